Context: an optimization exercise on an open-source flow, tuned for small area, a short achievable clock period and few clock cycles per item. The choices shown serve that exercise and are no tape-out recipe. In this exercise RTL edits were held to simulation tests only and were not proved equivalent to the original. The runs stand in the order in which they began. Some may have run side by side, so a run need not build on the results above it, and the first need not be the original design. Not every run is shown, and edits may drop behaviour that the tests do not exercise. Power and IR drop assume default switching activity.

==> flow/design.v <==
package eda_regional_max_pkg;
    typedef enum logic [1:0] {IDLE, INIT, SCAN, FINISH} state_e;
    localparam int DEF_M            = 8;
    localparam int DEF_N            = 8;
    localparam int DEF_PIXEL_WIDTH  = 8;
    localparam int DEF_WINDOW_WIDTH = 3;
    localparam int DEF_I_WIDTH      = 3;
    localparam int DEF_J_WIDTH      = 3;
    function automatic logic [31:0] addr_row(input logic [31:0] addr, input logic [31:0] jw);
        addr_row = addr >> jw;
    endfunction
    function automatic logic [31:0] addr_col(input logic [31:0] addr, input logic [31:0] jw);
        addr_col = addr & ((32'd1 << jw) - 32'd1);
    endfunction
    function automatic logic [31:0] pack_addr(input logic [31:0] row, input logic [31:0] col,
                                              input logic [31:0] jw);
        pack_addr = (row << jw) | col;
    endfunction
endpackage
module regional_max_window
#(
    parameter int PIXEL_WIDTH  = eda_regional_max_pkg::DEF_PIXEL_WIDTH,
    parameter int WINDOW_WIDTH = eda_regional_max_pkg::DEF_WINDOW_WIDTH,
    parameter int NB           = WINDOW_WIDTH * WINDOW_WIDTH - 1
) (
    input  logic [PIXEL_WIDTH-1:0]         centre_i,
    input  logic [NB-1:0][PIXEL_WIDTH-1:0] nbr_i,
    input  logic [NB-1:0]                  nbr_flag_i,
    input  logic [NB-1:0]                  nbr_vld_i,
    output logic                           clear_flag_o
);
    logic [NB-1:0] hit;
    for (genvar k = 0; k < NB; k++) begin : g_hit
        assign hit[k] = nbr_vld_i[k] &
                        ((nbr_i[k] > centre_i) | ((nbr_i[k] == centre_i) & ~nbr_flag_i[k]));
    end
    assign clear_flag_o = |hit;
endmodule
module regional_max
#(
    parameter int M            = eda_regional_max_pkg::DEF_M,
    parameter int N            = eda_regional_max_pkg::DEF_N,
    parameter int PIXEL_WIDTH  = eda_regional_max_pkg::DEF_PIXEL_WIDTH,
    parameter int WINDOW_WIDTH = eda_regional_max_pkg::DEF_WINDOW_WIDTH,
    parameter int I_WIDTH      = eda_regional_max_pkg::DEF_I_WIDTH,
    parameter int J_WIDTH      = eda_regional_max_pkg::DEF_J_WIDTH,
    parameter int ADDR_WIDTH   = I_WIDTH + J_WIDTH
) (
    input  logic                   clk,
    input  logic                   reset_n,
    input  logic [PIXEL_WIDTH-1:0] pixel_in,
    input  logic [ADDR_WIDTH-1:0]  rd_addr,
    input  logic                   start,
    input  logic [ADDR_WIDTH-1:0]  wr_addr,
    input  logic                   write_en,
    output logic                   done,
    output logic [M*N-1:0]        matrix_output
);
    localparam int NB = WINDOW_WIDTH * WINDOW_WIDTH - 1;
    localparam logic [I_WIDTH:0]   M_L      = (I_WIDTH+1)'(M);
    localparam logic [J_WIDTH:0]   N_L      = (J_WIDTH+1)'(N);
    localparam logic [I_WIDTH-1:0] ROW_LAST = I_WIDTH'(M - 1);
    localparam logic [J_WIDTH-1:0] COL_LAST = J_WIDTH'(N - 1);
    logic [PIXEL_WIDTH-1:0] img_q [M][N];
    logic [M-1:0][N-1:0]    flag_q, flag_d;
    logic [M-1:0][N-1:0]    mout_q, mout_d;
    eda_regional_max_pkg::state_e                 state_q, state_d;
    logic [I_WIDTH-1:0]     row_q, row_d;
    logic [J_WIDTH-1:0]     col_q, col_d;
    logic                   changed_q, changed_d;
    logic                   done_q, done_d;
    logic unused_rd_addr;
    assign unused_rd_addr = ^rd_addr;
    logic [I_WIDTH-1:0] wr_row;
    logic [J_WIDTH-1:0] wr_col;
    logic               wr_ok;
    assign wr_row = I_WIDTH'(eda_regional_max_pkg::addr_row(32'(wr_addr), J_WIDTH));
    assign wr_col = J_WIDTH'(eda_regional_max_pkg::addr_col(32'(wr_addr), J_WIDTH));
    assign wr_ok  = (state_q == eda_regional_max_pkg::IDLE) && write_en &&
                    ({1'b0, wr_row} < M_L) && ({1'b0, wr_col} < N_L);
    always_ff @(posedge clk) begin
        if (wr_ok) img_q[wr_row][wr_col] <= pixel_in;
    end
    logic [I_WIDTH-1:0] nrow    [WINDOW_WIDTH];
    logic [J_WIDTH-1:0] ncol    [WINDOW_WIDTH];
    logic               nrow_ok [WINDOW_WIDTH];
    logic               ncol_ok [WINDOW_WIDTH];
    always_comb begin
        nrow[0]    = (row_q != '0) ? row_q - I_WIDTH'(1) : row_q;
        nrow_ok[0] = (row_q != '0);
        nrow[1]    = row_q;
        nrow_ok[1] = 1'b1;
        nrow[2]    = (row_q != ROW_LAST) ? row_q + I_WIDTH'(1) : row_q;
        nrow_ok[2] = (row_q != ROW_LAST);
        ncol[0]    = (col_q != '0) ? col_q - J_WIDTH'(1) : col_q;
        ncol_ok[0] = (col_q != '0);
        ncol[1]    = col_q;
        ncol_ok[1] = 1'b1;
        ncol[2]    = (col_q != COL_LAST) ? col_q + J_WIDTH'(1) : col_q;
        ncol_ok[2] = (col_q != COL_LAST);
    end
    logic [NB-1:0][PIXEL_WIDTH-1:0] nbr_pix;
    logic [NB-1:0]                  nbr_flag;
    logic [NB-1:0]                  nbr_vld;
    logic                           clear_flag;
    for (genvar g = 0; g < WINDOW_WIDTH * WINDOW_WIDTH; g++) begin : g_nb
        if (g != NB / 2) begin : g_sel
            localparam int K  = (g < NB / 2) ? g : g - 1;
            localparam int DR = g / WINDOW_WIDTH;
            localparam int DC = g % WINDOW_WIDTH;
            assign nbr_pix[K]  = img_q[nrow[DR]][ncol[DC]];
            assign nbr_flag[K] = flag_q[nrow[DR]][ncol[DC]];
            assign nbr_vld[K]  = nrow_ok[DR] & ncol_ok[DC];
        end
    end
    regional_max_window #(
        .PIXEL_WIDTH  (PIXEL_WIDTH),
        .WINDOW_WIDTH (WINDOW_WIDTH),
        .NB           (NB)
    ) u_window (
        .centre_i     (img_q[row_q][col_q]),
        .nbr_i        (nbr_pix),
        .nbr_flag_i   (nbr_flag),
        .nbr_vld_i    (nbr_vld),
        .clear_flag_o (clear_flag)
    );
    logic clr;
    logic pass_changed;
    always_comb begin
        state_d      = state_q;
        row_d        = row_q;
        col_d        = col_q;
        changed_d    = changed_q;
        flag_d       = flag_q;
        mout_d       = mout_q;
        done_d       = 1'b0;
        clr          = flag_q[row_q][col_q] & clear_flag;
        pass_changed = changed_q | clr;
        case (state_q)
            eda_regional_max_pkg::IDLE: if (start) state_d = eda_regional_max_pkg::INIT;
            eda_regional_max_pkg::INIT: begin
                flag_d    = '1;
                row_d     = '0;
                col_d     = '0;
                changed_d = 1'b0;
                state_d   = eda_regional_max_pkg::SCAN;
            end
            eda_regional_max_pkg::SCAN: begin
                if (clr) flag_d[row_q][col_q] = 1'b0;
                changed_d = pass_changed;
                if (col_q != COL_LAST) begin
                    col_d = col_q + J_WIDTH'(1);
                end else begin
                    col_d = '0;
                    if (row_q != ROW_LAST) begin
                        row_d = row_q + I_WIDTH'(1);
                    end else begin
                        row_d     = '0;
                        changed_d = 1'b0;
                        if (!pass_changed) state_d = eda_regional_max_pkg::FINISH;
                    end
                end
            end
            eda_regional_max_pkg::FINISH: begin
                mout_d  = flag_q;
                done_d  = 1'b1;
                state_d = eda_regional_max_pkg::IDLE;
            end
            default: state_d = eda_regional_max_pkg::IDLE;
        endcase
    end
    always_ff @(posedge clk) begin
        if (!reset_n) begin
            state_q   <= eda_regional_max_pkg::IDLE;
            row_q     <= '0;
            col_q     <= '0;
            changed_q <= 1'b0;
            flag_q    <= '0;
            mout_q    <= '0;
            done_q    <= 1'b0;
        end else begin
            state_q   <= state_d;
            row_q     <= row_d;
            col_q     <= col_d;
            changed_q <= changed_d;
            flag_q    <= flag_d;
            mout_q    <= mout_d;
            done_q    <= done_d;
        end
    end
    assign done          = done_q;
    assign matrix_output = mout_q;
endmodule
==> flow/run.sh <==
#!/bin/bash
# synth_recipe.tcl (not shown) runs the flow's synth.tcl, then flattens the netlist and writes it again
# the make line also repeats each setting of config.mk as NAME=value (left out here)
make -C /OpenROAD-flow-scripts/flow DESIGN_CONFIG=/design/flow/config.mk WORK_HOME=/design/flow/orfs CLKGATE_MAP_FILE= SYNTH_SCRIPT=/design/flow/synth_recipe.tcl finish
==> flow/config.mk <==
export PLATFORM = sky130hd
export DESIGN_NAME = regional_max
export DESIGN_NICKNAME = regional_max
export VERILOG_FILES = /design/flow/design.v
export SDC_FILE = /design/flow/constraint.sdc
export NUM_CORES = 4
export LEC_CHECK = 0
export CAP_MARGIN = 20
export CORE_MARGIN = 2
export CORE_UTILIZATION = 40
export SLEW_MARGIN = 20
==> flow/constraint.sdc <==
create_clock -name core_clock -period 9.0 [get_ports {clk}]
set_input_delay 1.8000 -clock core_clock [delete_from_list [all_inputs] [get_ports {clk}]]
set_output_delay 1.8000 -clock core_clock [all_outputs]
set_load 0.01 [all_outputs]
==> out/qor.yml, run 1 <==
worst_setup_path:
  setup.worst_path.end_class: "flop"
  cp_max_fo: 22
  cp.required_ps: 9560
  worstSetupPathType: "flop to flop"
  start_kind: "flop"
  worstPathArrival_ps: 8600
timing:
  finalCritPeriodShare_pct: 89.3
  whs_ps: 508
  maxSlewViolCount: 0
  fin_crit_ps: 8040
  setup_viol: 0
  rsz0062_at_grt: "false"
  final.setup.worst_slack_ps: 961
  tightest_slew_ps: 1150
  relSlewSlack_pct: 23.2
  fmax_mhz: 124
  timing.final.hold_violations: 0
  fin_setup_tns_ps: 0
  fin_worst_skew_ps: 24.1
clock_network:
  cts_setup_buffers: 0
  cts-resized-gates: 0
  cts_htree_levels: 3
  cts_sinks: 650
  clockBufferDepth: 3
  cts.reportedPaths.clkPinSlew_ps: 60
  numCtsBuffers: 74
  cts_tree: "done"
  cts_root_buffer: "clkbuf_16"
  postCtsHoldBufs: 0
  clk_latency_ps: 660
logic_synthesis:
  synth_cell_types: 64
  yosysSeqAreaShare_pct: 44.6
  ys.flop_type: "edfxtp_1"
  ys_ff_latch: 650
  synth_area_per_cell_um2: 15.3
  async_reset_ff_share_pct: 0
  synth_nets: 2760
  netlist.area_leader.share_pct: 37.8
  yosys_warnings: 9
  synth_top_area_cell: "edfxtp_1"
  synth.area.top_cells: "edfxtp_1, mux4_2, mux2i_1, dfxtp_1, ha_1"
  synthCells: 2653
  synth_edf_count: 512
  synth_area_um2: 40700
floorplan:
  num_io_pins: 89
  die_h_um: 323
  die-area_um2: 104000
  start_util_pct: 40.2
  fp-row-count: 117
  die_w_um: 323
  core_um2: 101000
outcome:
  status: "finished clean"
final_layout:
  fill_cells: 8806
  num-nets-final: 2779
  n_antenna_cell: 0
  final_layout_size_suffix_gt1_share_pct: 31.0
  syn2layout_area_growth_pct: 12.6
routing:
  routed_wirelength_mm: 135
  routedWlPerCell_um: 32.9
  antenna_left: 0
  firstDrtPassIters: 5
  drc_errors: 0
  vias: 27200
  drt_iter0_markers: 3490
  drt-vias-per-instance: 6.64
pwr:
  peakVddDrop_mv: 0.125
  p_per_area_nw_per_um2: 224
  power_leakage_nw: 15.1
  finalPower_w: 0.0103
placed_design:
  detailedPlace.worstSlack_ps: 1090
  port_buffers: 82
  gp_congestion: 0.939
  dp_hpwl_mm: 93.2
run:
  cap_violations: 0
global_routing:
  antenna_found_initial: 5
  grt_pass1_vias: 27000
  grt_max_degree: 100
  grt_overflow: 0
  grtUsageTotal_pct: 26.0
  grt_first_pass_wirelength_mm: 195
worst_hold_path:
  hold_class: "flop to flop"
report_power, final:
group | internal, W | total, W | leakage (nW) | switching, W
sequential | 0.00340 | 0.00362 | 5.74 | 0.000224
combinational | 0.00168 | 0.00360 | 8.16 | 0.00192
clock | 0.00180 | 0.00306 | 1.19 | 0.00126
total | 0.00688 | 0.0103 | 15.1 | 0.00340
routing by layer:
layer	share of wire [%]	track usage, %
met1	40	34.8
met2	49	42.8
met3	8.1	4.40
met4	3.7	9.05
met5	0.011	0
cell families (layout without fill, tap and decap cells):
logic type | Yosys count | count (layout) | synth area share, %
buffers and inverters | 254 | 332 | 2.52
and+or+nand+nor | 419 | 419 | 5.14
DFF | 650 | 650 | 44.6
adders and majority gates | 83 | 83 | 2.55
AOI/OAI and AO/OA | 290 | 290 | 4.54
muxes | 952 | 952 | 40.6
xor gates and xnor gates | 5 | 5 | 0.126
cell usage in the layout, fill, tap and decap left out, types with 21 or more instances in the layout:
master / synthesis / layout
nor2b_1: 82 / 80
buf_4: 2 / 84
ha_1: 83 / 77
dfxtp_1: 138 / 134
clkbuf_16: 0 / 77
nor2_1: 124 / 119
edfxtp_1: 512 / 512
mux2i_1: 373 / 372
nand4_1: 21 / 21
mux4_2: 555 / 555
a31oi_1: 70 / 70
clkdlybuf4s50_1: 0 / 73
o21ai_0: 91 / 89
mux2_2: 23 / 23
nand2_1: 103 / 103
a21oi_1: 29 / 28
a21o_1: 22 / 22
metrics by stage:
step / utilization [%] / std cells / area [um^2]
floorplan: - / 2653 / 40700
global placement: 42.8 / 3961 / 43300
detailed placement: 42.8 / 3962 / 43300
CTS: 45.2 / 4097 / 45800
global route: 45.3 / 4099 / 45800
finish: 45.3 / 4099 / 45800
layout make-up:
class,instances,area [um^2],share of cell area (%)
Clock buffer,98,2040,4.44
Sequential cell,650,18100,39.6
Inverter,16,62.6,0.136
Timing Repair Buffer,181,1770,3.86
Multi-Input combinational cell,1749,21700,47.4
Clock inverter,37,405,0.884
Tap cell,1368,1710,3.73
critical path, stage by stage, from the launching register on:
cell and delay [ps]:
dfxtp_4 450, inv_1 240, ha_2 300, ha_1 510, nor2b_1 210, nor2b_4 640, buf_12 300, buf_12 220
mux4_2 520, mux2i_1 610, mux4_2 400, mux2i_1 90, ha_1 330, nor2b_1 130, o21a_1 160, o21a_1 160
o21a_1 160, o21a_1 160, o311ai_0 420, buf_4 210, o41ai_1 80, or4_4 600, o31ai_4 450, nor3_4 160
buf_8 200, a31oi_1 180
cells in the mapped netlist, drive strengths merged, types with 3 or more instances:
cell type,count
a2111oi,13
a211oi,10
a21o,22
a21oi,29
a22oi,4
a31oi,70
a32oi,3
and2,5
buf,101
clkbuf,137
dfxtp,138
edfxtp,512
ha,83
inv,15
mux2,24
mux2i,373
mux4,555
nand2,103
nand2b,13
nand3,15
nand3b,7
nand4,21
nor2,124
nor2b,82
nor3,16
nor4,8
nor4b,4
o2111ai,8
o211ai,6
o21a,8
o21ai,91
o22ai,7
o311ai,3
o31ai,4
or2,8
or3b,3
xnor2,5
flip-flops by register name (all words and copies together) (netlist names):
signal     count
mout_q        64
changed_q      1
done_q         1
state_q        2
flag_q        64
img_q        512
col_q          3
row_q          3
path summary, 6_finish.rpt:
kind                            cells after the start  slack [ps]                 endpoint                    from
worst max-delay path                               25         960  flag_q[19]$_SDFFE_PN0P_   col_q[1]$_SDFFE_PN0P_
worst min-delay path                                1         510   changed_q$_SDFFE_PN0P_  changed_q$_SDFFE_PN0P_
worst max register to register                     25         960  flag_q[19]$_SDFFE_PN0P_   col_q[1]$_SDFFE_PN0P_
worst min register to register                      1         510   changed_q$_SDFFE_PN0P_  changed_q$_SDFFE_PN0P_
Testbench counts, summed over its fixed seeds: cycles 104,192, images 512.
==> run 2: changes to the inputs <==
==> flow/design.v (replaced) <==
package eda_regional_max_pkg;
    localparam int DEF_M            = 8;
    localparam int DEF_N            = 8;
    localparam int DEF_PIXEL_WIDTH  = 8;
    localparam int DEF_WINDOW_WIDTH = 3;
    localparam int DEF_I_WIDTH      = 3;
    localparam int DEF_J_WIDTH      = 3;
endpackage
module regional_max_window (
    input  logic clk,
    input  logic run_i,     
    input  logic first_i,   
    input  logic a_i,       
    input  logic b_i,       
    output logic eq_o,      
    output logic a_gt_o,    
    output logic b_gt_o     
);
    logic eq_q;
    logic live;
    assign live   = first_i | eq_q;
    assign a_gt_o = live & a_i & ~b_i;
    assign b_gt_o = live & b_i & ~a_i;
    always_ff @(posedge clk) begin
        if (run_i) eq_q <= live & ~(a_i ^ b_i);
    end
    assign eq_o = eq_q;
endmodule
module regional_max
#(
    parameter int M            = eda_regional_max_pkg::DEF_M,
    parameter int N            = eda_regional_max_pkg::DEF_N,
    parameter int PIXEL_WIDTH  = eda_regional_max_pkg::DEF_PIXEL_WIDTH,
    parameter int WINDOW_WIDTH = eda_regional_max_pkg::DEF_WINDOW_WIDTH,
    parameter int I_WIDTH      = eda_regional_max_pkg::DEF_I_WIDTH,
    parameter int J_WIDTH      = eda_regional_max_pkg::DEF_J_WIDTH,
    parameter int ADDR_WIDTH   = I_WIDTH + J_WIDTH
) (
    input  logic                   clk,
    input  logic                   reset_n,
    input  logic [PIXEL_WIDTH-1:0] pixel_in,
    input  logic [ADDR_WIDTH-1:0]  rd_addr,
    input  logic                   start,
    input  logic [ADDR_WIDTH-1:0]  wr_addr,
    input  logic                   write_en,
    output logic                   done,
    output logic [M*N-1:0]        matrix_output
);
    localparam int P  = M * N;
    localparam int BW = 3;   
    logic unused_rd_addr;
    assign unused_rd_addr = ^rd_addr;
    logic          busy_q;      
    logic          cmp_q;       
    logic          itr_q;       
    logic [BW-1:0] bit_q;       
    logic          first_q;     
    logic          done_q;
    logic          changed;
    logic                   we_q;
    logic [ADDR_WIDTH-1:0]  wa_q;
    logic [PIXEL_WIDTH-1:0] wd_q;
    always_ff @(posedge clk) begin
        if (!reset_n) we_q <= 1'b0;
        else          we_q <= write_en & ~busy_q;
        wa_q <= wr_addr;
        wd_q <= pixel_in;
    end
    logic [PIXEL_WIDTH-1:0] img_q [P];
    for (genvar p = 0; p < P; p++) begin : g_img
        localparam int R = p / N;
        localparam int C = p % N;
        always_ff @(posedge clk) begin
            if (we_q && wa_q[ADDR_WIDTH-1:J_WIDTH] == I_WIDTH'(R) &&
                wa_q[J_WIDTH-1:0] == J_WIDTH'(C))
                img_q[p] <= wd_q;
        end
    end
    logic [P-1:0] bp;
    for (genvar p = 0; p < P; p++) begin : g_bp
        assign bp[p] = img_q[p][bit_q];
    end
    logic [P-1:0] hit;           
    logic [7:0]   nb_eq [P];     
    logic [7:0]   nb_vl [P];     
    logic [7:0]   up_hit [P];    
    function automatic int dr(input int d);
        case (d)
            0, 1, 7: dr = -1;
            3, 4, 5: dr = 1;
            default: dr = 0;
        endcase
    endfunction
    function automatic int dc(input int d);
        case (d)
            1, 2, 3: dc = 1;
            5, 6, 7: dc = -1;
            default: dc = 0;
        endcase
    endfunction
    for (genvar p = 0; p < P; p++) begin : g_pix
        localparam int R = p / N;
        localparam int C = p % N;
        for (genvar d = 0; d < 8; d++) begin : g_dir
            localparam int RR = R + dr(d);
            localparam int CC = C + dc(d);
            localparam bit V  = (RR >= 0) && (RR < M) && (CC >= 0) && (CC < N);
            localparam int Q  = V ? RR * N + CC : 0;
            assign nb_vl[p][d] = V;
            if (V && d >= 2 && d <= 5) begin : g_own
                logic e_eq, a_gt, b_gt;
                regional_max_window u_edge (
                    .clk     (clk),
                    .run_i   (cmp_q),
                    .first_i (first_q),
                    .a_i     (bp[p]),
                    .b_i     (bp[Q]),
                    .eq_o    (e_eq),
                    .a_gt_o  (a_gt),
                    .b_gt_o  (b_gt)
                );
                assign nb_eq[p][d]  = e_eq;
                assign up_hit[p][d] = b_gt;
            end else if (V) begin : g_peer
                assign nb_eq[p][d]  = g_pix[Q].g_dir[(d + 4) % 8].g_own.e_eq;
                assign up_hit[p][d] = g_pix[Q].g_dir[(d + 4) % 8].g_own.a_gt;
            end else begin : g_none
                assign nb_eq[p][d]  = 1'b0;
                assign up_hit[p][d] = 1'b0;
            end
        end
        assign hit[p] = |up_hit[p];
    end
    logic [P-1:0] hi_q;      
    logic [P-1:0] flag_q;    
    logic [P-1:0] clr;
    for (genvar p = 0; p < P; p++) begin : g_flag
        logic [7:0] eq_clr;
        for (genvar d = 0; d < 8; d++) begin : g_d
            localparam int RR = p / N + dr(d);
            localparam int CC = p % N + dc(d);
            localparam bit V  = (RR >= 0) && (RR < M) && (CC >= 0) && (CC < N);
            localparam int Q  = V ? RR * N + CC : 0;
            if (V) begin : g_v
                assign eq_clr[d] = nb_eq[p][d] & ~flag_q[Q];
            end else begin : g_n
                assign eq_clr[d] = 1'b0;
            end
        end
        assign clr[p] = hi_q[p] | (|eq_clr);
    end
    assign changed = |(flag_q & clr);
    logic last_bit;
    assign last_bit = (bit_q == '0);
    always_ff @(posedge clk) begin
        if (cmp_q) hi_q <= (first_q ? '0 : hi_q) | hit;
    end
    always_ff @(posedge clk) begin
        if (!reset_n) begin
            busy_q  <= 1'b0;
            cmp_q   <= 1'b0;
            itr_q   <= 1'b0;
            first_q <= 1'b0;
            bit_q   <= '0;
            done_q  <= 1'b0;
            flag_q  <= '0;
        end else begin
            done_q  <= 1'b0;
            first_q <= 1'b0;
            if (!busy_q) begin
                if (start) begin
                    busy_q  <= 1'b1;
                    cmp_q   <= 1'b1;
                    first_q <= 1'b1;
                    bit_q   <= BW'(PIXEL_WIDTH - 1);
                end
            end else if (cmp_q) begin
                bit_q <= bit_q - BW'(1);
                if (last_bit) begin
                    cmp_q  <= 1'b0;
                    itr_q  <= 1'b1;
                    flag_q <= ~(hi_q | hit);
                end
            end else if (itr_q) begin
                flag_q <= flag_q & ~clr;
                if (!changed) begin
                    itr_q  <= 1'b0;
                    busy_q <= 1'b0;
                    done_q <= 1'b1;
                end
            end
        end
    end
    assign done          = done_q;
    assign matrix_output = flag_q;
endmodule
==> run 2 against run 1 <==
Compared with the run above:
- non-clock buffer count down 58
- largest power group unchanged
- synthesized cell count up 22%
- clock skew up 6.9 ps
- critical endpoint is now hi_q[9]$_DFFE_PP_
- via count up 11%
- count of clock-buffer cells in the layout up 21
- routed wire length down 0.11%
- die area up 3.6%
- total power up 1.0%
- utilization down 0.24 points
- maximum frequency up 81%
- still clean on timing, DRC and antenna
- clock power up 25%
- design area up 3.1%
==> out/qor.yml, run 2 <==
logic_synthesis:
  synthCells: 3247
  synth_top_area_cell: "edfxtp_1"
  synth_edf_count: 786
  yosys_warnings: 6
  netlist.area_leader.share_pct: 55.9
  synth_area_per_cell_um2: 13.0
  synth_commonest_cells: "edfxtp_1, nor2_1, nand2_1"
  synth_cell_types: 77
  synth.area.top_cells: "edfxtp_1, mux4_2, dfxtp_1, nor2_1, xnor2_1"
  yosysSeqAreaShare_pct: 60.1
  synth_area_um2: 42200
  synth_nets: 3273
  async_reset_ff_share_pct: 0
  ys.flop_type: "edfxtp_1"
  yosysMostFrequentCell: "edfxtp_1"
  ys_ff_latch: 873
final_layout:
  largest_reg_flops: 512
  regMostFlops: "img_q"
  fill_cells: 9441
  reg.largest.list: "img_q x512, g_pix.g_dir.g_own.u_edge.eq_q x210"
  layout_commonest_cell: "edfxtp_1"
  n_antenna_cell: 0
  multiInputGateArea_um2: 15500
  layout_common_cells: "edfxtp_1, nor2_1, nand2_1"
  final_layout_size_suffix_gt1_share_pct: 12.6
  seqCellArea_um2: 25400
  num-nets-final: 3313
  syn2layout_area_growth_pct: 12.0
floorplan:
  die_w_um: 329
  start_util_pct: 40.2
  num_io_pins: 89
  fp-row-count: 119
  die-area_um2: 108000
  die_h_um: 329
  core_um2: 105000
routing:
  wl_met1_mm: 56.9
  drt_iter0_markers: 4445
  firstDrtPassIters: 6
  antenna_left: 0
  routedWlPerCell_um: 28.4
  drt-vias-per-instance: 6.33
  drc_errors: 0
  dr_wl_met3_mm: 13.0
  routed_wirelength_mm: 135
  dr_wl_met2_mm: 60.3
  highest_layer: "met5"
  vias: 30100
global_routing:
  grtUsageTotal_pct: 24.6
  grt_first_pass_wirelength_mm: 199
  grt_pass1_vias: 28800
  grt_overflow: 0
  grt_max_degree: 173
  antenna_found_initial: 2
outcome:
  status: "finished clean"
clock_network:
  cts_root_buffer: "clkbuf_16"
  cts_htree_levels: 3
  clk_latency_ps: 690
  cts_setup_buffers: 0
  cts-resized-gates: 0
  numCtsBuffers: 94
  cts_sinks: 873
  cts.reportedPaths.clkPinSlew_ps: 60
  cts_tree: "done"
  clockBufferDepth: 3
  postCtsHoldBufs: 0
timing:
  rsz0062_at_grt: "false"
  final.setup.worst_slack_ps: 4560
  relSlewSlack_pct: 26.6
  maxSlewViolCount: 0
  fin_crit_ps: 4440
  fmax_mhz: 225
  setup_viol: 0
  fin_setup_tns_ps: 0
  timing.final.hold_violations: 0
  finalCritPeriodShare_pct: 49.3
  tightest_slew_ps: 1100
  fin_worst_skew_ps: 31.0
  whs_ps: 479
worst_setup_path:
  reg2regPathDepth: 8
  r2r_end: "hi_q[9]$_DFFE_PP_"
  cp_max_fo: 84
  r2r_start: "bit_q[0]$_SDFFE_PN0P_"
  crit_end: "hi_q[9]$_DFFE_PP_"
  worstPathArrival_ps: 4860
  start_kind: "flop"
  r2r_setup_slack_ps: 4560
  cp.required_ps: 9420
  worstSetupPathType: "flop to flop"
  cp-startpoint: "bit_q[0]$_SDFFE_PN0P_"
  setup.worst_path.end_class: "flop"
pwr:
  peakVddDrop_mv: 0.162
  p_per_area_nw_per_um2: 220
  power_leakage_nw: 15.1
  finalPower_w: 0.0104
  seq_power_share_pct: 46.6
  p_switching_w: 0.00292
  swShare_pct: 28.1
  p_clk_share_pct: 36.8
  p_comb_share_pct: 16.6
  intPower_w: 0.00747
placed_design:
  dp_hpwl_mm: 83.7
  detailedPlace.worstSlack_ps: 4590
  gp_congestion: 0.884
  port_buffers: 82
run:
  cap_violations: 0
worst_hold_path:
  hold_class: "flop to flop"
  min_path_cells: 1
run 2: power by group through the flow:
stage / sequential, W / combinational, W / clock (W)
CTS: 0.00483 / 0.00170 / 0.00387
detailed placement: 0.00492 / 0.00169 / 0
floorplan: 0.00489 / 0.00122 / 0
finish: 0.00484 / 0.00172 / 0.00382
global placement: 0.00492 / 0.00167 / 0
global route: 0.00486 / 0.00186 / 0.00401
run 2: area by class of cell:
class | instances | share of cell area, %
tap | 1391 | 3.68
clock buffer | 119 | 5.33
inverter | 133 | 1.06
timing repair buffer | 123 | 2.50
multi-input combinational | 2062 | 32.8
sequential | 873 | 53.7
clock inverter | 54 | 0.974
run 2: logic make-up (layout without fill, tap and decap cells):
logic type                 count (synthesis)  count (layout)  share of synthesized area, %
AOI/OAI and AO/OA                        820             820                          14.7
xor gates and xnor gates                 131             131                          2.72
adders and majority gates                  2               2                        0.0593
buffers and inverters                    312             429                          3.27
DFF                                      873             873                          60.1
muxes                                    224             224                          9.53
and+or+nand+nor                          885             885                          9.62
run 2: stage by stage:
| stage | area (um^2) | util (%) | instances |
|---|---|---|---|
| 2_1_floorplan | 42200 | - | 3247 |
| 3_3_place_gp | 44300 | 42.2 | 4581 |
| 3_5_place_dp | 44300 | 42.2 | 4581 |
| 4_1_cts | 47200 | 45.0 | 4754 |
| 5_1_grt | 47300 | 45.0 | 4755 |
| 6_report | 47300 | 45.0 | 4755 |
run 2: how the worst min path moves through the flow:
stage	slack, ps	to	start
floorplan	460	flag_q[24]$_SDFFE_PN0P_	hi_q[24]$_DFFE_PP_
global placement	480	flag_q[19]$_SDFFE_PN0P_	hi_q[19]$_DFFE_PP_
detailed placement	490	flag_q[19]$_SDFFE_PN0P_	hi_q[19]$_DFFE_PP_
CTS	500	flag_q[6]$_SDFFE_PN0P_	hi_q[6]$_DFFE_PP_
global route	500	flag_q[40]$_SDFFE_PN0P_	hi_q[40]$_DFFE_PP_
finish	480	flag_q[9]$_SDFFE_PN0P_	hi_q[9]$_DFFE_PP_
run 2: per-layer routing:
layer  vias to the layer above  global-route usage, %
li1                      12800                      -
met1                     15300                   35.8
met2                      1694                   37.2
met3                       281                   4.51
met4                         2                   8.22
met5                         -                      0
run 2: worst max-delay path, stage by stage, from the launching register on:
cell and delay (ps):
dfxtp_4 440, buf_12 440, buf_4 690, mux4_2 640, mux2i_4 470, nand2b_1 390, o41ai_1 450, a31oi_1 180
a21o_1 180
Testbench counts for the RTL of run 2, summed over its fixed seeds: cycles 38,141, images 512.
==> run 3: changes to the inputs <==
--- a/flow/config.mk
+++ b/flow/config.mk
@@ -5,7 +5,9 @@
 export SDC_FILE = /design/flow/constraint.sdc
 export NUM_CORES = 4
 export LEC_CHECK = 0
+export ABC_CLOCK_PERIOD_IN_PS = 3000
 export CAP_MARGIN = 20
 export CORE_MARGIN = 2
-export CORE_UTILIZATION = 40
+export CORE_UTILIZATION = 60
+export SETUP_SLACK_MARGIN = 5.0
 export SLEW_MARGIN = 20
==> run 3 against run 2 <==
Compared with the run above:
- first-iteration DRC count is 4.6% higher
- global-route usage is 11 points higher
- design area is 0.88% lower
- sequential share of layout area is 0.48 points higher
- worst hold slack better by 20 ps
- routed wire length is 1.9% lower
- utilization is 22 points higher
- synthesized cell count stayed put
- highest routed layer unchanged
==> out/qor.yml, run 3 <==
outcome:
  status: "finished clean"
logic_synthesis:
  synth_edf_count: 786
  ys.flop_type: "edfxtp_1"
  synth_commonest_cells: "edfxtp_1, nor2_1, nand2_1"
  yosysMostFrequentCell: "edfxtp_1"
  synthAdderAreaFrac_pct: 0.0593
  synthCells: 3247
  synthMuxAreaShare_pct: 9.53
  synth_nets: 3273
  synth_compound_area_share_pct: 14.7
  synth_top_area_cell: "edfxtp_1"
  synth_xor_area_share_pct: 2.72
  synth_cell_types: 77
  netlist.area_leader.share_pct: 55.9
  synth.area.top_cells: "edfxtp_1, mux4_2, dfxtp_1, nor2_1, xnor2_1"
  yosys.area_share.simple_pct: 9.62
  synth_area_um2: 42200
  yosysSeqAreaShare_pct: 60.1
  ys_ff_latch: 873
  synth_comb_area_leader: "compound AO/OA/AOI/OAI gates"
  yosys_warnings: 6
  async_reset_ff_share_pct: 0
  synth_area_per_cell_um2: 13.0
worst_hold_path:
  min_to: "flag_q[2]$_SDFFE_PN0P_"
  min_path_cells: 1
  hold_class: "flop to flop"
  hp-start: "hi_q[2]$_DFFE_PP_"
timing:
  setup_viol: 0
  fin_setup_tns_ps: 0
  rsz0062_at_grt: "false"
  tightest_slew_ps: 1270
  timing.final.hold_violations: 0
  finalCritPeriodShare_pct: 43.1
  relSlewSlack_pct: 15.1
  fmax_mhz: 258
  fin_crit_ps: 3880
  maxSlewViolCount: 0
  fin_worst_skew_ps: 41.0
final_layout:
  num-nets-final: 3308
  layout_commonest_cell: "edfxtp_1"
  syn2layout_area_growth_pct: 11.0
  layout_common_cells: "edfxtp_1, nor2_1, nand2_1"
  stdcell_area_um2: 46800
  regMostFlops: "img_q"
  finalNonFillerCells: 4304
  largest_reg_flops: 512
  final_layout_size_suffix_gt1_share_pct: 12.6
  reg.largest.list: "img_q x512, g_pix.g_dir.g_own.u_edge.eq_q x210"
worst_setup_path:
  cp_slowest_cell: "dfxtp_1"
  start_kind: "flop"
  worst_path_largest_cell_delay_ps: 740
  worstPathArrival_ps: 2080
  r2r_end: "hi_q[28]$_DFFE_PP_"
  worstSetupPathType: "flop to primary output"
  crit_chain: "clkdlybuf4s50_1"
  cp_top_family: "flip-flops"
  cp_max_fo: 8
  r2r_setup_slack_ps: 5210
  r2r_start: "bit_q[2]$_SDFFE_PN0P_"
  reg2regPathDepth: 6
  path_buf_inv: 1
  cp.required_ps: 7200
  setup.worst_path.end_class: "primary output"
  cp-startpoint: "flag_q[8]$_SDFFE_PN0P_"
placed_design:
  port_buffers: 82
  dpl_cell_area_um2: 43600
  dp_hpwl_mm: 82.7
  gp_congestion: 0.912
  place_inst: 4126
floorplan:
  fp-row-count: 97
  start_util_pct: 60.5
  die-area_um2: 72400
  num_io_pins: 89
  die_w_um: 269
  die_h_um: 269
  core_um2: 69800
routing:
  drt_iter0_markers: 4651
  drc_errors: 0
  vias: 30700
  routed_wirelength_mm: 132
  routedWlPerCell_um: 30.7
  firstDrtPassIters: 8
  antenna_left: 0
  drt-vias-per-instance: 7.14
run:
  cap_violations: 0
clock_network:
  cts_htree_levels: 3
  cts_sinks: 873
  postCtsHoldBufs: 0
  cts_root_buffer: "clkbuf_16"
  cts.reportedPaths.clkPinSlew_ps: 60
  clk_latency_ps: 680
  clockBufferDepth: 3
  cts_tree: "done"
  numCtsBuffers: 91
pwr:
  intPower_w: 0.00751
  peakVddDrop_mv: 0.204
  finalPower_w: 0.0105
  p_clk_share_pct: 37.0
  p_comb_share_pct: 16.6
  p_switching_w: 0.00297
  p_per_area_nw_per_um2: 224
  power_leakage_nw: 15.2
  swShare_pct: 28.3
  seq_power_share_pct: 46.3
global_routing:
  grt_max_degree: 164
  antenna_found_initial: 2
  grt_pass1_vias: 29800
  grt_first_pass_wirelength_mm: 195
  grt_overflow: 0
  grtUsageTotal_pct: 36.0
-- run 3: changes by cell type in the layout (fill, tap and decap cells not counted), moves of 3 or more --
| cell | before | now |
|---|---|---|
| clkinv_16 | 0 | 6 |
| clkbuf_16 | 97 | 92 |
| clkinv_1 | 23 | 18 |
| buf_4 | 37 | 33 |
| clkinv_2 | 15 | 19 |
| bufinv_16 | 7 | 10 |
| diode_2 | 0 | 3 |
-- run 3: cell type report --
cell class	instances	area [um^2]
diodes	3	7.51
clock buffers	117	2430
clock inverters	55	658
fillers	5063	22900
inverters	133	499
multi-input cells	2062	15500
flip-flops and latches	873	25400
well taps	940	1180
repair buffers	121	1200
-- run 3: power groups by stage --
stage	logic (W)	registers [W]	clock network (W)
after floorplan	0.00122	0.00487	0
after global placement	0.00164	0.00493	0
after detailed placement	0.00167	0.00493	0
after CTS	0.00170	0.00485	0.00390
after global routing	0.00186	0.00487	0.00404
final	0.00174	0.00485	0.00388
-- run 3: how the worst max path moves through the flow --
stage | to | slack [ps] | cells past startpoint
after floorplan | flag_q[58]$_SDFFE_PN0P_ | 5350 | 6
after global placement | hi_q[37]$_DFFE_PP_ | 4710 | 8
after detailed placement | hi_q[34]$_DFFE_PP_ | 4670 | 7
after CTS | hi_q[37]$_DFFE_PP_ | 5050 | 9
after global routing | hi_q[10]$_DFFE_PP_ | 5030 | 7
final | matrix_output[8] | 5120 | 1
-- run 3: timing repair --
item                       CTS  global route
cloned                       1             0
setup endpoints to repair   49            10
setup buffers                1             1
gates resized for setup      3             4
-- run 3: cell families after synthesis --
group / after synthesis
AO/OA/AOI/OAI: 820
XOR/XNOR: 131
adder cells (fa/ha/maj): 2
buffers and inverters: 312
flip-flops: 873
multiplexers: 224
AND/OR/NAND/NOR: 885
-- run 3: per-layer routing --
metal,track usage (%),vias up,share of wire (%)
li1,-,12800,-
met1,50.7,15400,39
met2,55.4,2209,46
met3,7.04,373,11
met4,14.9,2,4.4
met5,0,-,0.0098
-- run 3: through the flow --
step	util [%]	hold slack [ps]	setup WS, ps
floorplan	-	461	5350
global placement	62.5	478	4710
detailed placement	62.5	487	4670
CTS	67.1	498	5050
global route	67.1	516	5030
finish	67.1	499	5120
==> run 4: changes to the inputs <==
--- a/flow/design.v
+++ b/flow/design.v
@@ -8,8 +8,7 @@
 endpackage
 module regional_max_window (
     input  logic clk,
-    input  logic run_i,     
-    input  logic first_i,   
+    input  logic idle_i,    
     input  logic a_i,       
     input  logic b_i,       
     output logic eq_o,      
@@ -17,13 +16,9 @@
     output logic b_gt_o     
 );
     logic eq_q;
-    logic live;
-    assign live   = first_i | eq_q;
-    assign a_gt_o = live & a_i & ~b_i;
-    assign b_gt_o = live & b_i & ~a_i;
-    always_ff @(posedge clk) begin
-        if (run_i) eq_q <= live & ~(a_i ^ b_i);
-    end
+    assign a_gt_o = eq_q & a_i & ~b_i;
+    assign b_gt_o = eq_q & b_i & ~a_i;
+    always_ff @(posedge clk) eq_q <= (eq_q & ~(a_i ^ b_i)) | idle_i;
     assign eq_o = eq_q;
 endmodule
 module regional_max
@@ -47,14 +42,13 @@
     output logic [M*N-1:0]        matrix_output
 );
     localparam int P  = M * N;
-    localparam int BW = 3;   
+    localparam int SW = 4;    
     logic unused_rd_addr;
     assign unused_rd_addr = ^rd_addr;
     logic          busy_q;      
     logic          cmp_q;       
     logic          itr_q;       
-    logic [BW-1:0] bit_q;       
-    logic          first_q;     
+    logic [SW-1:0] step_q;      
     logic          done_q;
     logic          changed;
     logic                   we_q;
@@ -67,6 +61,7 @@
         wd_q <= pixel_in;
     end
     logic [PIXEL_WIDTH-1:0] img_q [P];
+    logic [P-1:0]           bp;       
     for (genvar p = 0; p < P; p++) begin : g_img
         localparam int R = p / N;
         localparam int C = p % N;
@@ -74,15 +69,13 @@
             if (we_q && wa_q[ADDR_WIDTH-1:J_WIDTH] == I_WIDTH'(R) &&
                 wa_q[J_WIDTH-1:0] == J_WIDTH'(C))
                 img_q[p] <= wd_q;
+            else if (cmp_q)
+                img_q[p] <= {img_q[p][PIXEL_WIDTH-2:0], img_q[p][PIXEL_WIDTH-1]};
         end
-    end
-    logic [P-1:0] bp;
-    for (genvar p = 0; p < P; p++) begin : g_bp
-        assign bp[p] = img_q[p][bit_q];
+        assign bp[p] = img_q[p][PIXEL_WIDTH-1] & cmp_q;
     end
     logic [P-1:0] hit;           
-    logic [7:0]   nb_eq [P];     
-    logic [7:0]   nb_vl [P];     
+    logic [7:0]   nb_eq  [P];    
     logic [7:0]   up_hit [P];    
     function automatic int dr(input int d);
         case (d)
@@ -106,18 +99,16 @@
             localparam int CC = C + dc(d);
             localparam bit V  = (RR >= 0) && (RR < M) && (CC >= 0) && (CC < N);
             localparam int Q  = V ? RR * N + CC : 0;
-            assign nb_vl[p][d] = V;
             if (V && d >= 2 && d <= 5) begin : g_own
                 logic e_eq, a_gt, b_gt;
                 regional_max_window u_edge (
-                    .clk     (clk),
-                    .run_i   (cmp_q),
-                    .first_i (first_q),
-                    .a_i     (bp[p]),
-                    .b_i     (bp[Q]),
-                    .eq_o    (e_eq),
-                    .a_gt_o  (a_gt),
-                    .b_gt_o  (b_gt)
+                    .clk    (clk),
+                    .idle_i (~busy_q),
+                    .a_i    (bp[p]),
+                    .b_i    (bp[Q]),
+                    .eq_o   (e_eq),
+                    .a_gt_o (a_gt),
+                    .b_gt_o (b_gt)
                 );
                 assign nb_eq[p][d]  = e_eq;
                 assign up_hit[p][d] = b_gt;
@@ -150,33 +141,26 @@
         assign clr[p] = hi_q[p] | (|eq_clr);
     end
     assign changed = |(flag_q & clr);
-    logic last_bit;
-    assign last_bit = (bit_q == '0);
-    always_ff @(posedge clk) begin
-        if (cmp_q) hi_q <= (first_q ? '0 : hi_q) | hit;
-    end
+    always_ff @(posedge clk) hi_q <= (hi_q & {P{busy_q}}) | hit;
     always_ff @(posedge clk) begin
         if (!reset_n) begin
             busy_q  <= 1'b0;
             cmp_q   <= 1'b0;
             itr_q   <= 1'b0;
-            first_q <= 1'b0;
-            bit_q   <= '0;
+            step_q  <= '0;
             done_q  <= 1'b0;
             flag_q  <= '0;
         end else begin
             done_q  <= 1'b0;
-            first_q <= 1'b0;
             if (!busy_q) begin
                 if (start) begin
                     busy_q  <= 1'b1;
                     cmp_q   <= 1'b1;
-                    first_q <= 1'b1;
-                    bit_q   <= BW'(PIXEL_WIDTH - 1);
+                    step_q  <= SW'(PIXEL_WIDTH - 1);
                 end
             end else if (cmp_q) begin
-                bit_q <= bit_q - BW'(1);
-                if (last_bit) begin
+                step_q <= step_q - SW'(1);
+                if (step_q == '0) begin
                     cmp_q  <= 1'b0;
                     itr_q  <= 1'b1;
                     flag_q <= ~(hi_q | hit);
==> run 4 against run 3 <==
Compared with the run above:
- count of clock-buffer cells in the layout up 9
- routed wire length shrank 11%
- cell count increased by 5.2%
- register-to-register slack improved by 300 ps
- largest cell class unchanged
- design area decreased by 1.4%
- via count shrank 2.4%
- sequential share of layout area fell by 5.2 points
- critical path depth is the same
- critical endpoint is now matrix_output[35]
- total power down 11%
- die area is 0.96% lower
==> out/qor.yml, run 4 <==
routing:
  drt-vias-per-instance: 6.63
  routed_wirelength_mm: 117
  vias: 30000
  routedWlPerCell_um: 25.9
  drt_iter0_markers: 3201
  drc_errors: 0
  antenna_left: 0
  firstDrtPassIters: 6
global_routing:
  grt_first_pass_wirelength_mm: 179
  grtUsageTotal_pct: 32.4
  grt_max_degree: 129
  grt_pass1_vias: 29400
  grt_overflow: 0
  antenna_found_initial: 2
timing:
  setup_viol: 0
  fin_setup_tns_ps: 0
  timing.final.hold_violations: 0
  maxSlewViolCount: 0
  fin_crit_ps: 3880
  whs_ps: 472
  rsz0062_at_grt: "false"
  fmax_mhz: 258
  final.setup.worst_slack_ps: 5120
  finalCritPeriodShare_pct: 43.1
  tightest_slew_ps: 1280
  fin_worst_skew_ps: 24.7
  relSlewSlack_pct: 14.8
run:
  cap_violations: 0
floorplan:
  fp-row-count: 96
  start_util_pct: 60.8
  core_um2: 68700
  die_w_um: 268
  num_io_pins: 89
  die-area_um2: 71800
  die_h_um: 268
logic_synthesis:
  synth_top_area_cell: "edfxtp_1"
  synth_edf_count: 512
  ys_ff_latch: 873
  ys.flop_type: "edfxtp_1"
  yosys_warnings: 5
  synth_nets: 3602
  synth.area.top_cells: "edfxtp_1, dfxtp_1, mux2_2, xnor2_1, o21ai_0"
  synth_area_um2: 41800
  synth_area_per_cell_um2: 11.7
  yosysSeqAreaShare_pct: 54.1
  netlist.area_leader.share_pct: 36.8
  synth_cell_types: 71
  synthCells: 3577
  async_reset_ff_share_pct: 0
  synth_commonest_cells: "edfxtp_1, mux2_2, dfxtp_1"
clock_network:
  clk_latency_ps: 650
  numCtsBuffers: 92
  cts-resized-gates: 0
  cts_htree_levels: 3
  cts_root_buffer: "clkbuf_16"
  cts_tree: "done"
  cts.reportedPaths.clkPinSlew_ps: 60
  postCtsHoldBufs: 0
  clockBufferDepth: 3
  cts_sinks: 873
  cts_setup_buffers: 0
final_layout:
  layout_common_cells: "mux2_2, edfxtp_1, dfxtp_1"
  postLayoutCoreUtil_pct: 67.2
  final_layout_size_suffix_gt1_share_pct: 21.1
  reg.largest.list: "img_q x512, g_pix.g_dir.g_own.u_edge.eq_q x210"
  finalNonFillerCells: 4529
  largest_reg_flops: 512
  syn2layout_area_growth_pct: 10.5
  regMostFlops: "img_q"
  n_antenna_cell: 0
  num-nets-final: 3545
placed_design:
  detailedPlace.worstSlack_ps: 5580
  dp_hpwl_mm: 71.7
  gp_congestion: 0.891
  place_inst: 4355
  port_buffers: 82
worst_setup_path:
  path_buf_inv: 1
  cp.required_ps: 7200
  cp_slowest_cell: "dfxtp_1"
  start_kind: "flop"
  cp_max_fo: 10
  cp_top_family: "flip-flops"
  worst_path_largest_cell_delay_ps: 760
  crit_chain: "clkdlybuf4s50_1"
  worstSetupPathType: "flop to primary output"
  setup.worst_path.end_class: "primary output"
  worstPathArrival_ps: 2080
pwr:
  power_leakage_nw: 16.1
  p_per_area_nw_per_um2: 202
  peakVddDrop_mv: 0.207
worst_hold_path:
  hold_class: "flop to flop"
outcome:
  status: "finished clean"
[run 4: cell type report]
type / instances / area (um^2)
Clock buffer: 126 / 2610
Clock inverter: 46 / 453
Fill cell: 5144 / 22500
Inverter: 99 / 379
Multi-Input combinational cell: 2328 / 17800
Sequential cell: 873 / 22600
Tap cell: 931 / 1160
Timing Repair Buffer: 126 / 1160
[run 4: cells by family (layout without fill, tap and decap cells)]
logic type               after synthesis  in the layout  synth area share, %
XOR/XNOR                             210            210                 4.40
buffers and inverters                376            397                 3.42
flip-flops                           873            873                 54.1
AO/OA/AOI/OAI                        883            883                 15.5
multiplexers                         512            512                 13.8
AND/OR/NAND/NOR                      722            722                 8.71
adder cells (fa/ha/maj)                1              1               0.0299
[run 4: stage by stage]
stage	instance area, um^2	power, W
4_1_cts	46100	0.00938
2_1_floorplan	41800	0.00527
3_3_place_gp	43100	0.00551
6_report	46200	0.00934
3_5_place_dp	43100	0.00556
5_1_grt	46200	0.00964
[run 4: where the power goes]
group	switching (W)	internal, W
registers	0.000235	0.00449
logic	0.000438	0.000327
clock network	0.00159	0.00226
[run 4: path summary, 6_finish.rpt]
kind | startpoint | to | slack [ps] | depth (start not counted)
setup reg to reg | flag_q[22]$_SDFFE_PN0P_ | done_q$_SDFF_PP0_ | 5510 | 7
setup / recovery | flag_q[35]$_SDFFE_PN0P_ | matrix_output[35] | 5120 | 1
hold / removal | hi_q[28]$_DFF_P_ | hi_q[28]$_DFF_P_ | 470 | 1
hold reg to reg | hi_q[28]$_DFF_P_ | hi_q[28]$_DFF_P_ | 470 | 1
[run 4: layer usage]
metal / routed length [um] / GRT usage, % / up-vias / part of all wire, %
met5: 12 / 0 / - / 0.010
met4: 3940 / 12.0 / 2 / 3.4
met3: 9590 / 5.42 / 233 / 8.2
met2: 53800 / 50.8 / 1342 / 46
met1: 49900 / 45.5 / 15100 / 43
li1: - / - / 13400 / -
Testbench counts for the RTL of run 4, summed over its fixed seeds: cycles 38,141, images 512.
==> run 5: changes to the inputs <==
==> flow/flow/run.sh (new file) <==
#!/bin/bash
# Standard layout, with timing repair aiming 6 ns above the 9 ns clock's
# requirement (i.e. for a 3 ns period), to find the shortest period the design
# reaches. The clock and constraints are the design's, unchanged.
set -euo pipefail
export SETUP_SLACK_MARGIN=6.0
bash standard.sh finish > standard_flow.log 2>&1
==> flow/standard.sh (new file) <==
#!/bin/bash
# synth_recipe.tcl (not shown) runs the flow's synth.tcl, then flattens the netlist and writes it again
# the make line also repeats each setting of config.mk as NAME=value (left out here)
make -C /OpenROAD-flow-scripts/flow DESIGN_CONFIG=/design/flow/config.mk WORK_HOME=/design/flow/orfs CLKGATE_MAP_FILE= SYNTH_SCRIPT=/design/flow/synth_recipe.tcl "${@:-finish}"
--- a/flow/config.mk
+++ b/flow/config.mk
@@ -9,5 +9,4 @@
 export CAP_MARGIN = 20
 export CORE_MARGIN = 2
 export CORE_UTILIZATION = 60
-export SETUP_SLACK_MARGIN = 5.0
 export SLEW_MARGIN = 20
removed: flow/run.sh
==> run 5 against run 4 <==
Compared with the run above:
- combinational power rose by 3.5%
- design area grew 1.5%
- synthesized area did not move
- total power increased by 0.12%
- routed wire length increased by 2.0%
- largest cell class unchanged
- critical path depth is 7 higher
- flip-flop and latch count did not move
==> out/qor.yml, run 5 <==
global_routing:
  grt_first_pass_wirelength_mm: 182
  grtUsageTotal_pct: 33.0
  grt_overflow: 0
  grt_max_degree: 129
  antenna_found_initial: 3
  grt_pass1_vias: 29800
timing:
  tightest_slew_ps: 1260
  maxSlewViolCount: 0
  fin_setup_tns_ps: 0
  rsz0062_at_grt: "false"
  setup_viol: 0
  relSlewSlack_pct: 16.1
  finalCritPeriodShare_pct: 34.8
  fin_crit_ps: 3130
  final.setup.worst_slack_ps: 5870
  timing.final.hold_violations: 0
  fin_worst_skew_ps: 27.8
  fmax_mhz: 319
logic_synthesis:
  synth_nets: 3602
  synth_edf_count: 512
  synth.area.top_cells: "edfxtp_1, dfxtp_1, mux2_2, xnor2_1, o21ai_0"
  async_reset_ff_share_pct: 0
  synth_commonest_cells: "edfxtp_1, mux2_2, dfxtp_1"
  synth_area_um2: 41800
  netlist.area_leader.share_pct: 36.8
  synthCells: 3577
  synth_area_per_cell_um2: 11.7
  yosysSeqAreaShare_pct: 54.1
  ys.flop_type: "edfxtp_1"
  yosys_warnings: 5
  synth_cell_types: 71
  synth_top_area_cell: "edfxtp_1"
  ys_ff_latch: 873
routing:
  drt_iter0_markers: 3302
  antenna_left: 0
  vias: 30400
  routedWlPerCell_um: 26.0
  routed_wirelength_mm: 120
  drc_errors: 0
  drt-vias-per-instance: 6.62
  firstDrtPassIters: 8
worst_setup_path:
  cp_max_fo: 10
  setup.worst_path.end_class: "flop"
  start_kind: "flop"
  worstSetupPathType: "flop to flop"
  r2r_setup_slack_ps: 5870
  worstPathArrival_ps: 3690
  cp.required_ps: 9560
clock_network:
  cts_sinks: 873
  clockBufferDepth: 3
  postCtsHoldBufs: 0
  clk_latency_ps: 660
  numCtsBuffers: 92
  cts.reportedPaths.clkPinSlew_ps: 60
  cts_tree: "done"
  cts_htree_levels: 3
  cts_root_buffer: "clkbuf_16"
final_layout:
  n_antenna_cell: 0
  regMostFlops: "img_q"
  fill_cells: 5124
  stdcell_area_um2: 46800
  final_layout_size_suffix_gt1_share_pct: 26.6
  syn2layout_area_growth_pct: 12.1
  layout_common_cells: "mux2_2, edfxtp_1, nand2_1"
  reg.largest.list: "img_q x512, g_pix.g_dir.g_own.u_edge.eq_q x210"
  num-nets-final: 3612
  finalNonFillerCells: 4596
  largest_reg_flops: 512
floorplan:
  die_h_um: 268
  die-area_um2: 71800
  fp-row-count: 96
  num_io_pins: 89
  core_um2: 68700
  start_util_pct: 60.8
  die_w_um: 268
placed_design:
  dpl_cell_area_um2: 43100
  detailedPlace.worstSlack_ps: 5580
  port_buffers: 82
  dp_hpwl_mm: 71.7
  place_inst: 4355
  gp_congestion: 0.891
outcome:
  status: "finished clean"
pwr:
  power_leakage_nw: 16.7
  p_per_area_nw_per_um2: 200
  peakVddDrop_mv: 0.207
run:
  cap_violations: 0
worst_hold_path:
  hold_class: "flop to flop"
## run 5: cell counts after synthesis
No cell type changed its count.
## run 5: per-stage QoR
stage	hold WS, ps	util (%)	power, W
4_1_cts	475	68.0	0.00937
3_3_place_gp	445	62.7	0.00551
2_1_floorplan	437	-	0.00527
5_1_grt	501	68.2	0.00964
6_report	473	68.2	0.00935
3_5_place_dp	460	62.7	0.00556
## run 5: final timing paths
| check | from | to | cells after the start |
|---|---|---|---|
| hold / removal | hi_q[9]$_DFF_P_ | hi_q[9]$_DFF_P_ | 1 |
| setup / recovery | flag_q[44]$_SDFFE_PN0P_ | done_q$_SDFF_PP0_ | 8 |
| setup reg to reg | flag_q[44]$_SDFFE_PN0P_ | done_q$_SDFF_PP0_ | 8 |
| hold reg to reg | hi_q[9]$_DFF_P_ | hi_q[9]$_DFF_P_ | 1 |
## run 5: area by class of cell
class | instances | area (um^2) | area share (%)
clock buffers | 126 | 2610 | 5.57
clock inverters | 46 | 453 | 0.967
inverters | 99 | 384 | 0.820
multi-input cells | 2328 | 17900 | 38.3
flip-flops and latches | 873 | 22900 | 48.8
well taps | 931 | 1160 | 2.49
repair buffers | 193 | 1440 | 3.07
## run 5: cells by family (layout without fill, tap and decap cells)
family                     Yosys count  count (layout)  share of synthesized area, %
and+or+nand+nor                    722             722                          8.71
DFF                                873             873                          54.1
adders and majority gates            1               1                        0.0299
buffers and inverters              376             464                          3.42
muxes                              512             512                          13.8
AOI/OAI and AO/OA                  883             883                          15.5
xor gates and xnor gates           210             210                          4.40
## run 5: layer usage
| layer | vias up | wire, um | track usage (%) |
|---|---|---|---|
| met5 | - | 33 | 0 |
| met4 | 6 | 4310 | 12.3 |
| met3 | 236 | 10000 | 5.71 |
| met2 | 1359 | 54600 | 51.7 |
| met1 | 15300 | 50700 | 46.1 |
| li1 | 13500 | - | - |
## run 5: report_power, final
part	switching (W)	internal, W
clock	0.00160	0.00226
sequential	0.000225	0.00447
combinational	0.000459	0.000333
## run 5: worst max-delay path, stage by stage, from the launching register on
cell and delay, ps:
dfxtp_4 360, buf_4 200, nor2b_1 70, a2111o_1 400, o41ai_1 910, o2111a_1 420, nand3_1 110, nor3_1 240
and3_2 320
## run 5: timing repair
item,4_1_cts,5_1_grt
hold endpoints to repair,0,0
setup buffers,64,3
setup endpoints to repair,207,63
pin swaps,0,1
resized for setup,418,23
==> run 6: changes to the inputs <==
==> flow/design.v (replaced) <==
package eda_regional_max_pkg;
    localparam int DEF_M            = 8;
    localparam int DEF_N            = 8;
    localparam int DEF_PIXEL_WIDTH  = 8;
    localparam int DEF_WINDOW_WIDTH = 3;
    localparam int DEF_I_WIDTH      = 3;
    localparam int DEF_J_WIDTH      = 3;
endpackage
module regional_max_window (
    input  logic clk,
    input  logic idle_i,    
    input  logic a_i,       
    input  logic b_i,       
    output logic eq_o       
);
    logic eq_q;
    always_ff @(posedge clk) eq_q <= (eq_q & ~(a_i ^ b_i)) | idle_i;
    assign eq_o = eq_q;
endmodule
module regional_max
#(
    parameter int M            = eda_regional_max_pkg::DEF_M,
    parameter int N            = eda_regional_max_pkg::DEF_N,
    parameter int PIXEL_WIDTH  = eda_regional_max_pkg::DEF_PIXEL_WIDTH,
    parameter int WINDOW_WIDTH = eda_regional_max_pkg::DEF_WINDOW_WIDTH,
    parameter int I_WIDTH      = eda_regional_max_pkg::DEF_I_WIDTH,
    parameter int J_WIDTH      = eda_regional_max_pkg::DEF_J_WIDTH,
    parameter int ADDR_WIDTH   = I_WIDTH + J_WIDTH
) (
    input  logic                   clk,
    input  logic                   reset_n,
    input  logic [PIXEL_WIDTH-1:0] pixel_in,
    input  logic [ADDR_WIDTH-1:0]  rd_addr,
    input  logic                   start,
    input  logic [ADDR_WIDTH-1:0]  wr_addr,
    input  logic                   write_en,
    output logic                   done,
    output logic [M*N-1:0]        matrix_output
);
    localparam int P  = M * N;
    logic unused_rd_addr;
    assign unused_rd_addr = ^rd_addr;
    logic          busy_q;      
    logic          cmp_q;       
    logic          itr_q;       
    logic          done_q;
    logic          changed;
    logic                   we_q;
    logic [ADDR_WIDTH-1:0]  wa_q;
    logic [PIXEL_WIDTH-1:0] wd_q;
    always_ff @(posedge clk) begin
        if (!reset_n) we_q <= 1'b0;
        else          we_q <= write_en & ~busy_q;
        wa_q <= wr_addr;
        wd_q <= pixel_in;
    end
    logic [PIXEL_WIDTH-1:0] img_q [P];
    logic [PIXEL_WIDTH-1:0] bsel_q;   
    logic [P-1:0]           bp;       
    for (genvar p = 0; p < P; p++) begin : g_img
        localparam int R = p / N;
        localparam int C = p % N;
        always_ff @(posedge clk) begin
            if (we_q && wa_q[ADDR_WIDTH-1:J_WIDTH] == I_WIDTH'(R) &&
                wa_q[J_WIDTH-1:0] == J_WIDTH'(C))
                img_q[p] <= wd_q;
        end
        assign bp[p] = |(img_q[p] & bsel_q);
    end
    logic [P-1:0] flag_q;    
    logic [P-1:0] snd;       
    logic [P-1:0] clr;       
    assign snd = bp | ({P{itr_q}} & ~flag_q);
    function automatic int dr(input int d);
        case (d)
            0, 1, 7: dr = -1;
            3, 4, 5: dr = 1;
            default: dr = 0;
        endcase
    endfunction
    function automatic int dc(input int d);
        case (d)
            1, 2, 3: dc = 1;
            5, 6, 7: dc = -1;
            default: dc = 0;
        endcase
    endfunction
    for (genvar p = 0; p < P; p++) begin : g_pix
        localparam int R = p / N;
        localparam int C = p % N;
        logic [7:0] nb_eq;    
        logic [7:0] nb_hit;   
        for (genvar d = 0; d < 8; d++) begin : g_dir
            localparam int RR = R + dr(d);
            localparam int CC = C + dc(d);
            localparam bit V  = (RR >= 0) && (RR < M) && (CC >= 0) && (CC < N);
            localparam int Q  = V ? RR * N + CC : 0;
            if (V && d >= 2 && d <= 5) begin : g_own
                logic e_eq;
                regional_max_window u_edge (
                    .clk    (clk),
                    .idle_i (~busy_q),
                    .a_i    (bp[p]),
                    .b_i    (bp[Q]),
                    .eq_o   (e_eq)
                );
                assign nb_eq[d] = e_eq;
            end else if (V) begin : g_peer
                assign nb_eq[d] = g_pix[Q].g_dir[(d + 4) % 8].g_own.e_eq;
            end else begin : g_none
                assign nb_eq[d] = 1'b0;
            end
            if (V) begin : g_s
                assign nb_hit[d] = nb_eq[d] & snd[Q];
            end else begin : g_ns
                assign nb_hit[d] = 1'b0;
            end
        end
        assign clr[p] = ~bp[p] & (|nb_hit);
    end
    assign changed = |(flag_q & clr);
    always_ff @(posedge clk) begin
        if (!reset_n) begin
            busy_q  <= 1'b0;
            cmp_q   <= 1'b0;
            itr_q   <= 1'b0;
            bsel_q  <= '0;
            done_q  <= 1'b0;
            flag_q  <= '0;
        end else begin
            done_q  <= 1'b0;
            if (!busy_q) begin
                if (start) begin
                    busy_q  <= 1'b1;
                    cmp_q   <= 1'b1;
                    flag_q  <= '1;
                    bsel_q  <= {1'b1, {(PIXEL_WIDTH-1){1'b0}}};
                end
            end else if (cmp_q) begin
                bsel_q <= bsel_q >> 1;
                flag_q <= flag_q & ~clr;
                if (bsel_q[0]) begin
                    cmp_q  <= 1'b0;
                    itr_q  <= 1'b1;
                end
            end else if (itr_q) begin
                flag_q <= flag_q & ~clr;
                if (!changed) begin
                    itr_q  <= 1'b0;
                    busy_q <= 1'b0;
                    done_q <= 1'b1;
                end
            end
        end
    end
    assign done          = done_q;
    assign matrix_output = flag_q;
endmodule
==> run 6 against run 5 <==
Compared with the run above:
- first-iteration DRC count fell by 5.1%
- critical endpoint unchanged
- non-clock buffer count grew 190
- routed wire length down 11%
- count of clock-buffer cells in the layout fell by 7
- sequential power fell by 11%
- clock skew rose by 18 ps
- synthesized cell count is 23% lower
- worst setup slack got worse by 290 ps
- via count fell by 17%
- worst hold slack lost 17 ps
==> out/qor.yml, run 6 <==
routing:
  drc_errors: 0
  routed_wirelength_mm: 106
  vias: 25300
  firstDrtPassIters: 8
  antenna_left: 0
  drt-vias-per-instance: 6.60
  routedWlPerCell_um: 27.7
  drt_iter0_markers: 3135
floorplan:
  start_util_pct: 61.0
  fp-row-count: 85
  die_w_um: 239
  core_um2: 54100
  die-area_um2: 56900
  num_io_pins: 89
  die_h_um: 239
final_layout:
  layout_common_cells: "edfxtp_1, nand2_1, a22oi_1"
  regMostFlops: "img_q"
  final_layout_size_suffix_gt1_share_pct: 24.4
  postLayoutCoreUtil_pct: 75.6
  n_antenna_cell: 0
  syn2layout_area_growth_pct: 23.9
  multiInputGateArea_um2: 11700
  largest_reg_flops: 512
  fill_cells: 3541
  reg.largest.list: "img_q x512, g_pix.g_dir.g_own.u_edge.eq_q x210, flag_q x64"
  layout_commonest_cell: "edfxtp_1"
  seqCellArea_um2: 21600
  num-nets-final: 3088
logic_synthesis:
  yosysSeqAreaShare_pct: 64.8
  synth_area_per_cell_um2: 11.9
  synth_area_um2: 33000
  synth_commonest_cells: "edfxtp_1, nand2_1, a22oi_1"
  async_reset_ff_share_pct: 0
  yosysMostFrequentCell: "edfxtp_1"
  ys_ff_latch: 813
  synth_cell_types: 69
  yosys_warnings: 3
  netlist.area_leader.share_pct: 46.5
  synth_nets: 2791
  synth_top_area_cell: "edfxtp_1"
  synthCells: 2767
  ys.flop_type: "edfxtp_1"
  synth_edf_count: 512
  synth.area.top_cells: "edfxtp_1, dfxtp_1, a22oi_1, nand2_1, xnor2_1"
clock_network:
  clockBufferDepth: 3
  cts_root_buffer: "clkbuf_16"
  numCtsBuffers: 84
  cts_htree_levels: 3
  clk_latency_ps: 670
  cts_sinks: 813
  cts_tree: "done"
  cts.reportedPaths.clkPinSlew_ps: 60
pwr:
  p_comb_share_pct: 10.6
  p_clk_share_pct: 41.4
  power_leakage_nw: 14.9
  swShare_pct: 24.4
  p_per_area_nw_per_um2: 212
  p_switching_w: 0.00212
  intPower_w: 0.00655
  peakVddDrop_mv: 0.225
  seq_power_share_pct: 48.0
worst_setup_path:
  cp_max_fo: 16
  cp.required_ps: 9580
  cp_top_family: "compound AO/OA/AOI/OAI gates"
  worstSetupPathType: "flop to flop"
  setup.worst_path.end_class: "flop"
  worst_path_largest_cell_delay_ps: 530
  worstPathArrival_ps: 4010
  crit_chain: "buf_4 > a22oi_1 > nand4_1 > buf_6 > or2_4 > buf_4 > a22oi_1 > a41oi_2 > a2111o_1 > a2111oi_4 > nor4b_4 > and4_1"
  start_kind: "flop"
  path_buf_inv: 3
  cp_slowest_cell: "a2111o_1"
timing:
  fmax_mhz: 292
  whs_ps: 456
  setup_viol: 0
  fin_setup_tns_ps: 0
  tightest_slew_ps: 909
  timing.final.hold_violations: 0
  finalCritPeriodShare_pct: 38.1
  rsz0062_at_grt: "true"
  maxSlewViolCount: 0
  relSlewSlack_pct: 39.4
  fin_crit_ps: 3430
  fin_worst_skew_ps: 46.3
placed_design:
  port_buffers: 82
  gp_congestion: 0.913
  dp_hpwl_mm: 56.3
global_routing:
  grt_first_pass_wirelength_mm: 155
  grt_max_degree: 66
  grt_pass1_vias: 24400
  grtUsageTotal_pct: 37.2
  grt_overflow: 0
  antenna_found_initial: 0
outcome:
  status: "finished clean"
run:
  cap_violations: 0
worst_hold_path:
  hold_class: "flop to flop"
run 6: cell count changes in the layout (fill, tap and decap cells not counted), moves of 40 or more:
cell,before,now
a21boi_0,43,3
a21o_1,71,12
a22oi_1,100,287
a22oi_2,1,60
buf_4,118,218
dfxtp_1,287,220
mux2_2,512,0
nand2_1,317,469
nand2b_1,66,4
nand4_1,4,58
nor2_1,32,137
nor2b_1,146,3
o21ai_0,228,87
or3_1,44,3
run 6: area by class of cell:
type | count | share of cell area, %
Tap cell | 696 | 2.13
Timing Repair Buffer | 383 | 9.09
Clock inverter | 37 | 1.20
Sequential cell | 813 | 52.8
Inverter | 54 | 0.507
Multi-Input combinational cell | 1728 | 28.5
Clock buffer | 119 | 5.85
run 6: worst paths after layout:
| path | start | to | slack (ps) | cells after the start |
|---|---|---|---|---|
| max | bsel_q[0]$_SDFFE_PN0P_ | done_q$_SDFF_PP0_ | 5570 | 12 |
| min | g_pix[13].g_dir[5].g_own.u_edge.eq_q$_DFF_P_ | g_pix[13].g_dir[5].g_own.u_edge.eq_q$_DFF_P_ | 460 | 2 |
| max reg2reg | bsel_q[0]$_SDFFE_PN0P_ | done_q$_SDFF_PP0_ | 5570 | 12 |
| min reg2reg | g_pix[13].g_dir[5].g_own.u_edge.eq_q$_DFF_P_ | g_pix[13].g_dir[5].g_own.u_edge.eq_q$_DFF_P_ | 460 | 2 |
run 6: worst reg2reg max path: cells and delay by family, from the launching register on:
| family | cells | cell delay [ps] |
|---|---|---|
| AND/OR/NAND/NOR | 4 | 1010 |
| AO/OA/AOI/OAI | 5 | 1410 |
| flip-flops | 1 | 370 |
| buffers and inverters | 3 | 600 |
run 6: per-stage QoR:
step                      setup slack (ps)  std cells  instance area, um^2  power [W]
after CTS                             5730       3823                40800    0.00862
after detailed placement              4210       3413                34300    0.00495
after global placement                4250       3413                34300    0.00494
after floorplan                       6160       2767                33000    0.00467
after global routing                  5550       3830                40900    0.00890
final                                 5570       3830                40900    0.00867
run 6: routing by layer:
metal  wire, um  up-vias  track usage (%)
met2      48600     1476             58.0
met1      40700    12600             49.5
met3      10800      329             7.73
met4       6000        0             19.2
met5          0        -                0
li1           -    10900                -
run 6: logic make-up (layout without fill, tap and decap cells):
| logic type | Yosys count | after routing | share of synthesized area [%] |
|---|---|---|---|
| AND/OR/NAND/NOR | 793 | 794 | 10.9 |
| buffers and inverters | 227 | 593 | 2.81 |
| AO/OA/AOI/OAI | 730 | 730 | 16.1 |
| flip-flops | 813 | 813 | 64.8 |
| XOR/XNOR | 204 | 204 | 5.41 |
run 6: what timing repair did:
action / 4_1_cts / 5_1_grt
endpoints found under the setup margin: 137 / 21
setup buffers: 232 / 7
gates cloned: 22 / 0
pin swaps: 97 / 20
hold buffers: 0 / 0
gates resized for setup: 594 / 48
run 6: power groups by stage:
| stage | Sequential [W] | Clock, W | Combinational [W] |
|---|---|---|---|
| 2_1_floorplan | 0.00422 | 0 | 0.000448 |
| 3_3_place_gp | 0.00424 | 0 | 0.000701 |
| 3_5_place_dp | 0.00424 | 0 | 0.000713 |
| 4_1_cts | 0.00415 | 0.00359 | 0.000881 |
| 5_1_grt | 0.00416 | 0.00376 | 0.000975 |
| 6_report | 0.00416 | 0.00359 | 0.000919 |
Testbench counts for the RTL of run 6, summed over its fixed seeds: cycles 38,141, images 512.
==> run 7: changes to the inputs <==
--- a/flow/config.mk
+++ b/flow/config.mk
@@ -9,4 +9,6 @@
 export CAP_MARGIN = 20
 export CORE_MARGIN = 2
 export CORE_UTILIZATION = 60
+export CTS_BUF_LIST = sky130_fd_sc_hd__clkbuf_8
+export CTS_CLUSTER_SIZE = 30
 export SLEW_MARGIN = 20
==> run 7 against run 6 <==
Compared with the run above:
- count of clock-buffer cells in the layout up 33
- design area is 1.1% lower
- sequential share of layout area up 0.58 points
- highest routed layer unchanged
- critical path depth rose by 1
- still clean on timing, DRC and antenna
- combinational power up 1%
- cell count is 2.3% higher
- clock skew down 14 ps
- first-iteration DRC count decreased by 2.3%
- maximum frequency down 2.4%
- largest power group unchanged
- non-clock buffer count is 8 higher
==> out/qor.yml, run 7 <==
pwr:
  peakVddDrop_mv: 0.200
  p_per_area_nw_per_um2: 201
  power_leakage_nw: 15.0
worst_setup_path:
  r2r_setup_slack_ps: 5490
  cp.required_ps: 9720
  worstPathArrival_ps: 4230
  worst_path_largest_cell_delay_ps: 460
  reg2regPathDepth: 13
  path_buf_inv: 4
  cp-startpoint: "bsel_q[3]$_SDFFE_PN0P_"
  cp_slowest_cell: "a2111o_1"
  start_kind: "flop"
  worstSetupPathType: "flop to flop"
  cp_top_family: "compound AO/OA/AOI/OAI gates"
  r2r_end: "done_q$_SDFF_PP0_"
  r2r_start: "bsel_q[3]$_SDFFE_PN0P_"
  cp_max_fo: 10
  crit_chain: "buf_12 > buf_16 > buf_4 > a22oi_1 > nand4_1 > buf_6 > or2_4 > a22o_1 > o311a_1 > a2111o_1 > a2111oi_4 > nor4b_4 > and4_1"
  setup.worst_path.end_class: "flop"
timing:
  maxSlewViolCount: 0
  tightest_slew_ps: 936
  finalCritPeriodShare_pct: 39.0
  fin_setup_tns_ps: 0
  whs_ps: 453
  setup_viol: 0
  fin_crit_ps: 3510
  relSlewSlack_pct: 37.6
  fmax_mhz: 285
  fin_worst_skew_ps: 32.6
  timing.final.hold_violations: 0
  final.setup.worst_slack_ps: 5490
  rsz0062_at_grt: "true"
final_layout:
  num-nets-final: 3146
  regMostFlops: "img_q"
  stdcell_area_um2: 40500
  layout_commonest_cell: "edfxtp_1"
  syn2layout_area_growth_pct: 22.6
  layout_common_cells: "edfxtp_1, nand2_1, a22oi_1"
  finalNonFillerCells: 3918
  multiInputGateArea_um2: 11400
  seqCellArea_um2: 21600
  final_layout_size_suffix_gt1_share_pct: 24.0
  reg.largest.list: "img_q x512, g_pix.g_dir.g_own.u_edge.eq_q x210, flag_q x64"
  fill_cells: 3614
  largest_reg_flops: 512
global_routing:
  grt_first_pass_wirelength_mm: 151
  grt_pass1_vias: 24300
  antenna_found_initial: 2
  grtUsageTotal_pct: 36.2
  busiest_layer: "met2"
  grtUsageMet2_pct: 56.5
  grt_max_degree: 66
  grt_overflow: 0
  met3_usage_pct: 6.89
  met1_usage_pct: 48.7
worst_hold_path:
  min_to: "g_pix[37].g_dir[3].g_own.u_edge.eq_q$_DFF_P_"
  hp-start: "g_pix[37].g_dir[3].g_own.u_edge.eq_q$_DFF_P_"
  min_path_cells: 2
  hold_class: "flop to flop"
clock_network:
  cts_sinks: 813
  clockBufferDepth: 3
  numCtsBuffers: 135
  clk_latency_ps: 800
  cts_tree: "done"
  cts_htree_levels: 4
  cts.reportedPaths.clkPinSlew_ps: 70
  cts_root_buffer: "clkbuf_8"
  postCtsHoldBufs: 0
logic_synthesis:
  yosysMostFrequentCell: "edfxtp_1"
  synth_nets: 2791
  ys.flop_type: "edfxtp_1"
  netlist.area_leader.share_pct: 46.5
  synth_area_per_cell_um2: 11.9
  synth_edf_count: 512
  async_reset_ff_share_pct: 0
  yosysSeqAreaShare_pct: 64.8
  ys_ff_latch: 813
  synth_top_area_cell: "edfxtp_1"
  synth_commonest_cells: "edfxtp_1, nand2_1, a22oi_1"
  synth_cell_types: 69
  synth_area_um2: 33000
  synth.area.top_cells: "edfxtp_1, dfxtp_1, a22oi_1, nand2_1, xnor2_1"
  yosys_warnings: 3
  synthCells: 2767
routing:
  drt_iter0_markers: 3062
  drt-vias-per-instance: 6.43
  antenna_left: 0
  routedWlPerCell_um: 26.6
  vias: 25200
  firstDrtPassIters: 10
  routed_wirelength_mm: 104
  drc_errors: 0
placed_design:
  gp_congestion: 0.913
  detailedPlace.worstSlack_ps: 4210
  dp_hpwl_mm: 56.3
  port_buffers: 82
  place_inst: 3413
  dpl_cell_area_um2: 34300
floorplan:
  die-area_um2: 56900
  core_um2: 54100
  start_util_pct: 61.0
  num_io_pins: 89
  die_w_um: 239
  fp-row-count: 85
  die_h_um: 239
run:
  cap_violations: 0
outcome:
  status: "finished clean"
## run 7: cell counts after synthesis
No cell type changed its count.
## run 7: worst register-to-register path, stage by stage, from the launching register on
cell and delay, ps:
dfxtp_4 360, buf_12 150, buf_16 150, buf_4 190, a22oi_1 160, nand4_1 120
buf_6 170, or2_4 310, a22o_1 220, o311a_1 390, a2111o_1 460, a2111oi_4 210
nor4b_4 320, and4_1 230
## run 7: worst max path at each step
stage	slack [ps]	cells after the start	endpoint
after floorplan	6160	11	done_q$_SDFF_PP0_
final	5490	13	done_q$_SDFF_PP0_
after global placement	4250	11	done_q$_SDFF_PP0_
after CTS	5650	12	done_q$_SDFF_PP0_
after global routing	5460	13	done_q$_SDFF_PP0_
after detailed placement	4210	10	done_q$_SDFF_PP0_
## run 7: routing by layer
| layer | up-vias | share of wire, % | routed length (um) |
|---|---|---|---|
| met2 | 1455 | 46 | 48500 |
| li1 | 11000 | - | - |
| met5 | - | 0 | 0 |
| met4 | 0 | 4.5 | 4740 |
| met3 | 284 | 9.9 | 10300 |
| met1 | 12400 | 39 | 40900 |
## run 7: logic make-up (layout without fill, tap and decap cells)
group,count (synthesis),after routing,synth area share (%)
other cells,0,2,0
simple gates,793,793,10.9
xor+xnor,204,204,5.41
flops,813,813,64.8
compound gates,730,730,16.1
buf+inv,227,680,2.81
## run 7: layout make-up
cell class | count | share of cell area, %
flip-flops and latches | 813 | 53.3
multi-input cells | 1727 | 28.1
repair buffers | 391 | 9.72
clock buffers | 152 | 5.17
well taps | 696 | 2.15
clock inverters | 83 | 1.05
inverters | 54 | 0.501
diodes | 2 | 0.0124
## run 7: metrics by stage
stage	total power, W	util, %
after floorplan	0.00467	-
after global placement	0.00494	63.4
after detailed placement	0.00495	63.4
after CTS	0.00811	73.6
after global routing	0.00841	74.8
final	0.00815	74.8
## run 7: repair_timing
item,4_1_cts,5_1_grt
setup endpoints to repair,139,125
pin swaps,66,34
gates cloned,11,2
setup buffers,207,48
hold endpoints to repair,0,0
resized for setup,584,50
## run 7: power breakdown
group	leakage, nW	switching, W	total, W	internal [W]
registers	7.12	0.0000974	0.00416	0.00406
logic	6.40	0.000525	0.000932	0.000407
clock network	1.49	0.00149	0.00307	0.00158
==> run 8: changes to the inputs <==
--- a/flow/design.v
+++ b/flow/design.v
@@ -8,13 +8,13 @@
 endpackage
 module regional_max_window (
     input  logic clk,
-    input  logic idle_i,    
+    input  logic rearm_i,   
     input  logic a_i,       
     input  logic b_i,       
     output logic eq_o       
 );
     logic eq_q;
-    always_ff @(posedge clk) eq_q <= (eq_q & ~(a_i ^ b_i)) | idle_i;
+    always_ff @(posedge clk) eq_q <= (eq_q & ~(a_i ^ b_i)) | rearm_i;
     assign eq_o = eq_q;
 endmodule
 module regional_max
@@ -45,15 +45,6 @@
     logic          itr_q;       
     logic          done_q;
     logic          changed;
-    logic                   we_q;
-    logic [ADDR_WIDTH-1:0]  wa_q;
-    logic [PIXEL_WIDTH-1:0] wd_q;
-    always_ff @(posedge clk) begin
-        if (!reset_n) we_q <= 1'b0;
-        else          we_q <= write_en & ~busy_q;
-        wa_q <= wr_addr;
-        wd_q <= pixel_in;
-    end
     logic [PIXEL_WIDTH-1:0] img_q [P];
     logic [PIXEL_WIDTH-1:0] bsel_q;   
     logic [P-1:0]           bp;       
@@ -61,9 +52,9 @@
         localparam int R = p / N;
         localparam int C = p % N;
         always_ff @(posedge clk) begin
-            if (we_q && wa_q[ADDR_WIDTH-1:J_WIDTH] == I_WIDTH'(R) &&
-                wa_q[J_WIDTH-1:0] == J_WIDTH'(C))
-                img_q[p] <= wd_q;
+            if (write_en && !busy_q && wr_addr[ADDR_WIDTH-1:J_WIDTH] == I_WIDTH'(R) &&
+                wr_addr[J_WIDTH-1:0] == J_WIDTH'(C))
+                img_q[p] <= pixel_in;
         end
         assign bp[p] = |(img_q[p] & bsel_q);
     end
@@ -71,6 +62,8 @@
     logic [P-1:0] snd;       
     logic [P-1:0] clr;       
     assign snd = bp | ({P{itr_q}} & ~flag_q);
+    logic rearm;
+    assign rearm = ~busy_q & ~(start & ~done_q);
     function automatic int dr(input int d);
         case (d)
             0, 1, 7: dr = -1;
@@ -99,7 +92,7 @@
                 logic e_eq;
                 regional_max_window u_edge (
                     .clk    (clk),
-                    .idle_i (~busy_q),
+                    .rearm_i(rearm),
                     .a_i    (bp[p]),
                     .b_i    (bp[Q]),
                     .eq_o   (e_eq)
@@ -119,12 +112,15 @@
         assign clr[p] = ~bp[p] & (|nb_hit);
     end
     assign changed = |(flag_q & clr);
+    logic chg_q;
+    always_ff @(posedge clk) chg_q <= changed | cmp_q;
+    localparam logic [PIXEL_WIDTH-1:0] MSB = {1'b1, {(PIXEL_WIDTH-1){1'b0}}};
     always_ff @(posedge clk) begin
         if (!reset_n) begin
             busy_q  <= 1'b0;
             cmp_q   <= 1'b0;
             itr_q   <= 1'b0;
-            bsel_q  <= '0;
+            bsel_q  <= MSB;
             done_q  <= 1'b0;
             flag_q  <= '0;
         end else begin
@@ -133,8 +129,12 @@
                 if (start) begin
                     busy_q  <= 1'b1;
                     cmp_q   <= 1'b1;
-                    flag_q  <= '1;
-                    bsel_q  <= {1'b1, {(PIXEL_WIDTH-1){1'b0}}};
+                    if (done_q) begin
+                        flag_q <= '1;
+                    end else begin
+                        flag_q <= ~clr;
+                        bsel_q <= bsel_q >> 1;
+                    end
                 end
             end else if (cmp_q) begin
                 bsel_q <= bsel_q >> 1;
@@ -145,10 +145,11 @@
                 end
             end else if (itr_q) begin
                 flag_q <= flag_q & ~clr;
-                if (!changed) begin
+                if (!chg_q) begin
                     itr_q  <= 1'b0;
                     busy_q <= 1'b0;
                     done_q <= 1'b1;
+                    bsel_q <= MSB;
                 end
             end
         end
--- a/flow/config.mk
+++ b/flow/config.mk
@@ -9,6 +9,4 @@
 export CAP_MARGIN = 20
 export CORE_MARGIN = 2
 export CORE_UTILIZATION = 60
-export CTS_BUF_LIST = sky130_fd_sc_hd__clkbuf_8
-export CTS_CLUSTER_SIZE = 30
 export SLEW_MARGIN = 20
==> run 8 against run 7 <==
Compared with the run above:
- first-iteration DRC count shrank 6.2%
- worst hold slack gained 15 ps
- synthesized area grew 0.50%
- routed wire length grew 0.43%
- via count shrank 2.1%
- global-route usage grew 0.32 points
- highest routed layer is now met5
==> out/qor.yml, run 8 <==
final_layout:
  num-nets-final: 2934
  layout_commonest_cell: "edfxtp_1"
  layout_common_cells: "edfxtp_1, a22oi_1, buf_4"
  regMostFlops: "img_q"
  final_layout_size_suffix_gt1_share_pct: 28.4
  largest_reg_flops: 512
  reg.largest.list: "img_q x512, g_pix.g_dir.g_own.u_edge.eq_q x210, flag_q x64"
  syn2layout_area_growth_pct: 24.1
timing:
  tightest_slew_ps: 1010
  maxSlewViolCount: 0
  finalCritPeriodShare_pct: 38.3
  relSlewSlack_pct: 32.9
  timing.final.hold_violations: 0
  fin_setup_tns_ps: 0
  whs_ps: 468
  fin_crit_ps: 3450
  fmax_mhz: 290
  rsz0062_at_grt: "true"
  fin_worst_skew_ps: 24.1
  final.setup.worst_slack_ps: 5550
  setup_viol: 0
routing:
  routedWlPerCell_um: 28.5
  drt-vias-per-instance: 6.71
  firstDrtPassIters: 5
  drc_errors: 0
  vias: 24700
  drt_iter0_markers: 2872
  antenna_left: 0
  routed_wirelength_mm: 105
placed_design:
  dp_hpwl_mm: 56.8
  port_buffers: 82
  detailedPlace.worstSlack_ps: 3830
  gp_congestion: 0.901
clock_network:
  cts_htree_levels: 3
  clockBufferDepth: 3
  cts.reportedPaths.clkPinSlew_ps: 60
  clk_latency_ps: 650
  cts_root_buffer: "clkbuf_16"
  postCtsHoldBufs: 0
  cts_tree: "done"
  numCtsBuffers: 83
  cts_sinks: 799
logic_synthesis:
  yosys.area_share.simple_pct: 6.97
  synth_compound_area_share_pct: 21.1
  synthMuxAreaShare_pct: 0
  synthAdderAreaFrac_pct: 0
  synth_nets: 2627
  ys_ff_latch: 799
  synth_edf_count: 512
  synth_cell_types: 67
  synth_xor_area_share_pct: 5.25
  synth_top_area_cell: "edfxtp_1"
  ys.flop_type: "edfxtp_1"
  synth.area.top_cells: "edfxtp_1, dfxtp_1, a22oi_1, xnor2_1, a21o_1"
  yosysMostFrequentCell: "edfxtp_1"
  yosysSeqAreaShare_pct: 63.6
  synth_area_um2: 33200
  synthCells: 2603
  synth_area_per_cell_um2: 12.8
  async_reset_ff_share_pct: 0
  synth_comb_area_leader: "compound AO/OA/AOI/OAI gates"
  synth_commonest_cells: "edfxtp_1, a22oi_1, dfxtp_1"
  netlist.area_leader.share_pct: 46.3
  yosys_warnings: 3
global_routing:
  grt_max_degree: 108
  grt_first_pass_wirelength_mm: 154
  grtUsageTotal_pct: 36.5
  grt_pass1_vias: 24200
  antenna_found_initial: 3
  grt_overflow: 0
pwr:
  p_comb_share_pct: 16.5
  p_per_area_nw_per_um2: 222
  p_switching_w: 0.00245
  seq_power_share_pct: 47.0
  intPower_w: 0.00669
  swShare_pct: 26.8
  p_clk_share_pct: 36.5
  peakVddDrop_mv: 0.224
  power_leakage_nw: 15.3
worst_setup_path:
  cp_slowest_cell: "a222oi_1"
  crit_chain: "buf_12 > buf_16 > a22oi_2 > nand2_1 > or3_4 > a222oi_1 > a211oi_2 > a2111o_1 > nor4_2 > nand4_1"
  worst_path_largest_cell_delay_ps: 510
  worstSetupPathType: "flop to flop"
  setup.worst_path.end_class: "flop"
  worstPathArrival_ps: 3850
  cp.required_ps: 9400
  cp_max_fo: 11
  start_kind: "flop"
run:
  cap_violations: 0
worst_hold_path:
  hold_class: "flop to flop"
floorplan:
  die_w_um: 239
  num_io_pins: 89
  core_um2: 54900
  start_util_pct: 60.5
  die-area_um2: 57200
  fp-row-count: 86
  die_h_um: 239
outcome:
  status: "finished clean"
## run 8: cell types whose count changed after synthesis, sizes merged, moves of 14 or more
cell,before,now
o221a,1,16
o31ai,33,3
clkbuf,93,72
nand2,471,46
or2,39,53
dfxtp,301,287
a21o,17,206
nor2,137,174
a21oi,71,35
o21ai,104,200
## run 8: per-layer routing
layer  vias up  routed length, um  global-route usage [%]
met1     12400              41400                    48.7
met3       269               8990                    6.60
met5         -                 11                       0
li1      10700                  -                       -
met4         2               5000                    16.7
met2      1255              49500                    58.7
## run 8: final timing paths
| check | start | end | slack [ps] | cells after the start |
|---|---|---|---|---|
| hold reg to reg | g_pix[13].g_dir[4].g_own.u_edge.eq_q$_DFF_P_ | g_pix[13].g_dir[4].g_own.u_edge.eq_q$_DFF_P_ | 470 | 1 |
| setup reg to reg | bsel_q[0]$_SDFFE_PN0P_ | chg_q$_DFF_P_ | 5550 | 10 |
| setup / recovery | bsel_q[0]$_SDFFE_PN0P_ | chg_q$_DFF_P_ | 5550 | 10 |
| hold / removal | g_pix[13].g_dir[4].g_own.u_edge.eq_q$_DFF_P_ | g_pix[13].g_dir[4].g_own.u_edge.eq_q$_DFF_P_ | 470 | 1 |
## run 8: through the flow
stage | cell area (um^2) | instances | util (%) | power, W
2_1_floorplan | 33500 | 2603 | - | 0.00511
3_3_place_gp | 34700 | 3280 | 63.3 | 0.00552
3_5_place_dp | 34700 | 3281 | 63.3 | 0.00555
4_1_cts | 40700 | 3640 | 74.2 | 0.00907
5_1_grt | 41200 | 3676 | 75.1 | 0.00941
6_report | 41200 | 3677 | 75.1 | 0.00913
## run 8: kinds of logic (layout without fill, tap and decap cells)
family / after synthesis / count (layout)
DFF: 799 / 799
buffers and inverters: 219 / 586
AOI/OAI and AO/OA: 963 / 963
xor gates and xnor gates: 199 / 199
other: 0 / 1
and+or+nand+nor: 423 / 425
## run 8: power groups by stage
stage	Sequential [W]	Clock [W]	Combinational [W]
final	0.00429	0.00333	0.00151
after global placement	0.00436	0	0.00116
after floorplan	0.00431	0	0.000799
after CTS	0.00428	0.00335	0.00143
after global routing	0.00431	0.00350	0.00160
after detailed placement	0.00437	0	0.00118
## run 8: timing repair
item / in CTS / in global routing
hold endpoints to repair: 0 / 0
pin swaps: 76 / 37
gates resized for setup: 639 / 69
gates cloned: 20 / 3
endpoints found under the setup margin: 651 / 381
setup buffers: 192 / 33
## run 8: worst max-delay path, delay by kind of cell (launching register included)
family                 cells  cell delay [ps]
buffers and inverters      2              350
AND/OR/NAND/NOR            4             1130
flip-flops                 1              420
AO/OA/AOI/OAI              4             1280
## run 8: area by class of cell
| type | count | area (um^2) |
|---|---|---|
| clock inverter | 36 | 335 |
| fill | 3508 | 13700 |
| inverter | 58 | 225 |
| antenna | 1 | 2.50 |
| multi-input combinational | 1587 | 12500 |
| timing repair buffer | 381 | 3690 |
| sequential | 799 | 21300 |
| clock buffer | 111 | 2290 |
| tap | 704 | 881 |
Testbench counts for the RTL of run 8, summed over its fixed seeds: cycles 38,141, images 512.
==> run 9: changes to the inputs <==
--- a/flow/config.mk
+++ b/flow/config.mk
@@ -5,6 +5,7 @@
 export SDC_FILE = /design/flow/constraint.sdc
 export NUM_CORES = 4
 export LEC_CHECK = 0
+export ABC_AREA = 1
 export ABC_CLOCK_PERIOD_IN_PS = 3000
 export CAP_MARGIN = 20
 export CORE_MARGIN = 2
==> run 9 against run 8 <==
Compared with the run above:
- clock skew rose by 8.5 ps
- combinational power is 4% lower
- synthesized area up 5.2%
- synthesized cell count grew 55%
- flip-flop and latch count did not move
- clock power hardly changed
- maximum frequency is 15% higher
==> out/qor.yml, run 9 <==
timing:
  finalCritPeriodShare_pct: 33.3
  fin_worst_skew_ps: 32.6
  whs_ps: 479
  maxSlewViolCount: 0
  fmax_mhz: 333
  relSlewSlack_pct: 29.6
  setup_viol: 0
  rsz0062_at_grt: "true"
  tightest_slew_ps: 1060
  fin_setup_tns_ps: 0
  timing.final.hold_violations: 0
  fin_crit_ps: 3000
final_layout:
  layout_common_cells: "nand2_1, edfxtp_1, nor2_1"
  n_antenna_cell: 0
  regMostFlops: "img_q"
  final_layout_size_suffix_gt1_share_pct: 14.8
  postLayoutCoreUtil_pct: 70.3
  finalNonFillerCells: 5016
  num-nets-final: 4209
  largest_reg_flops: 512
  syn2layout_area_growth_pct: 15.9
  reg.largest.list: "img_q x512, g_pix.g_dir.g_own.u_edge.eq_q x210, flag_q x64"
  layout_commonest_cell: "nand2_1"
worst_setup_path:
  cp_top_family: "simple AND/OR/NAND/NOR gates"
  cp_max_fo: 53
  start_kind: "flop"
  cp_common_cell: "nand2_1"
  cp.required_ps: 9530
  r2r_end: "chg_q$_DFF_P_"
  worstSetupPathType: "flop to flop"
  reg2regPathDepth: 17
  worstPathArrival_ps: 3530
  r2r_start: "bsel_q[3]$_SDFFE_PN0P_"
  path_buf_inv: 2
  r2r_setup_slack_ps: 6000
  worst_path_largest_cell_delay_ps: 440
  crit_chain: "buf_12 > nand2_1 > nand2_1 > nor2_1 > nand3_4 > nand2_1 > nand2_1 > nor2_1 > nand2_1 > nand3_1 > nand2_1 > nor2_1 > nand2_1 > nor2_1 > nand2_1 > inv_1 > nand2_1"
  cp_slowest_cell: "dfxtp_2"
  setup.worst_path.end_class: "flop"
placed_design:
  place_inst: 4811
  port_buffers: 82
  gp_congestion: 0.894
  dp_hpwl_mm: 64.3
clock_network:
  cts.reportedPaths.clkPinSlew_ps: 60
  cts_htree_levels: 3
  cts_sinks: 799
  clockBufferDepth: 3
  cts_tree: "done"
  clk_latency_ps: 660
  postCtsHoldBufs: 0
  cts_root_buffer: "clkbuf_16"
  numCtsBuffers: 83
pwr:
  power_leakage_nw: 17.7
  swShare_pct: 29.3
  p_per_area_nw_per_um2: 224
  p_comb_share_pct: 16.0
  peakVddDrop_mv: 0.199
  intPower_w: 0.00640
  p_clk_share_pct: 36.4
  p_switching_w: 0.00265
  seq_power_share_pct: 47.6
logic_synthesis:
  yosysSeqAreaShare_pct: 60.5
  synth_area_per_cell_um2: 8.63
  yosysMostFrequentCell: "nand2_1"
  synth_top_area_cell: "edfxtp_1"
  synth_edf_count: 512
  netlist.area_leader.share_pct: 44.0
  synth_xor_area_share_pct: 0
  synth_area_um2: 34900
  synth_commonest_cells: "nand2_1, edfxtp_1, nor2_1"
  synth_nets: 4071
  synth_cell_types: 31
  ys_ff_latch: 799
  synth_comb_area_leader: "simple AND/OR/NAND/NOR gates"
  yosys_warnings: 3
  synth.area.top_cells: "edfxtp_1, nand2_1, dfxtp_1, nor2_1, nand3_1"
  synthAdderAreaFrac_pct: 0
  synth_compound_area_share_pct: 4.38
  synthMuxAreaShare_pct: 0
  ys.flop_type: "edfxtp_1"
  synthCells: 4047
  yosys.area_share.simple_pct: 31.7
  async_reset_ff_share_pct: 0
global_routing:
  grt_pass1_vias: 25700
  grtUsageTotal_pct: 35.4
  grt_first_pass_wirelength_mm: 158
  grt_overflow: 0
  grt_max_degree: 67
  antenna_found_initial: 0
routing:
  drt-vias-per-instance: 5.69
  drt_iter0_markers: 3592
  routedWlPerCell_um: 21.4
  vias: 28500
  firstDrtPassIters: 7
  antenna_left: 0
  routed_wirelength_mm: 107
  drc_errors: 0
floorplan:
  die_h_um: 245
  die-area_um2: 60100
  num_io_pins: 89
  start_util_pct: 60.6
  die_w_um: 245
  core_um2: 57600
  fp-row-count: 88
worst_hold_path:
  min_to: "g_pix[52].g_dir[4].g_own.u_edge.eq_q$_DFF_P_"
  hp-start: "g_pix[52].g_dir[4].g_own.u_edge.eq_q$_DFF_P_"
  min_path_cells: 2
  hold_class: "flop to flop"
run:
  cap_violations: 0
outcome:
  status: "finished clean"
[run 9: cell count changes in the layout (fill, tap and decap cells not counted), moves of 36 or more]
cell	before	now
nand2_1	38	1896
inv_1	56	118
buf_4	222	59
nor2_2	2	57
nand3_1	1	256
a22oi_2	48	0
nand4_1	66	1
nand3_2	0	56
o211ai_1	6	63
nor2_1	108	280
a22oi_1	284	0
xnor2_1	182	0
a21o_1	205	0
or2_2	19	55
[run 9: worst min-delay path: stages (launching register included)]
cell and delay, ps:
dfxtp_1 320, nand3_1 80, nand2_1 40
[run 9: timing repair]
action                     CTS  global route
pin swaps                   10             4
cloned                       5             0
setup endpoints to repair  848           600
gates resized for setup    572            64
setup buffers               45             4
[run 9: per-layer routing]
metal | wire, um | share of wire [%] | global-route usage (%) | up-vias
met5 | 0 | 0 | 0 | -
met4 | 3800 | 3.5 | 12.6 | 0
met3 | 11100 | 10 | 6.31 | 214
met2 | 46500 | 43 | 52.3 | 1538
met1 | 45900 | 43 | 52.6 | 13300
li1 | - | - | - | 13500
[run 9: logic make-up after synthesis]
family / Yosys count
AOI/OAI and AO/OA: 272
buffers and inverters: 269
DFF: 799
and+or+nand+nor: 2707
[run 9: through the flow]
step                cell area, um^2  total power (W)  worst slack (ps)
CTS                           40200          0.00902              5990
floorplan                     34900          0.00519              5950
global route                  40500          0.00939              5930
detailed placement            36300          0.00571              3580
global placement              36300          0.00569              3670
finish                        40500          0.00905              6000
[run 9: how the worst max path moves through the flow]
stage / from / endpoint / slack, ps / cells past startpoint
after floorplan: start / g_pix[0].g_dir[3].g_own.u_edge.eq_q$_DFF_P_ / 5950 / 6
after global placement: start / g_pix[53].g_dir[4].g_own.u_edge.eq_q$_DFF_P_ / 3670 / 6
after detailed placement: start / g_pix[54].g_dir[4].g_own.u_edge.eq_q$_DFF_P_ / 3580 / 6
after CTS: write_en / img_q[58][3]$_DFFE_PP_ / 5990 / 6
after global routing: bsel_q[3]$_SDFFE_PN0P_ / chg_q$_DFF_P_ / 5930 / 17
final: bsel_q[3]$_SDFFE_PN0P_ / chg_q$_DFF_P_ / 6000 / 17
[run 9: layout make-up]
class                      instances  area, um^2
sequential                       799       21300
fill                            4476       17100
multi-input combinational       2980       13500
clock buffer                     119        2310
timing repair buffer             157        1450
tap                              765         957
inverter                         164         654
clock inverter                    32         300
[run 9: power by group through the flow]
stage	Sequential, W	Combinational [W]	Clock (W)
2_1_floorplan	0.00434	0.000856	0
3_3_place_gp	0.00438	0.00131	0
3_5_place_dp	0.00438	0.00132	0
4_1_cts	0.00431	0.00140	0.00331
5_1_grt	0.00434	0.00160	0.00346
6_report	0.00431	0.00145	0.00330
==> run 10: changes to the inputs <==
--- a/flow/design.v
+++ b/flow/design.v
@@ -44,7 +44,7 @@
     logic          cmp_q;       
     logic          itr_q;       
     logic          done_q;
-    logic          changed;
+    logic          changed;     
     logic [PIXEL_WIDTH-1:0] img_q [P];
     logic [PIXEL_WIDTH-1:0] bsel_q;   
     logic [P-1:0]           bp;       
@@ -111,9 +111,11 @@
         end
         assign clr[p] = ~bp[p] & (|nb_hit);
     end
-    assign changed = |(flag_q & clr);
-    logic chg_q;
-    always_ff @(posedge clk) chg_q <= changed | cmp_q;
+    logic [M-1:0] chg_q;
+    for (genvar r = 0; r < M; r++) begin : g_chg
+        always_ff @(posedge clk) chg_q[r] <= (|(flag_q[r*N +: N] & clr[r*N +: N])) | cmp_q;
+    end
+    assign changed = |chg_q;
     localparam logic [PIXEL_WIDTH-1:0] MSB = {1'b1, {(PIXEL_WIDTH-1){1'b0}}};
     always_ff @(posedge clk) begin
         if (!reset_n) begin
@@ -145,7 +147,7 @@
                 end
             end else if (itr_q) begin
                 flag_q <= flag_q & ~clr;
-                if (!chg_q) begin
+                if (!changed) begin
                     itr_q  <= 1'b0;
                     busy_q <= 1'b0;
                     done_q <= 1'b1;
--- a/flow/config.mk
+++ b/flow/config.mk
@@ -5,7 +5,6 @@
 export SDC_FILE = /design/flow/constraint.sdc
 export NUM_CORES = 4
 export LEC_CHECK = 0
-export ABC_AREA = 1
 export ABC_CLOCK_PERIOD_IN_PS = 3000
 export CAP_MARGIN = 20
 export CORE_MARGIN = 2
==> run 10 against run 9 <==
Compared with the run above:
- largest cell class unchanged
- sequential share of layout area grew 1.8 points
- still clean on timing, DRC and antenna
- worst hold slack lost 13 ps
- critical path depth shrank 13
- count of clock-buffer cells in the layout shrank 10
==> out/qor.yml, run 10 <==
worst_setup_path:
  path_buf_inv: 1
  cp_top_family: "compound AO/OA/AOI/OAI gates"
  cp_slowest_cell: "or2_4"
  crit_chain: "clkdlybuf4s50_1 > a21oi_4 > or2_4 > o221a_2"
  cp.required_ps: 9560
  r2r_start: "bsel_q[7]$_SDFFE_PN1P_"
  worstSetupPathType: "input pin to flop"
  start_kind: "input pin"
  worstPathArrival_ps: 3600
  setup.worst_path.end_class: "flop"
  worst_path_largest_cell_delay_ps: 590
  cp-startpoint: "start"
  cp_max_fo: 30
logic_synthesis:
  yosys.area_share.simple_pct: 6.17
  synthAdderAreaFrac_pct: 0
  async_reset_ff_share_pct: 0
  synth.area.top_cells: "edfxtp_1, dfxtp_1, a22oi_1, a21o_1, xnor2_1"
  synth_cell_types: 64
  netlist.area_leader.share_pct: 46.6
  synth_xor_area_share_pct: 5.39
  synthCells: 2516
  synthMuxAreaShare_pct: 0
  synth_commonest_cells: "edfxtp_1, a22oi_1, dfxtp_1"
  ys.flop_type: "edfxtp_1"
  synth_comb_area_leader: "compound AO/OA/AOI/OAI gates"
  synth_area_per_cell_um2: 13.1
  yosysMostFrequentCell: "edfxtp_1"
  synth_area_um2: 33000
  synth_top_area_cell: "edfxtp_1"
  yosysSeqAreaShare_pct: 64.4
  synth_compound_area_share_pct: 21.0
  yosys_warnings: 3
  ys_ff_latch: 806
  synth_edf_count: 512
  synth_nets: 2540
floorplan:
  die_w_um: 239
  fp-row-count: 85
  num_io_pins: 89
  die_h_um: 239
  core_um2: 54100
  start_util_pct: 60.9
  die-area_um2: 56900
final_layout:
  final_layout_size_suffix_gt1_share_pct: 24.1
  n_antenna_cell: 0
  fill_cells: 3631
  layout_commonest_cell: "edfxtp_1"
  syn2layout_area_growth_pct: 19.4
  finalNonFillerCells: 3460
  stdcell_area_um2: 39400
  layout_common_cells: "edfxtp_1, a22oi_1, a21o_1"
  num-nets-final: 2727
  reg.largest.list: "img_q x512, g_pix.g_dir.g_own.u_edge.eq_q x210, flag_q x64"
  largest_reg_flops: 512
  regMostFlops: "img_q"
outcome:
  status: "finished clean"
timing:
  final.setup.worst_slack_ps: 5960
  relSlewSlack_pct: 25.0
  fin_setup_tns_ps: 0
  tightest_slew_ps: 1120
  timing.final.hold_violations: 0
  finalCritPeriodShare_pct: 33.8
  maxSlewViolCount: 0
  setup_viol: 0
  fin_worst_skew_ps: 37.5
  fmax_mhz: 329
  fin_crit_ps: 3040
  whs_ps: 466
  rsz0062_at_grt: "true"
pwr:
  p_per_area_nw_per_um2: 233
  power_leakage_nw: 14.5
  peakVddDrop_mv: 0.184
routing:
  routed_wirelength_mm: 96.3
  drc_errors: 0
  firstDrtPassIters: 8
  drt_iter0_markers: 2834
  vias: 23200
  drt-vias-per-instance: 6.72
  antenna_left: 0
  routedWlPerCell_um: 27.8
clock_network:
  cts.reportedPaths.clkPinSlew_ps: 60
  cts_root_buffer: "clkbuf_16"
  clk_latency_ps: 660
  numCtsBuffers: 84
  cts_sinks: 806
  postCtsHoldBufs: 0
  cts_htree_levels: 3
  cts_tree: "done"
  clockBufferDepth: 3
worst_hold_path:
  hold_class: "flop to flop"
  hp-start: "g_pix[20].g_dir[4].g_own.u_edge.eq_q$_DFF_P_"
global_routing:
  antenna_found_initial: 1
  grt_pass1_vias: 22600
  grt_max_degree: 106
  grt_first_pass_wirelength_mm: 142
  grt_overflow: 0
  grtUsageTotal_pct: 33.6
placed_design:
  dp_hpwl_mm: 52.1
  detailedPlace.worstSlack_ps: 4740
  port_buffers: 82
  dpl_cell_area_um2: 34400
  place_inst: 3151
  gp_congestion: 0.863
run:
  cap_violations: 0
-- run 10: cell count changes in the layout (fill, tap and decap cells not counted), sizes merged, moves of 33 or more --
| cell | change |
|---|---|
| nand4 | +73 |
| nand2 | -1873 |
| xnor2 | +186 |
| inv | -77 |
| buf | +113 |
| a21o | +232 |
| o21ai | -87 |
| a22o | +33 |
| nor2 | -309 |
| nor2b | +58 |
| o211ai | -58 |
| nand3 | -319 |
| a22oi | +373 |
-- run 10: final timing paths --
kind	endpoint	slack, ps	cells after the start
hold / removal	g_pix[20].g_dir[4].g_own.u_edge.eq_q$_DFF_P_	470	1
setup reg to reg	chg_q[2]$_DFF_P_	6050	8
hold reg to reg	g_pix[20].g_dir[4].g_own.u_edge.eq_q$_DFF_P_	470	1
setup / recovery	flag_q[15]$_SDFFE_PN0P_	5960	4
-- run 10: worst register-to-register path: cells and delay by family (launching register included) --
kind | cells | cell delay (ps)
AOI/OAI and AO/OA | 4 | 1160
buffers and inverters | 1 | 350
DFF | 1 | 420
and+or+nand+nor | 3 | 870
-- run 10: cell families after synthesis --
kind of cell | count (synthesis)
AND/OR/NAND/NOR | 351
AO/OA/AOI/OAI | 931
XOR/XNOR | 203
buffers and inverters | 225
flip-flops | 806
-- run 10: where the power goes --
part / switching, W / internal (W)
registers: 0.000193 / 0.00415
logic: 0.000716 / 0.000570
clock network: 0.00146 / 0.00208
total: 0.00236 / 0.00680
-- run 10: through the flow --
stage | utilization [%] | total power (W)
after floorplan | - | 0.00514
after global placement | 63.5 | 0.00552
after detailed placement | 63.5 | 0.00555
after CTS | 71.8 | 0.00913
after global routing | 72.8 | 0.00944
final | 72.8 | 0.00917
-- run 10: what timing repair did --
action                                 CTS  global route
setup endpoints to repair              629           386
endpoints found under the hold margin    0             0
pin swaps                               44            22
gates cloned                             8             1
setup buffers                          117            36
gates resized for setup                486            68
-- run 10: area by class of cell --
| cell class | instances | area [um^2] | area share (%) |
|---|---|---|---|
| clock buffer | 109 | 2280 | 5.78 |
| clock inverter | 38 | 541 | 1.37 |
| inverter | 54 | 203 | 0.515 |
| multi-input combinational | 1486 | 11700 | 29.8 |
| sequential | 806 | 21400 | 54.4 |
| tap | 696 | 871 | 2.21 |
| timing repair buffer | 271 | 2320 | 5.88 |
-- run 10: metal layers --
layer	wire length, um	up-vias	GRT usage, %
li1	-	10200	-
met1	39700	11700	47.5
met2	45400	1165	53.4
met3	9120	147	6.77
met4	2000	2	9.20
met5	19	-	0
Testbench counts for the RTL of run 10, summed over its fixed seeds: cycles 38,141, images 512.
==> run 11: changes to the inputs <==
--- a/flow/config.mk
+++ b/flow/config.mk
@@ -9,4 +9,6 @@
 export CAP_MARGIN = 20
 export CORE_MARGIN = 2
 export CORE_UTILIZATION = 60
+export CTS_CLUSTER_DIAMETER = 150
+export CTS_CLUSTER_SIZE = 30
 export SLEW_MARGIN = 20
==> run 11 against run 10 <==
Compared with the run above:
- routed wire length decreased by 1.8%
- total power decreased by 19%
- die area unchanged
- critical path depth unchanged
- synthesized cell count unchanged
- worst hold slack improved by 16 ps
- clock skew decreased by 11 ps
- design area decreased by 4.5%
- register-to-register slack got worse by 20 ps
- combinational power about the same
- global-route usage decreased by 1.5 points
- synthesized area unchanged
- largest cell class unchanged
==> out/qor.yml, run 11 <==
outcome:
  status: "finished clean"
clock_network:
  cts_sinks: 806
  cts.reportedPaths.clkPinSlew_ps: 120
  numCtsBuffers: 30
  clockBufferDepth: 3
  clk_latency_ps: 650
  cts_tree: "done"
  cts_htree_levels: 1
  cts_root_buffer: "clkbuf_16"
final_layout:
  final_layout_size_suffix_gt1_share_pct: 22.3
  reg.largest.list: "img_q x512, g_pix.g_dir.g_own.u_edge.eq_q x210, flag_q x64"
  stdcell_area_um2: 37600
  fill_cells: 3868
  syn2layout_area_growth_pct: 14.0
  n_antenna_cell: 0
  layout_common_cells: "edfxtp_1, a22oi_1, a21o_1"
  num-nets-final: 2713
  postLayoutCoreUtil_pct: 69.5
  layout_commonest_cell: "edfxtp_1"
  largest_reg_flops: 512
  regMostFlops: "img_q"
worst_hold_path:
  hold_class: "flop to flop"
  min_path_cells: 1
logic_synthesis:
  yosysMostFrequentCell: "edfxtp_1"
  ys_ff_latch: 806
  yosysSeqAreaShare_pct: 64.4
  ys.flop_type: "edfxtp_1"
  yosys_warnings: 3
  synthCells: 2516
  async_reset_ff_share_pct: 0
  synth_edf_count: 512
  synth_cell_types: 64
  synth_commonest_cells: "edfxtp_1, a22oi_1, dfxtp_1"
  synth_area_per_cell_um2: 13.1
  synth_nets: 2540
  netlist.area_leader.share_pct: 46.6
  synth.area.top_cells: "edfxtp_1, dfxtp_1, a22oi_1, a21o_1, xnor2_1"
  synth_top_area_cell: "edfxtp_1"
  synth_area_um2: 33000
pwr:
  p_per_area_nw_per_um2: 197
  peakVddDrop_mv: 0.156
  power_leakage_nw: 13.7
routing:
  firstDrtPassIters: 6
  drt-vias-per-instance: 6.79
  routed_wirelength_mm: 94.6
  vias: 23100
  highest_layer: "met4"
  routedWlPerCell_um: 27.8
  dr_wl_met2_mm: 44.4
  antenna_left: 0
  wl_met1_mm: 39.5
  drc_errors: 0
  dr_wl_met3_mm: 8.69
  drt_iter0_markers: 2947
global_routing:
  grt_pass1_vias: 22000
  grt_overflow: 0
  grt_max_degree: 106
  grtUsageTotal_pct: 32.1
  antenna_found_initial: 0
  grt_first_pass_wirelength_mm: 137
placed_design:
  port_buffers: 82
  gp_congestion: 0.863
  dpl_cell_area_um2: 34400
  dp_hpwl_mm: 52.1
timing:
  fin_worst_skew_ps: 26.5
  finalCritPeriodShare_pct: 33.7
  fin_crit_ps: 3030
  timing.final.hold_violations: 0
  fmax_mhz: 330
  relSlewSlack_pct: 29.1
  fin_setup_tns_ps: 0
  rsz0062_at_grt: "true"
  tightest_slew_ps: 1060
  maxSlewViolCount: 0
  setup_viol: 0
worst_setup_path:
  cp_max_fo: 8
  worstSetupPathType: "input pin to flop"
  worstPathArrival_ps: 3370
  setup.worst_path.end_class: "flop"
  cp.required_ps: 9340
  start_kind: "input pin"
  reg2regPathDepth: 8
floorplan:
  die_w_um: 239
  die_h_um: 239
  num_io_pins: 89
  die-area_um2: 56900
  start_util_pct: 60.9
  core_um2: 54100
  fp-row-count: 85
run:
  cap_violations: 0
## run 11: cell counts after synthesis
Identical to the previous run, type by type.
## run 11: timing repair
action / in CTS / in global routing
pin swaps: 41 / 21
setup endpoints to repair: 633 / 364
hold buffers: 0 / 0
cloned: 4 / 5
setup buffers: 144 / 49
resized for setup: 491 / 48
## run 11: area by class of cell
| cell class | count | area (um^2) | area share (%) |
|---|---|---|---|
| Multi-Input combinational cell | 1487 | 11700 | 31.0 |
| Sequential cell | 806 | 21400 | 57.0 |
| Tap cell | 696 | 871 | 2.31 |
| Clock buffer | 49 | 865 | 2.30 |
| Timing Repair Buffer | 310 | 2590 | 6.88 |
| Inverter | 54 | 203 | 0.539 |
## run 11: metal layers
metal	track usage, %	up-vias
li1	-	10100
met1	46.4	11800
met2	52.2	1133
met3	4.58	130
met4	7.31	0
met5	0	-
## run 11: report_power, final
part	total, W	switching [W]	internal, W	leakage, nW
Sequential	0.00433	0.000188	0.00415	7.11
Combinational	0.00131	0.000726	0.000588	6.21
Clock	0.00175	0.00108	0.000666	0.414
Total	0.00740	0.00200	0.00540	13.7
## run 11: final timing paths
path / end / slack (ps) / start
worst min register to register: g_pix[20].g_dir[4].g_own.u_edge.eq_q$_DFF_P_ / 480 / g_pix[20].g_dir[4].g_own.u_edge.eq_q$_DFF_P_
worst max-delay path: img_q[43][0]$_DFFE_PP_ / 5970 / wr_addr[5]
worst min-delay path: g_pix[20].g_dir[4].g_own.u_edge.eq_q$_DFF_P_ / 480 / g_pix[20].g_dir[4].g_own.u_edge.eq_q$_DFF_P_
worst max register to register: chg_q[1]$_DFF_P_ / 6030 / bsel_q[6]$_SDFFE_PN0P_
## run 11: worst max-delay path, cell delays in order
cell and delay (ps):
clkdlybuf4s50_1 700, nor2b_2 340, nand2_4 230, nor2_4 290
## run 11: metrics by stage
stage / setup WS (ps) / power [W] / cells / hold slack [ps]
global placement: 4820 / 0.00552 / 3151 / 442
CTS: 5920 / 0.00733 / 3348 / 481
floorplan: 5880 / 0.00514 / 2516 / 436
finish: 5970 / 0.00740 / 3402 / 482
global route: 5940 / 0.00764 / 3402 / 509
detailed placement: 4740 / 0.00555 / 3151 / 454
## run 11: cell families (layout without fill, tap and decap cells)
| family | Yosys count | after routing | share of synthesized area (%) |
|---|---|---|---|
| XOR/XNOR | 203 | 203 | 5.39 |
| AO/OA/AOI/OAI | 931 | 931 | 21.0 |
| buffers and inverters | 225 | 413 | 2.98 |
| AND/OR/NAND/NOR | 351 | 353 | 6.17 |
| flip-flops | 806 | 806 | 64.4 |
==> run 12: changes to the inputs <==
--- a/flow/config.mk
+++ b/flow/config.mk
@@ -5,10 +5,9 @@
 export SDC_FILE = /design/flow/constraint.sdc
 export NUM_CORES = 4
 export LEC_CHECK = 0
+export ABC_AREA = 1
 export ABC_CLOCK_PERIOD_IN_PS = 3000
 export CAP_MARGIN = 20
 export CORE_MARGIN = 2
 export CORE_UTILIZATION = 60
-export CTS_CLUSTER_DIAMETER = 150
-export CTS_CLUSTER_SIZE = 30
 export SLEW_MARGIN = 20
==> run 12 against run 11 <==
Compared with the run above:
- cell count is 49% higher
- worst setup slack worse by 1.2 ps
- flip-flop and latch count stayed put
- critical path type is now flop to flop
==> out/qor.yml, run 12 <==
outcome:
  status: "finished clean"
timing:
  finalCritPeriodShare_pct: 33.7
  fmax_mhz: 329
  fin_setup_tns_ps: 0
  timing.final.hold_violations: 0
  tightest_slew_ps: 975
  fin_crit_ps: 3040
  fin_worst_skew_ps: 32.0
  final.setup.worst_slack_ps: 5960
  maxSlewViolCount: 0
  relSlewSlack_pct: 35.0
  setup_viol: 0
  rsz0062_at_grt: "true"
final_layout:
  postLayoutCoreUtil_pct: 70.2
  n_antenna_cell: 0
  reg.largest.list: "img_q x512, g_pix.g_dir.g_own.u_edge.eq_q x210, flag_q x64"
  regMostFlops: "img_q"
  num-nets-final: 4270
  final_layout_size_suffix_gt1_share_pct: 11.5
  layout_commonest_cell: "nand2_1"
  layout_common_cells: "nand2_1, edfxtp_1, nor2_1"
  syn2layout_area_growth_pct: 15.7
  largest_reg_flops: 512
logic_synthesis:
  synthCells: 4102
  synth_commonest_cells: "nand2_1, edfxtp_1, nor2_1"
  synth.area.top_cells: "edfxtp_1, nand2_1, dfxtp_1, nor2_1, nand3_1"
  ys_ff_latch: 806
  synth_top_area_cell: "edfxtp_1"
  async_reset_ff_share_pct: 0
  synth_area_per_cell_um2: 8.55
  synth_area_um2: 35100
  synth_cell_types: 28
  yosys_warnings: 3
  synth_nets: 4126
  synth_edf_count: 512
  ys.flop_type: "edfxtp_1"
  yosysMostFrequentCell: "nand2_1"
  yosysSeqAreaShare_pct: 60.6
  netlist.area_leader.share_pct: 43.8
pwr:
  finalPower_w: 0.0105
  seq_power_share_pct: 43.9
  intPower_w: 0.00699
  p_switching_w: 0.00351
  p_per_area_nw_per_um2: 258
  p_comb_share_pct: 23.3
  power_leakage_nw: 17.7
  p_clk_share_pct: 32.8
  swShare_pct: 33.4
  peakVddDrop_mv: 0.193
clock_network:
  cts_root_buffer: "clkbuf_16"
  clockBufferDepth: 3
  cts_htree_levels: 3
  clk_latency_ps: 650
  postCtsHoldBufs: 0
  cts_tree: "done"
  cts.reportedPaths.clkPinSlew_ps: 60
  cts_sinks: 806
  numCtsBuffers: 84
worst_setup_path:
  reg2regPathDepth: 10
  r2r_end: "chg_q[1]$_DFF_P_"
  cp.required_ps: 9510
  worstSetupPathType: "flop to flop"
  start_kind: "flop"
  cp_max_fo: 39
  r2r_setup_slack_ps: 5960
  r2r_start: "bsel_q[1]$_SDFFE_PN0P_"
  setup.worst_path.end_class: "flop"
  worstPathArrival_ps: 3550
routing:
  routed_wirelength_mm: 111
  firstDrtPassIters: 6
  drt-vias-per-instance: 5.72
  routedWlPerCell_um: 21.9
  antenna_left: 0
  drc_errors: 0
  vias: 29100
  drt_iter0_markers: 3689
run:
  cap_violations: 0
worst_hold_path:
  min_path_cells: 2
  hold_class: "flop to flop"
  hp-start: "g_pix[50].g_dir[3].g_own.u_edge.eq_q$_DFF_P_"
  min_to: "g_pix[50].g_dir[3].g_own.u_edge.eq_q$_DFF_P_"
floorplan:
  start_util_pct: 60.7
  num_io_pins: 89
  fp-row-count: 88
  die_h_um: 246
  die-area_um2: 60400
  core_um2: 57800
  die_w_um: 246
placed_design:
  dp_hpwl_mm: 66.2
  port_buffers: 82
  detailedPlace.worstSlack_ps: 4120
  gp_congestion: 0.910
global_routing:
  grt_max_degree: 66
  grt_first_pass_wirelength_mm: 164
  grt_overflow: 0
  grt_pass1_vias: 26200
  grtUsageTotal_pct: 36.8
  antenna_found_initial: 1
## run 12: worst max-delay path, stage by stage (launching register included)
cell        delay (ps)
dfxtp_4            610
buf_6              450
nand2_1             90
nand2_1             80
nor2_1             110
nand2_1            430
clkinvlp_4         410
nand3_1            170
nand2_1            120
nor2_1             260
nand3_1            110
## run 12: worst max-delay path by stage
| stage | end | slack (ps) | from |
|---|---|---|---|
| 2_1_floorplan | img_q[0][0]$_DFFE_PP_ | 6030 | write_en |
| 3_3_place_gp | flag_q[28]$_SDFFE_PN0P_ | 4170 | start |
| 3_5_place_dp | flag_q[18]$_SDFFE_PN0P_ | 4120 | start |
| 4_1_cts | img_q[31][3]$_DFFE_PP_ | 5880 | write_en |
| 5_1_grt | chg_q[1]$_DFF_P_ | 5920 | bsel_q[1]$_SDFFE_PN0P_ |
| 6_report | chg_q[1]$_DFF_P_ | 5960 | bsel_q[1]$_SDFFE_PN0P_ |
## run 12: power by group through the flow
| stage | registers (W) | clock network [W] | logic [W] |
|---|---|---|---|
| floorplan | 0.00457 | 0 | 0.00150 |
| global placement | 0.00467 | 0 | 0.00223 |
| detailed placement | 0.00467 | 0 | 0.00226 |
| CTS | 0.00460 | 0.00345 | 0.00237 |
| global route | 0.00465 | 0.00361 | 0.00269 |
| finish | 0.00461 | 0.00344 | 0.00244 |
## run 12: layer usage
metal / global-route usage [%] / share of wire [%]
met5: 0 / 0.0090
met4: 14.0 / 4.1
met3: 7.50 / 12
met2: 54.5 / 43
met1: 53.7 / 41
## run 12: cells by family after synthesis
logic type	share of synthesized area, %
flip-flops	60.6
AO/OA/AOI/OAI	4.78
AND/OR/NAND/NOR	30.2
buffers and inverters	4.43
## run 12: layout make-up
type                            count  area (um^2)
Inverter                          242          923
Clock buffer                      116         2320
Sequential cell                   806        21500
Tap cell                          765          957
Multi-Input combinational cell   2947        13000
Timing Repair Buffer              165         1530
Clock inverter                     38          422
Fill cell                        4560        17200
## run 12: repair_timing
action                                  CTS  global route
endpoints found under the setup margin  750           711
setup buffers                            47             5
resized for setup                       564            33
pin swaps                                 2             6
cloned                                    8             0
## run 12: metrics by stage
stage               hold WS [ps]  std cells  area (um^2)
floorplan                    456       4102        35100
global placement             465       4865        36400
detailed placement           470       4865        36400
CTS                          480       5074        40500
global route                 490       5079        40600
finish                       481       5079        40600
==> run 13: changes to the inputs <==
--- a/flow/design.v
+++ b/flow/design.v
@@ -48,13 +48,19 @@
     logic [PIXEL_WIDTH-1:0] img_q [P];
     logic [PIXEL_WIDTH-1:0] bsel_q;   
     logic [P-1:0]           bp;       
+    logic [M-1:0] wr_row;
+    logic [N-1:0] wr_col;
+    for (genvar r = 0; r < M; r++) begin : g_wr_row
+        assign wr_row[r] = write_en & ~busy_q & (wr_addr[ADDR_WIDTH-1:J_WIDTH] == I_WIDTH'(r));
+    end
+    for (genvar c = 0; c < N; c++) begin : g_wr_col
+        assign wr_col[c] = (wr_addr[J_WIDTH-1:0] == J_WIDTH'(c));
+    end
     for (genvar p = 0; p < P; p++) begin : g_img
         localparam int R = p / N;
         localparam int C = p % N;
         always_ff @(posedge clk) begin
-            if (write_en && !busy_q && wr_addr[ADDR_WIDTH-1:J_WIDTH] == I_WIDTH'(R) &&
-                wr_addr[J_WIDTH-1:0] == J_WIDTH'(C))
-                img_q[p] <= pixel_in;
+            if (wr_row[R] & wr_col[C]) img_q[p] <= pixel_in;
         end
         assign bp[p] = |(img_q[p] & bsel_q);
     end
@@ -62,8 +68,9 @@
     logic [P-1:0] snd;       
     logic [P-1:0] clr;       
     assign snd = bp | ({P{itr_q}} & ~flag_q);
-    logic rearm;
-    assign rearm = ~busy_q & ~(start & ~done_q);
+    logic finish;
+    assign finish = itr_q & ~changed;
+    assign rearm = (~busy_q & ~start) | finish;
     function automatic int dr(input int d);
         case (d)
             0, 1, 7: dr = -1;
@@ -131,12 +138,8 @@
                 if (start) begin
                     busy_q  <= 1'b1;
                     cmp_q   <= 1'b1;
-                    if (done_q) begin
-                        flag_q <= '1;
-                    end else begin
-                        flag_q <= ~clr;
-                        bsel_q <= bsel_q >> 1;
-                    end
+                    flag_q  <= ~clr;
+                    bsel_q  <= bsel_q >> 1;
                 end
             end else if (cmp_q) begin
                 bsel_q <= bsel_q >> 1;
@@ -147,7 +150,7 @@
                 end
             end else if (itr_q) begin
                 flag_q <= flag_q & ~clr;
-                if (!changed) begin
+                if (finish) begin
                     itr_q  <= 1'b0;
                     busy_q <= 1'b0;
                     done_q <= 1'b1;
--- a/flow/config.mk
+++ b/flow/config.mk
@@ -5,9 +5,10 @@
 export SDC_FILE = /design/flow/constraint.sdc
 export NUM_CORES = 4
 export LEC_CHECK = 0
-export ABC_AREA = 1
 export ABC_CLOCK_PERIOD_IN_PS = 3000
 export CAP_MARGIN = 20
 export CORE_MARGIN = 2
 export CORE_UTILIZATION = 60
+export CTS_CLUSTER_DIAMETER = 120
+export CTS_CLUSTER_SIZE = 24
 export SLEW_MARGIN = 20
==> run 13 against run 12 <==
Compared with the run above:
- utilization about the same
- first-iteration DRC count down 30%
- routed wire length down 14%
- register-to-register slack better by 70 ps
- sequential share of layout area up 2.7 points
- critical endpoint is now flag_q[26]$_SDFFE_PN0P_
- highest routed layer is now met4
==> out/qor.yml, run 13 <==
outcome:
  status: "finished clean"
timing:
  fmax_mhz: 328
  timing.final.hold_violations: 0
  tightest_slew_ps: 1170
  fin_worst_skew_ps: 20.3
  fin_crit_ps: 3050
  relSlewSlack_pct: 21.7
  maxSlewViolCount: 0
  finalCritPeriodShare_pct: 33.9
  rsz0062_at_grt: "true"
  setup_viol: 0
  fin_setup_tns_ps: 0
worst_setup_path:
  cp_max_fo: 16
  start_kind: "input pin"
  worstPathArrival_ps: 3590
  cp.required_ps: 9540
  setup.worst_path.end_class: "flop"
  worstSetupPathType: "input pin to flop"
logic_synthesis:
  synth_edf_count: 512
  synth_cell_types: 65
  yosys_warnings: 4
  synthCells: 2723
  netlist.area_leader.share_pct: 46.3
  synth_commonest_cells: "edfxtp_1, nand2_1, a22oi_1"
  synth_area_per_cell_um2: 12.2
  ys.flop_type: "edfxtp_1"
  synth_area_um2: 33200
  async_reset_ff_share_pct: 0
  synth_top_area_cell: "edfxtp_1"
  yosysMostFrequentCell: "edfxtp_1"
  synth_nets: 2747
  synth.area.top_cells: "edfxtp_1, dfxtp_1, a22oi_1, xnor2_1, nand2_1"
  ys_ff_latch: 806
  yosysSeqAreaShare_pct: 64.1
global_routing:
  grt_pass1_vias: 22700
  grt_first_pass_wirelength_mm: 141
  grtUsageTotal_pct: 33.2
  grt_overflow: 0
  grt_max_degree: 95
  antenna_found_initial: 0
routing:
  highest_layer: "met4"
  dr_wl_met3_mm: 8.13
  firstDrtPassIters: 6
  vias: 23500
  antenna_left: 0
  drt-vias-per-instance: 6.46
  wl_met1_mm: 40.1
  drt_iter0_markers: 2599
  routedWlPerCell_um: 26.2
  drc_errors: 0
  dr_wl_met2_mm: 45.0
  routed_wirelength_mm: 95.3
placed_design:
  port_buffers: 82
  gp_congestion: 0.866
  dp_hpwl_mm: 52.3
clock_network:
  clockBufferDepth: 3
  cts_sinks: 806
  cts_htree_levels: 2
  numCtsBuffers: 39
  postCtsHoldBufs: 0
  cts.reportedPaths.clkPinSlew_ps: 100
  cts_tree: "done"
  cts_root_buffer: "clkbuf_16"
  clk_latency_ps: 620
final_layout:
  reg.largest.list: "img_q x512, g_pix.g_dir.g_own.u_edge.eq_q x210, flag_q x64"
  fill_cells: 3927
  final_layout_size_suffix_gt1_share_pct: 22.7
  num-nets-final: 2959
  layout_common_cells: "edfxtp_1, nand2_1, a22oi_1"
  n_antenna_cell: 0
  largest_reg_flops: 512
  regMostFlops: "img_q"
  layout_commonest_cell: "edfxtp_1"
  syn2layout_area_growth_pct: 16.1
  multiInputGateArea_um2: 12000
  seqCellArea_um2: 21400
pwr:
  p_per_area_nw_per_um2: 195
  finalPower_w: 0.00752
  power_leakage_nw: 13.8
  peakVddDrop_mv: 0.214
floorplan:
  start_util_pct: 60.5
  die_h_um: 239
  die-area_um2: 57200
  core_um2: 54900
  die_w_um: 239
  fp-row-count: 86
  num_io_pins: 89
run:
  cap_violations: 0
worst_hold_path:
  hold_class: "flop to flop"
run 13: repair_timing:
action	in CTS	in global routing
setup buffers	145	65
gates cloned	6	1
setup endpoints to repair	751	437
gates resized for setup	413	89
pin swaps	39	32
run 13: metal layers:
layer	vias to the layer above	GRT usage [%]
met5	-	0
met4	0	8.41
met3	145	4.67
met2	992	53.4
met1	11800	47.7
li1	10600	-
run 13: logic make-up after synthesis:
logic type / after synthesis / synth area share [%]
buffers and inverters: 221 / 2.95
flip-flops: 806 / 64.1
XOR/XNOR: 202 / 5.33
AO/OA/AOI/OAI: 728 / 16.5
AND/OR/NAND/NOR: 766 / 11.2
run 13: final cells by class:
class | instances | share of cell area, %
Inverter | 60 | 0.584
Clock buffer | 42 | 2.62
Sequential cell | 806 | 55.6
Multi-Input combinational cell | 1698 | 31.2
Clock inverter | 3 | 0.159
Timing Repair Buffer | 330 | 7.57
Tap cell | 704 | 2.29
run 13: path summary, 6_finish.rpt:
| path | start | to | slack, ps | depth (start not counted) |
|---|---|---|---|---|
| setup / recovery | start | flag_q[26]$_SDFFE_PN0P_ | 5950 | 4 |
| setup reg to reg | bsel_q[6]$_SDFFE_PN0P_ | chg_q[1]$_DFF_P_ | 6030 | 8 |
| hold / removal | g_pix[18].g_dir[5].g_own.u_edge.eq_q$_DFF_P_ | g_pix[18].g_dir[5].g_own.u_edge.eq_q$_DFF_P_ | 460 | 2 |
| hold reg to reg | g_pix[18].g_dir[5].g_own.u_edge.eq_q$_DFF_P_ | g_pix[18].g_dir[5].g_own.u_edge.eq_q$_DFF_P_ | 460 | 2 |
run 13: per-stage QoR:
step / setup slack (ps) / hold WS [ps] / std cells / util, % / cell area [um^2]
finish: 5950 / 461 / 3643 / 70.2 / 38500
CTS: 5760 / 459 / 3577 / 68.9 / 37800
global placement: 4710 / 437 / 3381 / 63.3 / 34700
global route: 5940 / 471 / 3643 / 70.2 / 38500
floorplan: 5870 / 429 / 2723 / - / 33600
detailed placement: 4610 / 444 / 3381 / 63.3 / 34700
run 13: power breakdown:
group,switching [W],internal (W)
clock network,0.00114,0.000816
registers,0.000170,0.00414
logic,0.000720,0.000537
total,0.00203,0.00549
run 13: critical path, cell delays in order:
cell and delay, ps:
dlygate4sd2_1 440, nor2b_2 980, o21ai_0 230, nor2_1 130
Testbench counts for the RTL of run 13, summed over its fixed seeds: cycles 38,141, images 512.
==> run 14: changes to the inputs <==
--- a/flow/config.mk
+++ b/flow/config.mk
@@ -12,3 +12,4 @@
 export CTS_CLUSTER_DIAMETER = 120
 export CTS_CLUSTER_SIZE = 24
 export SLEW_MARGIN = 20
+export TNS_END_PERCENT = 5
==> run 14 against run 13 <==
Compared with the run above:
- via count fell by 1.1%
- flip-flop and latch count is the same
- global-route usage down 0.40 points
- worst setup slack got worse by 58 ps
- non-clock buffer count down 94
- clock power hardly changed
- critical path depth down 3
- count of clock-buffer cells in the layout increased by 8
- routed wire length shrank 1.4%
- total power down 1.1%
- design area decreased by 2.4%
- cell count fell by 2.3%
- largest cell class unchanged
- highest routed layer unchanged
==> out/qor.yml, run 14 <==
logic_synthesis:
  ys_ff_latch: 806
  yosysMostFrequentCell: "edfxtp_1"
  synth_top_area_cell: "edfxtp_1"
  yosys_warnings: 4
  synth_nets: 2747
  netlist.area_leader.share_pct: 46.3
  synth_edf_count: 512
  synth_area_um2: 33200
  ys.flop_type: "edfxtp_1"
  yosysSeqAreaShare_pct: 64.1
  synth.area.top_cells: "edfxtp_1, dfxtp_1, a22oi_1, xnor2_1, nand2_1"
  synth_commonest_cells: "edfxtp_1, nand2_1, a22oi_1"
  synth_area_per_cell_um2: 12.2
  synthCells: 2723
  async_reset_ff_share_pct: 0
  synth_cell_types: 65
timing:
  finalCritPeriodShare_pct: 34.5
  relSlewSlack_pct: 28.1
  fmax_mhz: 322
  timing.final.hold_violations: 0
  fin_crit_ps: 3110
  maxSlewViolCount: 0
  tightest_slew_ps: 1070
  fin_setup_tns_ps: 0
  rsz0062_at_grt: "true"
  fin_worst_skew_ps: 17.5
  setup_viol: 0
worst_setup_path:
  cp_slowest_cell: "dfxtp_2"
  cp.required_ps: 7200
  worst_path_largest_cell_delay_ps: 390
  r2r_setup_slack_ps: 5900
  crit_chain: "dlygate4sd2_1"
  r2r_end: "chg_q[6]$_DFF_P_"
  cp_top_family: "flip-flops"
  cp.depth: 1
  start_kind: "flop"
  crit_end: "matrix_output[18]"
  worstSetupPathType: "flop to primary output"
  r2r_start: "bsel_q[6]$_SDFFE_PN0P_"
  setup.worst_path.end_class: "primary output"
  reg2regPathDepth: 9
  cp-startpoint: "flag_q[18]$_SDFFE_PN0P_"
  worstPathArrival_ps: 1310
  cp_max_fo: 4
  path_buf_inv: 1
routing:
  highest_layer: "met4"
  firstDrtPassIters: 7
  routed_wirelength_mm: 94.0
  vias: 23300
  drt_iter0_markers: 2528
  wl_met1_mm: 40.1
  antenna_left: 0
  dr_wl_met2_mm: 44.0
  dr_wl_met3_mm: 8.03
  drc_errors: 0
  routedWlPerCell_um: 26.4
  drt-vias-per-instance: 6.54
final_layout:
  stdcell_area_um2: 37600
  fill_cells: 3976
  layout_commonest_cell: "edfxtp_1"
  syn2layout_area_growth_pct: 13.3
  multiInputGateArea_um2: 11800
  regMostFlops: "img_q"
  num-nets-final: 2867
  final_layout_size_suffix_gt1_share_pct: 16.1
  reg.largest.list: "img_q x512, g_pix.g_dir.g_own.u_edge.eq_q x210, flag_q x64"
  seqCellArea_um2: 21400
  largest_reg_flops: 512
  layout_common_cells: "edfxtp_1, nand2_1, a22oi_1"
  n_antenna_cell: 0
clock_network:
  clockBufferDepth: 3
  cts.reportedPaths.clkPinSlew_ps: 100
  cts_tree: "done"
  cts_htree_levels: 2
  cts_sinks: 806
  cts_root_buffer: "clkbuf_16"
  numCtsBuffers: 39
  clk_latency_ps: 610
global_routing:
  grt_overflow: 0
  antenna_found_initial: 0
  grt_max_degree: 87
  grt_first_pass_wirelength_mm: 140
  grt_pass1_vias: 22200
  grtUsageTotal_pct: 32.8
floorplan:
  start_util_pct: 60.5
  core_um2: 54900
  die_h_um: 239
  num_io_pins: 89
  die-area_um2: 57200
  fp-row-count: 86
  die_w_um: 239
worst_hold_path:
  min_path_cells: 2
  hold_class: "flop to flop"
placed_design:
  dp_hpwl_mm: 52.2
  gp_congestion: 0.839
  port_buffers: 82
  dpl_cell_area_um2: 34600
outcome:
  status: "finished clean"
pwr:
  peakVddDrop_mv: 0.193
  p_per_area_nw_per_um2: 198
  power_leakage_nw: 13.4
run:
  cap_violations: 0
run 14: cell types whose count changed in the layout (fill, tap and decap cells not counted), moves of 5 or more:
cell	change
a21o_4	-6
a22oi_1	+16
a22oi_2	-16
buf_2	-40
buf_4	-90
clkbuf_1	+9
clkdlybuf4s15_2	-24
dfxtp_1	+17
dfxtp_2	+5
dfxtp_4	-22
dlygate4sd2_1	+64
nor2_2	+6
or2_4	-5
run 14: how the worst min path moves through the flow:
| stage | from | to | slack (ps) |
|---|---|---|---|
| 6_report | g_pix[48].g_dir[4].g_own.u_edge.eq_q$_DFF_P_ | g_pix[48].g_dir[4].g_own.u_edge.eq_q$_DFF_P_ | 460 |
| 3_5_place_dp | g_pix[48].g_dir[4].g_own.u_edge.eq_q$_DFF_P_ | g_pix[48].g_dir[4].g_own.u_edge.eq_q$_DFF_P_ | 440 |
| 3_3_place_gp | g_pix[53].g_dir[2].g_own.u_edge.eq_q$_DFF_P_ | g_pix[53].g_dir[2].g_own.u_edge.eq_q$_DFF_P_ | 440 |
| 4_1_cts | g_pix[10].g_dir[4].g_own.u_edge.eq_q$_DFF_P_ | g_pix[10].g_dir[4].g_own.u_edge.eq_q$_DFF_P_ | 460 |
| 2_1_floorplan | g_pix[11].g_dir[2].g_own.u_edge.eq_q$_DFF_P_ | g_pix[11].g_dir[2].g_own.u_edge.eq_q$_DFF_P_ | 430 |
| 5_1_grt | g_pix[49].g_dir[2].g_own.u_edge.eq_q$_DFF_P_ | g_pix[49].g_dir[2].g_own.u_edge.eq_q$_DFF_P_ | 470 |
run 14: metal layers:
layer,track usage [%],up-vias
li1,-,10400
met1,47.7,11700
met2,52.4,1058
met3,4.46,122
met4,8.16,0
met5,0,-
run 14: final cells by class:
class | count | area share [%]
sequential | 806 | 56.8
timing repair buffer | 236 | 6.04
clock buffer | 50 | 2.71
inverter | 60 | 0.599
multi-input combinational | 1700 | 31.4
tap | 704 | 2.34
clock inverter | 3 | 0.116
run 14: repair_timing:
action,CTS,global route
hold buffers,0,0
hold endpoints to repair,0,0
cloned,10,0
setup buffers,98,19
setup endpoints to repair,859,631
resized for setup,248,22
pin swaps,45,12
run 14: kinds of logic after synthesis:
| group | Yosys count | synth area share (%) |
|---|---|---|
| compound gates | 728 | 16.5 |
| xor+xnor | 202 | 5.33 |
| buf+inv | 221 | 2.95 |
| flops | 806 | 64.1 |
| simple gates | 766 | 11.2 |
run 14: per-stage QoR:
step	hold WS [ps]	cells	util (%)	total power, W	worst slack (ps)
6_report	458	3559	68.5	0.00744	5890
5_1_grt	472	3559	68.5	0.00771	5840
4_1_cts	459	3540	68.1	0.00742	5760
3_5_place_dp	443	3379	63.1	0.00545	4530
3_3_place_gp	439	3379	63.1	0.00543	4570
2_1_floorplan	429	2723	-	0.00506	5860
run 14: power breakdown:
part	switching, W	internal, W
Clock	0.00114	0.000808
Combinational	0.000686	0.000488
Sequential	0.000185	0.00414
Total	0.00201	0.00543
==> run 15: changes to the inputs <==
--- a/flow/design.v
+++ b/flow/design.v
@@ -67,7 +67,7 @@
     logic [P-1:0] flag_q;    
     logic [P-1:0] snd;       
     logic [P-1:0] clr;       
-    assign snd = bp | ({P{itr_q}} & ~flag_q);
+    assign snd = bp | ({P{itr_q | bsel_q[0]}} & ~flag_q);
     logic finish;
     assign finish = itr_q & ~changed;
     assign rearm = (~busy_q & ~start) | finish;
--- a/flow/config.mk
+++ b/flow/config.mk
@@ -9,7 +9,6 @@
 export CAP_MARGIN = 20
 export CORE_MARGIN = 2
 export CORE_UTILIZATION = 60
-export CTS_CLUSTER_DIAMETER = 120
-export CTS_CLUSTER_SIZE = 24
+export CTS_CLUSTER_DIAMETER = 150
+export CTS_CLUSTER_SIZE = 30
 export SLEW_MARGIN = 20
-export TNS_END_PERCENT = 5
==> run 15 against run 14 <==
Compared with the run above:
- flip-flop and latch count unchanged
- still clean on timing, DRC and antenna
- design area increased by 0.69%
- largest cell class unchanged
- routed wire length increased by 0.64%
- critical path depth increased by 8
- sequential power about the same
==> out/qor.yml, run 15 <==
routing:
  drt-vias-per-instance: 6.56
  drc_errors: 0
  routed_wirelength_mm: 94.6
  vias: 23600
  antenna_left: 0
  drt_iter0_markers: 2764
  firstDrtPassIters: 8
  routedWlPerCell_um: 26.3
placed_design:
  gp_congestion: 0.846
  detailedPlace.worstSlack_ps: 4680
  dp_hpwl_mm: 51.2
  place_inst: 3338
  port_buffers: 82
  dpl_cell_area_um2: 34400
logic_synthesis:
  yosys_warnings: 4
  synth_area_per_cell_um2: 12.2
  synth_cell_types: 67
  yosysSeqAreaShare_pct: 64.6
  yosysMostFrequentCell: "edfxtp_1"
  synth_edf_count: 512
  synth.area.top_cells: "edfxtp_1, dfxtp_1, a22oi_1, xnor2_1, nand2_1"
  synth_area_um2: 32900
  synth_nets: 2716
  netlist.area_leader.share_pct: 46.7
  ys.flop_type: "edfxtp_1"
  synthCells: 2692
  synth_commonest_cells: "edfxtp_1, nand2_1, a22oi_1"
  synth_top_area_cell: "edfxtp_1"
  async_reset_ff_share_pct: 0
  ys_ff_latch: 806
clock_network:
  cts_htree_levels: 1
  cts_tree: "done"
  clk_latency_ps: 670
  cts_root_buffer: "clkbuf_16"
  cts_sinks: 806
  numCtsBuffers: 30
  postCtsHoldBufs: 0
  cts.reportedPaths.clkPinSlew_ps: 120
  clockBufferDepth: 3
final_layout:
  seqCellArea_um2: 21400
  final_layout_size_suffix_gt1_share_pct: 20.9
  n_antenna_cell: 0
  layout_common_cells: "edfxtp_1, nand2_1, a22oi_1"
  largest_reg_flops: 512
  layout_commonest_cell: "edfxtp_1"
  reg.largest.list: "img_q x512, g_pix.g_dir.g_own.u_edge.eq_q x210, flag_q x64"
  num-nets-final: 2901
  multiInputGateArea_um2: 11700
  syn2layout_area_growth_pct: 15.0
  fill_cells: 3863
  regMostFlops: "img_q"
  stdcell_area_um2: 37900
  finalNonFillerCells: 3591
  postLayoutCoreUtil_pct: 70.1
timing:
  timing.final.hold_violations: 0
  relSlewSlack_pct: 37.9
  tightest_slew_ps: 932
  rsz0062_at_grt: "true"
  final.setup.worst_slack_ps: 5970
  finalCritPeriodShare_pct: 33.6
  fin_worst_skew_ps: 26.2
  setup_viol: 0
  fmax_mhz: 330
  maxSlewViolCount: 0
  fin_crit_ps: 3030
  fin_setup_tns_ps: 0
floorplan:
  fp-row-count: 85
  core_um2: 54000
  start_util_pct: 60.9
  die_w_um: 238
  die-area_um2: 56700
  num_io_pins: 89
  die_h_um: 238
worst_setup_path:
  setup.worst_path.end_class: "flop"
  worstSetupPathType: "flop to flop"
  r2r_setup_slack_ps: 5970
  cp.required_ps: 9530
  crit_chain: "buf_12 > clkbuf_16 > a22oi_1 > nand4_4 > o21bai_1 > a22oi_1 > a41oi_1 > a21oi_1 > or4b_1"
  cp_slowest_cell: "or4b_1"
  worst_path_largest_cell_delay_ps: 470
  worstPathArrival_ps: 3560
  cp_common_cell: "a22oi_1"
  r2r_start: "bsel_q[4]$_SDFFE_PN0P_"
  reg2regPathDepth: 9
  r2r_end: "chg_q[6]$_DFF_P_"
  cp_max_fo: 24
  start_kind: "flop"
  cp-startpoint: "bsel_q[4]$_SDFFE_PN0P_"
global_routing:
  grt_first_pass_wirelength_mm: 137
  grtUsageTotal_pct: 32.1
  grt_max_degree: 211
  grt_pass1_vias: 22400
  grt_overflow: 0
  antenna_found_initial: 0
pwr:
  seq_power_share_pct: 59.1
  p_per_area_nw_per_um2: 193
  intPower_w: 0.00532
  peakVddDrop_mv: 0.202
  power_leakage_nw: 13.5
  p_clk_share_pct: 24.2
  p_switching_w: 0.00198
  p_comb_share_pct: 16.8
  swShare_pct: 27.1
worst_hold_path:
  min_to: "g_pix[35].g_dir[3].g_own.u_edge.eq_q$_DFF_P_"
  hp-start: "g_pix[35].g_dir[3].g_own.u_edge.eq_q$_DFF_P_"
  min_path_cells: 2
  hold_class: "flop to flop"
run:
  cap_violations: 0
outcome:
  status: "finished clean"
## run 15: how the worst max path moves through the flow
stage / end / slack, ps / cells after the start
after global routing: chg_q[6]$_DFF_P_ / 5870 / 9
after floorplan: img_q[22][0]$_DFFE_PP_ / 5870 / 3
after detailed placement: bsel_q[5]$_SDFFE_PN0P_ / 4680 / 6
after global placement: bsel_q[5]$_SDFFE_PN0P_ / 4740 / 6
after CTS: img_q[63][1]$_DFFE_PP_ / 5910 / 3
final: chg_q[6]$_DFF_P_ / 5970 / 9
## run 15: stage by stage
stage | hold WS (ps) | power [W]
after floorplan | 432 | 0.00506
after global placement | 439 | 0.00542
after detailed placement | 445 | 0.00544
after CTS | 462 | 0.00721
after global routing | 479 | 0.00754
final | 467 | 0.00730
## run 15: repair_timing
item / CTS / global route
endpoints found under the setup margin: 866 / 464
setup buffers: 150 / 43
cloned: 4 / 6
gates resized for setup: 457 / 66
pin swaps: 30 / 28
## run 15: cell families (layout without fill, tap and decap cells)
group	after synthesis	in the layout	share of synthesized area, %
AOI/OAI and AO/OA	730	730	16.5
xor gates and xnor gates	210	210	5.59
buffers and inverters	201	403	2.70
DFF	806	806	64.6
and+or+nand+nor	745	746	10.6
## run 15: area by class of cell
class / count / share of cell area [%]
Sequential cell: 806 / 56.6
Multi-Input combinational cell: 1686 / 30.8
Timing Repair Buffer: 315 / 7.59
Tap cell: 696 / 2.30
Clock buffer: 48 / 2.16
Inverter: 38 / 0.377
Clock inverter: 2 / 0.159
## run 15: metal layers
metal  global-route usage [%]  wire length, um  vias to the layer above
met5                        0                0                        -
met4                     6.70             2010                        0
met3                     3.78             8210                      139
met2                     52.2            44600                     1107
met1                     46.9            39700                    11900
li1                         -                -                    10500
## run 15: worst max-delay path, delay by kind of cell, from the launching register on
family          cells  cell delay, ps
flops               1             420
buf+inv             2             350
simple gates        2             750
compound gates      5            1360
## run 15: power by group through the flow
stage               Combinational (W)  Sequential [W]  Clock [W]
floorplan                    0.000713         0.00434          0
global placement              0.00101         0.00440          0
detailed placement            0.00104         0.00441          0
CTS                           0.00115         0.00430    0.00176
global route                  0.00132         0.00433    0.00188
finish                        0.00122         0.00431    0.00176
Testbench counts for the RTL of run 15, summed over its fixed seeds: cycles 38,048, images 512.
==> run 16: changes to the inputs <==
--- a/flow/design.v
+++ b/flow/design.v
@@ -66,6 +66,7 @@
     end
     logic [P-1:0] flag_q;    
     logic [P-1:0] snd;       
+    logic [P-1:0] nbany;     
     logic [P-1:0] clr;       
     assign snd = bp | ({P{itr_q | bsel_q[0]}} & ~flag_q);
     logic finish;
@@ -116,11 +117,12 @@
                 assign nb_hit[d] = 1'b0;
             end
         end
-        assign clr[p] = ~bp[p] & (|nb_hit);
+        assign nbany[p] = |nb_hit;
+        assign clr[p]   = ~bp[p] & nbany[p];
     end
     logic [M-1:0] chg_q;
     for (genvar r = 0; r < M; r++) begin : g_chg
-        always_ff @(posedge clk) chg_q[r] <= (|(flag_q[r*N +: N] & clr[r*N +: N])) | cmp_q;
+        always_ff @(posedge clk) chg_q[r] <= (|(flag_q[r*N +: N] & nbany[r*N +: N])) | cmp_q;
     end
     assign changed = |chg_q;
     localparam logic [PIXEL_WIDTH-1:0] MSB = {1'b1, {(PIXEL_WIDTH-1){1'b0}}};
--- a/flow/config.mk
+++ b/flow/config.mk
@@ -11,4 +11,5 @@
 export CORE_UTILIZATION = 60
 export CTS_CLUSTER_DIAMETER = 150
 export CTS_CLUSTER_SIZE = 30
+export PLACE_DENSITY = 0.72
 export SLEW_MARGIN = 20
==> run 16 against run 15 <==
Compared with the run above:
- sequential power hardly changed
- count of clock-buffer cells in the layout up 4
- design area shrank 1.9%
- via count about the same
- still clean on timing, DRC and antenna
- critical endpoint is now chg_q[5]$_DFF_P_
- cell count about the same
- clock skew fell by 2.9 ps
- first-iteration DRC count grew 4.6%
- clock power hardly changed
- global-route usage down 1.0 points
- utilization is 1.2 points lower
==> out/qor.yml, run 16 <==
outcome:
  status: "finished clean"
worst_setup_path:
  setup.worst_path.end_class: "flop"
  crit_chain: "buf_16 > a22oi_2 > nand4_1 > buf_4 > or2_4 > a22o_1 > or4_1 > a222oi_1 > or4b_1"
  worstPathArrival_ps: 3630
  cp_max_fo: 44
  worst_path_largest_cell_delay_ps: 540
  start_kind: "flop"
  worstSetupPathType: "flop to flop"
  cp_slowest_cell: "or4_1"
  cp.required_ps: 9530
final_layout:
  syn2layout_area_growth_pct: 13.2
  regMostFlops: "img_q"
  multiInputGateArea_um2: 11500
  final_layout_size_suffix_gt1_share_pct: 19.4
  reg.largest.list: "img_q x512, g_pix.g_dir.g_own.u_edge.eq_q x210, flag_q x64"
  finalNonFillerCells: 3593
  layout_commonest_cell: "edfxtp_1"
  fill_cells: 3830
  seqCellArea_um2: 21400
  largest_reg_flops: 512
  num-nets-final: 2901
  n_antenna_cell: 0
  layout_common_cells: "edfxtp_1, nand2_1, a22oi_1"
logic_synthesis:
  yosysMostFrequentCell: "edfxtp_1"
  ys.flop_type: "edfxtp_1"
  synth_nets: 2740
  yosys_warnings: 4
  synth.area.top_cells: "edfxtp_1, dfxtp_1, a22oi_1, nand2_1, xnor2_1"
  synth_edf_count: 512
  yosysSeqAreaShare_pct: 64.8
  netlist.area_leader.share_pct: 46.9
  synthCells: 2716
  synth_area_per_cell_um2: 12.1
  async_reset_ff_share_pct: 0
  synth_top_area_cell: "edfxtp_1"
  synth_cell_types: 62
  ys_ff_latch: 806
  synth_area_um2: 32800
  synth_commonest_cells: "edfxtp_1, nand2_1, a22oi_1"
placed_design:
  port_buffers: 82
  gp_congestion: 0.865
  dp_hpwl_mm: 50.3
  place_inst: 3354
pwr:
  p_switching_w: 0.00194
  p_per_area_nw_per_um2: 195
  swShare_pct: 26.8
  power_leakage_nw: 13.3
  p_comb_share_pct: 16.5
  p_clk_share_pct: 24.0
  intPower_w: 0.00530
  seq_power_share_pct: 59.5
  finalPower_w: 0.00724
  peakVddDrop_mv: 0.149
clock_network:
  cts_htree_levels: 1
  cts_root_buffer: "clkbuf_16"
  clk_latency_ps: 650
  cts.reportedPaths.clkPinSlew_ps: 120
  clockBufferDepth: 3
  cts_tree: "done"
  cts_sinks: 806
  numCtsBuffers: 30
timing:
  timing.final.hold_violations: 0
  fin_setup_tns_ps: 0
  relSlewSlack_pct: 27.8
  fin_worst_skew_ps: 23.3
  fin_crit_ps: 3100
  fmax_mhz: 322
  tightest_slew_ps: 1080
  setup_viol: 0
  finalCritPeriodShare_pct: 34.5
  maxSlewViolCount: 0
  rsz0062_at_grt: "true"
routing:
  antenna_left: 0
  vias: 23500
  firstDrtPassIters: 8
  drt_iter0_markers: 2892
  drt-vias-per-instance: 6.55
  routedWlPerCell_um: 25.2
  routed_wirelength_mm: 90.7
  drc_errors: 0
floorplan:
  num_io_pins: 89
  die-area_um2: 56500
  die_h_um: 238
  die_w_um: 238
  start_util_pct: 60.8
  core_um2: 53900
  fp-row-count: 85
global_routing:
  grt_pass1_vias: 22300
  grt_max_degree: 97
  antenna_found_initial: 2
  grt_overflow: 0
  grtUsageTotal_pct: 31.0
  grt_first_pass_wirelength_mm: 134
worst_hold_path:
  hold_class: "flop to flop"
run:
  cap_violations: 0
==> run 16: power by group through the flow <==
stage | Clock [W] | Sequential, W | Combinational [W]
floorplan | 0 | 0.00434 | 0.000715
global placement | 0 | 0.00440 | 0.000996
detailed placement | 0 | 0.00441 | 0.00102
CTS | 0.00175 | 0.00430 | 0.00112
global route | 0.00187 | 0.00433 | 0.00129
finish | 0.00174 | 0.00431 | 0.00119
==> run 16: logic make-up after synthesis <==
| family | synth area share [%] |
|---|---|
| compound gates | 15.0 |
| flops | 64.8 |
| buf+inv | 2.88 |
| simple gates | 11.7 |
| xor+xnor | 5.61 |
==> run 16: routing by layer <==
layer / share of wire [%] / global-route usage, % / vias to the layer above
li1: - / - / 10400
met1: 41 / 45.0 / 11800
met2: 47 / 50.1 / 1217
met3: 9.6 / 3.41 / 149
met4: 2.4 / 8.46 / 4
met5: 0.033 / 0 / -
==> run 16: area by class of cell <==
cell class	instances	share of cell area [%]
timing repair buffer	295	6.46
sequential	806	57.7
clock buffer	52	2.36
tap	696	2.34
inverter	8	0.0809
multi-input combinational	1736	31.0
==> run 16: final timing paths <==
kind                                                     start                                           end  slack (ps)  cells past startpoint
hold reg to reg   g_pix[17].g_dir[4].g_own.u_edge.eq_q$_DFF_P_  g_pix[17].g_dir[4].g_own.u_edge.eq_q$_DFF_P_         460                      2
setup / recovery                        bsel_q[5]$_SDFFE_PN0P_                              chg_q[5]$_DFF_P_        5900                      9
hold / removal    g_pix[17].g_dir[4].g_own.u_edge.eq_q$_DFF_P_  g_pix[17].g_dir[4].g_own.u_edge.eq_q$_DFF_P_         460                      2
setup reg to reg                        bsel_q[5]$_SDFFE_PN0P_                              chg_q[5]$_DFF_P_        5900                      9
==> run 16: stage by stage <==
step / setup WS (ps) / area, um^2 / hold slack [ps] / util (%)
global route: 5810 / 37100 / 485 / 68.9
detailed placement: 4620 / 34100 / 449 / 63.3
CTS: 5860 / 36400 / 465 / 67.6
global placement: 4620 / 34100 / 437 / 63.3
floorplan: 5890 / 33200 / 429 / -
finish: 5900 / 37100 / 464 / 68.9
==> run 16: critical path: cells and delay by family (launching register included) <==
kind	cells	cell delay [ps]
buffers and inverters	2	380
flip-flops	1	390
AO/OA/AOI/OAI	3	760
AND/OR/NAND/NOR	4	1420
==> run 16: what timing repair did <==
action / 4_1_cts / 5_1_grt
setup buffers: 139 / 43
pin swaps: 36 / 31
resized for setup: 463 / 66
hold buffers: 0 / 0
cloned: 2 / 3
endpoints found under the setup margin: 787 / 559
Testbench counts for the RTL of run 16, summed over its fixed seeds: cycles 38,048, images 512.
==> run 17: changes to the inputs <==
--- a/flow/design.v
+++ b/flow/design.v
@@ -46,7 +46,9 @@
     logic          done_q;
     logic          changed;     
     logic [PIXEL_WIDTH-1:0] img_q [P];
-    logic [PIXEL_WIDTH-1:0] bsel_q;   
+    logic [PIXEL_WIDTH-1:0] bsel_q, bsel2_q;
+    logic                   last_q;   
+    assign last_q = bsel_q[0];
     logic [P-1:0]           bp;       
     logic [M-1:0] wr_row;
     logic [N-1:0] wr_col;
@@ -62,13 +64,17 @@
         always_ff @(posedge clk) begin
             if (wr_row[R] & wr_col[C]) img_q[p] <= pixel_in;
         end
-        assign bp[p] = |(img_q[p] & bsel_q);
+        if (R < M / 2) begin : g_lo
+            assign bp[p] = |(img_q[p] & bsel_q);
+        end else begin : g_hi
+            assign bp[p] = |(img_q[p] & bsel2_q);
+        end
     end
     logic [P-1:0] flag_q;    
     logic [P-1:0] snd;       
     logic [P-1:0] nbany;     
     logic [P-1:0] clr;       
-    assign snd = bp | ({P{itr_q | bsel_q[0]}} & ~flag_q);
+    assign snd = bp | ({P{itr_q | last_q}} & ~flag_q);
     logic finish;
     assign finish = itr_q & ~changed;
     assign rearm = (~busy_q & ~start) | finish;
@@ -132,6 +138,7 @@
             cmp_q   <= 1'b0;
             itr_q   <= 1'b0;
             bsel_q  <= MSB;
+            bsel2_q <= MSB;
             done_q  <= 1'b0;
             flag_q  <= '0;
         end else begin
@@ -142,11 +149,13 @@
                     cmp_q   <= 1'b1;
                     flag_q  <= ~clr;
                     bsel_q  <= bsel_q >> 1;
+                    bsel2_q <= bsel2_q >> 1;
                 end
             end else if (cmp_q) begin
-                bsel_q <= bsel_q >> 1;
+                bsel_q  <= bsel_q >> 1;
+                bsel2_q <= bsel2_q >> 1;
                 flag_q <= flag_q & ~clr;
-                if (bsel_q[0]) begin
+                if (last_q) begin
                     cmp_q  <= 1'b0;
                     itr_q  <= 1'b1;
                 end
@@ -156,7 +165,8 @@
                     itr_q  <= 1'b0;
                     busy_q <= 1'b0;
                     done_q <= 1'b1;
-                    bsel_q <= MSB;
+                    bsel_q  <= MSB;
+                    bsel2_q <= MSB;
                 end
             end
         end
--- a/flow/config.mk
+++ b/flow/config.mk
@@ -11,5 +11,4 @@
 export CORE_UTILIZATION = 60
 export CTS_CLUSTER_DIAMETER = 150
 export CTS_CLUSTER_SIZE = 30
-export PLACE_DENSITY = 0.72
 export SLEW_MARGIN = 20
==> run 17 against run 16 <==
Compared with the run above:
- first-iteration DRC count decreased by 1.0%
- die area increased by 0.53%
- combinational power increased by 3%
- total power increased by 0.60%
- cell count increased by 0.53%
- count of clock-buffer cells in the layout decreased by 5
- critical path depth unchanged
- register-to-register slack improved by 40 ps
- non-clock buffer count increased by 21
- largest power group unchanged
==> out/qor.yml, run 17 <==
final_layout:
  stdcell_area_um2: 37800
  num-nets-final: 2924
  layout_commonest_cell: "edfxtp_1"
  syn2layout_area_growth_pct: 14.5
  largest_reg_flops: 512
  final_layout_size_suffix_gt1_share_pct: 20.9
  layout_common_cells: "edfxtp_1, nand2_1, a22oi_1"
  regMostFlops: "img_q"
  n_antenna_cell: 0
  reg.largest.list: "img_q x512, g_pix.g_dir.g_own.u_edge.eq_q x210, flag_q x64"
worst_setup_path:
  r2r_setup_slack_ps: 5930
  start_kind: "flop"
  reg2regPathDepth: 9
  r2r_start: "bsel2_q[5]$_SDFFE_PN0P_"
  worstPathArrival_ps: 3610
  worstSetupPathType: "flop to flop"
  cp_max_fo: 19
  cp.required_ps: 9550
  r2r_end: "chg_q[4]$_DFF_P_"
  cp-startpoint: "bsel2_q[5]$_SDFFE_PN0P_"
  setup.worst_path.end_class: "flop"
timing:
  fin_worst_skew_ps: 40.0
  rsz0062_at_grt: "true"
  maxSlewViolCount: 0
  final.setup.worst_slack_ps: 5930
  tightest_slew_ps: 959
  fin_crit_ps: 3070
  setup_viol: 0
  fin_setup_tns_ps: 0
  fmax_mhz: 326
  finalCritPeriodShare_pct: 34.1
  whs_ps: 465
  timing.final.hold_violations: 0
  relSlewSlack_pct: 35.8
routing:
  firstDrtPassIters: 8
  vias: 23500
  drt_iter0_markers: 2862
  drc_errors: 0
  drt-vias-per-instance: 6.52
  routedWlPerCell_um: 26.1
  antenna_left: 0
  routed_wirelength_mm: 94.4
placed_design:
  detailedPlace.worstSlack_ps: 4780
  port_buffers: 82
  dp_hpwl_mm: 52.0
  gp_congestion: 0.875
  dpl_cell_area_um2: 34400
clock_network:
  cts_tree: "done"
  cts_sinks: 806
  numCtsBuffers: 30
  clk_latency_ps: 680
  postCtsHoldBufs: 0
  cts_root_buffer: "clkbuf_16"
  cts_htree_levels: 1
  clockBufferDepth: 3
  cts.reportedPaths.clkPinSlew_ps: 120
worst_hold_path:
  min_to: "g_pix[36].g_dir[4].g_own.u_edge.eq_q$_DFF_P_"
  min_path_cells: 2
  hold_class: "flop to flop"
  hp-start: "g_pix[36].g_dir[4].g_own.u_edge.eq_q$_DFF_P_"
logic_synthesis:
  synth.area.top_cells: "edfxtp_1, dfxtp_1, a22oi_1, nand2_1, xnor2_1"
  synth_edf_count: 512
  yosys_warnings: 4
  synth_cell_types: 62
  synth_nets: 2750
  async_reset_ff_share_pct: 0
  synthAdderAreaFrac_pct: 0
  yosysMostFrequentCell: "edfxtp_1"
  synth_top_area_cell: "edfxtp_1"
  yosysSeqAreaShare_pct: 64.5
  synth_compound_area_share_pct: 15.7
  synth_area_per_cell_um2: 12.1
  synth_area_um2: 33000
  synth_commonest_cells: "edfxtp_1, nand2_1, a22oi_1"
  ys.flop_type: "edfxtp_1"
  synthCells: 2726
  netlist.area_leader.share_pct: 46.6
  synth_comb_area_leader: "compound AO/OA/AOI/OAI gates"
  yosys.area_share.simple_pct: 11.5
  synthMuxAreaShare_pct: 0
  ys_ff_latch: 806
  synth_xor_area_share_pct: 5.58
run:
  cap_violations: 0
pwr:
  p_per_area_nw_per_um2: 193
  peakVddDrop_mv: 0.215
  finalPower_w: 0.00728
  power_leakage_nw: 13.5
floorplan:
  core_um2: 54000
  num_io_pins: 89
  die_w_um: 238
  die-area_um2: 56900
  fp-row-count: 85
  die_h_um: 238
  start_util_pct: 61.0
global_routing:
  grt_overflow: 0
  grtUsageTotal_pct: 32.0
  grt_pass1_vias: 22200
  grt_max_degree: 106
  grt_first_pass_wirelength_mm: 137
  antenna_found_initial: 0
outcome:
  status: "finished clean"
[run 17: changes by cell type after synthesis, moves of 9 or more]
cell	change
a221oi_1	+9
a22oi_2	+10
buf_6	-9
buf_2	+9
a22oi_1	-31
[run 17: stage by stage]
| stage | utilization, % | std cells |
|---|---|---|
| 5_1_grt | 69.9 | 3612 |
| 6_report | 69.9 | 3612 |
| 3_5_place_dp | 63.6 | 3363 |
| 2_1_floorplan | - | 2726 |
| 3_3_place_gp | 63.6 | 3363 |
| 4_1_cts | 68.2 | 3550 |
[run 17: area by class of cell]
class                           count  area, um^2
Fill cell                        3832       16300
Clock inverter                      1        30.0
Sequential cell                   806       21500
Inverter                           11        41.3
Tap cell                          696         871
Timing Repair Buffer              316        2820
Multi-Input combinational cell   1735       11700
Clock buffer                       47         836
[run 17: metal layers]
layer	track usage, %	wire [um]	vias up
li1	-	-	10500
met1	46.0	38700	11800
met2	52.1	44700	1101
met3	4.57	8620	146
met4	7.71	2360	0
met5	0	0	-
[run 17: cell families (layout without fill, tap and decap cells)]
kind of cell | Yosys count | count (layout)
XOR/XNOR | 210 | 210
AO/OA/AOI/OAI | 702 | 702
AND/OR/NAND/NOR | 823 | 823
buffers and inverters | 185 | 375
flip-flops | 806 | 806
[run 17: worst max-delay path by stage]
stage | endpoint | slack [ps]
after floorplan | img_q[14][0]$_DFFE_PP_ | 5870
after detailed placement | img_q[11][3]$_DFFE_PP_ | 4780
after global routing | img_q[7][6]$_DFFE_PP_ | 5870
after CTS | chg_q[4]$_DFF_P_ | 5840
after global placement | img_q[11][6]$_DFFE_PP_ | 4800
final | chg_q[4]$_DFF_P_ | 5930
[run 17: worst max-delay path, stage by stage, from the launching register on]
cell,delay [ps]
dfxtp_4,370
buf_12,160
clkbuf_16,190
a22oi_1,280
nand4_4,290
or2_1,390
a22o_1,270
o21ai_0,240
nand4_1,180
or4b_1,520
[run 17: timing repair]
action | 4_1_cts | 5_1_grt
endpoints found under the setup margin | 768 | 427
pin swaps | 31 | 32
setup buffers | 133 | 56
resized for setup | 467 | 92
cloned | 6 | 6
[run 17: power by group]
part           internal [W]  switching [W]
clock network      0.000651        0.00110
registers           0.00414       0.000176
logic              0.000516       0.000709
total               0.00530        0.00198
Testbench counts for the RTL of run 17, summed over its fixed seeds: cycles 38,048, images 512.

## re-timing with driven ports
No port has a modelled driver above. Below, the same layouts with a new extraction and two added sets of constraints. Step 1, drivers: a clkbuf_16 drives clk and a buf_2 each remaining input, both assumed. Step 2 times the ports against the registers' clock, not the clock port: input delays grow and output delays shrink by t, the midpoint of the rising clock arrivals with the driver on. Three values: no drivers, after step 1, after step 2; two values: the first two.
run | shift t [ns] | setup slack, ns | clock arrival spread, ns | worst data-port slew with drivers (ns)
run 1 | 0.718 | 0.961 / 0.961 / 0.961 | 0.026 / 0.025 | 0.07
run 2 | 0.740 | 4.559 / 4.559 / 4.559 | 0.039 / 0.039 | 0.04
run 3 | 0.729 | 5.120 / 5.055 / 5.034 | 0.044 / 0.044 | 0.04
run 4 | 0.706 | 5.121 / 5.055 / 5.512 | 0.025 / 0.025 | 0.07
run 5 | 0.708 | 5.866 / 5.866 / 5.659 | 0.028 / 0.028 | 0.07
run 6 | 0.707 | 5.574 / 5.574 / 5.223 | 0.050 / 0.050 | 0.04
run 7 | 0.841 | 5.491 / 5.491 / 5.264 | 0.034 / 0.033 | 0.03
run 8 | 0.700 | 5.549 / 5.549 / 5.364 | 0.025 / 0.025 | 0.03
run 9 | 0.704 | 6.000 / 5.958 / 5.420 | 0.033 / 0.033 | 0.03
run 10 | 0.703 | 5.960 / 5.977 / 5.298 | 0.041 / 0.040 | 0.04
run 11 | 0.698 | 5.966 / 5.964 / 5.301 | 0.036 / 0.035 | 0.03
run 12 | 0.700 | 5.964 / 5.958 / 5.352 | 0.033 / 0.033 | 0.05
run 13 | 0.668 | 5.950 / 5.965 / 5.319 | 0.020 / 0.020 | 0.03
run 14 | 0.671 | 5.892 / 5.826 / 5.306 | 0.021 / 0.021 | 0.04
run 15 | 0.722 | 5.972 / 5.958 / 5.356 | 0.028 / 0.029 | 0.03
run 16 | 0.698 | 5.897 / 5.897 / 5.378 | 0.024 / 0.024 | 0.03
run 17 | 0.721 | 5.933 / 5.933 / 5.278 | 0.042 / 0.042 | 0.04
After both steps every run listed still meets setup and hold. The setup slack of run 11, which loses most, moves by -0.002 ns with the drivers and by -0.665 ns with both steps.
